Source: an optimization exercise on an open RTL-to-GDS flow (aim: small area and a short achievable clock period). Production flows keep margins and buffers that such runs may drop.
At most, simulation tests tie the RTL to the original design; equivalence was not proved.
The runs stand in the order in which they began. Some may have run side by side, so a run need not build on the results above it, and the first need not be the original design.
Some runs may be left out. An edit can pass the tests and still lose a function that they never use.
Function not checked in runs 4 and 6 to 8: the RTL went through the layout flow alone.
No driver is modelled on the clock port, so clocking that relies on it looks cheaper here than on a real chip.
Power figures rest on the tool's default switching activity, not on a simulated workload.

[design/flow/run.sh]
#!/bin/bash
# synth_recipe.tcl (not shown) runs the flow's synth.tcl, then flattens the netlist and writes it again
# the make line also repeats each setting of config.mk as NAME=value (left out here)
make -C /OpenROAD-flow-scripts/flow DESIGN_CONFIG=/design/flow/config.mk WORK_HOME=/design/flow/orfs CLKGATE_MAP_FILE= SYNTH_SCRIPT=/design/flow/synth_recipe.tcl finish
[design/flow/config.mk]
export PLATFORM = sky130hd
export DESIGN_NAME = chu_vga_card_flip_core
export DESIGN_NICKNAME = chu_vga_card_flip_core
export VERILOG_FILES = /design/flow/design.v
export SDC_FILE = /design/flow/constraint.sdc
export NUM_CORES = 4
export LEC_CHECK = 0
export CAP_MARGIN = 20
export CORE_MARGIN = 2
export CORE_UTILIZATION = 40
export SLEW_MARGIN = 20
[design/flow/constraint.sdc]
create_clock -name core_clock -period 10.0 [get_ports {clk}]
set_input_delay 2.0000 -clock core_clock [delete_from_list [all_inputs] [get_ports {clk}]]
set_output_delay 2.0000 -clock core_clock [all_outputs]
set_load 0.01 [all_outputs]
[design/flow/design.v]
`timescale 1ns/1ps
`default_nettype none
module chu_vga_card_flip_core #(
    parameter int CD              = 12,
    parameter int COLS            = 32,
    parameter int ROWS            = 8,
    parameter int CODE_W          = 6,
    parameter int TILE_PX         = 16,
    parameter int BACK_CODE       = 63,
    parameter int FRAMES_PER_STEP = 2
) (
    input  logic                                  clk,
    input  logic                                  reset_n,
    input  logic [10:0]                           x,
    input  logic [10:0]                           y,
    input  logic                                  cs,
    input  logic                                  write,
    input  logic [13:0]                           addr,
    input  logic [31:0]                           wr_data,
    output logic [31:0]                           rd_data,
    output logic [CODE_W+2*$clog2(TILE_PX)-1:0]   glyph_addr,
    input  logic                                  glyph_pix,
    input  logic [CD-1:0]                         si_rgb,
    output logic [CD-1:0]                         so_rgb
);
    localparam int c_tb  = $clog2(TILE_PX);
    localparam int c_cb  = $clog2(COLS);
    localparam int c_rb  = $clog2(ROWS);
    localparam int c_sw  = c_cb + c_rb;
    localparam int c_chw = CD / 3;
    localparam int c_fcw = (FRAMES_PER_STEP > 1) ? $clog2(FRAMES_PER_STEP) : 1;
    localparam logic [c_fcw-1:0]  c_fc_last   = c_fcw'(FRAMES_PER_STEP - 1);
    localparam logic [7:0]        c_prog_done = 8'(TILE_PX);
    localparam logic [CODE_W-1:0] c_back      = CODE_W'(BACK_CODE);
    localparam logic [1:0] c_st_idle  = 2'd0;
    localparam logic [1:0] c_st_run   = 2'd1;
    localparam logic [1:0] c_st_clear = 2'd2;
    logic [CODE_W:0]      r_map [COLS*ROWS];
    logic [1:0]           r_state;
    logic [c_sw-1:0]      r_slot;
    logic [7:0]           r_progress;
    logic [c_fcw-1:0]     r_frame_cnt;
    logic [1:0]           r_mode;
    logic [CD-1:0]        r_fg;
    logic                 r_prev_origin;
    logic [CODE_W:0]      r_ent;
    logic [c_sw-1:0]      r_pslot;
    logic [c_tb-1:0]      r_yin;
    logic [c_tb-1:0]      r_xin;
    logic [CD-1:0]        r_si1;
    logic [CD-1:0]        r_si2;
    logic                 w_tile_wr;
    logic                 w_reg_wr;
    logic                 w_flip_start;
    logic                 w_origin;
    logic                 w_strobe;
    logic                 w_busy;
    logic                 w_eng_clear;
    logic [c_sw-1:0]      w_pix_slot;
    logic                 w_reveal;
    logic [CODE_W-1:0]    w_eff_code;
    logic [CD-1:0]        w_avg;
    logic [CD-1:0]        w_blend;
    logic                 w_unused_inputs;
    assign w_tile_wr    = cs & write & ~addr[13];
    assign w_reg_wr     = cs & write & addr[13];
    assign w_flip_start = w_reg_wr && (addr[2:0] == 3'd2);
    assign w_origin     = (x == 11'd0) && (y == 11'd0);
    assign w_strobe     = w_origin & ~r_prev_origin;
    assign w_busy       = (r_state != c_st_idle);
    assign w_eng_clear  = (r_state == c_st_clear) && !w_tile_wr;
    assign w_pix_slot   = {y[c_tb+c_rb-1:c_tb], x[c_tb+c_cb-1:c_tb]};
    assign rd_data      = {w_busy, 23'd0, r_progress};
    assign w_unused_inputs = ^{x, y, addr, wr_data};
    always_ff @(posedge clk) begin
        if (w_tile_wr) begin
            r_map[addr[c_sw-1:0]] <= {wr_data[8], wr_data[CODE_W-1:0]};
        end else if (w_eng_clear) begin
            r_map[r_slot][CODE_W] <= 1'b0;
        end
    end
    always_ff @(posedge clk or negedge reset_n) begin
        if (!reset_n) begin
            r_mode <= 2'b00;
            r_fg   <= '1;
        end else if (w_reg_wr) begin
            case (addr[2:0])
                3'd0:    r_mode <= wr_data[1:0];
                3'd1:    r_fg   <= wr_data[CD-1:0];
                default: ;
            endcase
        end
    end
    always_ff @(posedge clk or negedge reset_n) begin
        if (!reset_n) begin
            r_prev_origin <= 1'b0;
        end else begin
            r_prev_origin <= w_origin;
        end
    end
    always_ff @(posedge clk or negedge reset_n) begin
        if (!reset_n) begin
            r_state     <= c_st_idle;
            r_slot      <= '0;
            r_progress  <= 8'd0;
            r_frame_cnt <= '0;
        end else begin
            case (r_state)
                c_st_idle: begin
                    if (w_flip_start) begin
                        r_slot      <= wr_data[c_sw-1:0];
                        r_progress  <= 8'd0;
                        r_frame_cnt <= '0;
                        r_state     <= c_st_run;
                    end
                end
                c_st_run: begin
                    if (w_strobe) begin
                        if (r_frame_cnt == c_fc_last) begin
                            r_frame_cnt <= '0;
                            r_progress  <= r_progress + 8'd1;
                            if (r_progress + 8'd1 == c_prog_done) begin
                                r_state <= c_st_clear;
                            end
                        end else begin
                            r_frame_cnt <= r_frame_cnt + 1'b1;
                        end
                    end
                end
                c_st_clear: begin
                    if (w_eng_clear) begin
                        r_state <= c_st_idle;
                    end
                end
                default: r_state <= c_st_idle;
            endcase
        end
    end
    assign w_reveal   = w_busy && (r_pslot == r_slot) &&
                        ({{(8-c_tb){1'b0}}, r_yin} < r_progress);
    assign w_eff_code = (r_ent[CODE_W] && !w_reveal) ? c_back : r_ent[CODE_W-1:0];
    always_ff @(posedge clk or negedge reset_n) begin
        if (!reset_n) begin
            r_ent      <= '0;
            r_pslot    <= '0;
            r_yin      <= '0;
            r_xin      <= '0;
            r_si1      <= '0;
            r_si2      <= '0;
            glyph_addr <= '0;
            so_rgb     <= '0;
        end else begin
            r_ent      <= r_map[w_pix_slot];
            r_pslot    <= w_pix_slot;
            r_yin      <= y[c_tb-1:0];
            r_xin      <= x[c_tb-1:0];
            r_si1      <= si_rgb;
            glyph_addr <= {w_eff_code, r_yin, r_xin};
            r_si2      <= r_si1;
            so_rgb     <= w_blend;
        end
    end
    for (genvar i = 0; i < 3; i++) begin : g_ch
        logic [c_chw:0] w_sum;
        assign w_sum = {1'b0, r_fg[i*c_chw +: c_chw]} + {1'b0, r_si2[i*c_chw +: c_chw]};
        assign w_avg[i*c_chw +: c_chw] = w_sum[c_chw:1];
    end
    always_comb begin
        w_blend = r_si2;
        case (r_mode)
            2'b01:   w_blend = r_si2;
            2'b10:   if (glyph_pix) w_blend = w_avg;
            default: if (glyph_pix) w_blend = r_fg;
        endcase
    end
endmodule
`default_nettype wire
==> impl.org, run 1 <==
** Status
- Outcome :: timing/DRC/antenna clean

** Timing
- Setup violations remaining at the end of the flow were counted as 0.
- Final worst setup slack :: 4615 ps
- Post-route clock skew :: 30.46 ps
- Rel. slew slack :: 22.34%
- For this run, the top clock speed supported by timing is 0.1857 GHz.
- Fin. max-slew vios :: 0
- Final critical path time including I/O delays and setup :: 5385 ps
- Final hold viol count :: 0
- Setup TNS :: 0 ps
- For the pin with the worst max-slew slack, the measured transition is 1165 ps.
- Setup repair after global routing left no endpoint under its margin.
- Tcrit/Tclk final :: 53.85%

** Clocking
- Clock sink count :: 1899
- Clock buffers created by TritonCTS :: 193
- Post-cts resize count :: 0
- CTS tree :: built
- Number of post-CTS setup repair buffers :: 0
- The H-tree generated during clock tree synthesis spans 4 levels.
- Clock-pin slew was measured on the worst setup and hold paths at 60 ps.
- The clock reaches the later pin of the worst-skew pair after 830 ps.
- Clock Root Buffer :: clkbuf_16
- The number of hold buffers added after CTS was 0.
- Maximum buffer depth of the clock tree :: 3

** Hold path
- Hold WC Path Type :: reg2reg
- Hold wc startpoint :: r_si1[10]$_DFF_PN0_
- The worst hold path passes through 0 cells.
- Endpoint of the worst hold-timing path :: r_si2[10]$_DFF_PN0_

** Power and ir drop
- The completed layout was analyzed and its total power is 16.93 mW.
- For this design the static power due to leakage is 27.04 nW.
- Worst IR Drop VDD :: 0.0002197 V
- In this run the power density over the cells is 197.4 nW/um2.
- Summed over all nets, the switching power comes to 3.720 mW.
- Proportion of power drawn by flip-flops and latches :: 51.9%
- Switching share of total power :: 21.98%
- The clock network is responsible for 41.9% of the overall power.
- The internal power of the cells totals 13.21 mW.
- The share of total power dissipated in combinational logic is 6.2%.

** GRT
- Pin count of the biggest net entering global routing :: 217
- The initial antenna violation count is 6.
- Wire length of the first global-routing pass :: 290.6 mm
- Global routing finished with a remaining overflow of 0.
- GR Util All Layers :: 20.88%
- Number of global-route vias before repair :: 39.67k

** Cells and area
- The top cell types in the final layout, fill and taps aside, are edfxtp_1 (1792), nor2_1 (542), mux4_2 (369), clkbuf_16 (200), mux2i_1 (190).
- Area Overhead vs Synth :: 12.62%
- Share of post-route cells with drive strength above 1 :: 18.76%
- Excluding fillers, the count of instances in the completed layout stands at 6874.
- Post-layout utilization of the core :: 45.22%
- Leaving out fill and tap cells, the most frequent cell in the layout is edfxtp_1.
- For this run, the post-layout net count is 4310.

** Synth
- For this run, the number of Yosys warnings is 1.
- In this run the mean area of a mapped cell was 18.55 um2.
- Number of synthesized flops with an enable pin :: 1792
- In this run the cell area of the synthesized design comes to 76120 um2.
- The most used flip-flop cell after synthesis is edfxtp_1.
- Largest area contributor in the netlist :: edfxtp_1
- Ranking of synthesized cells by area :: edfxtp_1 (71%), mux4_2 (11%), dfrtp_1 (3.1%)
- Library cells used by synthesis :: 78
- Sequential cells were found to cover 74.23% of the synthesized design area.
- After technology mapping, the gate count stands at 4103.
- The synthesized design contains 1899 register bits.
- Counting flops with an async set or reset pin after synthesis yields a share of 5.635%.
- Fraction of post-synthesis cell area in the top cell type by area :: 70.70%

** Critical path
- Worst reg2reg path endpoint :: r_map[193][5]$_DFFE_PP_
- In this run the critical register-to-register path is launched from r_state[1]$_DFFE_PN0P_.
- The number of cells on the worst reg-to-reg path is 7.
- Setup crit end kind :: register
- Worst setup path category :: in2reg
- R2R Setup Slk :: 5730 ps
- In this run the worst path has a maximum fanout of 22.
- Signal arrival time at the worst endpoint :: 5850 ps
- The worst setup path is launched from an input port.
- At the worst endpoint, the required time is 10460 ps.

** Routing
- Count of unresolved DRC violations after routing :: 0
- Detail Route Antenna Nets :: 0
- The first detailed-routing pass ran for 5 iterations.
- Post-DR wirelength/cell :: 29.52 um
- Total via count after detailed routing :: 40.01k
- Number of DRC markers in iteration 0 :: 4554
- Using the TritonRoute via totals, the vias-per-cell ratio works out to 5.821.
- Drt total wl :: 202.9 mm

** Floorplan
- For this configuration, the core starts out at a cell density of 40.15%.
- Die Width :: 440.2 um
- From bottom edge to top edge, the die measures 440.2 um.
- Count of standard-cell rows :: 160
- Die outline area :: 193800 um2
- The total area inside the core boundary comes to 189600 um2.
- Pin placement for this block handled 143 I/O pins.

** Placed design
- Pre-CTS worst setup slack :: 3771 ps
- Global placer's final weighted congestion :: 0.8347
- Including well taps, the total number of placed cells is 6521.
- During placement, the flow inserted port buffers numbering 94.
- HPWL after detailed placement :: 117.0 mm

** Run
- The tool flagged a number of max-cap violations equal to 0.
==> logic make-up (layout without fill, tap and decap cells) <==
family | count (synthesis) | in the layout | synth area share [%]
and+or+nand+nor | 827 | 827 | 4.514
adders and majority gates | 18 | 18 | 0.3255
xor gates and xnor gates | 16 | 16 | 0.1841
DFF | 1899 | 1899 | 74.23
buffers and inverters | 325 | 561 | 2.352
AOI/OAI and AO/OA | 402 | 402 | 3.685
muxes | 615 | 615 | 14.70
other | 1 | 25 | 0.004927
==> Yosys cell counts (6+ instances only) <==
| library cell | number |
|---|---|
| nand3_1 | 32 |
| ha_1 | 15 |
| buf_1 | 16 |
| nor3_1 | 7 |
| and2_1 | 14 |
| a21o_1 | 6 |
| buf_2 | 64 |
| o211ai_1 | 14 |
| a22o_1 | 12 |
| mux2i_1 | 190 |
| inv_1 | 32 |
| o21bai_1 | 11 |
| o22ai_1 | 25 |
| nand4_1 | 6 |
| dfrtp_1 | 95 |
| buf_6 | 27 |
| buf_8 | 11 |
| nand2b_1 | 6 |
| a221oi_1 | 48 |
| o221ai_1 | 27 |
| nor2b_1 | 12 |
| nor2_1 | 544 |
| buf_4 | 35 |
| edfxtp_1 | 1792 |
| and3_1 | 6 |
| a31oi_1 | 15 |
| clkbuf_1 | 135 |
| o21ai_0 | 65 |
| mux4_2 | 369 |
| nand2_1 | 149 |
| a22oi_1 | 27 |
| a211oi_1 | 14 |
| or3_1 | 7 |
| mux4_1 | 23 |
| a21oi_1 | 78 |
| xnor2_1 | 11 |
| dfstp_2 | 12 |
| a32oi_1 | 10 |
| nor4_1 | 9 |
| mux2_2 | 33 |
| nand3b_1 | 18 |
==> worst max path at each step <==
| stage | startpoint | end | depth (start not counted) |
|---|---|---|---|
| global placement | addr[13] | r_map[193][5]$_DFFE_PP_ | 8 |
| global route | addr[13] | r_map[209][1]$_DFFE_PP_ | 8 |
| CTS | addr[13] | r_map[193][5]$_DFFE_PP_ | 8 |
| floorplan | addr[13] | r_map[0][0]$_DFFE_PP_ | 4 |
| finish | addr[13] | r_map[193][5]$_DFFE_PP_ | 8 |
| detailed placement | addr[13] | r_map[193][5]$_DFFE_PP_ | 8 |
==> state kept, by name (all words and copies together) (netlist names) <==
| signal | count |
|---|---|
| r_map | 1792 |
| r_yin | 4 |
| r_si1 | 12 |
| r_fg | 12 |
| glyph_addr | 14 |
| r_frame_cnt | 1 |
| r_si2 | 12 |
| r_prev_origin | 1 |
| r_progress | 8 |
| r_pslot | 8 |
| r_mode | 2 |
| r_xin | 4 |
| r_state | 2 |
| r_slot | 8 |
| r_ent | 7 |
| so_rgb | 12 |
==> metal layers <==
| metal | part of all wire, % | track usage [%] | routed length, um |
|---|---|---|---|
| met3 | 7.8 | 3.396 | 15790 |
| met4 | 3.3 | 6.733 | 6600 |
| met5 | 0 | 0 | 0 |
| met1 | 41 | 29.07 | 82920 |
| met2 | 48 | 33.65 | 97630 |
==> power groups by stage <==
stage | logic, mW | clock network [mW] | registers [mW]
after floorplan | 0.591 | 0 | 8.99
after global placement | 1.03 | 0 | 8.96
after detailed placement | 1.04 | 0 | 8.96
after CTS | 1.04 | 7.18 | 8.79
after global routing | 1.10 | 7.48 | 8.79
final | 1.04 | 7.09 | 8.79
==> through the flow <==
stage | hold slack, ps | instance area [um2]
after floorplan | 331.2 | 76200
after global placement | 331.7 | 79470
after detailed placement | 335.6 | 79490
after CTS | 343.8 | 85670
after global routing | 355.2 | 85720
final | 345.6 | 85720
==> cell type report <==
type                       count  area [um2]
fill                       16060      103900
sequential                  1899       56500
multi-input combinational   1901       18010
clock buffer                 253        5235
tap                         2511        3142
timing repair buffer         177        1747
clock inverter                96       943.4
inverter                      35       133.9
antenna                        2       5.005
==> critical path, stage by stage <==
cell and delay (ps):
clkdlybuf4s50_1 490, nand3b_1 280, nand2_1 490, or3_1 490
o31ai_1 210, nand2_2 710, buf_4 550, nor2_1 600
==> run 2, diff against run 1 <==
==> design/flow/design.v (replaced) <==
`timescale 1ns/1ps
`default_nettype none
module chu_vga_card_flip_core (
    input  logic        clk,
    input  logic        reset_n,
    input  logic [10:0] x,
    input  logic [10:0] y,
    input  logic        cs,
    input  logic        write,
    input  logic [13:0] addr,
    input  logic [31:0] wr_data,
    output logic [31:0] rd_data,
    output logic [13:0] glyph_addr,
    input  logic        glyph_pix,
    input  logic [11:0] si_rgb,
    output logic [11:0] so_rgb
);
    localparam logic [1:0] c_st_idle  = 2'd0;
    localparam logic [1:0] c_st_run   = 2'd1;
    localparam logic [1:0] c_st_clear = 2'd2;
    logic [5:0]  r_code [256];
    logic        r_hid  [256];
    logic        r_wv;        
    logic        r_wc;        
    logic [7:0]  r_wa;
    logic [6:0]  r_wd;
    logic [1:0]  r_state;
    logic [7:0]  r_slot;
    logic [4:0]  r_progress;
    logic        r_frame_cnt;
    logic [1:0]  r_mode;
    logic [11:0] r_fg;
    logic        r_prev_origin;
    logic        r_v1;
    logic [7:0]  r_pslot;
    logic [3:0]  r_yin;
    logic [3:0]  r_xin;
    logic [11:0] r_si1;
    logic [11:0] r_si2;
    logic        w_tile_wr;
    logic        w_reg_wr;
    logic        w_flip_start;
    logic        w_origin;
    logic        w_strobe;
    logic        w_busy;
    logic        w_eng_clear;
    logic [7:0]  w_pix_slot;
    logic [6:0]  w_ent;
    logic        w_reveal;
    logic [5:0]  w_eff_code;
    logic [11:0] w_avg;
    logic [11:0] w_blend;
    assign w_tile_wr    = cs & write & ~addr[13];
    assign w_reg_wr     = cs & write & addr[13];
    assign w_flip_start = w_reg_wr && (addr[2:0] == 3'd2);
    assign w_origin     = (x == 11'd0) && (y == 11'd0);
    assign w_strobe     = w_origin & ~r_prev_origin;
    assign w_busy       = (r_state != c_st_idle);
    assign w_eng_clear  = (r_state == c_st_clear) && !w_tile_wr;
    assign w_pix_slot   = {y[6:4], x[8:4]};
    assign rd_data      = {w_busy, 23'd0, 3'd0, r_progress};
    always_ff @(posedge clk) begin
        r_wv <= w_tile_wr | w_eng_clear;
        r_wc <= w_tile_wr;
        r_wa <= w_tile_wr ? addr[7:0] : r_slot;
        r_wd <= {w_tile_wr & wr_data[8], wr_data[5:0]};
    end
    always_ff @(posedge clk) begin
        if (r_wc) r_code[r_wa] <= r_wd[5:0];
        if (r_wv) r_hid[r_wa]  <= r_wd[6];
    end
    always_ff @(posedge clk or negedge reset_n) begin
        if (!reset_n) begin
            r_mode <= 2'b00;
            r_fg   <= 12'hFFF;
        end else if (w_reg_wr) begin
            case (addr[2:0])
                3'd0:    r_mode <= wr_data[1:0];
                3'd1:    r_fg   <= wr_data[11:0];
                default: ;
            endcase
        end
    end
    always_ff @(posedge clk or negedge reset_n) begin
        if (!reset_n) r_prev_origin <= 1'b0;
        else          r_prev_origin <= w_origin;
    end
    always_ff @(posedge clk or negedge reset_n) begin
        if (!reset_n) begin
            r_state     <= c_st_idle;
            r_slot      <= '0;
            r_progress  <= '0;
            r_frame_cnt <= 1'b0;
        end else begin
            case (r_state)
                c_st_idle: begin
                    if (w_flip_start) begin
                        r_slot      <= wr_data[7:0];
                        r_progress  <= '0;
                        r_frame_cnt <= 1'b0;
                        r_state     <= c_st_run;
                    end
                end
                c_st_run: begin
                    if (w_strobe) begin
                        r_frame_cnt <= ~r_frame_cnt;
                        if (r_frame_cnt) begin
                            r_progress <= r_progress + 5'd1;
                            if (r_progress == 5'd15) r_state <= c_st_clear;
                        end
                    end
                end
                c_st_clear: begin
                    if (w_eng_clear) r_state <= c_st_idle;
                end
                default: r_state <= c_st_idle;
            endcase
        end
    end
    always_ff @(posedge clk or negedge reset_n) begin
        if (!reset_n) begin
            r_v1    <= 1'b0;
            r_pslot <= '0;
            r_yin   <= '0;
            r_xin   <= '0;
            r_si1   <= '0;
        end else begin
            r_v1    <= 1'b1;
            r_pslot <= w_pix_slot;
            r_yin   <= y[3:0];
            r_xin   <= x[3:0];
            r_si1   <= si_rgb;
        end
    end
    assign w_ent      = r_v1 ? {r_hid[r_pslot], r_code[r_pslot]} : 7'd0;
    assign w_reveal   = w_busy && (r_pslot == r_slot) && ({1'b0, r_yin} < r_progress);
    assign w_eff_code = (w_ent[6] && !w_reveal) ? 6'd63 : w_ent[5:0];
    always_ff @(posedge clk or negedge reset_n) begin
        if (!reset_n) begin
            glyph_addr <= '0;
            r_si2      <= '0;
            so_rgb     <= '0;
        end else begin
            glyph_addr <= {w_eff_code, r_yin, r_xin};
            r_si2      <= r_si1;
            so_rgb     <= w_blend;
        end
    end
    for (genvar i = 0; i < 3; i++) begin : g_ch
        logic [4:0] w_sum;
        assign w_sum = {1'b0, r_fg[i*4 +: 4]} + {1'b0, r_si2[i*4 +: 4]};
        assign w_avg[i*4 +: 4] = w_sum[4:1];
    end
    always_comb begin
        w_blend = r_si2;
        case (r_mode)
            2'b01:   w_blend = r_si2;
            2'b10:   if (glyph_pix) w_blend = w_avg;
            default: if (glyph_pix) w_blend = r_fg;
        endcase
    end
endmodule
`default_nettype wire
==> impl.org, run 2 <==
** Critical path
- The highest fanout seen on the critical path is 43 (was 22).
- RR Startpoint :: r_pslot[0]$_DFF_PN0_ (was r_state[1]$_DFFE_PN0P_)
- CP cell instances: buf_4 -> buf_4 -> mux2i_1 -> o221ai_1 -> o22ai_1 -> o21ai_0 -> nand2_1 -> nor4_1 -> a211o_1 (was clkdlybuf4s50_1 -> nand3b_1 -> nand2_1 -> or3_1 -> o31ai_1 -> nand2_2 -> buf_4 -> nor2_1).
- Worst reg2reg path endpoint :: glyph_addr[11]$_DFF_PN0_ (was r_map[193][5]$_DFFE_PP_)
- The data required time at the worst endpoint was 10760 ps (was 10460 ps).
- CP startpoint :: r_pslot[0]$_DFF_PN0_ (was addr[13])
- The endpoint of the most critical setup path is glyph_addr[11]$_DFF_PN0_ (was r_map[193][5]$_DFFE_PP_).
- The cell depth of the worst flop-to-flop path was 9 (was 7).
- Counting stages on the worst path, the most repeated cell is buf_4.
- Setup crit end kind :: register (unchanged)
- R2R Setup Slk :: 4880 ps (was 5730 ps)
- Critical Path Max Stage Delay :: 930 ps (was 710 ps)
- Worst setup SP type :: register (was input port)
- Cell with the biggest individual delay on the critical path :: dfrtp_4 (was nand2_2)
- Signal arrival time at the worst endpoint :: 5880 ps (was 5850 ps)
- Worst setup path category :: reg2reg (was in2reg)

** Routing
- The total number of vias came to 38.26k (was 40.01k).
- The via density per instance was 5.662 (was 5.821).
- The routed length per instance came to 27.33 um (was 29.52 um).
- Number of DRC markers in iteration 0 :: 4153 (was 4554)
- Detail Route Antenna Nets :: 0 (unchanged)
- The post-route DRC violation count is 0 (unchanged).
- Drt total wl :: 184.7 mm (was 202.9 mm)
- The number of search-and-repair iterations in the first detailed-routing pass is 6 (was 5).

** Timing
- Post-route clock skew :: 35.22 ps (was 30.46 ps)
- The smallest hold slack is 347.5 ps (was 345.6 ps).
- Count of final setup violators :: 0 (unchanged)
- The headroom to the max-slew limit was 14.58% (was 22.34%).
- The hold violation count in the final report is 0 (unchanged).
- RSZ-0062 raised after global routing :: false (unchanged)
- The transition at the pin with the smallest max-transition slack came to 1281 ps (was 1165 ps).
- Tcrit/Tclk final :: 51.24% (was 53.85%)
- The max-slew violation total from the final report is 0 (unchanged).
- The timing-limited maximum frequency came to 0.1952 GHz (was 0.1857 GHz).
- Final worst setup slack :: 4876 ps (was 4615 ps)
- Setup TNS :: 0 ps (unchanged)
- The clock period minus worst slack is 5124 ps (was 5385 ps).

** Cells and area
- The flip-flop count of the largest register after layout was 1536 (was 1792).
- The end-of-flow core utilization is 45.21% (was 45.22%).
- Multi-input gate area :: 17640 um2 (was 18010 um2)
- Top reg by flops :: r_code (was r_map)
- The share of layout cells above drive strength 1 came to 18.38% (was 18.76%).
- Filler instances :: 16.11k (was 16.06k)
- The final cell count without fillers is 6757 (was 6874).
- The post-route standard cell area excluding fillers is 85090 um2 (was 85720 um2).
- Total area of sequential cells :: 56660 um2 (was 56500 um2)
- Net total in the final layout :: 4212 (was 4310)
- Highest-count cells in the layout ignoring fill and taps :: edfxtp_1 (1792), nor2_1 (535), mux4_2 (388), mux2i_1 (198), clkbuf_16 (187) (was edfxtp_1 (1792), nor2_1 (542), mux4_2 (369), clkbuf_16 (200), mux2i_1 (190))
- Top flop regs: r_code (1536), r_hid (256), glyph_addr (14) (was r_map (1792), glyph_addr (14)).
- The most common library cell in the layout ignoring fill and taps is edfxtp_1 (unchanged).
- Area Overhead vs Synth :: 12.17% (was 12.62%)

** Clocking
- The count of H-tree levels built during CTS was 4 (unchanged).
- The number of buffers added for setup after CTS was 0 (unchanged).
- The clock latency reported for the late side of the worst-skew pair came to 850 ps (was 830 ps).
- The number of buffers on the longest clock path was 3 (unchanged).
- CTS tree :: built (unchanged)
- The cell at the root of the clock tree is clkbuf_16 (unchanged).
- The CTS buffer count was 186 (was 193).
- Clock-pin slew on the worst setup and hold paths :: 60 ps (about the same)
- The total number of clock tree sinks came to 1907 (was 1899).
- The number of buffers inserted for hold repair after clock tree synthesis was 0 (unchanged).
- The post-cts sizing count was 0 (unchanged).

** Synth
- Sequential-to-total area share from yosys stat :: 74.64% (was 74.23%)
- The fraction of registers with async set/reset is 5.139% (was 5.635%).
- Post-synthesis sequential element count :: 1907 (was 1899)
- Ranking of synthesized cells by area :: edfxtp_1 (71%), mux4_2 (12%), dfrtp_1 (2.8%) (was edfxtp_1 (71%), mux4_2 (11%), dfrtp_1 (3.1%))
- Largest area contributor in the netlist :: edfxtp_1 (unchanged)
- The number of synthesized flops with an enable pin is 1792 (unchanged).
- The portion of synthesized cell area occupied by the leading cell type came to 70.94% (was 70.70%).
- The count of distinct cell types in the synthesized netlist came to 69 (was 78).
- The total of warnings raised by yosys came to 1 (unchanged).
- The most used standard cell by instance count after synthesis was edfxtp_1 (unchanged).
- The synthesized instance count came to 4022 (was 4103).
- Average cell area after synthesis :: 18.86 um2 (was 18.55 um2)
- The most frequently used flop master after synthesis is edfxtp_1 (unchanged).
- Most frequent cells after synthesis :: edfxtp_1 (1792), nor2_1 (536), mux4_2 (388) (was edfxtp_1 (1792), nor2_1 (544), mux4_2 (369))
- The mapped cell area came to 75860 um2 (was 76120 um2).

** Power and ir drop
- Clock network fraction of total power :: 41.1% (was 41.9%)
- The power per unit of standard cell area is 196.1 nW/um2 (was 197.4 nW/um2).
- Switching share of total power :: 22.11% (was 21.98%)
- Net Switching :: 3.689 mW (was 3.720 mW)
- Share of total power in combinational logic :: 5.8% (was 6.2%)
- The maximum VDD drop was 0.0001794 V (was 0.0002197 V).
- Leakage power summed over all cells :: 26.77 nW (was 27.04 nW)
- Total power draw :: 16.69 mW (was 16.93 mW)
- The internal power was 13.00 mW (was 13.21 mW).
- The sequential fraction of design power was 53.1% (was 51.9%).

** Floorplan
- Starting Density :: 40.31% (was 40.15%)
- Area inside the core boundary :: 188200 um2 (was 189600 um2)
- The total die area came to 193100 um2 (was 193800 um2).
- The width of the chip was 439.5 um (was 440.2 um).
- The number of cell rows is 159 (was 160).
- I/O pin total :: 143 (unchanged)
- Floorplan die height :: 439.5 um (was 440.2 um)

** Run
- The number of max-capacitance violations reported is 0 (unchanged).

** GRT
- Overflow left after global routing :: 0 (unchanged)
- The largest net degree at the start of global routing was 215 (was 217).
- GR Util All Layers :: 19.06% (was 20.88%)
- The initial antenna violation count was 3 (was 6).
- The via count of the first global-routing pass was 38.78k (was 39.67k).
- The first-pass GRT wire length is 268.0 mm (was 290.6 mm).

** Status
- Outcome :: timing/DRC/antenna clean (unchanged)

** Placed design
- The standard cell area after detailed placement was 79040 um2 (was 79490 um2).
- Post-placement cell count :: 6412 (was 6521)
- The detailed placer's ending HPWL is 105.5 mm (was 117.0 mm).
- Global placer's final weighted congestion :: 0.8018 (was 0.8347)
- The count of input and output buffers was 91 (was 94).
- The worst setup timing slack at the placement stage is 4985 ps (was 3771 ps).

** Hold path
- Hold WC Path Type :: reg2reg (unchanged)
run 2: cell count changes after synthesis, moves of 12 or more:
| cell | change |
|---|---|
| buf_4 | +40 |
| a221oi_1 | -33 |
| o221ai_1 | +32 |
| buf_2 | -26 |
| o21ai_0 | -25 |
| nand3_1 | -20 |
| a211oi_1 | +19 |
| mux4_2 | +19 |
| a22oi_1 | +18 |
| dfxtp_1 | +17 |
| nand3b_1 | -17 |
| mux2_2 | -16 |
| a21oi_1 | -12 |
| a31oi_1 | -12 |
run 2: kinds of logic after synthesis:
logic type	count (synthesis)	synth area share, %
DFF	1907	74.64
and+or+nand+nor	784	4.175
muxes	618	14.90
AOI/OAI and AO/OA	364	3.411
buffers and inverters	314	2.359
adders and majority gates	19	0.3431
xor gates and xnor gates	14	0.1616
other	2	0.009900
run 2: area by class of cell:
type	count	share of cell area, %
Sequential cell	1907	66.59
Inverter	29	0.1309
Tap cell	2495	3.669
Clock buffer	247	5.867
Timing Repair Buffer	158	1.870
Clock inverter	94	1.135
Antenna cell	1	0.002941
Multi-Input combinational cell	1826	20.73
run 2: power groups by stage:
stage	combinational, mW	clock, mW	sequential, mW
after detailed placement	0.969	0	9.03
after global routing	1.03	7.26	8.87
final	0.967	6.86	8.86
after CTS	0.973	6.97	8.86
after global placement	0.958	0	9.03
after floorplan	0.550	0	9.06
run 2: routing by layer:
metal	GRT usage, %	vias up	wire length [um]
met3	3.781	288	13470
li1	-	16260	-
met2	30.27	1439	88300
met4	6.280	0	5464
met1	26.45	20270	77430
met5	0	-	0
run 2: worst max-delay path: cells and delay by family (launching register included):
kind	cells	cell delay [ps]
AOI/OAI and AO/OA	4	1260
and+or+nand+nor	2	990
muxes	1	200
DFF	1	930
buffers and inverters	2	1550
run 2: worst min-delay path by stage:
stage / startpoint / cells past startpoint / end
after floorplan: r_xin[0]$_DFF_PN0_ / 0 / glyph_addr[0]$_DFF_PN0_
after global placement: r_xin[0]$_DFF_PN0_ / 0 / glyph_addr[0]$_DFF_PN0_
after detailed placement: r_si1[6]$_DFF_PN0_ / 0 / r_si2[6]$_DFF_PN0_
after CTS: r_si1[6]$_DFF_PN0_ / 0 / r_si2[6]$_DFF_PN0_
after global routing: r_si1[9]$_DFF_PN0_ / 0 / r_si2[9]$_DFF_PN0_
final: r_si1[6]$_DFF_PN0_ / 0 / r_si2[6]$_DFF_PN0_
==> run 3, diff against run 2 <==
--- a/design/flow/config.mk
+++ b/design/flow/config.mk
@@ -8,4 +8,5 @@
 export CAP_MARGIN = 20
 export CORE_MARGIN = 2
 export CORE_UTILIZATION = 40
+export SETUP_SLACK_MARGIN = 5
 export SLEW_MARGIN = 20
==> impl.org, run 3 <==
** Synth
- The simple logic cell fraction of the synthesized area is 4.175% (unchanged).
- The most frequently used flop master after synthesis was edfxtp_1 (unchanged).
- Compound-cell area share of the yosys netlist :: 3.411% (unchanged)
- Most frequent cells after synthesis :: edfxtp_1 (1792), nor2_1 (536), mux4_2 (388) (unchanged)
- The count of distinct cell types in the synthesized netlist came to 69 (unchanged).
- Cell Area, Synth :: 75860 um2 (unchanged)
- The mean cell area of the mapped netlist came to 18.86 um2 (unchanged).
- Warnings from Yosys :: 1 (unchanged)
- The largest family of logic cells by synthesized area was multiplexers (unchanged).
- The most used standard cell by instance count after synthesis is edfxtp_1 (unchanged).
- Async set or reset register ratio after synthesis :: 5.139% (unchanged)
- The fraction of the yosys area taken by sequential cells is 74.64% (unchanged).
- The largest area contributor in the synthesized netlist is edfxtp_1 (unchanged).
- The adder-cell area share of the yosys netlist came to 0.3431% (unchanged).
- Post-synthesis sequential element count :: 1907 (unchanged)
- Post-synthesis instance total :: 4022 (unchanged)
- Fraction of post-synthesis cell area in the top cell type by area :: 70.94% (unchanged)
- The number of synthesized flops with an enable pin was 1792 (unchanged).
- Proportion of synthesized area in mux cells :: 14.90% (unchanged)
- Ranking of synthesized cells by area: edfxtp_1 (71%), mux4_2 (12%), dfrtp_1 (2.8%) (unchanged).
- The share of the synthesized netlist area taken by xor and xnor gates came to 0.1616% (unchanged).

** Placed design
- The count of input and output buffers was 91 (unchanged).
- The final RePlAce weighted congestion came to 0.8018 (unchanged).
- HPWL after detailed placement :: 105.5 mm (unchanged)

** Cells and area
- Filler instances :: 16.11k (about the same)
- Net total in the final layout :: 4212 (unchanged)
- Most common library cell in the layout ignoring fill and taps :: edfxtp_1 (unchanged)
- The share of layout cells above drive strength 1 was 18.40% (was 18.38%).
- Top flop regs :: r_code (1536), r_hid (256), glyph_addr (14) (unchanged)
- The post-synthesis to final-layout area growth is 12.18% (was 12.17%).
- The end-of-flow core utilization came to 45.22% (was 45.21%).
- The area of combinational cells with multiple inputs came to 17650 um2 (was 17640 um2).
- Top reg by flops :: r_code (unchanged)
- Highest-count cells in the layout ignoring fill and taps: edfxtp_1 (1792), nor2_1 (535), mux4_2 (388), mux2i_1 (198), clkbuf_16 (187) (unchanged).
- Max FFs per register :: 1536 (unchanged)
- Total area of sequential cells :: 56660 um2 (unchanged)

** Clocking
- The count of H-tree levels built during CTS came to 4 (unchanged).
- Number of hold-repair buffers added at the cts stage :: 0 (unchanged)
- Number of post-CTS setup repair buffers :: 0 (unchanged)
- The total number of clock tree sinks was 1907 (unchanged).
- The clock slew at the register clock pins of the worst setup and hold paths is 60 ps (about the same).
- Clock latency reported for the late side of the worst-skew pair :: 850 ps (about the same)
- Clock Root Buffer :: clkbuf_16 (unchanged)
- Clock buffers created by TritonCTS :: 186 (unchanged)
- The number of buffers on the longest clock path came to 3 (unchanged).
- The clock tree from TritonCTS is built (unchanged).

** GRT
- Pin count of the biggest net entering global routing :: 215 (unchanged)
- The first-pass GRT wire length is 268.0 mm (unchanged).
- Number of global-route vias before repair :: 38.78k (unchanged)
- The initial antenna violation count was 3 (unchanged).
- GR Util All Layers :: 19.06% (unchanged)
- Overflow left after global routing :: 0 (unchanged)

** Floorplan
- Area inside the core boundary :: 188200 um2 (unchanged)
- Die Width :: 439.5 um (unchanged)
- The effective utilization at floorplan was 40.31% (unchanged).
- The number of cell rows was 159 (unchanged).
- Floorplan die height :: 439.5 um (unchanged)
- Die outline area :: 193100 um2 (unchanged)
- The count of boundary I/O pins is 143 (unchanged).

** Timing
- The max-slew violation total from the final report is 0 (unchanged).
- The hold violation count in the final report is 0 (unchanged).
- The final setup TNS came to 0 ps (unchanged).
- The post-route clock period utilization came to 49.07% (was 51.24%).
- RSZ-0062 raised after global routing :: false (unchanged)
- Transition time at the pin with the least slew margin :: 1328 ps (was 1281 ps)
- Final critical path time including I/O delays and setup :: 4907 ps (was 5124 ps)
- The headroom to the max-slew limit came to 11.45% (was 14.58%).
- Post-route clock skew :: 36.58 ps (was 35.22 ps)
- The timing-limited maximum frequency came to 0.2038 GHz (was 0.1952 GHz).
- Post-route worst hold slack :: 347.5 ps (unchanged)
- The setup violation total in the final timing report was 0 (unchanged).

** Routing
- The via density per instance was 5.684 (was 5.662).
- Number of DRC markers in iteration 0 :: 4141 (was 4153)
- The routed length per instance was 27.36 um (was 27.33 um).
- The routed metal-1 wire length is 76.93 mm (was 77.43 mm).
- Drt total wl :: 184.9 mm (was 184.7 mm)
- Count of unresolved DRC violations after routing :: 0 (unchanged)
- Uppermost layer routed :: met4 (unchanged)
- The detailed route wirelength on metal2 is 88.59 mm (was 88.30 mm).
- The total number of vias came to 38.41k (was 38.26k).
- The post-detailed-route count of antenna-violating nets was 0 (unchanged).
- Routed length on met3 :: 13.88 mm (was 13.47 mm)
- The number of search-and-repair iterations in the first detailed-routing pass came to 6 (unchanged).

** Power and ir drop
- The share of total power in the clock network was 41.1% (about the same).
- The power per unit of standard cell area was 196.1 nW/um2 (about the same).
- Internal Pwr Total :: 13.00 mW (about the same)
- The maximum VDD drop is 0.0001793 V (was 0.0001794 V).
- Proportion of power drawn by flip-flops and latches :: 53.1% (about the same)
- Share of total power in combinational logic :: 5.8% (about the same)
- The switching power was 3.689 mW (about the same).
- The overall power was 16.69 mW (about the same).
- Leakage power summed over all cells :: 26.77 nW (about the same)
- Switching share of total power :: 22.11% (about the same)

** Status
- Outcome :: timing/DRC/antenna clean (unchanged)

** Critical path
- The endpoint arrival time on the critical path came to 5610 ps (was 5880 ps).
- Setup crit end kind :: register (unchanged)
- Maximum fanout encountered on the critical timing path :: 43 (unchanged)
- Data required time of the worst path :: 10710 ps (was 10760 ps)
- Worst setup path category :: reg2reg (unchanged)
- The element type at the critical path start is a register (unchanged).

** Run
- The number of max-capacitance violations reported came to 0 (unchanged).

** Hold path
- Hold WC Path Type :: reg2reg (unchanged)
[run 3: changes by cell type in the layout (fill, tap and decap cells not counted)]
| cell | before | now |
|---|---|---|
| buf_4 | 54 | 53 |
| nor4_2 | 0 | 1 |
| nor4_1 | 13 | 12 |
| buf_6 | 2 | 3 |
[run 3: per-stage QoR]
| step | worst slack (ps) | cell area (um2) | instances |
|---|---|---|---|
| global route | 5008 | 85100 | 6756 |
| global placement | 5065 | 79030 | 6411 |
| floorplan | 5766 | 75950 | 4047 |
| detailed placement | 4985 | 79040 | 6412 |
| finish | 5093 | 85100 | 6757 |
| CTS | 5136 | 85010 | 6753 |
[run 3: worst max-delay path: stages (launching register included)]
cell and delay (ps):
dfrtp_4 910, buf_4 620, buf_4 640, mux4_2 440, a22oi_1 260, a21oi_1 160, a2111oi_0 750, o21ai_0 520
a211o_1 380
[run 3: logic make-up after synthesis]
| kind of cell | Yosys count |
|---|---|
| buffers and inverters | 314 |
| xor gates and xnor gates | 14 |
| adders and majority gates | 19 |
| AOI/OAI and AO/OA | 364 |
| muxes | 618 |
| and+or+nand+nor | 784 |
| DFF | 1907 |
| other | 2 |
[run 3: worst paths after layout]
check,cells past startpoint,endpoint,slack [ps],startpoint
worst max-delay path,8,glyph_addr[9]$_DFF_PN0_,5090,r_pslot[1]$_DFF_PN0_
worst min-delay path,0,r_si2[6]$_DFF_PN0_,350,r_si1[6]$_DFF_PN0_
worst max register to register,8,glyph_addr[9]$_DFF_PN0_,5090,r_pslot[1]$_DFF_PN0_
worst min register to register,0,r_si2[6]$_DFF_PN0_,350,r_si1[6]$_DFF_PN0_
max in group asynchronous,2,r_pslot[0]$_DFF_PN0_,7470,reset_n
min in group asynchronous,1,r_mode[0]$_DFFE_PN0P_,1120,reset_n
[run 3: power groups by stage]
stage | sequential (mW) | clock, mW | combinational (mW)
detailed placement | 9.03 | 0 | 0.969
CTS | 8.86 | 6.97 | 0.973
global placement | 9.03 | 0 | 0.958
finish | 8.86 | 6.86 | 0.968
global route | 8.87 | 7.26 | 1.03
floorplan | 9.06 | 0 | 0.550
[run 3: timing repair]
action	4_1_cts	5_1_grt
gates resized for setup	1	1
setup endpoints to repair	3	1
pin swaps	0	0
hold endpoints to repair	0	0
[run 3: layout make-up]
type | instances | area share (%)
inverters | 29 | 0.1309
well taps | 2495 | 3.668
flip-flops and latches | 1907 | 66.58
diodes | 1 | 0.002940
multi-input cells | 1826 | 20.74
clock inverters | 94 | 1.135
clock buffers | 247 | 5.866
repair buffers | 158 | 1.875
[run 3: layer usage]
layer / up-vias / global-route usage, %
li1: 16260 / -
met1: 20330 / 26.45
met2: 1532 / 30.27
met3: 289 / 3.781
met4: 0 / 6.280
met5: - / 0
==> run 4, diff against run 3 <==
--- a/design/flow/design.v
+++ b/design/flow/design.v
@@ -132,7 +132,16 @@
             r_si1   <= si_rgb;
         end
     end
-    assign w_ent      = r_v1 ? {r_hid[r_pslot], r_code[r_pslot]} : 7'd0;
+    logic [255:0] w_sel;
+    logic [6:0]   w_rd;
+    always_comb begin
+        w_rd = '0;
+        for (int i = 0; i < 256; i++) begin
+            w_sel[i] = (r_pslot == 8'(i));
+            w_rd = w_rd | ({7{w_sel[i]}} & {r_hid[i], r_code[i]});
+        end
+    end
+    assign w_ent      = r_v1 ? w_rd : 7'd0;
     assign w_reveal   = w_busy && (r_pslot == r_slot) && ({1'b0, r_yin} < r_progress);
     assign w_eff_code = (w_ent[6] && !w_reveal) ? 6'd63 : w_ent[5:0];
     always_ff @(posedge clk or negedge reset_n) begin
==> impl.org, run 4 <==
** Critical path
- Worst setup SP type :: register (unchanged)
- The data required time at the worst endpoint came to 10730 ps (was 10710 ps).
- Maximum fanout encountered on the critical timing path :: 36 (was 43)
- The type of the setup path with the least slack is reg2reg (unchanged).
- CP cell instances: and2_1 -> nand3_1 -> a21oi_1 -> a2111o_1 -> or4_1 -> nor4_2 -> a31oi_2 -> nand2b_1 (was buf_4 -> buf_4 -> mux4_2 -> a22oi_1 -> a21oi_1 -> a2111oi_0 -> o21ai_0 -> a211o_1).
- Kind of cell with the highest combined delay on the critical path :: simple AND/OR/NAND/NOR gates (was compound AO/OA/AOI/OAI gates)
- Setup crit end kind :: register (unchanged)
- Signal arrival time at the worst endpoint :: 5720 ps (was 5610 ps)
- Critical Path Max Stage Delay :: 960 ps (was 910 ps)
- Cell with the biggest individual delay on the critical path :: a31oi_2 (was dfrtp_4)
- The critical path buffer and inverter count is 0 (was 2).

** Synth
- Ranking of synthesized cells by area: edfxtp_1 (73%), a22oi_1 (3.7%), nor2_1 (3.0%) (was edfxtp_1 (71%), mux4_2 (12%), dfrtp_1 (2.8%)).
- Library cells used by synthesis :: 78 (was 69)
- The most used standard cell by instance count after synthesis is edfxtp_1 (unchanged).
- The fraction of the yosys area taken by sequential cells came to 76.95% (was 74.64%).
- Fraction of post-synthesis cell area in the top cell type by area :: 73.13% (was 70.94%)
- Average cell area after synthesis :: 15.64 um2 (was 18.86 um2)
- The number of synthesized register bits is 1907 (unchanged).
- Warnings from Yosys :: 1 (unchanged)
- Number of synthesized flops with an enable pin :: 1792 (unchanged)
- Largest area contributor in the netlist :: edfxtp_1 (unchanged)
- Most frequent cells after synthesis: edfxtp_1 (1792), nor2_1 (583), a22oi_1 (362) (was edfxtp_1 (1792), nor2_1 (536), mux4_2 (388)).
- The most frequently used flop master after synthesis is edfxtp_1 (unchanged).
- The fraction of registers with async set/reset came to 5.139% (unchanged).
- The synthesized instance count was 4704 (was 4022).
- Cell Area, Synth :: 73580 um2 (was 75860 um2)

** Clocking
- Clock latency reported for the late side of the worst-skew pair :: 860 ps (was 850 ps)
- Clock buffers created by TritonCTS :: 187 (was 186)
- The number of buffers on the longest clock path is 3 (unchanged).
- Clock Root Buffer :: clkbuf_16 (unchanged)
- Deepest level of the CTS H-tree :: 4 (unchanged)
- Clock-pin slew on the worst setup and hold paths :: 60 ps (about the same)
- The clock tree from TritonCTS was built (unchanged).
- Number of post-CTS setup repair buffers :: 0 (unchanged)
- Clock sink count :: 1907 (unchanged)

** Floorplan
- The area of the core came to 182900 um2 (was 188200 um2).
- The effective utilization at floorplan came to 40.23% (was 40.31%).
- I/O pin total :: 143 (unchanged)
- Die Width :: 432.9 um (was 439.5 um)
- Die outline area :: 187400 um2 (was 193100 um2)
- The number of cell rows is 157 (was 159).
- The vertical die dimension was 432.9 um (was 439.5 um).

** Timing
- RSZ-0062 raised after global routing :: false (unchanged)
- The clock period minus worst slack is 4986 ps (was 4907 ps).
- The headroom to the max-slew limit came to 12.67% (was 11.45%).
- The transition at the pin with the smallest max-transition slack is 1304 ps (was 1328 ps).
- The timing-limited maximum frequency came to 0.2006 GHz (was 0.2038 GHz).
- The post-route clock period utilization is 49.86% (was 49.07%).
- The hold violation count in the final report came to 0 (unchanged).
- The final setup TNS was 0 ps (unchanged).
- Post-route clock skew :: 58.49 ps (was 36.58 ps)
- Count of final setup violators :: 0 (unchanged)
- The final setup slack of the worst path is 5014 ps (was 5093 ps).
- Fin. max-slew vios :: 0 (unchanged)

** Power and ir drop
- The overall power is 16.82 mW (was 16.69 mW).
- Worst IR Drop VDD :: 0.0001620 V (was 0.0001793 V)
- Pwr/cell area :: 201.0 nW/um2 (was 196.1 nW/um2)
- Leakage power summed over all cells :: 25.25 nW (was 26.77 nW)

** Status
- Outcome :: timing/DRC/antenna clean (unchanged)

** Routing
- The routed length per instance is 38.59 um (was 27.36 um).
- Drt total wl :: 285.7 mm (was 184.9 mm)
- Count of unresolved DRC violations after routing :: 0 (unchanged)
- Number of DRC markers in iteration 0 :: 11.31k (was 4141)
- The number of search-and-repair iterations in the first detailed-routing pass was 13 (was 6).
- DR vias/cell :: 6.711 (was 5.684)
- The total number of vias came to 49.69k (was 38.41k).
- The post-detailed-route count of antenna-violating nets was 0 (unchanged).

** Placed design
- The standard cell area after detailed placement is 77510 um2 (was 79040 um2).
- Count of input and output buffers :: 91 (unchanged)
- The detailed placer's ending HPWL came to 176.6 mm (was 105.5 mm).
- The final RePlAce weighted congestion came to 0.9982 (was 0.8018).
- The worst setup timing slack at the placement stage is 5087 ps (was 4985 ps).

** Cells and area
- Top flop regs: r_code (1536), r_hid (256), glyph_addr (14) (unchanged).
- The flip-flop count of the largest register after layout came to 1536 (unchanged).
- The end-of-flow core utilization was 45.76% (was 45.22%).
- Top reg by flops :: r_code (unchanged)
- The share of layout cells above drive strength 1 is 11.21% (was 18.40%).
- The post-route standard cell area excluding fillers is 83690 um2 (was 85100 um2).
- Net total in the final layout :: 4877 (was 4212)
- Area Overhead vs Synth :: 13.75% (was 12.18%)
- Highest-count cells in the layout ignoring fill and taps :: edfxtp_1 (1792), nor2_1 (568), a22oi_1 (362), nand3_1 (251), clkbuf_16 (188) (was edfxtp_1 (1792), nor2_1 (535), mux4_2 (388), mux2i_1 (198), clkbuf_16 (187))
- Most common library cell in the layout ignoring fill and taps :: edfxtp_1 (unchanged)

** GRT
- The via count of the first global-routing pass came to 46.14k (was 38.78k).
- Overflow left after global routing :: 0 (unchanged)
- Wire length of the first global-routing pass :: 384.2 mm (was 268.0 mm)
- The global router's overall resource usage came to 29.89% (was 19.06%).
- The largest net degree at the start of global routing came to 212 (was 215).
- Initial antenna violation count :: 14 (was 3)

** Run
- The number of max-capacitance violations reported came to 0 (unchanged).

** Hold path
- Hold WC Path Type :: reg2reg (unchanged)
run 4: stage by stage:
stage / instances / hold slack [ps]
after floorplan: 4729 / 331.2
after global placement: 7041 / 331.6
after detailed placement: 7045 / 335.5
after CTS: 7396 / 349.3
after global routing: 7399 / 356.2
final: 7404 / 348.3
run 4: what timing repair did:
item	4_1_cts	5_1_grt
setup endpoints to repair	0	1
hold buffers	0	0
gates resized for setup	0	1
run 4: where the power goes:
| group | leakage, nW | total (mW) | switching, mW | internal [mW] |
|---|---|---|---|---|
| Combinational | 4.84 | 0.822 | 0.583 | 0.239 |
| Sequential | 17.5 | 8.85 | 0.0685 | 8.78 |
| Clock | 2.95 | 7.15 | 3.17 | 3.97 |
run 4: path summary, 6_finish.rpt:
check	startpoint	endpoint	slack (ps)	cells after the start
setup / recovery	r_pslot[6]$_DFF_PN0_	glyph_addr[9]$_DFF_PN0_	5010	8
hold / removal	r_si1[9]$_DFF_PN0_	r_si2[9]$_DFF_PN0_	350	0
setup reg to reg	r_pslot[6]$_DFF_PN0_	glyph_addr[9]$_DFF_PN0_	5010	8
hold reg to reg	r_si1[9]$_DFF_PN0_	r_si2[9]$_DFF_PN0_	350	0
max in group asynchronous	reset_n	r_pslot[0]$_DFF_PN0_	7490	2
min in group asynchronous	reset_n	r_si1[7]$_DFF_PN0_	1210	1
run 4: metal layers:
metal,up-vias,part of all wire (%),track usage (%)
li1,19140,-,-
met1,25020,35,39.09
met2,4608,41,41.98
met3,902,16,11.61
met4,16,7.2,17.62
met5,-,0.064,0.3643
run 4: layout make-up:
cell class,count,area (um2)
antenna,5,12.51
inverter,23,86.33
multi-input combinational,2401,15480
timing repair buffer,253,2288
sequential,1907,56650
tap,2464,3083
fill,15790,99190
clock inverter,102,1110
clock buffer,249,4984
run 4: cells by family after synthesis:
logic type / share of synthesized area [%]
DFF: 76.95
adders and majority gates: 0.3537
AOI/OAI and AO/OA: 11.06
buffers and inverters: 2.668
muxes: 0.6139
and+or+nand+nor: 8.166
xor gates and xnor gates: 0.1786
other: 0.01021
==> run 5, diff against run 4 <==
--- a/design/flow/design.v
+++ b/design/flow/design.v
@@ -132,16 +132,7 @@
             r_si1   <= si_rgb;
         end
     end
-    logic [255:0] w_sel;
-    logic [6:0]   w_rd;
-    always_comb begin
-        w_rd = '0;
-        for (int i = 0; i < 256; i++) begin
-            w_sel[i] = (r_pslot == 8'(i));
-            w_rd = w_rd | ({7{w_sel[i]}} & {r_hid[i], r_code[i]});
-        end
-    end
-    assign w_ent      = r_v1 ? w_rd : 7'd0;
+    assign w_ent      = r_v1 ? {r_hid[r_pslot], r_code[r_pslot]} : 7'd0;
     assign w_reveal   = w_busy && (r_pslot == r_slot) && ({1'b0, r_yin} < r_progress);
     assign w_eff_code = (w_ent[6] && !w_reveal) ? 6'd63 : w_ent[5:0];
     always_ff @(posedge clk or negedge reset_n) begin
==> design/flow/flow/run.sh (new file) <==
#!/bin/bash
set -euo pipefail
cd "$(dirname "$0")/.."
bash standard.sh SETUP_SLACK_MARGIN=6.6 finish > standard_flow.log 2>&1
==> design/flow/standard.sh (new file) <==
#!/bin/bash
# synth_recipe.tcl (not shown) runs the flow's synth.tcl, then flattens the netlist and writes it again
# the make line also repeats each setting of config.mk as NAME=value (left out here)
make -C /OpenROAD-flow-scripts/flow DESIGN_CONFIG=/design/flow/config.mk WORK_HOME=/design/flow/orfs CLKGATE_MAP_FILE= SYNTH_SCRIPT=/design/flow/synth_recipe.tcl "${@:-finish}"
--- a/design/flow/config.mk
+++ b/design/flow/config.mk
@@ -8,5 +8,4 @@
 export CAP_MARGIN = 20
 export CORE_MARGIN = 2
 export CORE_UTILIZATION = 40
-export SETUP_SLACK_MARGIN = 5
 export SLEW_MARGIN = 20
removed: design/flow/run.sh
==> impl.org, run 5 <==
** Synth
- The number of synthesized flops with an enable pin is 1792 (unchanged).
- Prevailing post-synth register cell :: edfxtp_1 (unchanged)
- Proportion of synthesized area in mux cells :: 14.90% (was 0.6139%)
- The count of distinct cell types in the synthesized netlist came to 69 (was 78).
- Most frequent cells after synthesis: edfxtp_1 (1792), nor2_1 (536), mux4_2 (388) (was edfxtp_1 (1792), nor2_1 (583), a22oi_1 (362)).
- The most used standard cell by instance count after synthesis is edfxtp_1 (unchanged).
- Ranking of synthesized cells by area :: edfxtp_1 (71%), mux4_2 (12%), dfrtp_1 (2.8%) (was edfxtp_1 (73%), a22oi_1 (3.7%), nor2_1 (3.0%))
- The post-synthesis compound-gate area fraction is 3.411% (was 11.06%).
- Largest family of logic cells by synthesized area :: multiplexers (was compound AO/OA/AOI/OAI gates)
- Warnings from Yosys :: 1 (unchanged)
- The number of synthesized register bits came to 1907 (unchanged).
- Async set or reset register ratio after synthesis :: 5.139% (unchanged)
- Post-synthesis instance total :: 4022 (was 4704)
- Share of the synthesized netlist area taken by xor and xnor gates :: 0.1616% (was 0.1786%)
- The fraction of the yosys area taken by sequential cells is 74.64% (was 76.95%).
- Simple-gate share of the synthesized area :: 4.175% (was 8.166%)
- The portion of synthesized cell area occupied by the leading cell type was 70.94% (was 73.13%).
- Largest area contributor in the netlist :: edfxtp_1 (unchanged)
- The mean cell area of the mapped netlist is 18.86 um2 (was 15.64 um2).
- Post-synthesis share of cell area spent on full adders, half adders and majority gates :: 0.3431% (was 0.3537%)
- The mapped cell area was 75860 um2 (was 73580 um2).

** Power and ir drop
- The share of total power in the clock network was 42.2% (was 42.5%).
- The sequential fraction of design power was 51.7% (was 52.6%).
- The switching power is 3.806 mW (was 3.824 mW).
- Share of total power in combinational logic :: 6.1% (was 4.9%)
- Total power draw :: 17.13 mW (was 16.82 mW)
- The total leakage power is 27.60 nW (was 25.25 nW).
- The power per unit of standard cell area is 197.7 nW/um2 (was 201.0 nW/um2).
- Worst IR Drop VDD :: 0.0001712 V (was 0.0001620 V)
- Switching share of total power :: 22.23% (was 22.73%)
- The internal power is 13.32 mW (was 13.00 mW).

** Cells and area
- Most common library cell in the layout ignoring fill and taps :: edfxtp_1 (unchanged)
- Highest-count cells in the layout ignoring fill and taps: edfxtp_1 (1792), nor2_1 (534), mux4_2 (388), mux2i_1 (194), clkbuf_16 (193) (was edfxtp_1 (1792), nor2_1 (568), a22oi_1 (362), nand3_1 (251), clkbuf_16 (188)).
- The register with the most flip-flops was r_code (unchanged).
- Share of post-route cells with drive strength above 1 :: 21.64% (was 11.21%)
- Top flop regs: r_code (1536), r_hid (256), glyph_addr (14) (unchanged).
- Area Overhead vs Synth :: 14.18% (was 13.75%)
- The net count of the finished layout was 4272 (was 4877).
- The number of inserted diodes was 0 (was 5).
- The flip-flop count of the largest register after layout was 1536 (unchanged).
- The total of fill cells in the finished design is 15.94k (was 15.79k).

** Floorplan
- The effective utilization at floorplan is 40.31% (was 40.23%).
- Die Width :: 439.5 um (was 432.9 um)
- The vertical die dimension came to 439.5 um (was 432.9 um).
- Die outline area :: 193100 um2 (was 187400 um2)
- Area inside the core boundary :: 188200 um2 (was 182900 um2)
- The number of cell rows was 159 (was 157).
- The count of boundary I/O pins came to 143 (unchanged).

** GRT
- The largest net degree at the start of global routing came to 198 (was 212).
- GR Util All Layers :: 19.87% (was 29.89%)
- Initial antenna violation count :: 5 (was 14)
- The via count of the first global-routing pass was 39.04k (was 46.14k).
- The first-pass GRT wire length is 277.2 mm (was 384.2 mm).
- The overflow left after global routing came to 0 (unchanged).

** Critical path
- Data required time of the worst path :: 8000 ps (was 10730 ps)
- Maximum fanout encountered on the critical timing path :: 2 (was 36)
- The largest stage delay on the critical path was 380 ps (was 960 ps).
- Cell with the biggest individual delay on the critical path :: dfrtp_1 (was a31oi_2)
- CP cell instances: or2_4 -> buf_6 (was and2_1 -> nand3_1 -> a21oi_1 -> a2111o_1 -> or4_1 -> nor4_2 -> a31oi_2 -> nand2b_1).
- The critical path endpoint category was an output port (was register).
- The element type at the critical path start is a register (unchanged).
- R2R Setup Slk :: 6610 ps (was 5010 ps)
- Signal arrival time at the worst endpoint :: 1600 ps (was 5720 ps)
- The type of the setup path with the least slack was reg2out (was reg2reg).

** Clocking
- Clock latency reported for the late side of the worst-skew pair :: 850 ps (was 860 ps)
- The CTS buffer count came to 189 (was 187).
- The total number of clock tree sinks is 1907 (unchanged).
- The number of buffers inserted for hold repair after clock tree synthesis came to 0 (unchanged).
- The number of buffers on the longest clock path was 3 (unchanged).
- The clock tree from TritonCTS is built (unchanged).
- Clock Root Buffer :: clkbuf_16 (unchanged)
- Deepest level of the CTS H-tree :: 4 (unchanged)
- Clock-pin slew on the worst setup and hold paths :: 60 ps (about the same)

** Timing
- Max Fclk :: 0.2776 GHz (was 0.2006 GHz)
- Final hold viol count :: 0 (unchanged)
- Final critical path time including I/O delays and setup :: 3602 ps (was 4986 ps)
- RSZ-0062 raised after global routing: true (was false).
- The headroom to the max-slew limit is 23.76% (was 12.67%).
- The final setup TNS was 0 ps (unchanged).
- The setup violation total in the final timing report came to 0 (unchanged).
- Final worst setup slack :: 6398 ps (was 5014 ps)
- The smallest hold slack is 345.6 ps (was 348.3 ps).
- Transition time at the pin with the least slew margin :: 1144 ps (was 1304 ps)
- The worst-case clock skew is 59.74 ps (was 58.49 ps).
- The max-slew violation total from the final report is 0 (unchanged).
- The post-route clock period utilization is 36.02% (was 49.86%).

** Routing
- Drt total wl :: 193.7 mm (was 285.7 mm)
- Count of unresolved DRC violations after routing :: 0 (unchanged)
- Number of DRC markers in iteration 0 :: 4429 (was 11.31k)
- The post-detailed-route count of antenna-violating nets came to 0 (unchanged).
- The via density per instance was 5.745 (was 6.711).
- The number of search-and-repair iterations in the first detailed-routing pass came to 6 (was 13).
- The routed length per instance came to 28.42 um (was 38.59 um).
- The total number of vias was 39.16k (was 49.69k).

** Status
- Outcome: timing/DRC/antenna clean (unchanged).

** Placed design
- The worst setup timing slack at the placement stage was 4881 ps (was 5087 ps).
- HPWL after detailed placement :: 108.3 mm (was 176.6 mm)
- Global placer's final weighted congestion :: 0.8099 (was 0.9982)
- Count of input and output buffers :: 91 (unchanged)

** Hold path
- Hold WC Path Type :: reg2reg (unchanged)

** Run
- # Max-Cap Violations :: 0 (unchanged)
==> run 5: layer usage <==
metal	track usage [%]	up-vias	wire length (um)
met5	0	-	41
met4	5.833	6	5532
met3	3.768	314	15510
met2	31.73	1670	92790
met1	27.84	20790	79860
li1	-	16380	-
==> run 5: final timing paths <==
check | start | to | cells past startpoint
max reg2reg | r_pslot[1]$_DFF_PN0_ | glyph_addr[9]$_DFF_PN0_ | 9
max in group asynchronous | reset_n | r_pslot[4]$_DFF_PN0_ | 2
min | r_si1[6]$_DFF_PN0_ | r_si2[6]$_DFF_PN0_ | 0
max | r_state[0]$_DFFE_PN0P_ | rd_data[31] | 2
min in group asynchronous | reset_n | so_rgb[3]$_DFF_PN0_ | 1
min reg2reg | r_si1[6]$_DFF_PN0_ | r_si2[6]$_DFF_PN0_ | 0
==> run 5: cell families after synthesis <==
kind of cell | Yosys count
AO/OA/AOI/OAI | 364
adder cells (fa/ha/maj) | 19
AND/OR/NAND/NOR | 784
XOR/XNOR | 14
other | 2
buffers and inverters | 314
flip-flops | 1907
multiplexers | 618
==> run 5: stage by stage <==
stage	area [um2]	instances	utilization [%]
floorplan	76020	4047	-
global placement	79050	6415	42.00
detailed placement	79050	6415	42.00
CTS	86260	6795	45.83
global route	86620	6816	46.03
finish	86620	6816	46.03
==> run 5: critical path: cells and delay by family (launching register included) <==
family | cells | cell delay [ps]
flip-flops | 1 | 380
AND/OR/NAND/NOR | 1 | 260
buffers and inverters | 1 | 120
==> run 5: layout make-up <==
class / count / area, um2 / area share, %
multi-input cells: 1826 / 17860 / 20.62
inverters: 29 / 121.4 / 0.1401
clock inverters: 120 / 1425 / 1.645
clock buffers: 224 / 4892 / 5.648
well taps: 2495 / 3122 / 3.604
repair buffers: 215 / 2530 / 2.921
flip-flops and latches: 1907 / 56670 / 65.43
==> run 5: power groups by stage <==
| stage | Clock [mW] | Combinational [mW] | Sequential [mW] |
|---|---|---|---|
| floorplan | 0 | 0.551 | 9.05 |
| global placement | 0 | 0.968 | 9.03 |
| detailed placement | 0 | 0.973 | 9.04 |
| CTS | 7.34 | 1.03 | 8.86 |
| global route | 7.64 | 1.10 | 8.86 |
| finish | 7.23 | 1.04 | 8.86 |
==> run 5: timing repair <==
| item | CTS | global route |
|---|---|---|
| gates resized for setup | 219 | 26 |
| gates cloned | 14 | 3 |
| pin swaps | 3 | 8 |
| hold endpoints to repair | 0 | 0 |
| setup buffers | 22 | 18 |
| endpoints found under the setup margin | 39 | 31 |
==> run 6, diff against run 5 <==
--- a/design/flow/design.v
+++ b/design/flow/design.v
@@ -15,16 +15,14 @@
     input  logic [11:0] si_rgb,
     output logic [11:0] so_rgb
 );
-    localparam logic [1:0] c_st_idle  = 2'd0;
-    localparam logic [1:0] c_st_run   = 2'd1;
-    localparam logic [1:0] c_st_clear = 2'd2;
     logic [5:0]  r_code [256];
     logic        r_hid  [256];
     logic        r_wv;        
     logic        r_wc;        
     logic [7:0]  r_wa;
     logic [6:0]  r_wd;
-    logic [1:0]  r_state;
+    logic        r_busy;      
+    logic        r_clr;       
     logic [7:0]  r_slot;
     logic [4:0]  r_progress;
     logic        r_frame_cnt;
@@ -55,8 +53,8 @@
     assign w_flip_start = w_reg_wr && (addr[2:0] == 3'd2);
     assign w_origin     = (x == 11'd0) && (y == 11'd0);
     assign w_strobe     = w_origin & ~r_prev_origin;
-    assign w_busy       = (r_state != c_st_idle);
-    assign w_eng_clear  = (r_state == c_st_clear) && !w_tile_wr;
+    assign w_busy       = r_busy;
+    assign w_eng_clear  = r_clr && !w_tile_wr;
     assign w_pix_slot   = {y[6:4], x[8:4]};
     assign rd_data      = {w_busy, 23'd0, 3'd0, r_progress};
     always_ff @(posedge clk) begin
@@ -85,36 +83,35 @@
         if (!reset_n) r_prev_origin <= 1'b0;
         else          r_prev_origin <= w_origin;
     end
+    logic       w_step;       
+    logic [4:0] w_prog_inc;
+    assign w_step     = r_busy & ~r_clr & r_frame_cnt & ~r_prev_origin;
+    assign w_prog_inc = r_progress + 5'd1;
     always_ff @(posedge clk or negedge reset_n) begin
         if (!reset_n) begin
-            r_state     <= c_st_idle;
+            r_busy      <= 1'b0;
+            r_clr       <= 1'b0;
             r_slot      <= '0;
             r_progress  <= '0;
             r_frame_cnt <= 1'b0;
-        end else begin
-            case (r_state)
-                c_st_idle: begin
-                    if (w_flip_start) begin
-                        r_slot      <= wr_data[7:0];
-                        r_progress  <= '0;
-                        r_frame_cnt <= 1'b0;
-                        r_state     <= c_st_run;
-                    end
-                end
-                c_st_run: begin
-                    if (w_strobe) begin
-                        r_frame_cnt <= ~r_frame_cnt;
-                        if (r_frame_cnt) begin
-                            r_progress <= r_progress + 5'd1;
-                            if (r_progress == 5'd15) r_state <= c_st_clear;
-                        end
-                    end
-                end
-                c_st_clear: begin
-                    if (w_eng_clear) r_state <= c_st_idle;
-                end
-                default: r_state <= c_st_idle;
-            endcase
+        end else if (!r_busy) begin
+            if (w_flip_start) begin
+                r_busy      <= 1'b1;
+                r_slot      <= wr_data[7:0];
+                r_progress  <= '0;
+                r_frame_cnt <= 1'b0;
+            end
+        end else if (r_clr) begin
+            if (!w_tile_wr) begin
+                r_busy <= 1'b0;
+                r_clr  <= 1'b0;
+            end
+        end else if (w_origin && !r_prev_origin) begin
+            r_frame_cnt <= ~r_frame_cnt;
+            if (w_step) begin
+                r_progress <= w_prog_inc;
+                r_clr      <= w_prog_inc[4];
+            end
         end
     end
     always_ff @(posedge clk or negedge reset_n) begin
@@ -132,7 +129,39 @@
             r_si1   <= si_rgb;
         end
     end
-    assign w_ent      = r_v1 ? {r_hid[r_pslot], r_code[r_pslot]} : 7'd0;
+    logic [15:0]  w_lo;
+    logic [15:0]  w_hi;
+    logic [255:0] w_sel;
+    logic [6:0]   w_rd;
+    always_comb begin
+        for (int j = 0; j < 16; j++) begin
+            w_lo[j] = (r_pslot[3:0] == 4'(j));
+            w_hi[j] = r_v1 && (r_pslot[7:4] == 4'(j));
+        end
+        for (int i = 0; i < 256; i++) w_sel[i] = w_hi[i/16] & w_lo[i%16];
+    end
+    for (genvar b = 0; b < 7; b++) begin : g_rd
+        logic [255:0] w_d;
+        logic [85:0]  w_t_n;
+        for (genvar i = 0; i < 256; i++) begin : g_d
+            if (b == 6) begin : g_h
+                assign w_d[i] = r_hid[i];
+            end else begin : g_c
+                assign w_d[i] = r_code[i][b];
+            end
+        end
+        for (genvar g = 0; g < 85; g++) begin : g_t
+            card_aoi222 u_t (
+                .a1(w_sel[3*g]),   .a2(w_d[3*g]),
+                .b1(w_sel[3*g+1]), .b2(w_d[3*g+1]),
+                .c1(w_sel[3*g+2]), .c2(w_d[3*g+2]),
+                .y (w_t_n[g])
+            );
+        end
+        assign w_t_n[85] = ~(w_sel[255] & w_d[255]);
+        assign w_rd[b]   = ~&w_t_n;
+    end
+    assign w_ent      = w_rd;
     assign w_reveal   = w_busy && (r_pslot == r_slot) && ({1'b0, r_yin} < r_progress);
     assign w_eff_code = (w_ent[6] && !w_reveal) ? 6'd63 : w_ent[5:0];
     always_ff @(posedge clk or negedge reset_n) begin
@@ -160,4 +189,10 @@
         endcase
     end
 endmodule
+module card_aoi222 (
+    input  logic a1, a2, b1, b2, c1, c2,
+    output logic y
+);
+    assign y = ~((a1 & a2) | (b1 & b2) | (c1 & c2));
+endmodule
 `default_nettype wire
--- a/design/flow/config.mk
+++ b/design/flow/config.mk
@@ -9,3 +9,4 @@
 export CORE_MARGIN = 2
 export CORE_UTILIZATION = 40
 export SLEW_MARGIN = 20
+export SYNTH_HIERARCHICAL = 1
==> impl.org, run 6 <==
** Clocking
- Clock buffers created by TritonCTS :: 185 (was 189)
- The number of buffers on the longest clock path came to 3 (unchanged).
- Deepest level of the CTS H-tree :: 4 (unchanged)
- Clock Root Buffer :: clkbuf_16 (unchanged)
- The clock slew at the register clock pins of the worst setup and hold paths is 60 ps (about the same).
- Number of hold-repair buffers added at the cts stage :: 0 (unchanged)
- Clock latency reported for the late side of the worst-skew pair :: 830 ps (was 850 ps)
- CTS tree :: built (unchanged)
- The total number of clock tree sinks came to 1907 (unchanged).

** Placed design
- Pre-CTS worst setup slack :: 4938 ps (was 4881 ps)
- Area after DPL :: 73670 um2 (was 79050 um2)
- Count of input and output buffers :: 91 (unchanged)
- The final RePlAce weighted congestion was 0.8977 (was 0.8099).
- The detailed placer's ending HPWL was 129.2 mm (was 108.3 mm).
- The total placed cells including tap cells came to 6339 (was 6415).

** Routing
- The routed length per instance was 31.55 um (was 28.42 um).
- The post-detailed-route count of antenna-violating nets came to 0 (unchanged).
- Total via count after detailed routing :: 42.87k (was 39.16k)
- Total iterations of the first detailed-routing run :: 10 (was 6)
- Number of DRC markers in iteration 0 :: 8147 (was 4429)
- Drt total wl :: 215.6 mm (was 193.7 mm)
- The post-route DRC violation count was 0 (unchanged).
- DR vias/cell :: 6.274 (was 5.745)

** Timing
- The headroom to the max-slew limit is 21.58% (was 23.76%).
- The post-route clock period utilization was 37.62% (was 36.02%).
- RSZ-0062 raised after global routing :: true (unchanged)
- Final hold viol count :: 0 (unchanged)
- The timing-limited maximum frequency was 0.2658 GHz (was 0.2776 GHz).
- Post-route clock skew :: 21.97 ps (was 59.74 ps)
- Setup TNS :: 0 ps (unchanged)
- Final worst setup slack :: 6238 ps (was 6398 ps)
- The setup violation total in the final timing report was 0 (unchanged).
- The smallest hold slack was 331.9 ps (was 345.6 ps).
- The max-slew violation total from the final report came to 0 (unchanged).
- The transition at the pin with the smallest max-transition slack is 1173 ps (was 1144 ps).
- Final critical path time including I/O delays and setup :: 3762 ps (was 3602 ps)

** Cells and area
- The register with the most flip-flops was r_code (unchanged).
- The net count of the finished layout came to 4452 (was 4272).
- Max FFs per register :: 1536 (unchanged)
- The post-route standard cell area excluding fillers was 82190 um2 (was 86620 um2).
- Top flop regs: r_code (1536), r_hid (256), glyph_addr (14) (unchanged).
- Highest-count cells in the layout ignoring fill and taps: edfxtp_1 (1792), nor2_1 (735), a222oi_1 (595), clkbuf_16 (189), nand4_1 (165) (was edfxtp_1 (1792), nor2_1 (534), mux4_2 (388), mux2i_1 (194), clkbuf_16 (193)).
- The most common library cell in the layout ignoring fill and taps is edfxtp_1 (unchanged).
- The end-of-flow core utilization was 47.39% (was 46.03%).
- The post-synthesis to final-layout area growth was 17.91% (was 14.18%).
- Share of post-route cells with drive strength above 1 :: 15.96% (was 21.64%)
- Final std cells w/o fill :: 6833 (was 6816)

** Synth
- Warnings from Yosys :: 7 (was 1)
- Fraction of post-synthesis cell area in the top cell type by area :: 77.19% (was 70.94%)
- Cell with the most instances after synthesis :: edfxtp_1 (unchanged)
- The most frequently used flop master after synthesis is edfxtp_1 (unchanged).
- The number of synthesized register bits came to 1907 (unchanged).
- Sequential-to-total area share from yosys stat :: 81.22% (was 74.64%)
- The mean cell area of the mapped netlist came to 17.47 um2 (was 18.86 um2).
- Largest area contributor in the netlist :: edfxtp_1 (unchanged)
- Number of synthesized flops with an enable pin :: 1792 (unchanged)
- Async set or reset register ratio after synthesis :: 5.139% (unchanged)
- Cell Area, Synth :: 69710 um2 (was 75860 um2)
- The synthesized instance count was 3991 (was 4022).
- Ranking of synthesized cells by area: edfxtp_1 (77%), a222oi_1 (8.5%), nor2_1 (4.2%) (was edfxtp_1 (71%), mux4_2 (12%), dfrtp_1 (2.8%)).
- The count of distinct cell types in the synthesized netlist is 51 (was 69).
- Most frequent cells after synthesis :: edfxtp_1 (1792), nor2_1 (782), a222oi_1 (595) (was edfxtp_1 (1792), nor2_1 (536), mux4_2 (388))

** Power and ir drop
- Worst IR Drop VDD :: 0.0001535 V (was 0.0001712 V)
- The power per unit of standard cell area was 202.1 nW/um2 (was 197.7 nW/um2).
- The overall power is 16.61 mW (was 17.13 mW).
- Leakage power summed over all cells :: 25.58 nW (was 27.60 nW)

** Status
- Outcome :: timing/DRC/antenna clean (unchanged)

** Floorplan
- The area of the core is 173400 um2 (was 188200 um2).
- The count of boundary I/O pins is 143 (unchanged).
- The vertical die dimension was 421.5 um (was 439.5 um).
- The total die area was 177600 um2 (was 193100 um2).
- The effective utilization at floorplan is 40.19% (was 40.31%).
- Die Width :: 421.5 um (was 439.5 um)
- The number of cell rows came to 153 (was 159).

** Critical path
- The type of the setup path with the least slack was reg2reg (was reg2out).
- The critical path buffer and inverter count was 1 (unchanged).
- CP cell instances :: nor2b_2 -> nand3_1 -> buf_12 -> nor2_1 -> a222oi_1 -> nand4_1 -> nor4_4 -> nand4_1 -> a211oi_2 -> nand2_1 (was or2_4 -> buf_6)
- The reg-to-reg critical path startpoint is r_pslot[1]$_DFF_PN0_ (unchanged).
- The endpoint of the lowest-slack register-to-register path is glyph_addr[8]$_DFF_PN0_ (was glyph_addr[9]$_DFF_PN0_).
- The reg2reg setup slack is 6240 ps (was 6610 ps).
- Critical path's most frequent cell :: nand4_1
- The data required time at the worst endpoint is 10670 ps (was 8000 ps).
- Worst Reg2Reg Path Length in Cells :: 10 (was 9)
- The highest fanout seen on the critical path came to 13 (was 2).
- The library cell contributing the largest single delay on the critical path was nor4_4 (was dfrtp_1).
- The element type at the critical path start was a register (unchanged).
- Signal arrival time at the worst endpoint :: 4430 ps (was 1600 ps)
- Setup crit end kind :: register (was output port)
- The cell family contributing the most delay on the critical path is simple AND/OR/NAND/NOR gates (was flip-flops).
- Critical Path Max Stage Delay :: 580 ps (was 380 ps)

** Hold path
- The class of the most critical hold timing path is reg2reg (unchanged).
- The endpoint of the worst hold path is glyph_addr[1]$_DFF_PN0_ (was r_si2[6]$_DFF_PN0_).
- The hold path startpoint is r_xin[1]$_DFF_PN0_ (was r_si1[6]$_DFF_PN0_).
- Min-Delay Path Depth :: 0 (unchanged)

** GRT
- Number of global-route vias before repair :: 41.38k (was 39.04k)
- Initial antenna violation count :: 7 (was 5)
- The global router's overall resource usage was 23.72% (was 19.87%).
- The largest net degree at the start of global routing came to 202 (was 198).
- The overflow left after global routing came to 0 (unchanged).
- Wire length of the first global-routing pass :: 303.3 mm (was 277.2 mm)

** Run
- # Max-Cap Violations :: 0 (unchanged)
-- run 6: cell count changes after synthesis, moves of 28 or more --
| cell | before | now |
|---|---|---|
| a22oi_1 | 45 | 2 |
| o221ai_1 | 59 | 0 |
| mux2i_1 | 198 | 16 |
| a21oi_1 | 66 | 10 |
| nor2_1 | 536 | 782 |
| nand4_1 | 9 | 165 |
| nand2_1 | 156 | 86 |
| nand3_1 | 12 | 53 |
| mux4_2 | 388 | 0 |
| o22ai_1 | 36 | 0 |
| a222oi_1 | 0 | 595 |
| nor4_1 | 13 | 41 |
| buf_4 | 75 | 27 |
| buf_2 | 38 | 1 |
-- run 6: worst max path at each step --
stage	start	endpoint	slack (ps)	cells past startpoint
3_5_place_dp	r_pslot[0]$_DFF_PN0_	glyph_addr[8]$_DFF_PN0_	4940	10
3_3_place_gp	r_pslot[0]$_DFF_PN0_	glyph_addr[8]$_DFF_PN0_	4960	10
4_1_cts	r_pslot[6]$_DFF_PN0_	glyph_addr[8]$_DFF_PN0_	6390	10
5_1_grt	r_pslot[7]$_DFF_PN0_	glyph_addr[10]$_DFF_PN0_	6310	12
2_1_floorplan	y[3]	r_progress[4]$_DFFE_PN0P_	6310	6
6_report	r_pslot[1]$_DFF_PN0_	glyph_addr[8]$_DFF_PN0_	6240	10
-- run 6: power by group --
group,switching [mW],total (mW),internal (mW)
sequential,0.102,8.91,8.80
combinational,0.585,0.809,0.224
clock,3.00,6.90,3.89
total,3.69,16.6,12.9
-- run 6: modules after synthesis, one instance, submodules excluded --
module | times used | area, um2
chu_vga_card_flip_core | 1 | 63750
card_aoi222 | 595 | 10.01
-- run 6: repair_timing --
item                                   in CTS  in global routing
resized for setup                         376                 15
setup buffers                             123                 16
endpoints found under the hold margin       0                  0
gates cloned                                6                  0
pin swaps                                 103                 33
setup endpoints to repair                 270                140
-- run 6: kinds of logic after synthesis --
logic type / count (synthesis) / share of synthesized area [%]
flops: 1907 / 81.22
simple gates: 1175 / 7.386
compound gates: 655 / 9.134
buf+inv: 181 / 1.122
mux: 37 / 0.5690
fa+ha+maj: 18 / 0.3554
xor+xnor: 16 / 0.2010
other cells: 2 / 0.01077
-- run 6: cell type report --
type	instances	area [um2]
Fill cell	14660	91250
Sequential cell	1907	56660
Multi-Input combinational cell	1930	13550
Clock buffer	224	4871
Timing Repair Buffer	305	3035
Tap cell	2325	2909
Clock inverter	118	1090
Inverter	20	75.07
Antenna cell	4	10.01
-- run 6: layer usage --
metal,up-vias,share of wire [%],track usage (%)
met5,-,0.012,0.02688
met4,4,5.2,11.20
met3,502,12,5.445
met2,2929,46,36.58
met1,21780,37,31.95
li1,17650,-,-
==> run 7, diff against run 6 <==
--- a/design/flow/design.v
+++ b/design/flow/design.v
@@ -29,8 +29,9 @@
     logic [1:0]  r_mode;
     logic [11:0] r_fg;
     logic        r_prev_origin;
-    logic        r_v1;
-    logic [7:0]  r_pslot;
+    logic [15:0] r_rlo_n;     
+    logic [15:0] r_rhi_n;     
+    logic        r_match;     
     logic [3:0]  r_yin;
     logic [3:0]  r_xin;
     logic [11:0] r_si1;
@@ -114,31 +115,29 @@
             end
         end
     end
+    logic [7:0]  w_slot_nx;
+    assign w_slot_nx = (!r_busy && w_flip_start) ? wr_data[7:0] : r_slot;
+    always_ff @(posedge clk) begin
+        for (int j = 0; j < 16; j++) r_rlo_n[j] <= (w_pix_slot[3:0] != 4'(j));
+        r_match <= (w_pix_slot == w_slot_nx);
+    end
     always_ff @(posedge clk or negedge reset_n) begin
         if (!reset_n) begin
-            r_v1    <= 1'b0;
-            r_pslot <= '0;
+            r_rhi_n <= '1;
             r_yin   <= '0;
             r_xin   <= '0;
             r_si1   <= '0;
         end else begin
-            r_v1    <= 1'b1;
-            r_pslot <= w_pix_slot;
+            for (int j = 0; j < 16; j++) r_rhi_n[j] <= (w_pix_slot[7:4] != 4'(j));
             r_yin   <= y[3:0];
             r_xin   <= x[3:0];
             r_si1   <= si_rgb;
         end
     end
-    logic [15:0]  w_lo;
-    logic [15:0]  w_hi;
     logic [255:0] w_sel;
     logic [6:0]   w_rd;
     always_comb begin
-        for (int j = 0; j < 16; j++) begin
-            w_lo[j] = (r_pslot[3:0] == 4'(j));
-            w_hi[j] = r_v1 && (r_pslot[7:4] == 4'(j));
-        end
-        for (int i = 0; i < 256; i++) w_sel[i] = w_hi[i/16] & w_lo[i%16];
+        for (int i = 0; i < 256; i++) w_sel[i] = ~(r_rhi_n[i/16] | r_rlo_n[i%16]);
     end
     for (genvar b = 0; b < 7; b++) begin : g_rd
         logic [255:0] w_d;
@@ -162,7 +161,7 @@
         assign w_rd[b]   = ~&w_t_n;
     end
     assign w_ent      = w_rd;
-    assign w_reveal   = w_busy && (r_pslot == r_slot) && ({1'b0, r_yin} < r_progress);
+    assign w_reveal   = w_busy && r_match && ({1'b0, r_yin} < r_progress);
     assign w_eff_code = (w_ent[6] && !w_reveal) ? 6'd63 : w_ent[5:0];
     always_ff @(posedge clk or negedge reset_n) begin
         if (!reset_n) begin
==> impl.org, run 7 <==
** Status
- Outcome :: timing/DRC/antenna clean (unchanged)

** Hold path
- The class of the most critical hold timing path was reg2reg (unchanged).
- The worst hold path stage count was 0 (unchanged).
- The hold path startpoint is r_si1[9]$_DFF_PN0_ (was r_xin[1]$_DFF_PN0_).

** Critical path
- The launching element of the worst setup path is r_rhi_n[15]$_DFF_PN1_ (was r_pslot[1]$_DFF_PN0_).
- Signal arrival time at the worst endpoint :: 4210 ps (was 4430 ps)
- Cell with the biggest individual delay on the critical path :: dfstp_2 (was nor4_4)
- Maximum fanout encountered on the critical timing path :: 16 (was 13)
- Worst setup path category :: reg2reg (unchanged)
- Critical Path Max Stage Delay :: 840 ps (was 580 ps)
- Worst setup SP type :: register (unchanged)
- The critical path endpoint category is a register (unchanged).
- RR Startpoint :: r_rhi_n[15]$_DFF_PN1_ (was r_pslot[1]$_DFF_PN0_)
- CP cell instances :: nor2_1 -> a222oi_1 -> nand4_1 -> nor4_2 -> and4_1 -> o2111ai_1 (was nor2b_2 -> nand3_1 -> buf_12 -> nor2_1 -> a222oi_1 -> nand4_1 -> nor4_4 -> nand4_1 -> a211oi_2 -> nand2_1)
- The data required time at the worst endpoint came to 10610 ps (was 10670 ps).
- Worst Reg2Reg Path Length in Cells :: 6 (was 10)

** Synth
- The synthesized instance count came to 4046 (was 3991).
- The mean cell area of the mapped netlist came to 17.39 um2 (was 17.47 um2).
- Most frequent cells after synthesis: edfxtp_1 (1792), nor2_1 (786), a222oi_1 (595) (was edfxtp_1 (1792), nor2_1 (782), a222oi_1 (595)).
- The largest area contributor in the synthesized netlist was edfxtp_1 (unchanged).
- Simple-gate share of the synthesized area :: 7.166% (was 7.386%)
- The post-synthesis compound-gate area fraction was 9.188% (was 9.134%).
- The total of warnings raised by yosys is 7 (unchanged).
- Ranking of synthesized cells by area :: edfxtp_1 (76%), a222oi_1 (8.5%), nor2_1 (4.2%) (was edfxtp_1 (77%), a222oi_1 (8.5%), nor2_1 (4.2%))
- Fraction of post-synthesis cell area in the top cell type by area :: 76.46% (was 77.19%)
- The number of synthesized register bits came to 1931 (was 1907).
- Library cells used by synthesis :: 51 (unchanged)
- Post-synthesis share of cell area spent on full adders, half adders and majority gates :: 0.3520% (was 0.3554%)
- Async set or reset register ratio after synthesis :: 5.438% (was 5.139%)
- Share of the synthesized netlist area taken by xor and xnor gates :: 0.1867% (was 0.2010%)
- Cell Area, Synth :: 70380 um2 (was 69710 um2)
- Proportion of synthesized area in mux cells :: 0.5831% (was 0.5690%)
- The most frequently used flop master after synthesis was edfxtp_1 (unchanged).
- Largest family of logic cells by synthesized area :: compound AO/OA/AOI/OAI gates (unchanged)
- Number of synthesized flops with an enable pin :: 1792 (unchanged)
- The fraction of the yosys area taken by sequential cells is 81.21% (was 81.22%).
- Cell with the most instances after synthesis :: edfxtp_1 (unchanged)

** Routing
- The post-detailed-route count of antenna-violating nets came to 0 (unchanged).
- Total via count after detailed routing :: 41.70k (was 42.87k)
- The via density per instance came to 6.201 (was 6.274).
- The number of search-and-repair iterations in the first detailed-routing pass was 10 (unchanged).
- Number of DRC markers in iteration 0 :: 7645 (was 8147)
- Count of unresolved DRC violations after routing :: 0 (unchanged)
- Post-DR wirelength/cell :: 29.70 um (was 31.55 um)
- Drt total wl :: 199.7 mm (was 215.6 mm)

** Timing
- Fin. max-slew vios :: 0 (unchanged)
- The headroom to the max-slew limit came to 19.90% (was 21.58%).
- The hold violation count in the final report was 0 (unchanged).
- RSZ-0062 raised after global routing :: true (unchanged)
- Transition time at the pin with the least slew margin :: 1191 ps (was 1173 ps)
- The worst-case clock skew was 25.90 ps (was 21.97 ps).
- Max Fclk :: 0.2781 GHz (was 0.2658 GHz)
- Final critical path time including I/O delays and setup :: 3595 ps (was 3762 ps)
- The post-route clock period utilization came to 35.95% (was 37.62%).
- The final setup TNS is 0 ps (unchanged).
- Count of final setup violators :: 0 (unchanged)

** Cells and area
- The total of fill cells in the finished design was 14.73k (was 14.66k).
- The register with the most flip-flops is r_code (unchanged).
- Most common library cell in the layout ignoring fill and taps :: edfxtp_1 (unchanged)
- The final cell count without fillers is 6724 (was 6833).
- Net total in the final layout :: 4341 (was 4452)
- Area Overhead vs Synth :: 14.33% (was 17.91%)
- Top flop regs :: r_code (1536), r_hid (256) (was r_code (1536), r_hid (256), glyph_addr (14))
- The share of layout cells above drive strength 1 is 11.06% (was 15.96%).
- Highest-count cells in the layout ignoring fill and taps: edfxtp_1 (1792), nor2_1 (780), a222oi_1 (595), clkbuf_16 (191), nand4_1 (145) (was edfxtp_1 (1792), nor2_1 (735), a222oi_1 (595), clkbuf_16 (189), nand4_1 (165)).
- Max FFs per register :: 1536 (unchanged)

** GRT
- Wire length of the first global-routing pass :: 285.0 mm (was 303.3 mm)
- Pin count of the biggest net entering global routing :: 191 (was 202)
- The via count of the first global-routing pass is 40.27k (was 41.38k).
- GR Util All Layers :: 21.79% (was 23.72%)
- Overflow left after global routing :: 0 (unchanged)
- The initial antenna violation count is 9 (was 7).

** Placed design
- The final RePlAce weighted congestion is 0.8740 (was 0.8977).
- Count of input and output buffers :: 91 (unchanged)
- HPWL after detailed placement :: 121.3 mm (was 129.2 mm)
- Post-placement cell count :: 6349 (was 6339)

** Floorplan
- The width of the chip came to 423.5 um (was 421.5 um).
- The vertical die dimension was 423.5 um (was 421.5 um).
- Die outline area :: 179300 um2 (was 177600 um2)
- Area inside the core boundary :: 174400 um2 (was 173400 um2)
- I/O pin total :: 143 (unchanged)
- The number of cell rows is 153 (unchanged).
- Starting Density :: 40.35% (was 40.19%)

** Power and ir drop
- The maximum VDD drop was 0.0001461 V (was 0.0001535 V).
- Leakage power summed over all cells :: 24.76 nW (was 25.58 nW)
- Pwr/cell area :: 206.1 nW/um2 (was 202.1 nW/um2)

** Clocking
- The count of H-tree levels built during CTS came to 4 (unchanged).
- CTS tree :: built (unchanged)
- Clock buffers created by TritonCTS :: 186 (was 185)
- The number of buffers on the longest clock path came to 3 (unchanged).
- The total number of clock tree sinks came to 1931 (was 1907).
- The clock latency reported for the late side of the worst-skew pair was 810 ps (was 830 ps).
- The number of buffers inserted for hold repair after clock tree synthesis came to 0 (unchanged).
- Clock-pin slew on the worst setup and hold paths :: 60 ps (about the same)
- Clock Root Buffer :: clkbuf_16 (unchanged)

** Run
- The number of max-capacitance violations reported was 0 (unchanged).
## run 7: modules after synthesis (local to each module, per instance)
| module | cell area (um2) | copies in the design |
|---|---|---|
| chu_vga_card_flip_core | 64420 | 1 |
| card_aoi222 | 10.01 | 595 |
## run 7: worst max-delay path, delay by kind of cell, from the launching register on
| family | cells | cell delay [ps] |
|---|---|---|
| AND/OR/NAND/NOR | 4 | 1660 |
| AO/OA/AOI/OAI | 2 | 860 |
| flip-flops | 1 | 840 |
## run 7: kinds of logic (layout without fill, tap and decap cells)
group | Yosys count | count (layout)
adder cells (fa/ha/maj) | 18 | 18
multiplexers | 38 | 38
buffers and inverters | 216 | 539
AO/OA/AOI/OAI | 669 | 669
flip-flops | 1931 | 1931
AND/OR/NAND/NOR | 1158 | 1158
XOR/XNOR | 15 | 15
other | 1 | 31
## run 7: area by class of cell
cell class / instances / area, um2 / share of cell area (%)
Inverter: 22 / 82.58 / 0.1026
Clock buffer: 247 / 5080 / 6.313
Antenna cell: 5 / 12.51 / 0.01555
Timing Repair Buffer: 173 / 1632 / 2.028
Tap cell: 2325 / 2909 / 3.615
Clock inverter: 97 / 832.0 / 1.034
Sequential cell: 1931 / 57230 / 71.12
Multi-Input combinational cell: 1924 / 12690 / 15.77
## run 7: layer usage
| metal | GRT usage [%] | vias up | wire length [um] |
|---|---|---|---|
| met1 | 29.50 | 21530 | 78330 |
| li1 | - | 17430 | - |
| met5 | 0 | - | 27 |
| met2 | 34.43 | 2365 | 94060 |
| met3 | 5.219 | 363 | 20560 |
| met4 | 7.716 | 4 | 6699 |
## run 7: worst paths after layout
kind / end / slack (ps)
worst max register to register: glyph_addr[8]$_DFF_PN0_ / 6400
worst min register to register: r_si2[9]$_DFF_PN0_ / 320
worst max-delay path: glyph_addr[8]$_DFF_PN0_ / 6400
min in group asynchronous: so_rgb[3]$_DFF_PN0_ / 1170
max in group asynchronous: r_busy$_DFF_PN0_ / 7520
worst min-delay path: r_si2[9]$_DFF_PN0_ / 320
## run 7: power breakdown
group	total, mW	switching [mW]	internal [mW]
clock network	6.86	2.96	3.90
registers	9.00	0.0901	8.91
logic	0.730	0.544	0.186
total	16.6	3.60	13.0
## run 7: stage by stage
step	cell area, um2	total power [mW]	hold WS [ps]	setup WS, ps	utilization (%)
after floorplan	70500	9.474	331.2	6498	-
after global placement	73980	9.880	332.5	5468	42.42
after detailed placement	73990	9.893	335.8	5474	42.42
after CTS	80150	16.64	333.0	6543	45.96
after global routing	80450	17.02	346.9	6507	46.13
final	80470	16.59	321.4	6405	46.14
## run 7: timing repair
| item | 4_1_cts | 5_1_grt |
|---|---|---|
| resized for setup | 202 | 25 |
| setup buffers | 11 | 13 |
| setup endpoints to repair | 39 | 19 |
| pin swaps | 17 | 11 |
==> run 8, diff against run 7 <==
--- a/design/flow/config.mk
+++ b/design/flow/config.mk
@@ -7,6 +7,7 @@
 export LEC_CHECK = 0
 export CAP_MARGIN = 20
 export CORE_MARGIN = 2
-export CORE_UTILIZATION = 40
+export CORE_UTILIZATION = 60
+export PLACE_DENSITY = 0.7
 export SLEW_MARGIN = 20
 export SYNTH_HIERARCHICAL = 1
==> impl.org, run 8 <==
** Status
- Outcome: timing/DRC/antenna clean (unchanged).

** Floorplan
- The number of cell rows came to 125 (was 153).
- The width of the chip came to 346.5 um (was 423.5 um).
- Floorplan die height :: 346.5 um (was 423.5 um)
- Starting Density :: 60.56% (was 40.35%)
- I/O pin total :: 143 (unchanged)
- Area inside the core boundary :: 116200 um2 (was 174400 um2)
- Die outline area :: 120100 um2 (was 179300 um2)

** Clocking
- The total number of clock tree sinks was 1931 (unchanged).
- Clock latency reported for the late side of the worst-skew pair :: 800 ps (was 810 ps)
- The clock tree from TritonCTS was built (unchanged).
- Clock Root Buffer :: clkbuf_16 (unchanged)
- Deepest level of the CTS H-tree :: 4 (unchanged)
- The clock slew at the register clock pins of the worst setup and hold paths came to 60 ps (about the same).
- Clock buffers created by TritonCTS :: 183 (was 186)
- The number of buffers on the longest clock path is 3 (unchanged).

** Placed design
- Global placer's final weighted congestion :: 0.9073 (was 0.8740)
- The count of input and output buffers was 91 (unchanged).
- Post-placement cell count :: 5550 (was 6349)
- Pre-CTS worst setup slack :: 5739 ps (was 5474 ps)
- HPWL after detailed placement :: 118.5 mm (was 121.3 mm)

** Timing
- The clock period minus worst slack is 3573 ps (was 3595 ps).
- The setup violation total in the final timing report came to 0 (unchanged).
- Rel. slew slack :: 10.57% (was 19.90%)
- The hold violation count in the final report is 0 (unchanged).
- RSZ-0062 raised after global routing :: true (unchanged)
- The timing-limited maximum frequency is 0.2798 GHz (was 0.2781 GHz).
- Tcrit/Tclk final :: 35.73% (was 35.95%)
- Fin. max-slew vios :: 0 (unchanged)
- Post-route clock skew :: 32.79 ps (was 25.90 ps)
- The final setup slack of the worst path is 6427 ps (was 6405 ps).
- The final setup TNS came to 0 ps (unchanged).
- Transition time at the pin with the least slew margin :: 1329 ps (was 1191 ps)

** Synth
- Largest area contributor in the netlist :: edfxtp_1 (unchanged)
- Average cell area after synthesis :: 17.39 um2 (unchanged)
- The most frequently used flop master after synthesis was edfxtp_1 (unchanged).
- Fraction of post-synthesis cell area in the top cell type by area :: 76.46% (unchanged)
- Cell Area, Synth :: 70380 um2 (unchanged)
- The count of distinct cell types in the synthesized netlist came to 51 (unchanged).
- The number of synthesized register bits was 1931 (unchanged).
- Cell with the most instances after synthesis :: edfxtp_1 (unchanged)
- Post-synthesis instance total :: 4046 (unchanged)
- Warnings from Yosys :: 7 (unchanged)
- Most frequent cells after synthesis: edfxtp_1 (1792), nor2_1 (786), a222oi_1 (595) (unchanged).
- Ranking of synthesized cells by area :: edfxtp_1 (76%), a222oi_1 (8.5%), nor2_1 (4.2%) (unchanged)
- Sequential-to-total area share from yosys stat :: 81.21% (unchanged)
- Number of synthesized flops with an enable pin :: 1792 (unchanged)
- Async set or reset register ratio after synthesis :: 5.438% (unchanged)

** Routing
- Total via count after detailed routing :: 42.11k (was 41.70k)
- The post-route DRC violation count was 0 (unchanged).
- The via density per instance came to 7.123 (was 6.201).
- The post-detailed-route count of antenna-violating nets was 0 (unchanged).
- The routed length per instance was 32.84 um (was 29.70 um).
- The overall routed net length came to 194.2 mm (was 199.7 mm).
- Total iterations of the first detailed-routing run :: 10 (unchanged)
- The detailed router's first-iteration violation count is 8371 (was 7645).

** Cells and area
- The register with the most flip-flops was r_code (unchanged).
- The total of fill cells in the finished design is 7545 (was 14.73k).
- The flip-flop count of the largest register after layout was 1536 (unchanged).
- Post-layout utilization of the core :: 68.02% (was 46.14%)
- Net total in the final layout :: 4333 (was 4341)
- Share of post-route cells with drive strength above 1 :: 10.83% (was 11.06%)
- Top flop regs: r_code (1536), r_hid (256) (unchanged).
- Area Overhead vs Synth :: 12.31% (was 14.33%)
- The most common library cell in the layout ignoring fill and taps is edfxtp_1 (unchanged).
- Highest-count cells in the layout ignoring fill and taps: edfxtp_1 (1792), nor2_1 (785), a222oi_1 (595), clkbuf_16 (187), nand4_1 (145) (was edfxtp_1 (1792), nor2_1 (780), a222oi_1 (595), clkbuf_16 (191), nand4_1 (145)).
- The final cell count without fillers came to 5912 (was 6724).

** Power and ir drop
- The power per unit of standard cell area is 207.1 nW/um2 (was 206.1 nW/um2).
- Worst IR Drop VDD :: 0.0001654 V (was 0.0001461 V)
- The total leakage power is 24.50 nW (was 24.76 nW).
- The overall power was 16.37 mW (was 16.59 mW).

** GRT
- The via count of the first global-routing pass is 40.13k (was 40.27k).
- Pin count of the biggest net entering global routing :: 118 (was 191)
- Overflow left after global routing :: 0 (unchanged)
- The initial antenna violation count was 5 (was 9).
- Wire length of the first global-routing pass :: 276.5 mm (was 285.0 mm)
- GR Util All Layers :: 32.01% (was 21.79%)

** Critical path
- Worst setup SP type :: register (unchanged)
- The library cell contributing the largest single delay on the critical path is nor4_1 (was dfstp_2).
- Setup crit end kind :: register (unchanged)
- The type of the setup path with the least slack is reg2reg (unchanged).
- The endpoint arrival time on the critical path came to 4160 ps (was 4210 ps).
- Critical Path Max Stage Delay :: 1160 ps (was 840 ps)
- Data required time of the worst path :: 10580 ps (was 10610 ps)
- CP cell instances :: buf_4 -> nor2_1 -> a222oi_1 -> nand4_1 -> nor4_1 -> o2111ai_1 (was nor2_1 -> a222oi_1 -> nand4_1 -> nor4_2 -> and4_1 -> o2111ai_1)
- Maximum fanout encountered on the critical timing path :: 16 (unchanged)

** Run
- The number of max-capacitance violations reported was 0 (unchanged).

** Hold path
- The class of the most critical hold timing path is reg2reg (unchanged).
==> run 8: cell counts after synthesis <==
Identical to the previous run, type by type.
==> run 8: cell families (layout without fill, tap and decap cells) <==
| kind of cell | Yosys count | count (layout) | share of synthesized area (%) |
|---|---|---|---|
| flip-flops | 1931 | 1931 | 81.21 |
| other | 1 | 29 | 0.005328 |
| buffers and inverters | 216 | 529 | 1.307 |
| XOR/XNOR | 15 | 15 | 0.1867 |
| adder cells (fa/ha/maj) | 18 | 18 | 0.3520 |
| multiplexers | 38 | 38 | 0.5831 |
| AND/OR/NAND/NOR | 1158 | 1159 | 7.166 |
| AO/OA/AOI/OAI | 669 | 669 | 9.188 |
==> run 8: worst max-delay path: cells and delay by family, from the launching register on <==
kind,cells,cell delay (ps)
DFF,1,310
buffers and inverters,1,540
AOI/OAI and AO/OA,2,770
and+or+nand+nor,3,1710
==> run 8: path summary, 6_finish.rpt <==
path	depth (start not counted)	endpoint	start	slack, ps
worst max-delay path	6	glyph_addr[8]$_DFF_PN0_	r_rlo_n[0]$_DFF_P_	6430
worst min-delay path	0	r_si2[8]$_DFF_PN0_	r_si1[8]$_DFF_PN0_	340
worst max register to register	6	glyph_addr[8]$_DFF_PN0_	r_rlo_n[0]$_DFF_P_	6430
worst min register to register	0	r_si2[8]$_DFF_PN0_	r_si1[8]$_DFF_PN0_	340
max in group asynchronous	2	glyph_addr[12]$_DFF_PN0_	reset_n	7450
min in group asynchronous	1	r_si2[11]$_DFF_PN0_	reset_n	1180
==> run 8: Yosys stat by module (local to each module, per instance) <==
module	cells inside	flops+latches
chu_vga_card_flip_core	3451	1931
card_aoi222	1	0
==> run 8: what timing repair did <==
action | CTS | global route
cloned | 0 | 1
endpoints found under the hold margin | 0 | 0
resized for setup | 177 | 23
setup buffers | 6 | 10
endpoints found under the setup margin | 39 | 23
hold buffers | 0 | 0
pin swaps | 11 | 13
==> run 8: through the flow <==
| stage | hold slack, ps | instance area [um2] |
|---|---|---|
| 2_1_floorplan | 331.2 | 70500 |
| 3_3_place_gp | 331.4 | 72970 |
| 3_5_place_dp | 334.7 | 72970 |
| 4_1_cts | 348.6 | 78830 |
| 5_1_grt | 359.5 | 79030 |
| 6_report | 343.0 | 79040 |
==> run 8: area by class of cell <==
class / count / area, um2 / area share, %
sequential: 1931 / 57210 / 72.38
inverter: 22 / 82.58 / 0.1045
clock inverter: 95 / 750.7 / 0.9498
antenna: 3 / 7.507 / 0.009498
tap: 1524 / 1907 / 2.412
clock buffer: 245 / 4957 / 6.272
multi-input combinational: 1925 / 12660 / 16.02
timing repair buffer: 167 / 1463 / 1.850
==> run 8: routing by layer <==
layer	wire length (um)	global-route usage, %	vias to the layer above
li1	-	-	17390
met1	68210	44.31	21170
met2	90110	49.35	3047
met3	26100	7.171	500
met4	9752	14.33	2
met5	11	0	-
==> run 8: where the power goes <==
group	switching (mW)	internal (mW)	leakage, nW
Combinational	0.516	0.191	4.06
Clock	2.91	3.74	2.78
Sequential	0.109	8.91	17.7
==> run 9, diff against run 8 <==
--- a/design/flow/design.v
+++ b/design/flow/design.v
@@ -17,9 +17,9 @@
 );
     logic [5:0]  r_code [256];
     logic        r_hid  [256];
-    logic        r_wv;        
+    logic [15:0] r_whi_n;
+    logic [15:0] r_wlo_n;
     logic        r_wc;        
-    logic [7:0]  r_wa;
     logic [6:0]  r_wd;
     logic        r_busy;      
     logic        r_clr;       
@@ -58,15 +58,25 @@
     assign w_eng_clear  = r_clr && !w_tile_wr;
     assign w_pix_slot   = {y[6:4], x[8:4]};
     assign rd_data      = {w_busy, 23'd0, 3'd0, r_progress};
+    logic        w_wv;
+    logic [7:0]  w_wa;
+    assign w_wv = w_tile_wr | w_eng_clear;
+    assign w_wa = w_tile_wr ? addr[7:0] : r_slot;
     always_ff @(posedge clk) begin
-        r_wv <= w_tile_wr | w_eng_clear;
+        for (int j = 0; j < 16; j++) begin
+            r_whi_n[j] <= !(w_wv && w_wa[7:4] == 4'(j));
+            r_wlo_n[j] <= (w_wa[3:0] != 4'(j));
+        end
         r_wc <= w_tile_wr;
-        r_wa <= w_tile_wr ? addr[7:0] : r_slot;
         r_wd <= {w_tile_wr & wr_data[8], wr_data[5:0]};
     end
+    logic [15:0] w_wlo_c_n;
+    assign w_wlo_c_n = r_wlo_n | {16{~r_wc}};
     always_ff @(posedge clk) begin
-        if (r_wc) r_code[r_wa] <= r_wd[5:0];
-        if (r_wv) r_hid[r_wa]  <= r_wd[6];
+        for (int i = 0; i < 256; i++) begin
+            if (!(r_whi_n[i/16] | w_wlo_c_n[i%16])) r_code[i] <= r_wd[5:0];
+            if (!(r_whi_n[i/16] | r_wlo_n[i%16]))   r_hid[i]  <= r_wd[6];
+        end
     end
     always_ff @(posedge clk or negedge reset_n) begin
         if (!reset_n) begin
@@ -135,7 +145,7 @@
         end
     end
     logic [255:0] w_sel;
-    logic [6:0]   w_rd;
+    logic [6:0]   w_rd_n;
     always_comb begin
         for (int i = 0; i < 256; i++) w_sel[i] = ~(r_rhi_n[i/16] | r_rlo_n[i%16]);
     end
@@ -157,10 +167,24 @@
                 .y (w_t_n[g])
             );
         end
-        assign w_t_n[85] = ~(w_sel[255] & w_d[255]);
-        assign w_rd[b]   = ~&w_t_n;
-    end
-    assign w_ent      = w_rd;
+        card_nand2 u_t85 (.a(w_sel[255]), .b(w_d[255]), .y(w_t_n[85]));
+        logic [21:0] w_u;
+        logic [10:0] w_v_n;
+        logic [2:0]  w_w;
+        for (genvar g = 0; g < 21; g++) begin : g_u
+            card_nand4 u_u (.a(w_t_n[4*g]), .b(w_t_n[4*g+1]), .c(w_t_n[4*g+2]),
+                            .d(w_t_n[4*g+3]), .y(w_u[g]));
+        end
+        card_nand2 u_u21 (.a(w_t_n[84]), .b(w_t_n[85]), .y(w_u[21]));
+        for (genvar g = 0; g < 11; g++) begin : g_v
+            card_nor2 u_v (.a(w_u[2*g]), .b(w_u[2*g+1]), .y(w_v_n[g]));
+        end
+        card_nand4 u_w0 (.a(w_v_n[0]), .b(w_v_n[1]), .c(w_v_n[2]), .d(w_v_n[3]), .y(w_w[0]));
+        card_nand4 u_w1 (.a(w_v_n[4]), .b(w_v_n[5]), .c(w_v_n[6]), .d(w_v_n[7]), .y(w_w[1]));
+        card_nand3 u_w2 (.a(w_v_n[8]), .b(w_v_n[9]), .c(w_v_n[10]), .y(w_w[2]));
+        card_nor3  u_x  (.a(w_w[0]), .b(w_w[1]), .c(w_w[2]), .y(w_rd_n[b]));
+    end
+    assign w_ent      = ~w_rd_n;
     assign w_reveal   = w_busy && r_match && ({1'b0, r_yin} < r_progress);
     assign w_eff_code = (w_ent[6] && !w_reveal) ? 6'd63 : w_ent[5:0];
     always_ff @(posedge clk or negedge reset_n) begin
@@ -194,4 +218,19 @@
 );
     assign y = ~((a1 & a2) | (b1 & b2) | (c1 & c2));
 endmodule
+module card_nand2 (input logic a, b, output logic y);
+    assign y = ~(a & b);
+endmodule
+module card_nand3 (input logic a, b, c, output logic y);
+    assign y = ~(a & b & c);
+endmodule
+module card_nand4 (input logic a, b, c, d, output logic y);
+    assign y = ~(a & b & c & d);
+endmodule
+module card_nor2 (input logic a, b, output logic y);
+    assign y = ~(a | b);
+endmodule
+module card_nor3 (input logic a, b, c, output logic y);
+    assign y = ~(a | b | c);
+endmodule
 `default_nettype wire
--- a/design/flow/config.mk
+++ b/design/flow/config.mk
@@ -7,7 +7,9 @@
 export LEC_CHECK = 0
 export CAP_MARGIN = 20
 export CORE_MARGIN = 2
-export CORE_UTILIZATION = 60
-export PLACE_DENSITY = 0.7
+export CORE_UTILIZATION = 50
+export CTS_CLUSTER_DIAMETER = 80
+export CTS_CLUSTER_SIZE = 30
+export PLACE_DENSITY = 0.62
 export SLEW_MARGIN = 20
 export SYNTH_HIERARCHICAL = 1
==> impl.org, run 9 <==
** Status
- Outcome: timing/DRC/antenna clean (unchanged).

** Routing
- The number of search-and-repair iterations in the first detailed-routing pass came to 10 (unchanged).
- The total number of vias was 41.89k (was 42.11k).
- Detail Route Antenna Nets :: 0 (unchanged)
- The routed length per instance came to 32.25 um (was 32.84 um).
- The detailed router's first-iteration violation count came to 8491 (was 8371).
- The post-route DRC violation count was 0 (unchanged).
- The overall routed net length came to 200.4 mm (was 194.2 mm).
- The via density per instance was 6.739 (was 7.123).

** Floorplan
- Die outline area :: 145700 um2 (was 120100 um2)
- The area of the core came to 141600 um2 (was 116200 um2).
- Count of standard-cell rows :: 138 (was 125)
- Starting Density :: 50.40% (was 60.56%)
- Floorplan die height :: 381.8 um (was 346.5 um)
- I/O pin total :: 143 (unchanged)
- The width of the chip was 381.8 um (was 346.5 um).

** Critical path
- Data required time of the worst path :: 10500 ps (was 10580 ps)
- RR Startpoint :: r_rlo_n[14]$_DFF_P_ (was r_rlo_n[0]$_DFF_P_)
- Critical Path Max Stage Delay :: 730 ps (was 1160 ps)
- The element type at the critical path start was a register (unchanged).
- Worst Reg2Reg Path Length in Cells :: 9 (was 6)
- Worst reg2reg path endpoint :: glyph_addr[8]$_DFF_PN0_ (unchanged)
- The endpoint arrival time on the critical path was 4000 ps (was 4160 ps).
- The highest fanout seen on the critical path is 16 (unchanged).
- The library cell contributing the largest single delay on the critical path was dfxtp_4 (was nor4_1).
- In this design, the critical path's most frequently occurring cell is nand4_1.
- CP cell instances :: nor2_1 -> a222oi_1 -> nand4_1 -> nor2_2 -> nand4_1 -> nor3_4 -> buf_4 -> or3b_4 -> o211ai_1 (was buf_4 -> nor2_1 -> a222oi_1 -> nand4_1 -> nor4_1 -> o2111ai_1)
- Worst setup path category :: reg2reg (unchanged)
- The critical path endpoint category is a register (unchanged).
- R2R Setup Slk :: 6500 ps (was 6430 ps)

** Timing
- Post-route clock skew :: 34.72 ps (was 32.79 ps)
- Rel. slew slack :: 15.34% (was 10.57%)
- Count of final setup violators :: 0 (unchanged)
- RSZ-0062 raised after global routing :: true (unchanged)
- The max-slew violation total from the final report is 0 (unchanged).
- The timing-limited maximum frequency is 0.2858 GHz (was 0.2798 GHz).
- Final critical path time including I/O delays and setup :: 3499 ps (was 3573 ps)
- The transition at the pin with the smallest max-transition slack is 1270 ps (was 1329 ps).
- Setup TNS :: 0 ps (unchanged)
- Final hold viol count :: 0 (unchanged)
- The smallest hold slack came to 356.0 ps (was 343.0 ps).
- Tcrit/Tclk final :: 34.99% (was 35.73%)

** Synth
- Most frequent cells after synthesis: edfxtp_1 (1792), nor2_1 (863), a222oi_1 (596) (was edfxtp_1 (1792), nor2_1 (786), a222oi_1 (595)).
- The total of warnings raised by yosys came to 9 (was 7).
- The adder-cell area share of the yosys netlist was 0.3472% (was 0.3520%).
- The most frequently used flop master after synthesis is edfxtp_1 (unchanged).
- Largest area contributor in the netlist :: edfxtp_1 (unchanged)
- The mean cell area of the mapped netlist is 17.05 um2 (was 17.39 um2).
- The most used standard cell by instance count after synthesis is edfxtp_1 (unchanged).
- Ranking of synthesized cells by area: edfxtp_1 (75%), a222oi_1 (8.4%), nor2_1 (4.5%) (was edfxtp_1 (76%), a222oi_1 (8.5%), nor2_1 (4.2%)).
- The simple logic cell fraction of the synthesized area is 7.673% (was 7.166%).
- Number of synthesized flops with an enable pin :: 1792 (unchanged)
- Post-synthesis instance total :: 4185 (was 4046)
- Compound-cell area share of the yosys netlist :: 9.244% (was 9.188%)
- Share of the synthesized netlist area taken by xor and xnor gates :: 0.08592% (was 0.1867%)
- The fraction of registers with async set/reset came to 5.374% (was 5.438%).
- Sequential-to-total area share from yosys stat :: 80.74% (was 81.21%)
- The mapped cell area came to 71360 um2 (was 70380 um2).
- Largest family of logic cells by synthesized area :: compound AO/OA/AOI/OAI gates (unchanged)
- Library cells used by synthesis :: 67 (was 51)
- The portion of synthesized cell area occupied by the leading cell type was 75.41% (was 76.46%).
- The post-synthesis mux area share is 0.4331% (was 0.5831%).
- Post-synthesis sequential element count :: 1954 (was 1931)

** Placed design
- Global placer's final weighted congestion :: 0.8761 (was 0.9073)
- The count of input and output buffers came to 91 (unchanged).
- HPWL after detailed placement :: 120.0 mm (was 118.5 mm)

** GRT
- Pin count of the biggest net entering global routing :: 178 (was 118)
- Wire length of the first global-routing pass :: 282.9 mm (was 276.5 mm)
- Overflow left after global routing :: 0 (unchanged)
- Initial antenna violation count :: 2 (was 5)
- The global router's overall resource usage came to 27.02% (was 32.01%).
- Number of global-route vias before repair :: 39.43k (was 40.13k)

** Cells and area
- The post-synthesis to final-layout area growth came to 8.697% (was 12.31%).
- Net total in the final layout :: 4365 (was 4333)
- The share of layout cells above drive strength 1 came to 8.609% (was 10.83%).
- The most common library cell in the layout ignoring fill and taps is edfxtp_1 (unchanged).
- Highest-count cells in the layout ignoring fill and taps :: edfxtp_1 (1792), nor2_1 (858), a222oi_1 (596), nand4_1 (169), nand2_1 (92) (was edfxtp_1 (1792), nor2_1 (785), a222oi_1 (595), clkbuf_16 (187), nand4_1 (145))
- Top flop regs: r_code (1536), r_hid (256) (unchanged).
- The register with the most flip-flops is r_code (unchanged).
- The flip-flop count of the largest register after layout came to 1536 (unchanged).

** Power and ir drop
- The maximum VDD drop came to 0.0001540 V (was 0.0001654 V).
- Leakage power summed over all cells :: 23.40 nW (was 24.50 nW)
- The power per unit of standard cell area came to 180.6 nW/um2 (was 207.1 nW/um2).

** Hold path
- Endpoint of the worst hold-timing path :: r_si2[9]$_DFF_PN0_ (was r_si2[8]$_DFF_PN0_)
- The worst hold path stage count was 0 (unchanged).
- Hold wc startpoint :: r_si1[9]$_DFF_PN0_ (was r_si1[8]$_DFF_PN0_)
- Hold WC Path Type :: reg2reg (unchanged)

** Clocking
- The number of buffers on the longest clock path came to 3 (unchanged).
- Clock latency reported for the late side of the worst-skew pair :: 740 ps (was 800 ps)
- The total number of clock tree sinks is 1954 (was 1931).
- CTS tree :: built (unchanged)
- The CTS buffer count was 83 (was 183).
- Clock Root Buffer :: clkbuf_16 (unchanged)
- The count of H-tree levels built during CTS came to 3 (was 4).
- The clock slew at the register clock pins of the worst setup and hold paths came to 110 ps (was 60 ps).

** Run
- # Max-Cap Violations :: 0 (unchanged)
-- run 9: timing repair --
item	in CTS	in global routing
setup buffers	26	7
pin swaps	3	7
endpoints found under the setup margin	42	48
gates resized for setup	148	32
hold endpoints to repair	0	0
hold buffers	0	0
cloned	0	0
-- run 9: where the power goes --
part	total (mW)	internal, mW	switching (mW)
clock	4.30	1.77	2.54
sequential	9.07	8.97	0.102
combinational	0.637	0.175	0.462
total	14.0	10.9	3.10
-- run 9: cell type report --
| type | instances | area, um2 |
|---|---|---|
| repair buffers | 195 | 1763 |
| inverters | 22 | 83.83 |
| clock inverters | 38 | 483.0 |
| clock buffers | 106 | 2227 |
| well taps | 1890 | 2365 |
| fillers | 11230 | 64020 |
| diodes | 4 | 10.01 |
| multi-input cells | 2006 | 12910 |
| flip-flops and latches | 1954 | 57720 |
-- run 9: worst max path at each step --
stage	from	end	slack [ps]	cells past startpoint
floorplan	y[4]	r_progress[4]$_DFFE_PN0P_	6610	5
global placement	y[4]	r_progress[4]$_DFFE_PN0P_	5640	5
detailed placement	y[4]	r_progress[4]$_DFFE_PN0P_	5630	5
CTS	r_rhi_n[8]$_DFF_PN1_	glyph_addr[8]$_DFF_PN0_	6540	9
global route	r_rhi_n[2]$_DFF_PN1_	glyph_addr[8]$_DFF_PN0_	6510	9
finish	r_rlo_n[14]$_DFF_P_	glyph_addr[8]$_DFF_PN0_	6500	9
-- run 9: kinds of logic after synthesis --
| family | after synthesis |
|---|---|
| fa+ha+maj | 18 |
| mux | 28 |
| compound gates | 680 |
| xor+xnor | 7 |
| simple gates | 1247 |
| flops | 1954 |
| buf+inv | 250 |
| other cells | 1 |
-- run 9: Yosys stat by module (local to each module, per instance) --
module                  area (um2)  cells inside  copies in the design
card_aoi222                  10.01             1                   595
card_nand3                   5.005             1                     7
card_nor2                    3.754             1                    77
chu_vga_card_flip_core       63950          3324                     1
card_nand2                   3.754             1                    14
card_nor3                    10.01             1                     7
card_nand4                   6.256             1                   161
-- run 9: layer usage --
layer | GRT usage (%) | part of all wire, % | up-vias | routed length, um
met5 | 0 | 0 | - | 0
met4 | 9.427 | 4.3 | 0 | 8585
met3 | 5.664 | 12 | 383 | 23100
met2 | 42.24 | 46 | 2622 | 92690
met1 | 37.90 | 38 | 21400 | 76050
li1 | - | - | 17480 | -
-- run 9: stage by stage --
step	power, mW	instances	utilization (%)	cell area (um2)	setup slack, ps
2_1_floorplan	9.500	4210	-	71460	6610
6_report	14.01	6215	54.78	77560	6501
3_3_place_gp	9.869	6033	52.54	74380	5642
4_1_cts	14.05	6203	54.69	77440	6543
3_5_place_dp	9.879	6033	52.54	74380	5633
5_1_grt	14.37	6211	54.77	77550	6514
-- run 9: worst max-delay path, delay by kind of cell, from the launching register on --
kind,cells,cell delay (ps)
flops,1,730
simple gates,6,1530
compound gates,2,780
buf+inv,1,190
==> run 10, diff against run 9 <==
--- a/design/flow/design.v
+++ b/design/flow/design.v
@@ -44,7 +44,6 @@
     logic        w_busy;
     logic        w_eng_clear;
     logic [7:0]  w_pix_slot;
-    logic [6:0]  w_ent;
     logic        w_reveal;
     logic [5:0]  w_eff_code;
     logic [11:0] w_avg;
@@ -184,9 +183,10 @@
         card_nand3 u_w2 (.a(w_v_n[8]), .b(w_v_n[9]), .c(w_v_n[10]), .y(w_w[2]));
         card_nor3  u_x  (.a(w_w[0]), .b(w_w[1]), .c(w_w[2]), .y(w_rd_n[b]));
     end
-    assign w_ent      = ~w_rd_n;
     assign w_reveal   = w_busy && r_match && ({1'b0, r_yin} < r_progress);
-    assign w_eff_code = (w_ent[6] && !w_reveal) ? 6'd63 : w_ent[5:0];
+    for (genvar b = 0; b < 6; b++) begin : g_eff
+        card_o21ai u_e (.a1(w_rd_n[6]), .a2(w_reveal), .b1(w_rd_n[b]), .y(w_eff_code[b]));
+    end
     always_ff @(posedge clk or negedge reset_n) begin
         if (!reset_n) begin
             glyph_addr <= '0;
@@ -218,6 +218,9 @@
 );
     assign y = ~((a1 & a2) | (b1 & b2) | (c1 & c2));
 endmodule
+module card_o21ai (input logic a1, a2, b1, output logic y);
+    assign y = ~((a1 | a2) & b1);
+endmodule
 module card_nand2 (input logic a, b, output logic y);
     assign y = ~(a & b);
 endmodule
==> impl.org, run 10 <==
** Cells and area
- The register with the most flip-flops is r_code (unchanged).
- The post-synthesis to final-layout area growth came to 8.356% (was 8.697%).
- The flip-flop count of the largest register after layout is 1536 (unchanged).
- Highest-count cells in the layout ignoring fill and taps: edfxtp_1 (1792), nor2_1 (858), a222oi_1 (596), nand4_1 (166), nand2_1 (92) (was edfxtp_1 (1792), nor2_1 (858), a222oi_1 (596), nand4_1 (169), nand2_1 (92)).
- The area used by sequential logic in the layout was 57680 um2 (was 57720 um2).
- The most common library cell in the layout ignoring fill and taps was edfxtp_1 (unchanged).
- Share of post-route cells with drive strength above 1 :: 7.865% (was 8.609%)
- Multi-input gate area :: 12730 um2 (was 12910 um2)
- The end-of-flow core utilization is 54.54% (was 54.78%).
- The net count of the finished layout was 4335 (was 4365).
- Top flop regs: r_code (1536), r_hid (256) (unchanged).
- The post-route standard cell area excluding fillers was 77130 um2 (was 77560 um2).
- The total of fill cells in the finished design came to 11.12k (was 11.23k).

** Placed design
- Area after DPL :: 74220 um2 (was 74380 um2)
- Count of input and output buffers :: 91 (unchanged)
- Global placer's final weighted congestion :: 0.8997 (was 0.8761)
- HPWL after detailed placement :: 118.5 mm (was 120.0 mm)

** Power and ir drop
- The overall power was 13.90 mW (was 14.01 mW).
- The maximum VDD drop is 0.0001763 V (was 0.0001540 V).
- The power per unit of standard cell area came to 180.3 nW/um2 (was 180.6 nW/um2).
- Leakage power summed over all cells :: 23.28 nW (was 23.40 nW)

** Synth
- The mean cell area of the mapped netlist came to 17.10 um2 (was 17.05 um2).
- The fraction of the yosys area taken by sequential cells is 80.94% (was 80.74%).
- The most frequently used flop master after synthesis is edfxtp_1 (unchanged).
- The total of warnings raised by yosys is 9 (unchanged).
- Cell with the most instances after synthesis :: edfxtp_1 (unchanged)
- Async set or reset register ratio after synthesis :: 5.374% (unchanged)
- The synthesized instance count came to 4163 (was 4185).
- The count of distinct cell types in the synthesized netlist came to 58 (was 67).
- The number of synthesized flops with an enable pin came to 1792 (unchanged).
- Ranking of synthesized cells by area :: edfxtp_1 (76%), a222oi_1 (8.4%), nor2_1 (4.5%) (was edfxtp_1 (75%), a222oi_1 (8.4%), nor2_1 (4.5%))
- Fraction of post-synthesis cell area in the top cell type by area :: 75.60% (was 75.41%)
- Largest area contributor in the netlist :: edfxtp_1 (unchanged)
- Cell Area, Synth :: 71180 um2 (was 71360 um2)
- Most frequent cells after synthesis :: edfxtp_1 (1792), nor2_1 (858), a222oi_1 (596) (was edfxtp_1 (1792), nor2_1 (863), a222oi_1 (596))
- The number of synthesized register bits came to 1954 (unchanged).

** Clocking
- CTS tree :: built (unchanged)
- Clock-pin slew on the worst setup and hold paths :: 110 ps (about the same)
- Clock Root Buffer :: clkbuf_16 (unchanged)
- Clock sink count :: 1954 (unchanged)
- Clock latency reported for the late side of the worst-skew pair :: 730 ps (was 740 ps)
- The CTS buffer count was 81 (was 83).
- The number of buffers on the longest clock path is 3 (unchanged).
- The number of buffers inserted for hold repair after clock tree synthesis came to 0 (unchanged).
- Deepest level of the CTS H-tree :: 3 (unchanged)

** Timing
- The timing-limited maximum frequency was 0.2860 GHz (was 0.2858 GHz).
- Rel. slew slack :: 17.05% (was 15.34%)
- The smallest hold slack is 349.0 ps (was 356.0 ps).
- Post-route clock skew :: 36.83 ps (was 34.72 ps)
- Count of final setup violators :: 0 (unchanged)
- The max-slew violation total from the final report is 0 (unchanged).
- The hold violation count in the final report came to 0 (unchanged).
- The clock period minus worst slack is 3496 ps (was 3499 ps).
- RSZ-0062 raised after global routing: true (unchanged).
- The post-route clock period utilization was 34.96% (was 34.99%).
- Setup TNS :: 0 ps (unchanged)
- The transition at the pin with the smallest max-transition slack is 1244 ps (was 1270 ps).

** Floorplan
- The count of boundary I/O pins came to 143 (unchanged).
- Die Width :: 381.3 um (was 381.8 um)
- The number of cell rows is 138 (unchanged).
- The total die area is 145400 um2 (was 145700 um2).
- The vertical die dimension is 381.3 um (was 381.8 um).
- The area of the core came to 141400 um2 (was 141600 um2).
- The effective utilization at floorplan came to 50.34% (was 50.40%).

** GRT
- Number of global-route vias before repair :: 39.63k (was 39.43k)
- The initial antenna violation count was 1 (was 2).
- The largest net degree at the start of global routing came to 203 (was 178).
- GR Util All Layers :: 26.89% (was 27.02%)
- Wire length of the first global-routing pass :: 281.5 mm (was 282.9 mm)
- The overflow left after global routing is 0 (unchanged).

** Routing
- Post-DR wirelength/cell :: 32.03 um (was 32.25 um)
- The total number of vias was 41.26k (was 41.89k).
- Met1 wire length :: 77.09 mm (was 76.05 mm)
- Routed length on met3 :: 20.98 mm (was 23.10 mm)
- The number of search-and-repair iterations in the first detailed-routing pass came to 10 (unchanged).
- The detailed route wirelength on metal2 came to 92.02 mm (was 92.69 mm).
- The post-route DRC violation count was 0 (unchanged).
- Number of DRC markers in iteration 0 :: 7951 (was 8491)
- The overall routed net length was 198.0 mm (was 200.4 mm).
- Detail Route Antenna Nets :: 0 (unchanged)
- Uppermost layer routed :: met4 (unchanged)
- DR vias/cell :: 6.677 (was 6.739)

** Critical path
- Cell with the biggest individual delay on the critical path :: buf_4 (was dfxtp_4)
- Worst Reg2Reg Path Length in Cells :: 8 (was 9)
- The critical path depth came to 8 (was 9).
- Critical Path Max Stage Delay :: 480 ps (was 730 ps)
- The endpoint arrival time on the critical path was 3970 ps (was 4000 ps).
- The critical path buffer and inverter count was 1 (unchanged).
- RR Startpoint :: r_rlo_n[5]$_DFF_P_ (was r_rlo_n[14]$_DFF_P_)
- The element type at the critical path start is a register (unchanged).
- The type of the setup path with the least slack was reg2reg (unchanged).
- Kind of cell with the highest combined delay on the critical path :: simple AND/OR/NAND/NOR gates (unchanged)
- Maximum fanout encountered on the critical timing path :: 16 (unchanged)
- The launching element of the worst setup path was r_rlo_n[5]$_DFF_P_ (was r_rlo_n[14]$_DFF_P_).
- Data required time of the worst path :: 10470 ps (was 10500 ps)
- Setup crit end kind :: register (unchanged)
- CP cell instances :: buf_4 -> nor2_1 -> a222oi_1 -> nand4_1 -> nor2_1 -> nand4_1 -> nor3_4 -> o21ai_1 (was nor2_1 -> a222oi_1 -> nand4_1 -> nor2_2 -> nand4_1 -> nor3_4 -> buf_4 -> or3b_4 -> o211ai_1)

** Hold path
- Hold WC Path Type :: reg2reg (unchanged)
- Hold wc startpoint :: r_si1[7]$_DFF_PN0_ (was r_si1[9]$_DFF_PN0_)
- Min-Delay Path Depth :: 0 (unchanged)

** Run
- # Max-Cap Violations :: 0 (unchanged)

** Status
- Outcome :: timing/DRC/antenna clean (unchanged)
## run 10: changes by cell type after synthesis, moves of 5 or more
cell | previous run | this run
clkbuf_1 | 194 | 180
buf_1 | 1 | 12
mux2_1 | 8 | 0
nand2b_1 | 28 | 20
nor2b_1 | 15 | 7
o21ai_0 | 8 | 16
o211ai_1 | 10 | 3
a21oi_1 | 9 | 15
mux2i_1 | 5 | 11
o21ai_1 | 1 | 7
nor2_1 | 863 | 858
## run 10: layout make-up
cell class / instances / share of cell area (%)
sequential: 1954 / 74.78
antenna: 5 / 0.01622
tap: 1890 / 3.066
multi-input combinational: 1985 / 16.50
clock buffer: 110 / 2.879
clock inverter: 26 / 0.4899
inverter: 22 / 0.1119
timing repair buffer: 188 / 2.151
## run 10: what timing repair did
item,in CTS,in global routing
gates cloned,0,1
setup buffers,17,8
endpoints found under the setup margin,65,49
pin swaps,1,3
resized for setup,114,23
## run 10: stage by stage
step | cells | setup WS [ps]
6_report | 6180 | 6504
5_1_grt | 6175 | 6484
4_1_cts | 6166 | 6500
3_5_place_dp | 6013 | 5380
3_3_place_gp | 6013 | 5325
2_1_floorplan | 4188 | 6606
## run 10: layer usage
layer / vias to the layer above / global-route usage (%)
li1: 17330 / -
met1: 21200 / 38.08
met2: 2368 / 41.71
met3: 361 / 5.518
met4: 0 / 9.537
met5: - / 0
## run 10: cells by family after synthesis
kind of cell	after synthesis	synth area share, %
compound gates	676	9.128
mux	30	0.4605
simple gates	1219	7.446
fa+ha+maj	18	0.3480
flops	1954	80.94
xor+xnor	15	0.1846
other cells	1	0.005268
buf+inv	250	1.489
## run 10: final timing paths
check / to / slack, ps
max in group asynchronous: glyph_addr[13]$_DFF_PN0_ / 7780
min in group asynchronous: glyph_addr[10]$_DFF_PN0_ / 1150
setup reg to reg: glyph_addr[8]$_DFF_PN0_ / 6500
hold / removal: r_si2[7]$_DFF_PN0_ / 350
hold reg to reg: r_si2[7]$_DFF_PN0_ / 350
setup / recovery: glyph_addr[8]$_DFF_PN0_ / 6500
## run 10: where the power goes
part,leakage [nW],switching (mW),internal (mW)
sequential,17.8,0.0967,8.97
clock,1.25,2.47,1.72
combinational,4.19,0.461,0.180
## run 10: per-module statistics from Yosys (local to each module, per instance), a selection
module	times used	cell area [um2]	flip-flops and latches	cells inside
card_aoi222	595	10.01	0	1
card_nand4	161	6.256	0	1
card_nand2	14	3.754	0	1
card_o21ai	6	5.005	0	1
card_nor3	7	10.01	0	1
card_nor2	77	3.754	0	1
==> run 11, diff against run 10 <==
--- a/design/flow/design.v
+++ b/design/flow/design.v
@@ -20,7 +20,7 @@
     logic [15:0] r_whi_n;
     logic [15:0] r_wlo_n;
     logic        r_wc;        
-    logic [6:0]  r_wd;
+    logic [6:0]  r_wd [4];    
     logic        r_busy;      
     logic        r_clr;       
     logic [7:0]  r_slot;
@@ -67,14 +67,15 @@
             r_wlo_n[j] <= (w_wa[3:0] != 4'(j));
         end
         r_wc <= w_tile_wr;
-        r_wd <= {w_tile_wr & wr_data[8], wr_data[5:0]};
+        for (int c = 0; c < 4; c++)
+            r_wd[c] <= {w_tile_wr & wr_data[8], wr_data[5:0]} & {7{w_wa[7:6] == 2'(c)}};
     end
     logic [15:0] w_wlo_c_n;
     assign w_wlo_c_n = r_wlo_n | {16{~r_wc}};
     always_ff @(posedge clk) begin
         for (int i = 0; i < 256; i++) begin
-            if (!(r_whi_n[i/16] | w_wlo_c_n[i%16])) r_code[i] <= r_wd[5:0];
-            if (!(r_whi_n[i/16] | r_wlo_n[i%16]))   r_hid[i]  <= r_wd[6];
+            if (!(r_whi_n[i/16] | w_wlo_c_n[i%16])) r_code[i] <= r_wd[i/64][5:0];
+            if (!(r_whi_n[i/16] | r_wlo_n[i%16]))   r_hid[i]  <= r_wd[i/64][6];
         end
     end
     always_ff @(posedge clk or negedge reset_n) begin
==> impl.org, run 11 <==
** Critical path
- Critical Path Max Stage Delay :: 560 ps (was 480 ps)
- Data required time of the worst path :: 10570 ps (was 10470 ps)
- The library cell contributing the largest single delay on the critical path was dfxtp_2 (was buf_4).
- R2R Setup Slk :: 6430 ps (was 6500 ps)
- Maximum fanout encountered on the critical timing path :: 11 (was 16)
- Signal arrival time at the worst endpoint :: 4130 ps (was 3970 ps)
- Setup crit end kind :: register (unchanged)
- Worst setup path category :: reg2reg (unchanged)
- CP cell instances: buf_4 -> nor2_1 -> a222oi_1 -> nand4_1 -> nor2_1 -> nand4_1 -> nor3_2 -> o21ai_1 (was buf_4 -> nor2_1 -> a222oi_1 -> nand4_1 -> nor2_1 -> nand4_1 -> nor3_4 -> o21ai_1).
- Worst setup SP type :: register (unchanged)

** Synth
- The largest area contributor in the synthesized netlist is edfxtp_1 (unchanged).
- Ranking of synthesized cells by area: edfxtp_1 (75%), a222oi_1 (8.3%), nor2_1 (4.5%) (was edfxtp_1 (76%), a222oi_1 (8.4%), nor2_1 (4.5%)).
- Largest family of logic cells by synthesized area :: compound AO/OA/AOI/OAI gates (unchanged)
- The fraction of the yosys area taken by sequential cells was 80.83% (was 80.94%).
- Fraction of post-synthesis cell area in the top cell type by area :: 74.95% (was 75.60%)
- Post-synthesis sequential element count :: 1975 (was 1954)
- The share of the synthesized netlist area taken by xor and xnor gates came to 0.1220% (was 0.1846%).
- The total of warnings raised by yosys is 10 (was 9).
- Cell Area, Synth :: 71800 um2 (was 71180 um2)
- Library cells used by synthesis :: 57 (was 58)
- The synthesized instance count was 4225 (was 4163).
- The most used standard cell by instance count after synthesis is edfxtp_1 (unchanged).
- Proportion of synthesized area in mux cells :: 0.4147% (was 0.4605%)
- Simple-gate share of the synthesized area :: 7.708% (was 7.446%)
- The most frequently used flop master after synthesis was edfxtp_1 (unchanged).
- Number of synthesized flops with an enable pin :: 1792 (unchanged)
- Post-synthesis share of cell area spent on full adders, half adders and majority gates :: 0.3450% (was 0.3480%)
- Most frequent cells after synthesis :: edfxtp_1 (1792), nor2_1 (864), a222oi_1 (596) (was edfxtp_1 (1792), nor2_1 (858), a222oi_1 (596))
- Async set or reset register ratio after synthesis :: 5.316% (was 5.374%)
- The mean cell area of the mapped netlist came to 16.99 um2 (was 17.10 um2).
- Compound-cell area share of the yosys netlist :: 9.069% (was 9.128%)

** Floorplan
- I/O pin total :: 143 (unchanged)
- Count of standard-cell rows :: 139 (was 138)
- The vertical die dimension is 382.9 um (was 381.3 um).
- The total die area is 146600 um2 (was 145400 um2).
- The effective utilization at floorplan is 50.16% (was 50.34%).
- The area of the core came to 143100 um2 (was 141400 um2).
- The width of the chip came to 382.9 um (was 381.3 um).

** GRT
- Global Route met2 Usage :: 41.75% (was 41.71%)
- Routing usage on met3 :: 6.628% (was 5.518%)
- Initial antenna violation count :: 28 (was 1)
- GR Util All Layers :: 27.67% (was 26.89%)
- The first-pass GRT wire length was 288.6 mm (was 281.5 mm).
- The routing usage on met1 was 39.61% (was 38.08%).
- Overflow left after global routing :: 0 (unchanged)
- Pin count of the biggest net entering global routing :: 65 (was 203)
- The most heavily used metal layer in global routing is met2 (unchanged).
- The via count of the first global-routing pass came to 39.54k (was 39.63k).

** Clocking
- The clock slew at the register clock pins of the worst setup and hold paths was 110 ps (about the same).
- The clock tree from TritonCTS was built (unchanged).
- The cell at the root of the clock tree is clkbuf_16 (unchanged).
- Clock sink count :: 1975 (was 1954)
- The number of buffers inserted for hold repair after clock tree synthesis is 0 (unchanged).
- Maximum buffer depth of the clock tree :: 3 (unchanged)
- Clock latency reported for the late side of the worst-skew pair :: 760 ps (was 730 ps)
- Clock buffers created by TritonCTS :: 85 (was 81)
- Deepest level of the CTS H-tree :: 3 (unchanged)

** Power and ir drop
- The share of total power in the clock network came to 30.5% (was 30.2%).
- Switching share of total power :: 22.69% (was 21.80%)
- Total power draw :: 14.46 mW (was 13.90 mW)
- Leakage power summed over all cells :: 23.82 nW (was 23.28 nW)
- Worst IR Drop VDD :: 0.0001317 V (was 0.0001763 V)
- The power per unit of standard cell area was 185.4 nW/um2 (was 180.3 nW/um2).
- The proportion of power drawn by combinational gates is 5.4% (was 4.6%).
- The sequential fraction of design power is 64.1% (was 65.2%).
- The switching power came to 3.282 mW (was 3.031 mW).
- The internal power came to 11.18 mW (was 10.87 mW).

** Timing
- Final critical path time including I/O delays and setup :: 3565 ps (was 3496 ps)
- RSZ-0062 raised after global routing: true (unchanged).
- Setup TNS :: 0 ps (unchanged)
- Tcrit/Tclk final :: 35.65% (was 34.96%)
- Post-route clock skew :: 48.13 ps (was 36.83 ps)
- Count of final setup violators :: 0 (unchanged)
- The timing-limited maximum frequency was 0.2805 GHz (was 0.2860 GHz).
- Transition time at the pin with the least slew margin :: 1045 ps (was 1244 ps)
- The final setup slack of the worst path was 6435 ps (was 6504 ps).
- Rel. slew slack :: 30.25% (was 17.05%)
- The max-slew violation total from the final report came to 0 (unchanged).
- The hold violation count in the final report came to 0 (unchanged).

** Routing
- The via density per instance is 6.734 (was 6.677).
- The total number of vias is 42.30k (was 41.26k).
- The overall routed net length was 206.1 mm (was 198.0 mm).
- Total iterations of the first detailed-routing run :: 10 (unchanged)
- The routed length per instance is 32.81 um (was 32.03 um).
- Detail Route Antenna Nets :: 0 (unchanged)
- The detailed router's first-iteration violation count is 8482 (was 7951).
- Count of unresolved DRC violations after routing :: 0 (unchanged)

** Cells and area
- Area Overhead vs Synth :: 8.645% (was 8.356%)
- The flip-flop count of the largest register after layout is 1536 (unchanged).
- Top flop regs: r_code (1536), r_hid (256), r_wd (28) (was r_code (1536), r_hid (256)).
- Net total in the final layout :: 4412 (was 4335)
- The total of fill cells in the finished design came to 11.24k (was 11.12k).
- Multi-input gate area :: 12880 um2 (was 12730 um2)
- The share of layout cells above drive strength 1 was 8.877% (was 7.865%).
- Highest-count cells in the layout ignoring fill and taps: edfxtp_1 (1792), nor2_1 (860), a222oi_1 (596), nand4_1 (165), buf_4 (102) (was edfxtp_1 (1792), nor2_1 (858), a222oi_1 (596), nand4_1 (166), nand2_1 (92)).
- Top reg by flops :: r_code (unchanged)
- The area used by sequential logic in the layout is 58130 um2 (was 57680 um2).
- Most common library cell in the layout ignoring fill and taps :: edfxtp_1 (unchanged)

** Placed design
- Count of input and output buffers :: 91 (unchanged)
- HPWL after detailed placement :: 126.9 mm (was 118.5 mm)
- The final RePlAce weighted congestion came to 0.9140 (was 0.8997).
- Pre-CTS worst setup slack :: 5135 ps (was 5380 ps)

** Hold path
- Hold WC Path Type :: reg2reg (unchanged)

** Status
- Outcome :: timing/DRC/antenna clean (unchanged)

** Run
- # Max-Cap Violations :: 0 (unchanged)
==> run 11: what timing repair did <==
item,4_1_cts,5_1_grt
setup buffers,9,3
pin swaps,0,5
resized for setup,144,16
endpoints found under the setup margin,68,29
gates cloned,1,1
==> run 11: area by class of cell <==
type / instances / share of cell area (%)
flip-flops and latches: 1975 / 74.52
multi-input cells: 2023 / 16.52
well taps: 1903 / 3.052
clock buffers: 111 / 3.001
repair buffers: 196 / 2.127
clock inverters: 38 / 0.6175
inverters: 26 / 0.1299
diodes: 8 / 0.02566
repair inverters: 2 / 0.01283
==> run 11: power by group through the flow <==
stage | logic (mW) | registers, mW | clock network (mW)
3_3_place_gp | 0.772 | 9.45 | 0
3_5_place_dp | 0.787 | 9.45 | 0
5_1_grt | 0.828 | 9.27 | 4.72
2_1_floorplan | 0.263 | 9.50 | 0
4_1_cts | 0.775 | 9.26 | 4.46
6_report | 0.788 | 9.27 | 4.41
==> run 11: critical path: cells and delay by family (launching register included) <==
| family | cells | cell delay [ps] |
|---|---|---|
| DFF | 1 | 560 |
| buffers and inverters | 1 | 450 |
| and+or+nand+nor | 5 | 1720 |
| AOI/OAI and AO/OA | 2 | 660 |
==> run 11: worst paths after layout <==
kind                                          start                         to  cells past startpoint
worst min register to register   r_si1[2]$_DFF_PN0_         r_si2[2]$_DFF_PN0_                      0
worst min-delay path             r_si1[2]$_DFF_PN0_         r_si2[2]$_DFF_PN0_                      0
worst max-delay path            r_rlo_n[10]$_DFF_P_   glyph_addr[13]$_DFF_PN0_                      8
worst max register to register  r_rlo_n[10]$_DFF_P_   glyph_addr[13]$_DFF_PN0_                      8
min in group asynchronous                   reset_n         r_si2[0]$_DFF_PN0_                      1
max in group asynchronous                   reset_n  r_progress[0]$_DFFE_PN0P_                      2
==> run 11: per-module statistics from Yosys (local to each module, per instance) <==
module / flops+latches / copies in the design / cells inside
card_nand2: 0 / 14 / 1
card_o21ai: 0 / 6 / 1
card_nand3: 0 / 7 / 1
card_nor2: 0 / 77 / 1
card_nand4: 0 / 161 / 1
card_nor3: 0 / 7 / 1
card_aoi222: 0 / 595 / 1
chu_vga_card_flip_core: 1975 / 1 / 3358
==> run 11: routing by layer <==
| metal | wire (um) | part of all wire (%) |
|---|---|---|
| met1 | 78570 | 38 |
| met2 | 93090 | 45 |
| met3 | 26760 | 13 |
| met4 | 7526 | 3.7 |
| met5 | 195 | 0.095 |
==> run 11: cell families (layout without fill, tap and decap cells) <==
| family | after synthesis | in the layout |
|---|---|---|
| simple gates | 1262 | 1262 |
| compound gates | 679 | 679 |
| xor+xnor | 10 | 10 |
| flops | 1975 | 1975 |
| fa+ha+maj | 18 | 18 |
| buf+inv | 252 | 373 |
| mux | 28 | 28 |
| other cells | 1 | 34 |
==> run 11: per-stage QoR <==
step           instance area (um2)  hold slack (ps)  util (%)  cells
6_report                     78010            359.3     54.50   6282
5_1_grt                      77990            368.0     54.49   6275
4_1_cts                      77910            359.2     54.43   6270
3_5_place_dp                 75010            335.5     52.41   6111
3_3_place_gp                 75010            331.4     52.41   6111
2_1_floorplan                71920            331.2         -   4250
==> run 12, diff against run 11 <==
--- a/design/flow/design.v
+++ b/design/flow/design.v
@@ -20,7 +20,7 @@
     logic [15:0] r_whi_n;
     logic [15:0] r_wlo_n;
     logic        r_wc;        
-    logic [6:0]  r_wd [4];    
+    logic [6:0]  r_wd;
     logic        r_busy;      
     logic        r_clr;       
     logic [7:0]  r_slot;
@@ -29,7 +29,7 @@
     logic [1:0]  r_mode;
     logic [11:0] r_fg;
     logic        r_prev_origin;
-    logic [15:0] r_rlo_n;     
+    logic [15:0] r_rlo_n [2];  
     logic [15:0] r_rhi_n;     
     logic        r_match;     
     logic [3:0]  r_yin;
@@ -67,15 +67,14 @@
             r_wlo_n[j] <= (w_wa[3:0] != 4'(j));
         end
         r_wc <= w_tile_wr;
-        for (int c = 0; c < 4; c++)
-            r_wd[c] <= {w_tile_wr & wr_data[8], wr_data[5:0]} & {7{w_wa[7:6] == 2'(c)}};
+        r_wd <= {w_tile_wr & wr_data[8], wr_data[5:0]};
     end
     logic [15:0] w_wlo_c_n;
     assign w_wlo_c_n = r_wlo_n | {16{~r_wc}};
     always_ff @(posedge clk) begin
         for (int i = 0; i < 256; i++) begin
-            if (!(r_whi_n[i/16] | w_wlo_c_n[i%16])) r_code[i] <= r_wd[i/64][5:0];
-            if (!(r_whi_n[i/16] | r_wlo_n[i%16]))   r_hid[i]  <= r_wd[i/64][6];
+            if (!(r_whi_n[i/16] | w_wlo_c_n[i%16])) r_code[i] <= r_wd[5:0];
+            if (!(r_whi_n[i/16] | r_wlo_n[i%16]))   r_hid[i]  <= r_wd[6];
         end
     end
     always_ff @(posedge clk or negedge reset_n) begin
@@ -128,7 +127,9 @@
     logic [7:0]  w_slot_nx;
     assign w_slot_nx = (!r_busy && w_flip_start) ? wr_data[7:0] : r_slot;
     always_ff @(posedge clk) begin
-        for (int j = 0; j < 16; j++) r_rlo_n[j] <= (w_pix_slot[3:0] != 4'(j));
+        for (int c = 0; c < 2; c++)
+            for (int j = 0; j < 16; j++)
+                r_rlo_n[c][j] <= !(w_pix_slot[3:0] == 4'(j) && w_pix_slot[7] == 1'(c));
         r_match <= (w_pix_slot == w_slot_nx);
     end
     always_ff @(posedge clk or negedge reset_n) begin
@@ -147,7 +148,7 @@
     logic [255:0] w_sel;
     logic [6:0]   w_rd_n;
     always_comb begin
-        for (int i = 0; i < 256; i++) w_sel[i] = ~(r_rhi_n[i/16] | r_rlo_n[i%16]);
+        for (int i = 0; i < 256; i++) w_sel[i] = ~(r_rhi_n[i/16] | r_rlo_n[i/128][i%16]);
     end
     for (genvar b = 0; b < 7; b++) begin : g_rd
         logic [255:0] w_d;
==> impl.org, run 12 <==
** Routing
- Number of DRC markers in iteration 0 :: 8064 (was 8482)
- The total number of vias was 41.70k (was 42.30k).
- Drt total wl :: 201.3 mm (was 206.1 mm)
- The post-detailed-route count of antenna-violating nets was 0 (unchanged).
- The highest metal layer with signal wires is met5 (unchanged).
- Count of unresolved DRC violations after routing :: 0 (unchanged)
- DR vias/cell :: 6.692 (was 6.734)
- The routed length per instance was 32.31 um (was 32.81 um).
- Routed length on met3 :: 24.65 mm (was 26.76 mm)
- DR WL met2 :: 90.32 mm (was 93.09 mm)
- Met1 wire length :: 78.16 mm (was 78.57 mm)
- Total iterations of the first detailed-routing run :: 9 (was 10)

** Timing
- Post-route worst hold slack :: 355.6 ps (was 359.3 ps)
- Final hold viol count :: 0 (unchanged)
- The final setup TNS came to 0 ps (unchanged).
- Fin. max-slew vios :: 0 (unchanged)
- Post-route clock skew :: 47.59 ps (was 48.13 ps)
- Rel. slew slack :: 22.25% (was 30.25%)
- The timing-limited maximum frequency was 0.2873 GHz (was 0.2805 GHz).
- Transition time at the pin with the least slew margin :: 1166 ps (was 1045 ps)
- The setup violation total in the final timing report came to 0 (unchanged).
- The final setup slack of the worst path came to 6519 ps (was 6435 ps).
- The clock period minus worst slack came to 3481 ps (was 3565 ps).
- The post-route clock period utilization came to 34.81% (was 35.65%).
- RSZ-0062 raised after global routing: true (unchanged).

** Critical path
- The largest stage delay on the critical path came to 860 ps (was 560 ps).
- Setup crit end kind :: register (unchanged)
- The highest fanout seen on the critical path is 8 (was 11).
- The data required time at the worst endpoint came to 10610 ps (was 10570 ps).
- CP cell instances :: nor2_1 -> a222oi_1 -> nand4_1 -> nor2_1 -> nand4_1 -> nor3_2 -> o21ai_1 (was buf_4 -> nor2_1 -> a222oi_1 -> nand4_1 -> nor2_1 -> nand4_1 -> nor3_2 -> o21ai_1)
- The cell family contributing the most delay on the critical path was simple AND/OR/NAND/NOR gates (unchanged).
- Signal arrival time at the worst endpoint :: 4090 ps (was 4130 ps)
- The type of the setup path with the least slack is reg2reg (unchanged).
- The critical path buffer and inverter count is 0 (was 1).
- Cell with the biggest individual delay on the critical path :: dfxtp_1 (was dfxtp_2)
- The element type at the critical path start is a register (unchanged).

** Power and ir drop
- The maximum VDD drop was 0.0001636 V (was 0.0001317 V).
- Leakage power summed over all cells :: 23.49 nW (was 23.82 nW)
- Total power draw :: 14.16 mW (was 14.46 mW)
- The power per unit of standard cell area came to 182.3 nW/um2 (was 185.4 nW/um2).

** GRT
- The first-pass GRT wire length came to 284.1 mm (was 288.6 mm).
- The largest net degree at the start of global routing came to 119 (was 65).
- The initial antenna violation count came to 10 (was 28).
- Number of global-route vias before repair :: 39.22k (was 39.54k)
- The global router's overall resource usage is 27.15% (was 27.67%).
- The overflow left after global routing is 0 (unchanged).

** Cells and area
- The total of fill cells in the finished design came to 11.14k (was 11.24k).
- Highest-count cells in the layout ignoring fill and taps :: edfxtp_1 (1792), nor2_1 (858), a222oi_1 (595), nand4_1 (166), nand2_1 (117) (was edfxtp_1 (1792), nor2_1 (860), a222oi_1 (596), nand4_1 (165), buf_4 (102))
- The post-synthesis to final-layout area growth came to 8.374% (was 8.645%).
- The flip-flop count of the largest register after layout was 1536 (unchanged).
- Top reg by flops :: r_code (unchanged)
- The end-of-flow core utilization is 54.73% (was 54.50%).
- Share of post-route cells with drive strength above 1 :: 8.114% (was 8.877%)
- The net count of the finished layout came to 4377 (was 4412).
- Final std cells w/o fill :: 6231 (was 6282)
- The most common library cell in the layout ignoring fill and taps is edfxtp_1 (unchanged).
- The post-route standard cell area excluding fillers came to 77680 um2 (was 78010 um2).
- Top flop regs: r_code (1536), r_hid (256), r_rlo_n (32) (was r_code (1536), r_hid (256), r_wd (28)).

** Synth
- Cell with the most instances after synthesis :: edfxtp_1 (unchanged)
- The largest area contributor in the synthesized netlist is edfxtp_1 (unchanged).
- Warnings from Yosys :: 10 (unchanged)
- Fraction of post-synthesis cell area in the top cell type by area :: 75.07% (was 74.95%)
- The most frequently used flop master after synthesis is edfxtp_1 (unchanged).
- The mean cell area of the mapped netlist was 17.03 um2 (was 16.99 um2).
- Cell Area, Synth :: 71680 um2 (was 71800 um2)
- Most frequent cells after synthesis: edfxtp_1 (1792), nor2_1 (858), a222oi_1 (595) (was edfxtp_1 (1792), nor2_1 (864), a222oi_1 (596)).
- Post-synthesis instance total :: 4209 (was 4225)
- Number of synthesized flops with an enable pin :: 1792 (unchanged)
- Ranking of synthesized cells by area: edfxtp_1 (75%), a222oi_1 (8.3%), nor2_1 (4.5%) (unchanged).
- The fraction of the yosys area taken by sequential cells is 80.83% (about the same).
- The count of distinct cell types in the synthesized netlist is 61 (was 57).
- The number of synthesized register bits is 1970 (was 1975).
- Async set or reset register ratio after synthesis :: 5.330% (was 5.316%)

** Hold path
- The class of the most critical hold timing path is reg2reg (unchanged).

** Placed design
- Count of input and output buffers :: 91 (unchanged)
- The worst setup timing slack at the placement stage was 5134 ps (was 5135 ps).
- Global placer's final weighted congestion :: 0.9207 (was 0.9140)
- The detailed placer's ending HPWL is 125.1 mm (was 126.9 mm).
- The standard cell area after detailed placement is 74640 um2 (was 75010 um2).
- Post-placement cell count :: 6056 (was 6111)

** Floorplan
- The number of cell rows is 138 (was 139).
- The area of the core was 141900 um2 (was 143100 um2).
- Starting Density :: 50.50% (was 50.16%)
- Die Width :: 382.6 um (was 382.9 um)
- The total die area came to 146400 um2 (was 146600 um2).
- The vertical die dimension is 382.6 um (was 382.9 um).
- The count of boundary I/O pins came to 143 (unchanged).

** Run
- The number of max-capacitance violations reported was 0 (unchanged).

** Clocking
- The total number of clock tree sinks is 1970 (was 1975).
- The cell at the root of the clock tree is clkbuf_16 (unchanged).
- CTS tree :: built (unchanged)
- The count of H-tree levels built during CTS is 3 (unchanged).
- Clock latency reported for the late side of the worst-skew pair :: 750 ps (was 760 ps)
- Maximum buffer depth of the clock tree :: 3 (unchanged)
- The clock slew at the register clock pins of the worst setup and hold paths was 110 ps (about the same).
- Clock buffers created by TritonCTS :: 87 (was 85)

** Status
- Outcome :: timing/DRC/antenna clean (unchanged)
run 12: changes by cell type after synthesis, sizes merged, moves of 6 or more:
cell and delta:
clkbuf -22, nand2 +24, and2 -15, buf +24, xor2 +6, nand3 -9
nor2 -7
run 12: routing by layer:
layer  up-vias  GRT usage [%]
met1     21220          39.76
met3       360          5.085
li1      17450              -
met2      2662          40.95
met5         -              0
met4         6          9.726
run 12: area by class of cell:
class,instances,area (um2),area share [%]
Multi-Input combinational cell,2015,12810,16.49
Antenna cell,3,7.507,0.009664
Timing Repair Buffer,179,1578,2.031
Sequential cell,1970,57990,74.65
Clock inverter,42,510.5,0.6572
Tap cell,1890,2365,3.044
Inverter,21,78.83,0.1015
Clock buffer,111,2341,3.014
run 12: cells by family after synthesis:
| family | Yosys count | synth area share (%) |
|---|---|---|
| DFF | 1970 | 80.83 |
| and+or+nand+nor | 1258 | 7.700 |
| AOI/OAI and AO/OA | 665 | 8.955 |
| buffers and inverters | 249 | 1.496 |
| muxes | 29 | 0.4382 |
| xor gates and xnor gates | 19 | 0.2322 |
| adders and majority gates | 18 | 0.3456 |
| other | 1 | 0.005232 |
run 12: per-module statistics from Yosys (local to each module, per instance), a selection:
module / flip-flops and latches / times used
card_nand2: 0 / 14
card_nor2: 0 / 77
card_aoi222: 0 / 595
card_nor3: 0 / 7
chu_vga_card_flip_core: 1970 / 1
card_nand3: 0 / 7
card_nand4: 0 / 161
run 12: worst paths after layout:
kind                       cells after the start  slack, ps                  start                       end
min reg2reg                                    0        360     r_si1[9]$_DFF_PN0_        r_si2[9]$_DFF_PN0_
min                                            0        360     r_si1[9]$_DFF_PN0_        r_si2[9]$_DFF_PN0_
max in group asynchronous                      2       7470                reset_n   glyph_addr[1]$_DFF_PN0_
min in group asynchronous                      1       1170                reset_n        r_si1[6]$_DFF_PN0_
max                                            7       6520  r_rlo_n[0][3]$_DFF_P_  glyph_addr[12]$_DFF_PN0_
max reg2reg                                    7       6520  r_rlo_n[0][3]$_DFF_P_  glyph_addr[12]$_DFF_PN0_
run 12: worst register-to-register path, cell delays in order, from the launching register on:
cell	delay, ps
dfxtp_1	860
nor2_1	350
a222oi_1	550
nand4_1	220
nor2_1	490
nand4_1	490
nor3_2	280
o21ai_1	110
run 12: report_power, final:
group | switching, mW | total (mW) | internal (mW)
Clock | 2.62 | 4.42 | 1.80
Combinational | 0.431 | 0.605 | 0.174
Sequential | 0.103 | 9.14 | 9.04
run 12: what timing repair did:
action	4_1_cts	5_1_grt
gates resized for setup	134	16
setup buffers	11	7
pin swaps	3	2
hold buffers	0	0
endpoints found under the setup margin	153	24
==> run 13, diff against run 12 <==
==> design/flow/flow/run.sh (replaced) <==
#!/bin/bash
set -euo pipefail
cd "$(dirname "$0")/.."
W=$(pwd)
bash standard.sh SETUP_SLACK_MARGIN=6.6 EXTRA_SETUP_MARGIN=6.9 \
  POST_CTS_TCL=$W/flow/post_cts.tcl POST_GLOBAL_ROUTE_TCL=$W/flow/post_grt.tcl \
  finish > standard_flow.log 2>&1
==> design/flow/flow/post_cts.tcl (new file) <==
# Extra timing repair after CTS: same margin idea as SETUP_SLACK_MARGIN, but
# without the cell-footprint restriction, so gates and flip-flops on the
# critical paths can be sized up. Placement is legalised again afterwards.
puts "post-CTS extra repair_timing"
estimate_parasitics -placement
repair_timing -setup -setup_margin $::env(EXTRA_SETUP_MARGIN) -repair_tns 100 -verbose
detailed_placement
check_placement -verbose
report_design_area
==> design/flow/flow/post_grt.tcl (new file) <==
# Extra timing repair after global routing, aimed past the standard margin,
# then the same incremental legalise-and-reroute the standard step uses.
puts "post-GRT extra repair_timing"
estimate_parasitics -global_routing
repair_timing -setup -setup_margin $::env(EXTRA_SETUP_MARGIN) -repair_tns 100 -verbose
global_route -start_incremental
detailed_placement
global_route -end_incremental
estimate_parasitics -global_routing
report_design_area
report_worst_slack -max
==> impl.org, run 13 <==
** Status
- Outcome: timing/DRC/antenna clean (unchanged).

** Routing
- The detailed router's first-iteration violation count is 8431 (was 8064).
- The via density per instance was 6.675 (was 6.692).
- The detailed route wirelength on metal2 came to 90.68 mm (was 90.32 mm).
- The overall routed net length is 201.7 mm (was 201.3 mm).
- The routed length per instance was 32.32 um (was 32.31 um).
- Total iterations of the first detailed-routing run :: 9 (unchanged)
- Total via count after detailed routing :: 41.66k (was 41.70k)
- The post-detailed-route count of antenna-violating nets came to 0 (unchanged).
- Routed length on met3 :: 24.94 mm (was 24.65 mm)
- The highest metal layer with signal wires is met5 (unchanged).
- The routed metal-1 wire length is 77.99 mm (was 78.16 mm).
- Count of unresolved DRC violations after routing :: 0 (unchanged)

** Critical path
- CP cell instances :: buf_6 (was nor2_1 -> a222oi_1 -> nand4_1 -> nor2_1 -> nand4_1 -> nor3_2 -> o21ai_1)
- The type of the setup path with the least slack is reg2out (was reg2reg).
- The largest stage delay on the critical path came to 520 ps (was 860 ps).
- The highest fanout seen on the critical path is 2 (was 8).
- Cell with the biggest individual delay on the critical path :: dfrtp_4 (was dfxtp_1)
- The critical path buffer and inverter count came to 1 (was 0).
- Setup crit end kind :: output port (was register)
- The element type at the critical path start was a register (unchanged).
- Data required time of the worst path :: 8000 ps (was 10610 ps)
- The cell family contributing the most delay on the critical path is flip-flops (was simple AND/OR/NAND/NOR gates).
- The endpoint arrival time on the critical path was 1440 ps (was 4090 ps).

** Timing
- The headroom to the max-slew limit was 20.66% (was 22.25%).
- The clock period minus worst slack came to 3439 ps (was 3481 ps).
- The post-route clock period utilization was 34.39% (was 34.81%).
- Transition time at the pin with the least slew margin :: 1190 ps (was 1166 ps)
- Setup TNS :: 0 ps (unchanged)
- Fin. max-slew vios :: 0 (unchanged)
- The hold violation count in the final report was 0 (unchanged).
- Max Fclk :: 0.2908 GHz (was 0.2873 GHz)
- Count of final setup violators :: 0 (unchanged)
- The worst-case clock skew is 49.24 ps (was 47.59 ps).

** Clocking
- Clock sink count :: 1970 (unchanged)
- The clock latency reported for the late side of the worst-skew pair was 760 ps (was 750 ps).
- The clock tree from TritonCTS was built (unchanged).
- The clock slew at the register clock pins of the worst setup and hold paths came to 110 ps (about the same).

** Power and ir drop
- The proportion of power drawn by combinational gates was 4.4% (was 4.3%).
- Internal Pwr Total :: 11.02 mW (was 11.01 mW)
- The switching power came to 3.159 mW (was 3.154 mW).
- The share of total power in the clock network came to 31.1% (was 31.2%).
- The switching part of the total power came to 22.28% (was 22.27%).
- The power per unit of standard cell area was 182.0 nW/um2 (was 182.3 nW/um2).
- Leakage power summed over all cells :: 23.62 nW (was 23.49 nW)
- Proportion of power drawn by flip-flops and latches :: 64.5% (about the same)
- The overall power came to 14.18 mW (was 14.16 mW).
- Worst IR Drop VDD :: 0.0001650 V (was 0.0001636 V)

** Cells and area
- The total of fill cells in the finished design is 11.13k (was 11.14k).
- The net count of the finished layout came to 4388 (was 4377).
- The post-synthesis to final-layout area growth is 8.697% (was 8.374%).
- The share of layout cells above drive strength 1 came to 9.358% (was 8.114%).
- The register with the most flip-flops is r_code (unchanged).
- The final cell count without fillers came to 6241 (was 6231).
- The most common library cell in the layout ignoring fill and taps was edfxtp_1 (unchanged).
- Area of all placed cells without fillers :: 77910 um2 (was 77680 um2)
- Highest-count cells in the layout ignoring fill and taps: edfxtp_1 (1792), nor2_1 (850), a222oi_1 (595), nand4_1 (166), nand2_1 (116) (was edfxtp_1 (1792), nor2_1 (858), a222oi_1 (595), nand4_1 (166), nand2_1 (117)).
- The end-of-flow core utilization is 54.89% (was 54.73%).
- Top flop regs :: r_code (1536), r_hid (256), r_rlo_n (32) (unchanged)
- The flip-flop count of the largest register after layout was 1536 (unchanged).

** Synth
- Most frequent cells after synthesis: edfxtp_1 (1792), nor2_1 (858), a222oi_1 (595) (unchanged).
- The total of warnings raised by yosys was 10 (unchanged).
- Cell Area, Synth :: 71680 um2 (unchanged)
- Post-synthesis sequential element count :: 1970 (unchanged)
- Async set or reset register ratio after synthesis :: 5.330% (unchanged)
- Largest area contributor in the netlist :: edfxtp_1 (unchanged)
- The number of synthesized flops with an enable pin is 1792 (unchanged).
- The most frequently used flop master after synthesis is edfxtp_1 (unchanged).
- The synthesized instance count came to 4209 (unchanged).
- The most used standard cell by instance count after synthesis is edfxtp_1 (unchanged).
- The portion of synthesized cell area occupied by the leading cell type came to 75.07% (unchanged).
- The count of distinct cell types in the synthesized netlist is 61 (unchanged).
- Sequential-to-total area share from yosys stat :: 80.83% (unchanged)
- Ranking of synthesized cells by area: edfxtp_1 (75%), a222oi_1 (8.3%), nor2_1 (4.5%) (unchanged).
- The mean cell area of the mapped netlist is 17.03 um2 (unchanged).

** Placed design
- Global placer's final weighted congestion :: 0.9207 (unchanged)
- Area after DPL :: 74640 um2 (unchanged)
- The total placed cells including tap cells came to 6056 (unchanged).
- The detailed placer's ending HPWL is 125.1 mm (unchanged).
- Count of input and output buffers :: 91 (unchanged)

** Floorplan
- The number of cell rows came to 138 (unchanged).
- The total die area is 146400 um2 (unchanged).
- I/O pin total :: 143 (unchanged)
- The effective utilization at floorplan came to 50.50% (unchanged).
- Floorplan die height :: 382.6 um (unchanged)
- Die Width :: 382.6 um (unchanged)
- The area of the core was 141900 um2 (unchanged).

** GRT
- Number of global-route vias before repair :: 39.26k (was 39.22k)
- GR Util All Layers :: 27.21% (was 27.15%)
- Wire length of the first global-routing pass :: 284.6 mm (was 284.1 mm)
- The initial antenna violation count came to 10 (unchanged).
- The overflow left after global routing is 0 (unchanged).
- Pin count of the biggest net entering global routing :: 119 (unchanged)

** Run
- # Max-Cap Violations :: 0 (unchanged)

** Hold path
- The class of the most critical hold timing path is reg2reg (unchanged).
-- run 13: cell counts after synthesis --
No cell type changed its count.
-- run 13: Yosys stat by module, one instance, submodules excluded --
| module | cells | times used |
|---|---|---|
| card_nand4 | 1 | 161 |
| card_o21ai | 1 | 6 |
| chu_vga_card_flip_core | 3342 | 1 |
| card_aoi222 | 1 | 595 |
| card_nor2 | 1 | 77 |
| card_nor3 | 1 | 7 |
| card_nand2 | 1 | 14 |
| card_nand3 | 1 | 7 |
-- run 13: cells by family (layout without fill, tap and decap cells) --
| kind of cell | Yosys count | after routing | share of synthesized area, % |
|---|---|---|---|
| DFF | 1970 | 1970 | 80.83 |
| and+or+nand+nor | 1258 | 1258 | 7.700 |
| AOI/OAI and AO/OA | 665 | 665 | 8.955 |
| buffers and inverters | 249 | 364 | 1.496 |
| muxes | 29 | 29 | 0.4382 |
| xor gates and xnor gates | 19 | 19 | 0.2322 |
| adders and majority gates | 18 | 18 | 0.3456 |
| other | 1 | 28 | 0.005232 |
-- run 13: layer usage --
layer  vias to the layer above  GRT usage, %
met1                     21200         39.90
met4                         6         9.850
met5                         -             0
li1                      17490             -
met2                      2610         41.00
met3                       356         5.015
-- run 13: worst paths after layout --
kind | slack (ps) | endpoint | depth (start not counted) | start
setup / recovery | 6560 | rd_data[31] | 1 | r_busy$_DFF_PN0_
hold / removal | 360 | r_si2[9]$_DFF_PN0_ | 0 | r_si1[9]$_DFF_PN0_
setup reg to reg | 6760 | glyph_addr[13]$_DFF_PN0_ | 7 | r_rlo_n[0][7]$_DFF_P_
hold reg to reg | 360 | r_si2[9]$_DFF_PN0_ | 0 | r_si1[9]$_DFF_PN0_
max in group asynchronous | 7470 | r_progress[0]$_DFFE_PN0P_ | 2 | reset_n
min in group asynchronous | 1170 | r_si1[6]$_DFF_PN0_ | 1 | reset_n
-- run 13: area by class of cell --
cell class	instances	area (um2)	area share (%)
flip-flops and latches	1970	58020	74.47
multi-input cells	2015	12900	16.56
inverters	21	78.83	0.1012
clock buffers	111	2341	3.005
repair buffers	190	1692	2.171
diodes	2	5.005	0.006424
well taps	1890	2365	3.035
clock inverters	42	510.5	0.6552
-- run 13: per-stage QoR --
stage | hold WS, ps | setup slack (ps)
after global placement | 331.6 | 5166
final | 355.4 | 6561
after floorplan | 331.2 | 6601
after detailed placement | 335.5 | 5134
-- run 13: power by group through the flow --
stage / clock network [mW] / logic [mW] / registers [mW]
6_report: 4.41 / 0.621 / 9.14
3_5_place_dp: 0 / 0.594 / 9.33
3_3_place_gp: 0 / 0.586 / 9.33
2_1_floorplan: 0 / 0.242 / 9.33
==> run 14, diff against run 13 <==
--- a/design/flow/config.mk
+++ b/design/flow/config.mk
@@ -7,9 +7,9 @@
 export LEC_CHECK = 0
 export CAP_MARGIN = 20
 export CORE_MARGIN = 2
-export CORE_UTILIZATION = 50
+export CORE_UTILIZATION = 60
 export CTS_CLUSTER_DIAMETER = 80
 export CTS_CLUSTER_SIZE = 30
-export PLACE_DENSITY = 0.62
+export PLACE_DENSITY = 0.7
 export SLEW_MARGIN = 20
 export SYNTH_HIERARCHICAL = 1
==> impl.org, run 14 <==
** Routing
- DR vias/cell :: 7.181 (was 6.675)
- Post-DR wirelength/cell :: 33.17 um (was 32.32 um)
- Detail Route Antenna Nets :: 0 (unchanged)
- Number of DRC markers in iteration 0 :: 8989 (was 8431)
- The total number of vias came to 42.06k (was 41.66k).
- Total iterations of the first detailed-routing run :: 9 (unchanged)
- Count of unresolved DRC violations after routing :: 0 (unchanged)
- Drt total wl :: 194.3 mm (was 201.7 mm)

** Timing
- The worst-case clock skew came to 49.92 ps (was 49.24 ps).
- Setup TNS :: 0 ps (unchanged)
- Count of final setup violators :: 0 (unchanged)
- Tcrit/Tclk final :: 34.09% (was 34.39%)
- Final worst setup slack :: 6591 ps (was 6561 ps)
- The headroom to the max-slew limit is 22.34% (was 20.66%).
- The smallest hold slack is 356.6 ps (was 355.4 ps).
- The max-slew violation total from the final report is 0 (unchanged).
- The hold violation count in the final report is 0 (unchanged).
- Max Fclk :: 0.2934 GHz (was 0.2908 GHz)
- The transition at the pin with the smallest max-transition slack came to 1165 ps (was 1190 ps).
- Final critical path time including I/O delays and setup :: 3409 ps (was 3439 ps)

** Cells and area
- The end-of-flow core utilization was 64.94% (was 54.89%).
- Top flop regs :: r_code (1536), r_hid (256), r_rlo_n (32) (unchanged)
- Max FFs per register :: 1536 (unchanged)
- Area of all placed cells without fillers :: 76780 um2 (was 77910 um2)
- The post-synthesis to final-layout area growth was 7.120% (was 8.697%).
- Top reg by flops :: r_code (unchanged)
- Most common library cell in the layout ignoring fill and taps :: edfxtp_1 (unchanged)
- Share of post-route cells with drive strength above 1 :: 8.428% (was 9.358%)
- The net count of the finished layout is 4369 (was 4388).
- Highest-count cells in the layout ignoring fill and taps :: edfxtp_1 (1792), nor2_1 (847), a222oi_1 (595), nand4_1 (166), nand2_1 (116) (was edfxtp_1 (1792), nor2_1 (850), a222oi_1 (595), nand4_1 (166), nand2_1 (116))
- Final std cells w/o fill :: 5858 (was 6241)

** Synth
- Largest family of logic cells by synthesized area :: compound AO/OA/AOI/OAI gates (unchanged)
- The number of synthesized flops with an enable pin was 1792 (unchanged).
- The synthesized instance count was 4209 (unchanged).
- Async set or reset register ratio after synthesis :: 5.330% (unchanged)
- The most frequently used flop master after synthesis was edfxtp_1 (unchanged).
- Share of the synthesized netlist area taken by xor and xnor gates :: 0.2322% (unchanged)
- Average cell area after synthesis :: 17.03 um2 (unchanged)
- Proportion of synthesized area in mux cells :: 0.4381% (unchanged)
- Largest area contributor in the netlist :: edfxtp_1 (unchanged)
- The number of synthesized register bits was 1970 (unchanged).
- The total of warnings raised by yosys is 10 (unchanged).
- The adder-cell area share of the yosys netlist came to 0.3456% (unchanged).
- The mapped cell area was 71680 um2 (unchanged).
- The post-synthesis compound-gate area fraction was 8.955% (unchanged).
- Library cells used by synthesis :: 61 (unchanged)
- The portion of synthesized cell area occupied by the leading cell type is 75.07% (unchanged).
- The most used standard cell by instance count after synthesis was edfxtp_1 (unchanged).
- Ranking of synthesized cells by area: edfxtp_1 (75%), a222oi_1 (8.3%), nor2_1 (4.5%) (unchanged).
- Most frequent cells after synthesis: edfxtp_1 (1792), nor2_1 (858), a222oi_1 (595) (unchanged).
- Simple-gate share of the synthesized area :: 7.700% (unchanged)
- Sequential-to-total area share from yosys stat :: 80.83% (unchanged)

** Critical path
- The element type at the critical path start is a register (unchanged).
- The data required time at the worst endpoint came to 8000 ps (about the same).
- Cell with the biggest individual delay on the critical path :: dfrtp_4 (unchanged)
- The cell family contributing the most delay on the critical path was flip-flops (unchanged).
- Worst setup path category :: reg2out (unchanged)
- The launching element of the worst setup path was r_busy$_DFF_PN0_ (unchanged).
- Setup crit end kind :: output port (unchanged)
- Count of buffer and inverter cells on the critical path :: 1 (unchanged)
- The reg-to-reg critical path startpoint was r_rhi_n[2]$_DFF_PN1_ (was r_rlo_n[0][7]$_DFF_P_).
- Worst Reg2Reg Path Length in Cells :: 7 (unchanged)
- The highest fanout seen on the critical path came to 2 (unchanged).
- Crit path capture :: rd_data[31] (unchanged)
- The endpoint of the lowest-slack register-to-register path is glyph_addr[8]$_DFF_PN0_ (was glyph_addr[13]$_DFF_PN0_).
- The endpoint arrival time on the critical path came to 1410 ps (was 1440 ps).
- The reg2reg setup slack is 6820 ps (was 6760 ps).
- The critical path depth is 1 (unchanged).
- The largest stage delay on the critical path was 540 ps (was 520 ps).
- CP cell instances: buf_6 (unchanged).

** Placed design
- The total placed cells including tap cells is 5697 (was 6056).
- Global placer's final weighted congestion :: 0.9134 (was 0.9207)
- Area after DPL :: 74150 um2 (was 74640 um2)
- The worst setup timing slack at the placement stage was 5149 ps (was 5134 ps).
- Count of input and output buffers :: 91 (unchanged)
- HPWL after detailed placement :: 121.1 mm (was 125.1 mm)

** Floorplan
- The count of boundary I/O pins was 143 (unchanged).
- The vertical die dimension is 349.6 um (was 382.6 um).
- Area inside the core boundary :: 118200 um2 (was 141900 um2)
- Die outline area :: 122200 um2 (was 146400 um2)
- The effective utilization at floorplan is 60.62% (was 50.50%).
- The width of the chip is 349.6 um (was 382.6 um).
- Count of standard-cell rows :: 126 (was 138)

** Power and ir drop
- Proportion of power drawn by flip-flops and latches :: 66.8% (was 64.5%)
- The maximum VDD drop came to 0.0001396 V (was 0.0001650 V).
- The overall power is 13.70 mW (was 14.18 mW).
- The switching part of the total power is 21.45% (was 22.28%).
- Pwr/cell area :: 178.4 nW/um2 (was 182.0 nW/um2)
- The proportion of power drawn by combinational gates is 4.3% (was 4.4%).
- The share of total power in the clock network was 28.9% (was 31.1%).
- Internal Pwr Total :: 10.76 mW (was 11.02 mW)
- Leakage power summed over all cells :: 23.33 nW (was 23.62 nW)
- Net Switching :: 2.938 mW (was 3.159 mW)

** GRT
- Initial antenna violation count :: 11 (was 10)
- The largest net degree at the start of global routing was 104 (was 119).
- Overflow left after global routing :: 0 (unchanged)
- Wire length of the first global-routing pass :: 275.8 mm (was 284.6 mm)
- The global router's overall resource usage is 31.74% (was 27.21%).
- The via count of the first global-routing pass was 39.57k (was 39.26k).

** Clocking
- CTS tree :: built (unchanged)
- The total number of clock tree sinks is 1970 (unchanged).
- Clock-pin slew on the worst setup and hold paths :: 110 ps (about the same)
- The clock latency reported for the late side of the worst-skew pair is 720 ps (was 760 ps).

** Run
- The number of max-capacitance violations reported was 0 (unchanged).

** Status
- Outcome :: timing/DRC/antenna clean (unchanged)

** Hold path
- Hold WC Path Type :: reg2reg (unchanged)
run 14: cell type report:
| cell class | count | area (um2) |
|---|---|---|
| clock buffer | 119 | 2168 |
| sequential | 1970 | 58010 |
| timing repair buffer | 180 | 1513 |
| multi-input combinational | 2015 | 12930 |
| inverter | 21 | 78.83 |
| antenna | 3 | 7.507 |
| clock inverter | 14 | 153.9 |
| tap | 1536 | 1922 |
| fill | 8079 | 41460 |
run 14: kinds of logic (layout without fill, tap and decap cells):
family,after synthesis,in the layout
buffers and inverters,249,334
XOR/XNOR,19,19
adder cells (fa/ha/maj),18,18
multiplexers,29,29
AO/OA/AOI/OAI,665,665
other,1,29
AND/OR/NAND/NOR,1258,1258
flip-flops,1970,1970
run 14: worst min path at each step:
stage / end / slack (ps) / from / cells after the start
finish: r_si2[0]$_DFF_PN0_ / 360 / r_si1[0]$_DFF_PN0_ / 0
global placement: glyph_addr[1]$_DFF_PN0_ / 330 / r_xin[1]$_DFF_PN0_ / 0
floorplan: glyph_addr[0]$_DFF_PN0_ / 330 / r_xin[0]$_DFF_PN0_ / 0
detailed placement: glyph_addr[0]$_DFF_PN0_ / 330 / r_xin[0]$_DFF_PN0_ / 0
run 14: layer usage:
layer  GRT usage, %  part of all wire (%)  up-vias
met4          12.57                   4.6       12
li1               -                     -    17410
met2          47.52                    45     3072
met3          8.351                    14      425
met5              0                 0.034        -
met1          45.14                    36    21150
run 14: modules after synthesis (local to each module, per instance):
module                  cells  copies in the design  area (um2)  flops+latches
card_nor2                   1                    77       3.754              0
card_nor3                   1                     7       10.01              0
card_nand3                  1                     7       5.005              0
chu_vga_card_flip_core   3342                     1       64240           1970
card_o21ai                  1                     6       5.005              0
card_nand4                  1                   161       6.256              0
card_nand2                  1                    14       3.754              0
card_aoi222                 1                   595       10.01              0
run 14: power groups by stage:
stage	logic, mW	clock network (mW)	registers, mW
floorplan	0.242	0	9.33
global placement	0.570	0	9.33
detailed placement	0.582	0	9.33
finish	0.592	3.96	9.15
==> run 15, diff against run 14 <==
--- a/design/flow/design.v
+++ b/design/flow/design.v
@@ -22,6 +22,7 @@
     logic        r_wc;        
     logic [6:0]  r_wd;
     logic        r_busy;      
+    logic        r_run;       
     logic        r_clr;       
     logic [7:0]  r_slot;
     logic [4:0]  r_progress;
@@ -53,10 +54,10 @@
     assign w_flip_start = w_reg_wr && (addr[2:0] == 3'd2);
     assign w_origin     = (x == 11'd0) && (y == 11'd0);
     assign w_strobe     = w_origin & ~r_prev_origin;
-    assign w_busy       = r_busy;
+    assign w_busy       = r_run | r_clr;
     assign w_eng_clear  = r_clr && !w_tile_wr;
     assign w_pix_slot   = {y[6:4], x[8:4]};
-    assign rd_data      = {w_busy, 23'd0, 3'd0, r_progress};
+    assign rd_data      = {r_busy, 23'd0, 3'd0, r_progress};
     logic        w_wv;
     logic [7:0]  w_wa;
     assign w_wv = w_tile_wr | w_eng_clear;
@@ -95,18 +96,20 @@
     end
     logic       w_step;       
     logic [4:0] w_prog_inc;
-    assign w_step     = r_busy & ~r_clr & r_frame_cnt & ~r_prev_origin;
+    assign w_step     = r_run & r_frame_cnt & ~r_prev_origin;
     assign w_prog_inc = r_progress + 5'd1;
     always_ff @(posedge clk or negedge reset_n) begin
         if (!reset_n) begin
             r_busy      <= 1'b0;
+            r_run       <= 1'b0;
             r_clr       <= 1'b0;
             r_slot      <= '0;
             r_progress  <= '0;
             r_frame_cnt <= 1'b0;
-        end else if (!r_busy) begin
+        end else if (!w_busy) begin
             if (w_flip_start) begin
                 r_busy      <= 1'b1;
+                r_run       <= 1'b1;
                 r_slot      <= wr_data[7:0];
                 r_progress  <= '0;
                 r_frame_cnt <= 1'b0;
@@ -120,12 +123,13 @@
             r_frame_cnt <= ~r_frame_cnt;
             if (w_step) begin
                 r_progress <= w_prog_inc;
+                r_run      <= ~w_prog_inc[4];
                 r_clr      <= w_prog_inc[4];
             end
         end
     end
     logic [7:0]  w_slot_nx;
-    assign w_slot_nx = (!r_busy && w_flip_start) ? wr_data[7:0] : r_slot;
+    assign w_slot_nx = (!w_busy && w_flip_start) ? wr_data[7:0] : r_slot;
     always_ff @(posedge clk) begin
         for (int c = 0; c < 2; c++)
             for (int j = 0; j < 16; j++)
==> impl.org, run 15 <==
** Routing
- The post-detailed-route count of antenna-violating nets is 0 (unchanged).
- Total iterations of the first detailed-routing run :: 9 (unchanged)
- Number of DRC markers in iteration 0 :: 9572 (was 8989)
- Total via count after detailed routing :: 42.46k (was 42.06k)
- Drt total wl :: 196.8 mm (was 194.3 mm)
- DR vias/cell :: 7.250 (was 7.181)
- The routed length per instance was 33.60 um (was 33.17 um).
- The post-route DRC violation count was 0 (unchanged).

** Floorplan
- Area inside the core boundary :: 118200 um2 (unchanged)
- The effective utilization at floorplan was 60.58% (was 60.62%).
- Die Width :: 349.5 um (was 349.6 um)
- The vertical die dimension was 349.5 um (was 349.6 um).
- The count of boundary I/O pins was 143 (unchanged).
- The total die area came to 122200 um2 (about the same).
- The number of cell rows is 126 (unchanged).

** Timing
- The final setup TNS came to 0 ps (unchanged).
- Transition time at the pin with the least slew margin :: 1262 ps (was 1165 ps)
- Final critical path time including I/O delays and setup :: 3342 ps (was 3409 ps)
- The hold violation count in the final report came to 0 (unchanged).
- The worst-case clock skew was 28.35 ps (was 49.92 ps).
- The final setup slack of the worst path came to 6658 ps (was 6591 ps).
- The headroom to the max-slew limit is 15.89% (was 22.34%).
- Tcrit/Tclk final :: 33.42% (was 34.09%)
- The timing-limited maximum frequency came to 0.2992 GHz (was 0.2934 GHz).
- The setup violation total in the final timing report is 0 (unchanged).
- The max-slew violation total from the final report was 0 (unchanged).

** Critical path
- The critical path buffer and inverter count came to 1 (unchanged).
- The highest fanout seen on the critical path is 2 (unchanged).
- RR Startpoint :: r_rlo_n[0][0]$_DFF_P_ (was r_rhi_n[2]$_DFF_PN1_)
- The element type at the critical path start is a register (unchanged).
- Data required time of the worst path :: 8000 ps (about the same)
- The endpoint arrival time on the critical path came to 1340 ps (was 1410 ps).
- Worst Reg2Reg Path Length in Cells :: 7 (unchanged)
- Worst setup path category :: reg2out (unchanged)
- The cell family contributing the most delay on the critical path was flip-flops (unchanged).
- The endpoint of the lowest-slack register-to-register path was glyph_addr[13]$_DFF_PN0_ (was glyph_addr[8]$_DFF_PN0_).
- The endpoint of the most critical setup path is rd_data[31] (unchanged).
- The critical path depth is 1 (unchanged).
- CP startpoint :: r_busy$_DFFE_PN0P_ (was r_busy$_DFF_PN0_)
- The library cell contributing the largest single delay on the critical path is dfrtp_2 (was dfrtp_4).
- The reg2reg setup slack is 6710 ps (was 6820 ps).
- CP cell instances :: buf_6 (unchanged)
- The largest stage delay on the critical path is 490 ps (was 540 ps).
- The critical path endpoint category is an output port (unchanged).

** Clocking
- The clock tree from TritonCTS is built (unchanged).
- The clock latency reported for the late side of the worst-skew pair came to 710 ps (was 720 ps).
- Clock-pin slew on the worst setup and hold paths :: 110 ps (about the same)
- The total number of clock tree sinks came to 1971 (was 1970).

** Synth
- The portion of synthesized cell area occupied by the leading cell type is 75.12% (was 75.07%).
- Ranking of synthesized cells by area :: edfxtp_1 (75%), a222oi_1 (8.3%), nor2_1 (4.5%) (unchanged)
- Library cells used by synthesis :: 58 (was 61)
- The number of synthesized flops with an enable pin was 1792 (unchanged).
- Warnings from Yosys :: 10 (unchanged)
- The largest area contributor in the synthesized netlist is edfxtp_1 (unchanged).
- Prevailing post-synth register cell :: edfxtp_1 (unchanged)
- Most frequent cells after synthesis: edfxtp_1 (1792), nor2_1 (865), a222oi_1 (595) (was edfxtp_1 (1792), nor2_1 (858), a222oi_1 (595)).
- Post-synthesis sequential element count :: 1971 (was 1970)
- Async set or reset register ratio after synthesis :: 5.378% (was 5.330%)
- The mean cell area of the mapped netlist came to 16.96 um2 (was 17.03 um2).
- The synthesized instance count came to 4224 (was 4209).
- Cell with the most instances after synthesis :: edfxtp_1 (unchanged)
- Sequential-to-total area share from yosys stat :: 80.91% (was 80.83%)
- Cell Area, Synth :: 71630 um2 (was 71680 um2)

** Cells and area
- Net total in the final layout :: 4371 (was 4369)
- The post-synthesis to final-layout area growth came to 7.201% (was 7.120%).
- Top reg by flops :: r_code (unchanged)
- Share of post-route cells with drive strength above 1 :: 7.760% (was 8.428%)
- Top flop regs: r_code (1536), r_hid (256), r_rlo_n (32) (unchanged).
- The most common library cell in the layout ignoring fill and taps is edfxtp_1 (unchanged).
- Highest-count cells in the layout ignoring fill and taps: edfxtp_1 (1792), nor2_1 (858), a222oi_1 (595), nand4_1 (165), nand2_1 (119) (was edfxtp_1 (1792), nor2_1 (847), a222oi_1 (595), nand4_1 (166), nand2_1 (116)).
- Max FFs per register :: 1536 (unchanged)
- Final std cells w/o fill :: 5857 (was 5858)
- The post-route standard cell area excluding fillers was 76790 um2 (was 76780 um2).

** Power and ir drop
- Total power draw :: 13.66 mW (was 13.70 mW)
- The switching power is 2.916 mW (was 2.938 mW).
- Worst IR Drop VDD :: 0.0001281 V (was 0.0001396 V)
- Leakage power summed over all cells :: 23.35 nW (was 23.33 nW)
- The share of total power in the clock network was 28.8% (was 28.9%).
- The proportion of power drawn by combinational gates is 4.2% (was 4.3%).
- The internal power came to 10.74 mW (was 10.76 mW).
- Proportion of power drawn by flip-flops and latches :: 67.0% (was 66.8%)
- Switching share of total power :: 21.34% (was 21.45%)
- The power per unit of standard cell area is 177.9 nW/um2 (was 178.4 nW/um2).

** GRT
- Wire length of the first global-routing pass :: 277.0 mm (was 275.8 mm)
- The largest net degree at the start of global routing is 210 (was 104).
- The via count of the first global-routing pass came to 39.35k (was 39.57k).
- Overflow left after global routing :: 0 (unchanged)
- GR Util All Layers :: 31.94% (was 31.74%)
- The initial antenna violation count is 7 (was 11).

** Run
- # Max-Cap Violations :: 0 (unchanged)

** Placed design
- The detailed placer's ending HPWL is 120.5 mm (was 121.1 mm).
- Area after DPL :: 74230 um2 (was 74150 um2)
- Count of input and output buffers :: 91 (unchanged)
- The total placed cells including tap cells came to 5707 (was 5697).
- The worst setup timing slack at the placement stage came to 5342 ps (was 5149 ps).
- The final RePlAce weighted congestion came to 0.8857 (was 0.9134).

** Status
- Outcome: timing/DRC/antenna clean (unchanged).

** Hold path
- The class of the most critical hold timing path is reg2reg (unchanged).
- The hold path startpoint is r_si1[8]$_DFF_PN0_ (was r_si1[0]$_DFF_PN0_).
## run 15: changes by cell type after synthesis, sizes merged, moves of 6 or more
cell and delta:
xnor2 -6, buf -13, o31ai +6, clkbuf +16, nand3 +12, nor2 +7
## run 15: final cells by class
class,instances,area [um2]
Timing Repair Buffer,170,1555
Multi-Input combinational cell,2029,12900
Antenna cell,4,10.01
Clock buffer,119,2170
Inverter,18,67.56
Tap cell,1536,1922
Sequential cell,1971,58040
Clock inverter,10,125.1
Fill cell,8092,41450
## run 15: per-module statistics from Yosys, one instance, submodules excluded
| module | cell area [um2] | cells inside |
|---|---|---|
| card_nand3 | 5.005 | 1 |
| card_nand2 | 3.754 | 1 |
| card_nand4 | 6.256 | 1 |
| card_nor2 | 3.754 | 1 |
| card_aoi222 | 10.01 | 1 |
| card_nor3 | 10.01 | 1 |
| card_o21ai | 5.005 | 1 |
| chu_vga_card_flip_core | 64190 | 3357 |
## run 15: cell families after synthesis
| family | count (synthesis) | share of synthesized area (%) |
|---|---|---|
| AOI/OAI and AO/OA | 682 | 9.116 |
| xor gates and xnor gates | 11 | 0.1345 |
| adders and majority gates | 18 | 0.3458 |
| buffers and inverters | 249 | 1.446 |
| DFF | 1971 | 80.91 |
| muxes | 25 | 0.3790 |
| other | 1 | 0.005235 |
| and+or+nand+nor | 1267 | 7.661 |
## run 15: per-layer routing
layer  vias up  track usage [%]  wire length, um  share of wire (%)
met4         4            11.88             8184                4.2
met2      3232            47.44            88190                 45
met5         -                0               26              0.013
met3       398            8.675            29120                 15
li1      17450                -                -                  -
met1     21380            45.94            71290                 36
## run 15: per-stage QoR
step           utilization [%]  hold slack, ps
6_report                 64.95           358.3
3_5_place_dp             62.78           334.7
3_3_place_gp             62.74           331.7
2_1_floorplan                -           331.2
## run 15: power by group through the flow
stage | Clock (mW) | Combinational (mW) | Sequential, mW
floorplan | 0 | 0.233 | 9.33
global placement | 0 | 0.562 | 9.33
detailed placement | 0 | 0.570 | 9.33
finish | 3.93 | 0.576 | 9.15
## run 15: worst min-delay path by stage
stage	to	slack, ps	cells past startpoint
6_report	r_si2[8]$_DFF_PN0_	360	0
3_3_place_gp	glyph_addr[3]$_DFF_PN0_	330	0
3_5_place_dp	r_si2[10]$_DFF_PN0_	330	0
2_1_floorplan	glyph_addr[0]$_DFF_PN0_	330	0
==> run 16, diff against run 15 <==
--- a/design/flow/config.mk
+++ b/design/flow/config.mk
@@ -7,9 +7,9 @@
 export LEC_CHECK = 0
 export CAP_MARGIN = 20
 export CORE_MARGIN = 2
-export CORE_UTILIZATION = 60
+export CORE_UTILIZATION = 68
 export CTS_CLUSTER_DIAMETER = 80
 export CTS_CLUSTER_SIZE = 30
-export PLACE_DENSITY = 0.7
+export PLACE_DENSITY = 0.76
 export SLEW_MARGIN = 20
 export SYNTH_HIERARCHICAL = 1
==> impl.org, run 16 <==
** Status
- Outcome :: timing/DRC/antenna clean (unchanged)

** Timing
- The setup violation total in the final timing report came to 0 (unchanged).
- Final hold viol count :: 0 (unchanged)
- Post-route clock skew :: 36.76 ps (was 28.35 ps)
- Setup TNS :: 0 ps (unchanged)
- The clock period minus worst slack was 3338 ps (was 3342 ps).
- The timing-limited maximum frequency is 0.2996 GHz (was 0.2992 GHz).
- Tcrit/Tclk final :: 33.38% (was 33.42%)
- The headroom to the max-slew limit is 13.27% (was 15.89%).
- Transition time at the pin with the least slew margin :: 1301 ps (was 1262 ps)
- The max-slew violation total from the final report was 0 (unchanged).

** GRT
- The via count of the first global-routing pass came to 39.81k (was 39.35k).
- Routing usage on met3 :: 10.91% (was 8.675%)
- The largest net degree at the start of global routing was 105 (was 210).
- Wire length of the first global-routing pass :: 275.4 mm (was 277.0 mm)
- The routing usage on met1 came to 51.48% (was 45.94%).
- The initial antenna violation count is 12 (was 7).
- Overflow left after global routing :: 0 (unchanged)
- Global Route met2 Usage :: 51.74% (was 47.44%)
- The global router's overall resource usage came to 36.06% (was 31.94%).
- Global route hottest layer :: met2 (unchanged)

** Synth
- Fraction of post-synthesis cell area in the top cell type by area :: 75.12% (unchanged)
- Prevailing post-synth register cell :: edfxtp_1 (unchanged)
- The fraction of the yosys area taken by sequential cells is 80.91% (unchanged).
- Post-synthesis instance total :: 4224 (unchanged)
- Average cell area after synthesis :: 16.96 um2 (unchanged)
- The largest area contributor in the synthesized netlist is edfxtp_1 (unchanged).
- Post-synthesis sequential element count :: 1971 (unchanged)
- Most frequent cells after synthesis: edfxtp_1 (1792), nor2_1 (865), a222oi_1 (595) (unchanged).
- The most used standard cell by instance count after synthesis is edfxtp_1 (unchanged).
- Warnings from Yosys :: 10 (unchanged)
- Ranking of synthesized cells by area: edfxtp_1 (75%), a222oi_1 (8.3%), nor2_1 (4.5%) (unchanged).
- Number of synthesized flops with an enable pin :: 1792 (unchanged)
- Async set or reset register ratio after synthesis :: 5.378% (unchanged)
- The count of distinct cell types in the synthesized netlist was 58 (unchanged).
- Cell Area, Synth :: 71630 um2 (unchanged)

** Cells and area
- Net total in the final layout :: 4376 (was 4371)
- Area of all placed cells without fillers :: 76690 um2 (was 76790 um2)
- Highest-count cells in the layout ignoring fill and taps: edfxtp_1 (1792), nor2_1 (854), a222oi_1 (595), nand4_1 (165), nand2_1 (119) (was edfxtp_1 (1792), nor2_1 (858), a222oi_1 (595), nand4_1 (165), nand2_1 (119)).
- Filler instances :: 6316 (was 8092)
- The post-synthesis to final-layout area growth was 7.064% (was 7.201%).
- The register with the most flip-flops is r_code (unchanged).
- The area of combinational cells with multiple inputs is 12970 um2 (was 12900 um2).
- Total area of sequential cells :: 58040 um2 (about the same)
- Top flop regs :: r_code (1536), r_hid (256), r_rlo_n (32) (unchanged)
- Most common library cell in the layout ignoring fill and taps :: edfxtp_1 (unchanged)
- Share of post-route cells with drive strength above 1 :: 7.824% (was 7.760%)
- Max FFs per register :: 1536 (unchanged)

** Clocking
- The clock latency reported for the late side of the worst-skew pair came to 720 ps (was 710 ps).
- The clock slew at the register clock pins of the worst setup and hold paths came to 110 ps (about the same).
- The total number of clock tree sinks came to 1971 (unchanged).
- The clock tree from TritonCTS is built (unchanged).

** Floorplan
- The width of the chip came to 328.6 um (was 349.5 um).
- The count of boundary I/O pins is 143 (unchanged).
- The vertical die dimension came to 328.6 um (was 349.5 um).
- Die outline area :: 108000 um2 (was 122200 um2)
- Area inside the core boundary :: 104800 um2 (was 118200 um2)
- Starting Density :: 68.34% (was 60.58%)
- The number of cell rows came to 119 (was 126).

** Placed design
- HPWL after detailed placement :: 118.8 mm (was 120.5 mm)
- Area after DPL :: 73970 um2 (was 74230 um2)
- The count of input and output buffers came to 91 (unchanged).
- Global placer's final weighted congestion :: 0.9775 (was 0.8857)

** Power and ir drop
- Leakage power summed over all cells :: 23.41 nW (was 23.35 nW)
- The maximum VDD drop was 0.0001772 V (was 0.0001281 V).
- The power per unit of standard cell area is 177.6 nW/um2 (was 177.9 nW/um2).

** Routing
- The total number of vias is 42.86k (was 42.46k).
- Post-DR wirelength/cell :: 34.23 um (was 33.60 um)
- The post-route DRC violation count was 0 (unchanged).
- The number of search-and-repair iterations in the first detailed-routing pass came to 9 (unchanged).
- Number of DRC markers in iteration 0 :: 8976 (was 9572)
- Drt total wl :: 195.9 mm (was 196.8 mm)
- The post-detailed-route count of antenna-violating nets came to 0 (unchanged).
- DR vias/cell :: 7.492 (was 7.250)

** Critical path
- Cell with the biggest individual delay on the critical path :: dfrtp_2 (unchanged)
- The critical path buffer and inverter count came to 1 (unchanged).
- Setup crit end kind :: output port (unchanged)
- CP cell instances :: buf_6 (unchanged)
- The highest fanout seen on the critical path came to 2 (unchanged).
- Critical Path Max Stage Delay :: 470 ps (was 490 ps)
- The element type at the critical path start is a register (unchanged).
- RR Startpoint :: r_rlo_n[0][8]$_DFF_P_ (was r_rlo_n[0][0]$_DFF_P_)
- The endpoint arrival time on the critical path was 1340 ps (about the same).
- Data required time of the worst path :: 8000 ps (about the same)
- Kind of cell with the highest combined delay on the critical path :: flip-flops (unchanged)
- Worst setup path category :: reg2out (unchanged)
- The launching element of the worst setup path is r_progress[0]$_DFFE_PN0P_ (was r_busy$_DFFE_PN0P_).

** Hold path
- Hold WC Path Type :: reg2reg (unchanged)
- The hold path startpoint is r_si1[3]$_DFF_PN0_ (was r_si1[8]$_DFF_PN0_).

** Run
- The number of max-capacitance violations reported is 0 (unchanged).
[run 16: cell types whose count changed in the layout (fill, tap and decap cells not counted), moves of 3 or more]
| cell | previous run | this run |
|---|---|---|
| dfstp_4 | 1 | 4 |
| buf_16 | 5 | 2 |
| dfrtp_2 | 6 | 3 |
| buf_6 | 12 | 15 |
| clkbuf_2 | 24 | 21 |
| dfstp_2 | 27 | 24 |
| buf_4 | 71 | 75 |
| dfrtp_1 | 72 | 75 |
| nor2_1 | 858 | 854 |
| diode_2 | 4 | 10 |
| clkinv_4 | 3 | 0 |
[run 16: final timing paths]
check	to	slack, ps	depth (start not counted)
max in group asynchronous	glyph_addr[13]$_DFF_PN0_	7660	2
hold reg to reg	r_si2[3]$_DFF_PN0_	360	0
hold / removal	r_si2[3]$_DFF_PN0_	360	0
setup reg to reg	glyph_addr[12]$_DFF_PN0_	6740	7
setup / recovery	rd_data[0]	6660	1
min in group asynchronous	glyph_addr[2]$_DFF_PN0_	1210	1
[run 16: power by group]
part           switching, mW  internal (mW)  total (mW)
combinational          0.430          0.161       0.591
sequential             0.109           9.04        9.15
clock                   2.33           1.55        3.88
total                   2.87           10.8        13.6
[run 16: cells by family (layout without fill, tap and decap cells)]
logic type / after synthesis / in the layout / synth area share (%)
buf+inv: 249 / 320 / 1.446
fa+ha+maj: 18 / 18 / 0.3458
simple gates: 1267 / 1267 / 7.661
compound gates: 682 / 682 / 9.116
flops: 1971 / 1971 / 80.91
other cells: 1 / 36 / 0.005235
xor+xnor: 11 / 11 / 0.1345
mux: 25 / 25 / 0.3790
[run 16: routing by layer]
layer  wire [um]  vias up
li1            -    17470
met1       67080    21180
met2       85430     3621
met3       32310      571
met4       10940       12
met5          96        -
[run 16: modules after synthesis, one instance, submodules excluded]
module | cells | flops+latches | area [um2] | copies in the design
chu_vga_card_flip_core | 3357 | 1971 | 64190 | 1
card_o21ai | 1 | 0 | 5.005 | 6
card_nor3 | 1 | 0 | 10.01 | 7
card_nand3 | 1 | 0 | 5.005 | 7
card_nor2 | 1 | 0 | 3.754 | 77
card_aoi222 | 1 | 0 | 10.01 | 595
card_nand2 | 1 | 0 | 3.754 | 14
card_nand4 | 1 | 0 | 6.256 | 161
[run 16: area by class of cell]
type                    instances  area share, %
repair buffers                177          2.075
inverters                      18        0.09462
clock inverters                 4        0.05057
flip-flops and latches       1971          75.68
well taps                    1391          2.269
clock buffers                 121          2.879
diodes                         10        0.03263
multi-input cells            2029          16.91
[run 16: through the flow]
step | hold WS (ps) | worst slack [ps] | power [mW] | cells | utilization, %
3_3_place_gp | 331.9 | 5024 | 9.882 | 5560 | 70.56
6_report | 356.6 | 6662 | 13.62 | 5721 | 73.17
2_1_floorplan | 331.2 | 6453 | 9.560 | 4249 | -
3_5_place_dp | 335.5 | 5028 | 9.895 | 5560 | 70.56
==> run 17, diff against run 16 <==
==> design/flow/flow/run.sh (replaced) <==
#!/bin/bash
set -euo pipefail
cd "$(dirname "$0")/.."
W=$(pwd)
bash standard.sh SETUP_SLACK_MARGIN=6.8 EXTRA_SETUP_MARGIN=7.1 \
  POST_CTS_TCL=$W/flow/post_cts.tcl POST_GLOBAL_ROUTE_TCL=$W/flow/post_grt.tcl \
  finish > standard_flow.log 2>&1
--- a/design/flow/config.mk
+++ b/design/flow/config.mk
@@ -7,9 +7,9 @@
 export LEC_CHECK = 0
 export CAP_MARGIN = 20
 export CORE_MARGIN = 2
-export CORE_UTILIZATION = 68
+export CORE_UTILIZATION = 60
 export CTS_CLUSTER_DIAMETER = 80
 export CTS_CLUSTER_SIZE = 30
-export PLACE_DENSITY = 0.76
+export PLACE_DENSITY = 0.7
 export SLEW_MARGIN = 20
 export SYNTH_HIERARCHICAL = 1
==> impl.org, run 17 <==
** Status
- Outcome: timing/DRC/antenna clean (unchanged).

** Synth
- The synthesized instance count is 4224 (unchanged).
- Most frequent cells after synthesis: edfxtp_1 (1792), nor2_1 (865), a222oi_1 (595) (unchanged).
- The count of distinct cell types in the synthesized netlist came to 58 (unchanged).
- The most frequently used flop master after synthesis is edfxtp_1 (unchanged).
- The portion of synthesized cell area occupied by the leading cell type is 75.12% (unchanged).
- Async set or reset register ratio after synthesis :: 5.378% (unchanged)
- Post-synthesis sequential element count :: 1971 (unchanged)
- Number of synthesized flops with an enable pin :: 1792 (unchanged)
- Cell Area, Synth :: 71630 um2 (unchanged)
- Ranking of synthesized cells by area :: edfxtp_1 (75%), a222oi_1 (8.3%), nor2_1 (4.5%) (unchanged)
- Cell with the most instances after synthesis :: edfxtp_1 (unchanged)
- Largest area contributor in the netlist :: edfxtp_1 (unchanged)
- The mean cell area of the mapped netlist is 16.96 um2 (unchanged).
- Warnings from Yosys :: 10 (unchanged)
- The fraction of the yosys area taken by sequential cells is 80.91% (unchanged).

** Critical path
- The type of the setup path with the least slack is reg2out (unchanged).
- Cell with the biggest individual delay on the critical path :: dfrtp_2 (unchanged)
- The critical path buffer and inverter count was 1 (unchanged).
- The data required time at the worst endpoint is 8000 ps (about the same).
- The critical path endpoint category is an output port (unchanged).
- The highest fanout seen on the critical path came to 2 (unchanged).
- Worst setup SP type :: register (unchanged)
- The largest stage delay on the critical path came to 490 ps (was 470 ps).
- The cell depth of the worst flop-to-flop path was 7 (unchanged).
- Signal arrival time at the worst endpoint :: 1340 ps (about the same)
- CP cell instances: buf_6 (unchanged).
- The critical path depth was 1 (unchanged).
- RR Startpoint :: r_rlo_n[1][3]$_DFF_P_ (was r_rlo_n[0][8]$_DFF_P_)
- Kind of cell with the highest combined delay on the critical path :: flip-flops (unchanged)
- The launching element of the worst setup path was r_busy$_DFFE_PN0P_ (was r_progress[0]$_DFFE_PN0P_).

** Cells and area
- The register with the most flip-flops is r_code (unchanged).
- Post-layout utilization of the core :: 65.21% (was 73.17%)
- Highest-count cells in the layout ignoring fill and taps: edfxtp_1 (1792), nor2_1 (821), a222oi_1 (595), nand4_1 (165), nand2_1 (119) (was edfxtp_1 (1792), nor2_1 (854), a222oi_1 (595), nand4_1 (165), nand2_1 (119)).
- Top flop regs :: r_code (1536), r_hid (256), r_rlo_n (32) (unchanged)
- Max FFs per register :: 1536 (unchanged)
- Filler instances :: 8141 (was 6316)
- The final cell count without fillers is 5866 (was 5721).
- Most common library cell in the layout ignoring fill and taps :: edfxtp_1 (unchanged)
- The share of layout cells above drive strength 1 came to 8.855% (was 7.824%).
- Net total in the final layout :: 4381 (was 4376)
- Area Overhead vs Synth :: 7.629% (was 7.064%)

** Timing
- The hold violation count in the final report came to 0 (unchanged).
- The setup violation total in the final timing report was 0 (unchanged).
- The worst-case clock skew was 29.44 ps (was 36.76 ps).
- Fin. max-slew vios :: 0 (unchanged)
- The timing-limited maximum frequency is 0.2992 GHz (was 0.2996 GHz).
- Tcrit/Tclk final :: 33.42% (was 33.38%)
- The transition at the pin with the smallest max-transition slack came to 1187 ps (was 1301 ps).
- The clock period minus worst slack came to 3342 ps (was 3338 ps).
- The final setup TNS is 0 ps (unchanged).
- The headroom to the max-slew limit came to 20.84% (was 13.27%).

** GRT
- GR Util All Layers :: 32.35% (was 36.06%)
- Wire length of the first global-routing pass :: 280.3 mm (was 275.4 mm)
- The initial antenna violation count is 10 (was 12).
- Pin count of the biggest net entering global routing :: 194 (was 105)
- Overflow left after global routing :: 0 (unchanged)
- The via count of the first global-routing pass is 40.51k (was 39.81k).

** Floorplan
- Die outline area :: 122200 um2 (was 108000 um2)
- I/O pin total :: 143 (unchanged)
- Count of standard-cell rows :: 126 (was 119)
- The area of the core is 118200 um2 (was 104800 um2).
- Floorplan die height :: 349.5 um (was 328.6 um)
- Starting Density :: 60.58% (was 68.34%)
- Die Width :: 349.5 um (was 328.6 um)

** Routing
- Post-DR wirelength/cell :: 33.89 um (was 34.23 um)
- Number of DRC markers in iteration 0 :: 8744 (was 8976)
- The via density per instance is 7.246 (was 7.492).
- Detail Route Antenna Nets :: 0 (unchanged)
- Routed length on met3 :: 29.59 mm (was 32.31 mm)
- The number of search-and-repair iterations in the first detailed-routing pass is 12 (was 9).
- The post-route DRC violation count is 0 (unchanged).
- The routed metal-1 wire length was 70.91 mm (was 67.08 mm).
- DR WL met2 :: 90.21 mm (was 85.43 mm)
- Uppermost layer routed :: met5 (unchanged)
- Total via count after detailed routing :: 42.51k (was 42.86k)
- The overall routed net length is 198.8 mm (was 195.9 mm).

** Clocking
- The clock slew at the register clock pins of the worst setup and hold paths is 110 ps (about the same).
- The clock tree from TritonCTS was built (unchanged).
- The total number of clock tree sinks came to 1971 (unchanged).
- Clock latency reported for the late side of the worst-skew pair :: 710 ps (was 720 ps)

** Power and ir drop
- The power per unit of standard cell area was 176.3 nW/um2 (was 177.6 nW/um2).
- Leakage power summed over all cells :: 23.48 nW (was 23.41 nW)
- Worst IR Drop VDD :: 0.0001569 V (was 0.0001772 V)

** Hold path
- The worst hold path stage count is 0 (unchanged).
- The hold path startpoint was r_xin[2]$_DFF_PN0_ (was r_si1[3]$_DFF_PN0_).
- The class of the most critical hold timing path is reg2reg (unchanged).

** Placed design
- Count of input and output buffers :: 91 (unchanged)
- HPWL after detailed placement :: 120.1 mm (was 118.8 mm)
- The total placed cells including tap cells is 5706 (was 5560).
- The final RePlAce weighted congestion came to 0.9297 (was 0.9775).

** Run
- The number of max-capacitance violations reported is 0 (unchanged).
run 17: per-module statistics from Yosys (local to each module, per instance), a selection:
module,copies in the design,area (um2)
card_nand4,161,6.256
card_aoi222,595,10.01
card_o21ai,6,5.005
card_nor2,77,3.754
chu_vga_card_flip_core,1,64190
card_nand2,14,3.754
card_nand3,7,5.005
run 17: routing by layer:
layer,up-vias,GRT usage (%)
met4,8,11.96
met5,-,0
met1,21480,45.46
met2,3189,48.92
li1,17450,-
met3,381,9.169
run 17: cells by family after synthesis:
group	synth area share, %
buf+inv	1.446
xor+xnor	0.1345
mux	0.3790
other cells	0.005235
compound gates	9.116
flops	80.91
fa+ha+maj	0.3458
simple gates	7.661
run 17: final cells by class:
| cell class | instances | area (um2) | area share [%] |
|---|---|---|---|
| Multi-Input combinational cell | 2029 | 13100 | 16.99 |
| Inverter | 18 | 70.07 | 0.09088 |
| Timing Repair Buffer | 182 | 1702 | 2.207 |
| Tap cell | 1536 | 1922 | 2.493 |
| Sequential cell | 1971 | 58100 | 75.36 |
| Antenna cell | 5 | 12.51 | 0.01623 |
| Clock buffer | 120 | 2131 | 2.764 |
| Clock inverter | 5 | 58.81 | 0.07627 |
run 17: metrics by stage:
step           total power, mW  cell area, um2  hold WS, ps  worst slack [ps]
6_report                 13.59           77100        356.2              6658
3_5_place_dp             9.903           74210        334.7              5475
3_3_place_gp             9.894           74210        332.0              5510
2_1_floorplan            9.560           71820        331.2              6453
run 17: power by group:
part           internal, mW  switching (mW)
combinational         0.165           0.425
sequential             9.04           0.112
clock                  1.50            2.35
total                  10.7            2.89
run 17: final timing paths:
check / to / slack [ps]
max: rd_data[31] / 6660
min: glyph_addr[2]$_DFF_PN0_ / 360
max reg2reg: glyph_addr[8]$_DFF_PN0_ / 7040
min reg2reg: glyph_addr[2]$_DFF_PN0_ / 360
max in group asynchronous: r_busy$_DFFE_PN0P_ / 7370
min in group asynchronous: r_si1[0]$_DFF_PN0_ / 1380
==> run 18, diff against run 17 <==
--- a/design/flow/config.mk
+++ b/design/flow/config.mk
@@ -7,9 +7,9 @@
 export LEC_CHECK = 0
 export CAP_MARGIN = 20
 export CORE_MARGIN = 2
-export CORE_UTILIZATION = 60
+export CORE_UTILIZATION = 68
 export CTS_CLUSTER_DIAMETER = 80
 export CTS_CLUSTER_SIZE = 30
-export PLACE_DENSITY = 0.7
+export PLACE_DENSITY = 0.76
 export SLEW_MARGIN = 20
 export SYNTH_HIERARCHICAL = 1
==> impl.org, run 18 <==
** Cells and area
- The most common library cell in the layout ignoring fill and taps is edfxtp_1 (unchanged).
- Top flop regs: r_code (1536), r_hid (256), r_rlo_n (32) (unchanged).
- The area of combinational cells with multiple inputs came to 13110 um2 (was 13100 um2).
- Highest-count cells in the layout ignoring fill and taps: edfxtp_1 (1792), nor2_1 (818), a222oi_1 (595), nand4_1 (165), nand2_1 (119) (was edfxtp_1 (1792), nor2_1 (821), a222oi_1 (595), nand4_1 (165), nand2_1 (119)).
- The total of fill cells in the finished design came to 6165 (was 8141).
- Top reg by flops :: r_code (unchanged)
- Net total in the final layout :: 4380 (was 4381)
- The post-synthesis to final-layout area growth was 7.491% (was 7.629%).
- The share of layout cells above drive strength 1 is 8.988% (was 8.855%).
- The area used by sequential logic in the layout is 58120 um2 (was 58100 um2).
- The flip-flop count of the largest register after layout came to 1536 (unchanged).

** Timing
- The setup violation total in the final timing report was 0 (unchanged).
- The timing-limited maximum frequency came to 0.2968 GHz (was 0.2992 GHz).
- The worst-case clock skew was 45.79 ps (was 29.44 ps).
- Final critical path time including I/O delays and setup :: 3369 ps (was 3342 ps)
- The post-route clock period utilization is 33.69% (was 33.42%).
- The final setup TNS was 0 ps (unchanged).
- Transition time at the pin with the least slew margin :: 1239 ps (was 1187 ps)
- Post-route worst hold slack :: 344.2 ps (was 356.2 ps)
- The final setup slack of the worst path was 6631 ps (was 6658 ps).
- The headroom to the max-slew limit was 17.39% (was 20.84%).
- Final hold viol count :: 0 (unchanged)
- Fin. max-slew vios :: 0 (unchanged)

** Power and ir drop
- The internal power is 10.72 mW (was 10.70 mW).
- The total leakage power was 23.55 nW (was 23.48 nW).
- The maximum VDD drop was 0.0001977 V (was 0.0001569 V).
- Proportion of power drawn by flip-flops and latches :: 67.2% (was 67.3%)
- The proportion of power drawn by combinational gates is 4.4% (was 4.3%).
- Switching share of total power :: 21.30% (was 21.26%)
- The share of total power in the clock network was 28.4% (about the same).
- Pwr/cell area :: 176.8 nW/um2 (was 176.3 nW/um2)
- The overall power came to 13.62 mW (was 13.59 mW).
- The switching power is 2.900 mW (was 2.890 mW).

** GRT
- The global router's overall resource usage is 35.99% (was 32.35%).
- The first-pass GRT wire length came to 274.6 mm (was 280.3 mm).
- The largest net degree at the start of global routing came to 230 (was 194).
- The overflow left after global routing was 0 (unchanged).
- Initial antenna violation count :: 6 (was 10)
- The via count of the first global-routing pass is 39.96k (was 40.51k).

** Synth
- Cell Area, Synth :: 71630 um2 (unchanged)
- Largest area contributor in the netlist :: edfxtp_1 (unchanged)
- The most used standard cell by instance count after synthesis is edfxtp_1 (unchanged).
- Warnings from Yosys :: 10 (unchanged)
- The mean cell area of the mapped netlist came to 16.96 um2 (unchanged).
- Library cells used by synthesis :: 58 (unchanged)
- Prevailing post-synth register cell :: edfxtp_1 (unchanged)
- The portion of synthesized cell area occupied by the leading cell type came to 75.12% (unchanged).
- Number of synthesized flops with an enable pin :: 1792 (unchanged)
- Post-synthesis instance total :: 4224 (unchanged)
- Ranking of synthesized cells by area :: edfxtp_1 (75%), a222oi_1 (8.3%), nor2_1 (4.5%) (unchanged)
- Post-synthesis sequential element count :: 1971 (unchanged)
- Async set or reset register ratio after synthesis :: 5.378% (unchanged)
- The fraction of the yosys area taken by sequential cells was 80.91% (unchanged).
- Most frequent cells after synthesis :: edfxtp_1 (1792), nor2_1 (865), a222oi_1 (595) (unchanged)

** Critical path
- Kind of cell with the highest combined delay on the critical path :: flip-flops (unchanged)
- The endpoint arrival time on the critical path came to 1370 ps (was 1340 ps).
- The largest stage delay on the critical path came to 500 ps (was 490 ps).
- The data required time at the worst endpoint came to 8000 ps (about the same).
- Maximum fanout encountered on the critical timing path :: 2 (unchanged)
- Cell with the biggest individual delay on the critical path :: dfrtp_2 (unchanged)
- The critical path buffer and inverter count came to 1 (unchanged).
- The element type at the critical path start is a register (unchanged).
- The reg2reg setup slack is 6970 ps (was 7040 ps).
- Setup crit end kind :: output port (unchanged)
- The cell depth of the worst flop-to-flop path is 7 (unchanged).
- Crit path depth :: 1 (unchanged)
- CP cell instances :: buf_6 (unchanged)
- The type of the setup path with the least slack is reg2out (unchanged).

** Routing
- The routed length per instance is 34.21 um (was 33.89 um).
- The post-detailed-route count of antenna-violating nets was 0 (unchanged).
- Total iterations of the first detailed-routing run :: 11 (was 12)
- Count of unresolved DRC violations after routing :: 0 (unchanged)
- Number of DRC markers in iteration 0 :: 9198 (was 8744)
- Total via count after detailed routing :: 42.61k (was 42.51k)
- DR vias/cell :: 7.447 (was 7.246)
- Drt total wl :: 195.7 mm (was 198.8 mm)

** Floorplan
- Die outline area :: 108000 um2 (was 122200 um2)
- Die Width :: 328.6 um (was 349.5 um)
- Count of standard-cell rows :: 119 (was 126)
- The count of boundary I/O pins came to 143 (unchanged).
- The area of the core was 104800 um2 (was 118200 um2).
- The effective utilization at floorplan came to 68.34% (was 60.58%).
- Floorplan die height :: 328.6 um (was 349.5 um)

** Placed design
- The detailed placer's ending HPWL was 117.8 mm (was 120.1 mm).
- Count of input and output buffers :: 91 (unchanged)
- Pre-CTS worst setup slack :: 4998 ps (was 5475 ps)
- The final RePlAce weighted congestion was 0.9278 (was 0.9297).

** Clocking
- The clock tree from TritonCTS is built (unchanged).
- Clock sink count :: 1971 (unchanged)
- Clock-pin slew on the worst setup and hold paths :: 110 ps (about the same)
- Clock latency reported for the late side of the worst-skew pair :: 730 ps (was 710 ps)

** Hold path
- Min-Delay Path Depth :: 0 (unchanged)
- The class of the most critical hold timing path was reg2reg (unchanged).

** Status
- Outcome :: timing/DRC/antenna clean (unchanged)

** Run
- The number of max-capacitance violations reported was 0 (unchanged).
-- run 18: cell count changes in the layout (fill, tap and decap cells not counted), moves of 5 or more --
| cell | previous run | this run |
|---|---|---|
| nor2_2 | 27 | 36 |
| dfxtp_4 | 19 | 26 |
| nor2_4 | 17 | 11 |
| dfxtp_2 | 18 | 13 |
-- run 18: metal layers --
metal / track usage [%] / vias to the layer above / routed length, um
met5: 0 / - / 48
met4: 15.72 / 8 / 10200
met3: 11.45 / 512 / 34550
met2: 52.29 / 3698 / 85480
met1: 51.01 / 20920 / 65460
li1: - / 17470 / -
-- run 18: power groups by stage --
stage               Sequential (mW)  Clock, mW  Combinational (mW)
floorplan                      9.33          0               0.233
global placement               9.33          0               0.549
detailed placement             9.33          0               0.560
finish                         9.15       3.87               0.597
-- run 18: final timing paths --
kind / end / from
setup / recovery: rd_data[0] / r_progress[0]$_DFFE_PN0P_
hold / removal: r_si2[6]$_DFF_PN0_ / r_si1[6]$_DFF_PN0_
setup reg to reg: glyph_addr[9]$_DFF_PN0_ / r_rlo_n[0][8]$_DFF_P_
hold reg to reg: r_si2[6]$_DFF_PN0_ / r_si1[6]$_DFF_PN0_
max in group asynchronous: r_progress[1]$_DFFE_PN0P_ / reset_n
min in group asynchronous: r_si2[7]$_DFF_PN0_ / reset_n
-- run 18: stage by stage --
| step | cells | cell area (um2) | util (%) |
|---|---|---|---|
| floorplan | 4249 | 71820 | - |
| global placement | 5553 | 73950 | 70.55 |
| detailed placement | 5553 | 73950 | 70.55 |
| finish | 5722 | 77000 | 73.46 |
-- run 18: kinds of logic after synthesis --
| family | share of synthesized area (%) |
|---|---|
| flops | 80.91 |
| simple gates | 7.661 |
| compound gates | 9.116 |
| buf+inv | 1.446 |
| mux | 0.3790 |
| fa+ha+maj | 0.3458 |
| xor+xnor | 0.1345 |
| other cells | 0.005235 |
-- run 18: per-module statistics from Yosys (local to each module, per instance) --
module	cells inside	area (um2)	flip-flops and latches	times used
card_nand2	1	3.754	0	14
card_nand3	1	5.005	0	7
card_nor3	1	10.01	0	7
card_aoi222	1	10.01	0	595
card_o21ai	1	5.005	0	6
card_nand4	1	6.256	0	161
card_nor2	1	3.754	0	77
chu_vga_card_flip_core	3357	64190	1971	1
-- run 18: cell type report --
cell class | instances | share of cell area (%)
Antenna cell | 3 | 0.009750
Clock buffer | 122 | 2.775
Clock inverter | 7 | 0.1202
Inverter | 18 | 0.09100
Multi-Input combinational cell | 2029 | 17.03
Sequential cell | 1971 | 75.49
Tap cell | 1391 | 2.260
Timing Repair Buffer | 181 | 2.226

separate check: timing with driven ports:
In the flow no input, the clock included, has a driving cell. The finished layouts below were timed again as built, in two steps.
Step 1: set_driving_cell puts a clkbuf_16 on clk and a buf_2 on each other input, an assumption about the parent block.
Step 2 moves the port delays by t, midway between the first and last clock arrival at a register: inputs arrive t later, outputs are due t later. That takes back most of the time a late clock gives input paths.
Slacks: ideal / step 1 / step 2; pairs: ideal / step 1.
run | t, ns | setup slack, ns | hold slack, ns
run 1 | 0.905 | 4.615 / 4.667 / 3.762 | 0.346 / 0.346 / 0.346
run 2 | 0.911 | 4.876 / 4.876 / 4.876 | 0.347 / 0.347 / 0.347
run 3 | 0.909 | 5.093 / 5.093 / 5.093 | 0.347 / 0.347 / 0.347
run 4 | 0.914 | 5.014 / 5.014 / 5.014 | 0.348 / 0.348 / 0.348
run 5 | 0.903 | 6.398 / 6.314 / 5.728 | 0.346 / 0.346 / 0.346
run 6 | 0.905 | 6.238 / 6.238 / 5.784 | 0.332 / 0.332 / 0.332
run 7 | 0.887 | 6.405 / 6.405 / 5.907 | 0.321 / 0.321 / 0.321
run 8 | 0.854 | 6.427 / 6.427 / 5.842 | 0.343 / 0.343 / 0.343
run 9 | 0.812 | 6.501 / 6.501 / 5.955 | 0.356 / 0.356 / 0.356
run 10 | 0.799 | 6.504 / 6.504 / 5.903 | 0.349 / 0.349 / 0.349
run 11 | 0.814 | 6.435 / 6.435 / 5.806 | 0.359 / 0.359 / 0.359
run 12 | 0.811 | 6.519 / 6.490 / 5.860 | 0.356 / 0.356 / 0.356
run 13 | 0.814 | 6.561 / 6.480 / 6.096 | 0.355 / 0.355 / 0.355
run 14 | 0.776 | 6.591 / 6.510 / 6.199 | 0.357 / 0.357 / 0.357
run 15 | 0.765 | 6.658 / 6.583 / 6.027 | 0.358 / 0.358 / 0.358
run 16 | 0.781 | 6.662 / 6.586 / 5.905 | 0.357 / 0.357 / 0.357
run 17 | 0.772 | 6.658 / 6.583 / 6.066 | 0.356 / 0.356 / 0.356
run 18 | 0.788 | 6.631 / 6.548 / 6.033 | 0.344 / 0.344 / 0.344
After both steps every run listed still meets setup and hold. The setup slack of run 1, which loses most, moves by +0.052 ns with the drivers and by -0.853 ns with both steps.
